This is an optimization exercise on Yosys and OpenROAD, whose aim is small area, a short achievable clock period and few clock cycles per item, not a production implementation. At most, simulation tests tie the RTL to the original design; equivalence was not proved. Order is by start time. A run may have started before the one above it ended, and the first run may already hold edits. Some runs may be left out. An edit can pass the tests and still lose a function that they never use. The RTL of run 1 was laid out without a check of its function. Power figures rest on the tool's default switching activity, not on a simulated workload.

$ cat flow/config.mk
export PLATFORM = sky130hd
export DESIGN_NAME = die_temperature_average
export DESIGN_NICKNAME = die_temperature_average
export VERILOG_FILES = /design/flow/design.v
export SDC_FILE = /design/flow/constraint.sdc
export NUM_CORES = 4
export LEC_CHECK = 0
export CAP_MARGIN = 20
export CORE_MARGIN = 2
export CORE_UTILIZATION = 40
export SLEW_MARGIN = 20
$ cat flow/constraint.sdc
create_clock -name core_clock -period 6.0 [get_ports {aclk}]
set_input_delay 1.2000 -clock core_clock [delete_from_list [all_inputs] [get_ports {aclk}]]
set_output_delay 1.2000 -clock core_clock [all_outputs]
set_load 0.01 [all_outputs]
$ cat flow/design.v
`default_nettype none
package dta_pkg;
    localparam logic [15:0] TEMP_OFFSET = 16'd4464;
    localparam logic [15:0] TEMP_ERROR  = 16'hC190;
    localparam logic [15:0] TEMP_SAT    = 16'h7FFF;
    localparam logic [15:0] Q_SAT       = 16'd37232;
    localparam logic [1:0] REG_FILTER_ON     = 2'd0;
    localparam logic [1:0] REG_WINDOW_LENGTH = 2'd1;
    localparam logic [1:0] REG_REFERENCE_CAL = 2'd2;
endpackage
`default_nettype wire
`default_nettype none
module dta_div #(
    parameter int NB        = 16,
    parameter int DW        = 12,
    parameter int RPS       = 1,
    parameter int PW        = 1,
    parameter bit LAST_COMB = 1'b0
) (
    input  wire logic          aclk,
    input  wire logic          aresetn,
    input  wire logic          en,
    input  wire logic          vin,
    input  wire logic [DW-1:0] rem_in,
    input  wire logic [NB-1:0] lo_in,
    input  wire logic [DW-1:0] d_in,
    input  wire logic [DW+1:0] d3_in,
    input  wire logic [PW-1:0] p_in,
    output logic               vout,
    output logic [DW-1:0]      rem_out,
    output logic [NB-1:0]      q_out,
    output logic [PW-1:0]      p_out
);
    localparam int NR = NB / 2;
    localparam int NS = (NR + RPS - 1) / RPS;
    logic          v_s   [NS+1];
    logic [DW-1:0] rem_s [NS+1];
    logic [NB-1:0] lo_s  [NS+1];
    logic [DW-1:0] d_s   [NS+1];
    logic [DW+1:0] d3_s  [NS+1];
    logic [PW-1:0] p_s   [NS+1];
    assign v_s[0]   = vin;
    assign rem_s[0] = rem_in;
    assign lo_s[0]  = lo_in;
    assign d_s[0]   = d_in;
    assign d3_s[0]  = d3_in;
    assign p_s[0]   = p_in;
    for (genvar s = 0; s < NS; s++) begin : g_st
        localparam int R0 = s * RPS;
        localparam int R1 = ((s + 1) * RPS < NR) ? (s + 1) * RPS : NR;
        logic [DW-1:0] rem_c;
        logic [NB-1:0] lo_c;
        always_comb begin
            logic [DW+1:0] t;
            logic [DW+2:0] s1;
            logic [DW+2:0] s2;
            logic [DW+2:0] s3;
            rem_c = rem_s[s];
            lo_c  = lo_s[s];
            for (int r = R0; r < R1; r++) begin
                t  = {rem_c, lo_c[NB-1:NB-2]};
                s1 = {1'b0, t} - {3'b000, d_s[s]};
                s2 = {1'b0, t} - {2'b00, d_s[s], 1'b0};
                s3 = {1'b0, t} - {1'b0, d3_s[s]};
                if (!s3[DW+2]) begin
                    rem_c = s3[DW-1:0];
                    lo_c  = {lo_c[NB-3:0], 2'd3};
                end else if (!s2[DW+2]) begin
                    rem_c = s2[DW-1:0];
                    lo_c  = {lo_c[NB-3:0], 2'd2};
                end else if (!s1[DW+2]) begin
                    rem_c = s1[DW-1:0];
                    lo_c  = {lo_c[NB-3:0], 2'd1};
                end else begin
                    rem_c = t[DW-1:0];
                    lo_c  = {lo_c[NB-3:0], 2'd0};
                end
            end
        end
        if (LAST_COMB && (s == NS - 1)) begin : g_comb
            assign v_s[s+1]   = v_s[s];
            assign rem_s[s+1] = rem_c;
            assign lo_s[s+1]  = lo_c;
            assign d_s[s+1]   = d_s[s];
            assign d3_s[s+1]  = d3_s[s];
            assign p_s[s+1]   = p_s[s];
        end else begin : g_reg
            logic          v_r;
            logic [DW-1:0] rem_r;
            logic [NB-1:0] lo_r;
            logic [DW-1:0] d_r;
            logic [DW+1:0] d3_r;
            logic [PW-1:0] p_r;
            always_ff @(posedge aclk) begin
                if (!aresetn) begin
                    v_r <= 1'b0;
                end else if (en) begin
                    v_r <= v_s[s];
                end
            end
            always_ff @(posedge aclk) begin
                if (en) begin
                    rem_r <= rem_c;
                    lo_r  <= lo_c;
                    d_r   <= d_s[s];
                    d3_r  <= d3_s[s];
                    p_r   <= p_s[s];
                end
            end
            assign v_s[s+1]   = v_r;
            assign rem_s[s+1] = rem_r;
            assign lo_s[s+1]  = lo_r;
            assign d_s[s+1]   = d_r;
            assign d3_s[s+1]  = d3_r;
            assign p_s[s+1]   = p_r;
        end
    end
    assign vout    = v_s[NS];
    assign rem_out = rem_s[NS];
    assign q_out   = lo_s[NS];
    assign p_out   = p_s[NS];
endmodule
`default_nettype wire
`default_nettype none
module dta_ram #(
    parameter int WIDTH = 16,
    parameter int DEPTH = 32
) (
    input  wire logic                     aclk,
    input  wire logic                     we,
    input  wire logic [$clog2(DEPTH)-1:0] waddr,
    input  wire logic [WIDTH-1:0]         wdata,
    input  wire logic [$clog2(DEPTH)-1:0] raddr_a,
    output logic      [WIDTH-1:0]         rdata_a,
    input  wire logic [$clog2(DEPTH)-1:0] raddr_b,
    output logic      [WIDTH-1:0]         rdata_b
);
    logic [WIDTH-1:0] mem [DEPTH];
    always_ff @(posedge aclk) begin
        if (we) begin
            mem[waddr] <= wdata;
        end
    end
    assign rdata_a = mem[raddr_a];
    assign rdata_b = mem[raddr_b];
endmodule
`default_nettype wire
`default_nettype none
import dta_pkg::*;
module die_temperature_average
#(
    parameter int MAX_WINDOW   = 32,
    parameter int READING_BITS = 12,
    parameter int CONV_RPS     = 2,
    parameter int MEAN_RPS     = 2
) (
    input  wire logic                                  aclk,
    input  wire logic                                  aresetn,
    input  wire logic [((2*READING_BITS+7)/8)*8-1:0]   s_tdata,
    input  wire logic                                  s_tuser,
    input  wire logic                                  s_tvalid,
    output logic                                       s_tready,
    output logic [15:0]                                m_tdata,
    output logic                                       m_tuser,
    output logic                                       m_tvalid,
    input  wire logic                                  m_tready,
    input  wire logic                                  psel,
    input  wire logic                                  penable,
    input  wire logic                                  pwrite,
    input  wire logic [3:0]                            paddr,
    input  wire logic [31:0]                           pwdata,
    output logic [31:0]                                prdata,
    output logic                                       pready
);
    localparam int RB = READING_BITS;
    logic          filter_on_reg;
    logic [5:0]    window_length_reg;
    logic [RB-1:0] ref_cal_reg;
    logic [19:0]   cal165_reg;     
    logic [5:0]    win_reg;        
    logic [7:0]    win3_reg;       
    logic          dofilt_reg;     
    logic          cfg_write;
    logic [5:0]    wl_new;
    logic [5:0]    win_new;
    assign pready    = 1'b1;
    assign cfg_write = psel & penable & pwrite;
    always_comb begin
        wl_new = pwdata[5:0];
        if (wl_new == 6'd0)       win_new = 6'd1;
        else if (wl_new > 6'd32)  win_new = 6'd32;
        else                      win_new = wl_new;
    end
    always_ff @(posedge aclk) begin
        if (!aresetn) begin
            filter_on_reg     <= 1'b1;
            window_length_reg <= 6'd8;
            ref_cal_reg       <= RB'(1500);
            cal165_reg        <= 20'd247500;
            win_reg           <= 6'd8;
            win3_reg          <= 8'd24;
            dofilt_reg        <= 1'b1;
        end else if (cfg_write) begin
            case (paddr[3:2])
                REG_FILTER_ON: begin
                    filter_on_reg <= pwdata[0];
                    dofilt_reg    <= pwdata[0] && (win_reg > 6'd1);
                end
                REG_WINDOW_LENGTH: begin
                    window_length_reg <= pwdata[5:0];
                    win_reg           <= win_new;
                    win3_reg          <= 8'(win_new) * 8'd3;
                    dofilt_reg        <= filter_on_reg && (win_new > 6'd1);
                end
                REG_REFERENCE_CAL: begin
                    ref_cal_reg <= pwdata[RB-1:0];
                    cal165_reg  <= 20'(pwdata[RB-1:0]) * 20'd165;
                end
                default: ;
            endcase
        end
    end
    always_comb begin
        case (paddr[3:2])
            REG_FILTER_ON:     prdata = {31'd0, filter_on_reg};
            REG_WINDOW_LENGTH: prdata = {26'd0, window_length_reg};
            REG_REFERENCE_CAL: prdata = 32'(ref_cal_reg);
            default:           prdata = 32'd0;
        endcase
    end
    logic en;
    logic adv;
    logic walking;
    logic f_v;
    logic m_valid_reg;
    assign adv      = !m_valid_reg || m_tready;
    assign en       = adv && !(walking && f_v);
    assign s_tready = en;
    logic          a_v;
    logic [RB-1:0] a_s;
    logic [RB-1:0] a_r;
    logic [RB+1:0] a_r3;
    logic          a_err;
    always_ff @(posedge aclk) begin
        if (!aresetn)  a_v <= 1'b0;
        else if (en)   a_v <= s_tvalid;
    end
    always_ff @(posedge aclk) begin
        if (en) begin
            a_r   <= s_tdata[RB-1:0];
            a_r3  <= {2'b00, s_tdata[RB-1:0]} + {1'b0, s_tdata[RB-1:0], 1'b0};
            a_s   <= s_tdata[2*RB-1:RB];
            a_err <= s_tuser || (s_tdata[RB-1:0] == '0);
        end
    end
    logic          b_v;
    logic [31:0]   b_p;
    logic [RB-1:0] b_r;
    logic [RB+1:0] b_r3;
    logic          b_err;
    always_ff @(posedge aclk) begin
        if (!aresetn)  b_v <= 1'b0;
        else if (en)   b_v <= a_v;
    end
    always_ff @(posedge aclk) begin
        if (en) begin
            b_p   <= 32'(a_s) * 32'(cal165_reg);
            b_r   <= a_r;
            b_r3  <= a_r3;
            b_err <= a_err;
        end
    end
    logic [26:0] y_a0;
    logic [14:0] y_A1;
    logic [12:0] y_s1;
    logic [15:0] y_x2;
    logic [15:0] y_k2s;
    logic [4:0]  y_k;
    logic [26:0] y_base;
    logic [26:0] y_val;
    always_comb begin
        y_a0   = b_p[31:5];
        y_A1   = y_a0[26:12];
        y_s1   = {1'b0, y_a0[11:0]} + {1'b0, b_p[4:0], 7'd0};
        y_x2   = {1'b0, y_A1} + 16'(y_s1[12]) + {4'd0, y_s1[11:0]};
        y_k2s  = y_x2 + {12'd0, y_x2[15:12]} + 16'd1;
        y_k    = 5'(y_s1[12]) + 5'(y_k2s[15:12]);
        y_base = y_a0 + 27'(y_A1);
        y_val  = y_base + 27'(y_k);
    end
    logic          d_v;
    logic [26:0]   d_y;
    logic [RB-1:0] d_r;
    logic [RB+1:0] d_r3;
    logic          d_err;
    always_ff @(posedge aclk) begin
        if (!aresetn)  d_v <= 1'b0;
        else if (en)   d_v <= b_v;
    end
    always_ff @(posedge aclk) begin
        if (en) begin
            d_y   <= y_val;
            d_r   <= b_r;
            d_r3  <= b_r3;
            d_err <= b_err;
        end
    end
    logic          q_v;
    logic [15:0]   q_q;
    logic [RB-1:0] q_rem;
    logic [1:0]    q_p;
    dta_div #(
        .NB        (16),
        .DW        (RB),
        .RPS       (CONV_RPS),
        .PW        (2),
        .LAST_COMB (1'b0)
    ) u_cdiv (
        .aclk    (aclk),
        .aresetn (aresetn),
        .en      (en),
        .vin     (d_v),
        .rem_in  ({1'b0, d_y[26:16]}),
        .lo_in   (d_y[15:0]),
        .d_in    (d_r),
        .d3_in   (d_r3),
        .p_in    ({d_err, ({1'b0, d_y[26:16]} >= d_r)}),
        .vout    (q_v),
        .rem_out (q_rem),
        .q_out   (q_q),
        .p_out   (q_p)
    );
    logic        f_err;
    logic [15:0] f_smp;
    always_ff @(posedge aclk) begin
        if (!aresetn)  f_v <= 1'b0;
        else if (en)   f_v <= q_v;
    end
    always_ff @(posedge aclk) begin
        if (en) begin
            f_err <= q_p[1];
            f_smp <= (q_p[0] || (q_q >= Q_SAT)) ? TEMP_SAT : (q_q - TEMP_OFFSET);
        end
    end
    logic [4:0]         ws_reg;       
    logic [4:0]         slot_reg;     
    logic [5:0]         fill_reg;     
    logic [7:0]         fill3_reg;    
    logic [5:0]         hw_reg;       
    logic signed [20:0] sum_reg;      
    logic [3:0]         wk_reg;       
    logic        inc;
    logic [4:0]  ra_a;
    logic [4:0]  ra_b;
    logic [15:0] rd_a;
    logic [15:0] rd_b;
    logic [15:0] e_s;
    logic [15:0] e_f;
    logic        upd;
    logic signed [20:0] sum_new;
    logic [5:0]  fill_new;
    logic [7:0]  fill3_new;
    logic [5:0]  slot_inc;
    logic [4:0]  ws_new;
    logic [5:0]  n_sum;
    logic [5:0]  wk_i0;
    logic [5:0]  wk_i1;
    assign slot_inc  = {1'b0, slot_reg} + 6'd1;
    assign ws_new    = (slot_inc == win_reg) ? 5'd0 : slot_inc[4:0];
    assign inc       = fill_reg < win_reg;
    assign fill_new  = inc ? fill_reg + 6'd1 : win_reg;
    assign fill3_new = inc ? fill3_reg + 8'd3 : win3_reg;
    assign n_sum     = inc ? fill_reg : win_reg;
    assign wk_i0     = {1'b0, wk_reg, 1'b0};
    assign wk_i1     = {1'b0, wk_reg, 1'b1};
    assign ra_a      = walking ? wk_i0[4:0] : slot_reg;
    assign ra_b      = walking ? wk_i1[4:0] : fill_reg[4:0];
    assign upd       = en && f_v && !f_err && dofilt_reg;
    dta_ram #(
        .WIDTH (16),
        .DEPTH (MAX_WINDOW)
    ) u_store (
        .aclk    (aclk),
        .we      (upd),
        .waddr   (slot_reg),
        .wdata   (f_smp),
        .raddr_a (ra_a),
        .rdata_a (rd_a),
        .raddr_b (ra_b),
        .rdata_b (rd_b)
    );
    assign e_s     = ({1'b0, slot_reg} < hw_reg) ? rd_a : 16'd0;
    assign e_f     = (inc && (fill_reg < hw_reg)) ? rd_b : 16'd0;
    assign sum_new = sum_reg + 21'($signed(f_smp)) + 21'($signed(e_f)) - 21'($signed(e_s));
    logic [15:0] wk_a;
    logic [15:0] wk_b;
    assign wk_a = ((wk_i0 < n_sum) && (wk_i0 < hw_reg)) ? rd_a : 16'd0;
    assign wk_b = ((wk_i1 < n_sum) && (wk_i1 < hw_reg)) ? rd_b : 16'd0;
    always_ff @(posedge aclk) begin
        if (!aresetn) begin
            ws_reg    <= '0;
            slot_reg  <= '0;
            fill_reg  <= '0;
            fill3_reg <= '0;
            hw_reg    <= '0;
            sum_reg   <= '0;
            walking   <= 1'b0;
            wk_reg    <= '0;
        end else if (cfg_write && (paddr[3:2] == REG_WINDOW_LENGTH)) begin
            walking <= 1'b1;
            wk_reg  <= '0;
            sum_reg <= '0;
        end else if (walking) begin
            sum_reg  <= sum_reg + 21'($signed(wk_a)) + 21'($signed(wk_b));
            wk_reg   <= wk_reg + 4'd1;
            slot_reg <= ({1'b0, ws_reg} < win_reg) ? ws_reg : 5'd0;
            if ((wk_i0 + 6'd2) >= n_sum) begin
                walking <= 1'b0;
            end
        end else if (upd) begin
            ws_reg    <= ws_new;
            slot_reg  <= ws_new;
            fill_reg  <= fill_new;
            fill3_reg <= fill3_new;
            if ({1'b0, slot_reg} == hw_reg) hw_reg <= hw_reg + 6'd1;
            sum_reg   <= sum_new;
        end
    end
    logic               g_v;
    logic               g_err;
    logic signed [20:0] g_sum;
    logic [5:0]         g_fill;
    logic [7:0]         g_fill3;
    always_ff @(posedge aclk) begin
        if (!aresetn)  g_v <= 1'b0;
        else if (en)   g_v <= f_v;
    end
    always_ff @(posedge aclk) begin
        if (en) begin
            g_err <= f_err;
            if (f_err) begin
                g_sum   <= 21'($signed(TEMP_ERROR));
                g_fill  <= 6'd1;
                g_fill3 <= 8'd3;
            end else if (dofilt_reg) begin
                g_sum   <= sum_new;
                g_fill  <= fill_new;
                g_fill3 <= fill3_new;
            end else begin
                g_sum   <= 21'($signed(f_smp));
                g_fill  <= 6'd1;
                g_fill3 <= 8'd3;
            end
        end
    end
    logic        g_neg;
    logic [19:0] g_mag;
    assign g_neg = g_sum[20];
    assign g_mag = g_neg ? ~g_sum[19:0] : g_sum[19:0];
    logic        mq_v;
    logic [15:0] mq_q;
    logic [5:0]  mq_rem;
    logic [1:0]  mq_p;
    dta_div #(
        .NB        (16),
        .DW        (6),
        .RPS       (MEAN_RPS),
        .PW        (2),
        .LAST_COMB (1'b1)
    ) u_mdiv (
        .aclk    (aclk),
        .aresetn (aresetn),
        .en      (en),
        .vin     (g_v),
        .rem_in  ({2'b00, g_mag[19:16]}),
        .lo_in   (g_mag[15:0]),
        .d_in    (g_fill),
        .d3_in   (g_fill3),
        .p_in    ({g_err, g_neg}),
        .vout    (mq_v),
        .rem_out (mq_rem),
        .q_out   (mq_q),
        .p_out   (mq_p)
    );
    logic [15:0] m_temp_reg;
    logic        m_err_reg;
    always_ff @(posedge aclk) begin
        if (!aresetn)  m_valid_reg <= 1'b0;
        else if (en)   m_valid_reg <= mq_v;
    end
    always_ff @(posedge aclk) begin
        if (en) begin
            m_temp_reg <= mq_p[0] ? ~mq_q : mq_q;
            m_err_reg  <= mq_p[1];
        end
    end
    assign m_tvalid = m_valid_reg;
    assign m_tdata  = m_temp_reg;
    assign m_tuser  = m_err_reg;
endmodule
`default_nettype wire
$ cat flow/run.sh
#!/bin/bash
# synth_recipe.tcl (not shown) runs the flow's synth.tcl, then flattens the netlist and writes it again
# the make line also repeats each setting of config.mk as NAME=value (left out here)
make -C /OpenROAD-flow-scripts/flow DESIGN_CONFIG=/design/flow/config.mk WORK_HOME=/design/flow/orfs CLKGATE_MAP_FILE= SYNTH_SCRIPT=/design/flow/synth_recipe.tcl finish
==> results of run 1 <==
-- through the flow --
| step | setup slack [ns] | cell area (µm²) | utilization (%) |
|---|---|---|---|
| 3_5_place_dp | -1.75 | 90400 | 44.2 |
| 4_1_cts | -1.41 | 95600 | 46.8 |
| 5_1_grt | -1.97 | 96600 | 47.2 |
| 6_report | -1.60 | 96600 | 47.2 |
| 3_3_place_gp | -1.73 | 90400 | 44.2 |
| 2_1_floorplan | -1.12 | 82300 | - |
-- worst max path at each step --
| stage | endpoint | slack, ns | cells after the start |
|---|---|---|---|
| after floorplan | d_y[22] | -1.12 | 44 |
| after global placement | d_y[25] | -1.73 | 39 |
| after detailed placement | d_y[26] | -1.75 | 41 |
| after CTS | d_y[19] | -1.41 | 39 |
| after global routing | d_y[19] | -1.97 | 42 |
| final | d_y[26] | -1.60 | 52 |
-- per-layer routing --
layer / up-vias / wire length (µm)
met1: 30000 / 98700
met3: 379 / 12400
met4: 0 / 7750
met2: 1856 / 111000
li1: 28300 / -
met5: - / 0
-- synth_stat cells (all sizes together), types with 15 or more instances --
master	instances	area, µm²
a211o	24	213
a211oi	70	526
a21boi	58	435
a21o	151	1130
a21oi	355	1780
a22oi	35	268
a311oi	36	315
a31oi	64	419
and2	112	701
and3	62	388
buf	88	502
clkbuf	186	698
dfxtp	120	2400
edfxtp	1028	30900
fa	309	6190
ha	736	9210
inv	676	2540
mux2	20	229
mux2i	84	853
mux4	253	5700
nand2	827	3100
nand2b	90	563
nand3	158	791
nand4	31	200
nor2	425	1640
nor2b	113	707
nor3	96	485
nor4	19	119
o211ai	64	485
o21a	79	593
o21ai	331	1670
o21bai	31	233
o221ai	15	131
o22ai	18	113
o31a	17	149
o31ai	19	148
or2	22	138
or3	27	169
xnor2	255	2260
xor2	148	1300
-- final cells by class --
| type | instances | area share (%) |
|---|---|---|
| multi-input cells | 5362 | 47.8 |
| flip-flops and latches | 1148 | 34.5 |
| repair buffers | 754 | 6.75 |
| clock buffers | 183 | 3.96 |
| well taps | 2688 | 3.48 |
| inverters | 676 | 2.64 |
| clock inverters | 73 | 0.880 |
| diodes | 5 | 0.0130 |
-- repair_timing --
action / CTS / global route
cloned: 0 / 1
resized for setup: 38 / 132
setup buffers: 46 / 36
pin swaps: 30 / 52
setup endpoints to repair: 37 / 87
hold buffers: 0 / 0
-- critical path, delay by kind of cell, from the launching register on --
family                     cells  cell delay, ns
AOI/OAI and AO/OA              9            1.54
xor gates and xnor gates       1            0.14
adders and majority gates      3            0.65
buffers and inverters         34            4.12
DFF                            1            0.38
and+or+nand+nor                5            0.46
-- cells in the final DEF, fill, tap and decap left out, types with 30 or more instances in the layout --
cell	instances
o21bai_1	31
a211oi_1	67
nand2_1	825
and3_1	61
dfxtp_1	118
o21a_1	79
clkbuf_16	143
nand2b_1	85
xor2_1	146
a21o_1	151
and2_1	110
buf_4	622
xnor2_1	245
a31oi_1	48
o211ai_1	63
fa_1	303
ha_1	723
nor2b_1	109
a21boi_0	51
mux2i_1	75
buf_12	45
a311oi_1	34
o21ai_0	287
mux4_2	252
inv_1	668
nor3_1	90
nand4_1	30
nand3_1	153
clkdlybuf4s50_1	75
a22oi_1	34
a21oi_1	330
nor2_1	408
edfxtp_1	1028
-- logic make-up (layout without fill, tap and decap cells) --
logic type               after synthesis  in the layout  synth area share, %
AND/OR/NAND/NOR                     2022           2022                 11.4
AO/OA/AOI/OAI                       1514           1514                 12.2
flip-flops                          1148           1148                 40.5
adder cells (fa/ha/maj)             1045           1045                 18.8
buffers and inverters                950           1686                 4.55
XOR/XNOR                             403            403                 4.33
multiplexers                         357            357                 8.26
other                                  2             26              0.00915
==> metrics.md, run 1 <==
| Metric | Value |
|---|---|
| Reg2Reg Launch Point | b_p[1] |
| H-Tree Depth | 4 |
| Overall global routing resource usage | 21.8% |
| Layout Check Fails | setup timing |
| Met1 usage | 28.7% |
| WL/cell | 21.2 µm |
| M3 GR Usage | 2.39% |
| RSZ-0062 raised after global routing | yes |
| Biggest regs | u_store.mem x512, u_cdiv.g_st.g_reg.lo_r x64, u_mdiv.g_st.g_reg.lo_r x48 |
| Fillcell total | 18500 |
| Post-synth EDFFs | 1028 |
| Worst-case setup margin in the final layout | -1.60 ns |
| Clock buffer depth | 3 |
| Clock transition at the registers of the reported paths | 0.06 ns |
| Max Cap Viol | 0 |
| Final setup viols | 26 |
| 1st-iter DRT viols | 4639 |
| Reg area | 33300 µm² |
| Via-to-Cell Ratio | 5.56 |
| FMAX | 0.132 GHz |
| Setup TNS | -28.84 ns |
| Asr flop ratio synth | 0% |
| CP dominant cell by count | buf_4 |
| Most Crowded Layer GR | met2 |
| Number of port buffers | 76 |
| Critical path class | reg2reg |
| Io pins | 120 |
| CTS buffer count | 137 |
| Tcrit/Tclk final | 127% |
| Largest Register | u_store.mem |
| Critical Path Sink Type | register |
| Number of global-route vias before repair | 60800 |
| Antenna Nets Post-Route | 0 |
| Status | finished with violations |
| Root buf cell | clkbuf_16 |
| R2r setup slk | -1.60 ns |
| Slew Viols, Final | 0 |
| R2r endpoint | d_y[26] |
| Hold Path Origin | u_cdiv.g_st[1].g_reg.lo_r[4] |
| Worst min path class | reg2reg |
| Synth Flop Type | edfxtp_1 |
| Placer Congestion | 0.906 |
| CTS Sinks | 1148 |
| Number of antenna violations at the first check in global routing | 10 |
| Max FFs per register | 512 |
| Hold path depth | 0 |
| Synth Cell Area | 82100 µm² |
| Slowest-stage cell, CP | edfxtp_1 |
| Post-synthesis sequential area ratio | 40.5% |
| TritonCTS clock tree | built |
| Critical Path Start Type | register |
| Vias | 60500 |
| Setup crit start | b_p[1] |
| Max stage delay on crit path | 0.38 ns |
| Drc violations | 0 |
| Final wirelength | 230 mm |
| Final Non-Filler Cells | 10900 |
| CP arrival | 8.11 ns |
| Std-Cell Rows | 166 |
| Hold Vio Cnt, Final | 0 |
| # placed instances | 10500 |
| Distinct cells, synth | 107 |
| R2R cell count | 52 |
| Share of cells above drive strength 1 | 16.8% |
| Die width | 457 µm |
| HPWL Detailed | 172 mm |
| Synth Instances | 7441 |
| NumNets Final | 9192 |
| Initial core utilization | 40.2% |
| Layout Skew | 0.0430 ns |
| Area of the multi-input gates | 46200 µm² |
| Largest net degree at the start of global routing | 163 |
| YS warnings | 16 |
| Core box area | 204000 µm² |
| Die height | 457 µm |
| Drt first pass iters | 6 |
| Critical path required time | 6.50 ns |
| Synth Area per Inst | 11.0 µm² |
| Grt ovf | 0 |
| Area grow syn2layout | 17.6% |
| First-pass GRT wire length | 355 mm |
| Die area | 209000 µm² |
| Global-route met2 utilization | 37.1% |
| Seq cells post-synth | 1148 |
| WHS Endpoint | u_cdiv.g_st[2].g_reg.lo_r[8] |
| Slew HR | 31.5% |
| Clock Latency Late Sink | 0.79 ns |
| Crit Path Max Fanout | 5 |
| Fin crit period | 7.60 ns |
| Hold_ws | 0.405 ns |
| Slew @ Worst Pin | 1.02 ns |
Power of run 1 is not shown: the default activity estimate is doubtful for this run.
==> inputs of run 2 (changes only) <==
--- a/flow/design.v
+++ b/flow/design.v
@@ -152,5 +152,5 @@
     parameter int MAX_WINDOW   = 32,
     parameter int READING_BITS = 12,
-    parameter int CONV_RPS     = 2,
+    parameter int CONV_RPS     = 1,
     parameter int MEAN_RPS     = 2
 ) (
@@ -197,5 +197,4 @@
             window_length_reg <= 6'd8;
             ref_cal_reg       <= RB'(1500);
-            cal165_reg        <= 20'd247500;
             win_reg           <= 6'd8;
             win3_reg          <= 8'd24;
@@ -213,12 +212,12 @@
                     dofilt_reg        <= filter_on_reg && (win_new > 6'd1);
                 end
-                REG_REFERENCE_CAL: begin
-                    ref_cal_reg <= pwdata[RB-1:0];
-                    cal165_reg  <= 20'(pwdata[RB-1:0]) * 20'd165;
-                end
+                REG_REFERENCE_CAL: ref_cal_reg <= pwdata[RB-1:0];
                 default: ;
             endcase
         end
     end
+    always_ff @(posedge aclk) begin
+        cal165_reg <= 20'(ref_cal_reg) * 20'd165;
+    end
     always_comb begin
         case (paddr[3:2])
@@ -254,38 +253,72 @@
         end
     end
-    logic          b_v;
+    logic          b1_v;
+    logic [25:0]   b1_pl;
+    logic [25:0]   b1_ph;
+    logic [RB-1:0] b1_r;
+    logic [RB+1:0] b1_r3;
+    logic          b1_err;
+    always_ff @(posedge aclk) begin
+        if (!aresetn)  b1_v <= 1'b0;
+        else if (en)   b1_v <= a_v;
+    end
+    always_ff @(posedge aclk) begin
+        if (en) begin
+            b1_pl  <= 26'(a_s[5:0]) * 26'(cal165_reg);
+            b1_ph  <= 26'(a_s[11:6]) * 26'(cal165_reg);
+            b1_r   <= a_r;
+            b1_r3  <= a_r3;
+            b1_err <= a_err;
+        end
+    end
     logic [31:0]   b_p;
-    logic [RB-1:0] b_r;
-    logic [RB+1:0] b_r3;
-    logic          b_err;
+    logic [12:0]   b_s1;
+    assign b_p  = 32'(b1_pl) + {b1_ph, 6'd0};
+    assign b_s1 = {1'b0, b_p[16:5]} + {1'b0, b_p[4:0], 7'd0};
+    logic          b2_v;
+    logic [26:0]   b2_a0;
+    logic          b2_c1;
+    logic [11:0]   b2_r1;
+    logic [RB-1:0] b2_r;
+    logic [RB+1:0] b2_r3;
+    logic          b2_err;
     always_ff @(posedge aclk) begin
-        if (!aresetn)  b_v <= 1'b0;
-        else if (en)   b_v <= a_v;
+        if (!aresetn)  b2_v <= 1'b0;
+        else if (en)   b2_v <= b1_v;
     end
     always_ff @(posedge aclk) begin
         if (en) begin
-            b_p   <= 32'(a_s) * 32'(cal165_reg);
-            b_r   <= a_r;
-            b_r3  <= a_r3;
-            b_err <= a_err;
+            b2_a0  <= b_p[31:5];
+            b2_c1  <= b_s1[12];
+            b2_r1  <= b_s1[11:0];
+            b2_r   <= b1_r;
+            b2_r3  <= b1_r3;
+            b2_err <= b1_err;
         end
     end
-    logic [26:0] y_a0;
     logic [14:0] y_A1;
-    logic [12:0] y_s1;
     logic [15:0] y_x2;
     logic [15:0] y_k2s;
-    logic [4:0]  y_k;
-    logic [26:0] y_base;
-    logic [26:0] y_val;
-    always_comb begin
-        y_a0   = b_p[31:5];
-        y_A1   = y_a0[26:12];
-        y_s1   = {1'b0, y_a0[11:0]} + {1'b0, b_p[4:0], 7'd0};
-        y_x2   = {1'b0, y_A1} + 16'(y_s1[12]) + {4'd0, y_s1[11:0]};
-        y_k2s  = y_x2 + {12'd0, y_x2[15:12]} + 16'd1;
-        y_k    = 5'(y_s1[12]) + 5'(y_k2s[15:12]);
-        y_base = y_a0 + 27'(y_A1);
-        y_val  = y_base + 27'(y_k);
+    assign y_A1  = b2_a0[26:12];
+    assign y_x2  = {1'b0, y_A1} + 16'(b2_c1) + {4'd0, b2_r1};
+    assign y_k2s = y_x2 + {12'd0, y_x2[15:12]} + 16'd1;
+    logic          d1_v;
+    logic [26:0]   d1_base;
+    logic [3:0]    d1_k;
+    logic [RB-1:0] d1_r;
+    logic [RB+1:0] d1_r3;
+    logic          d1_err;
+    always_ff @(posedge aclk) begin
+        if (!aresetn)  d1_v <= 1'b0;
+        else if (en)   d1_v <= b2_v;
+    end
+    always_ff @(posedge aclk) begin
+        if (en) begin
+            d1_base <= b2_a0 + 27'(y_A1);
+            d1_k    <= 4'(b2_c1) + y_k2s[15:12];
+            d1_r    <= b2_r;
+            d1_r3   <= b2_r3;
+            d1_err  <= b2_err;
+        end
     end
     logic          d_v;
@@ -296,12 +329,12 @@
     always_ff @(posedge aclk) begin
         if (!aresetn)  d_v <= 1'b0;
-        else if (en)   d_v <= b_v;
+        else if (en)   d_v <= d1_v;
     end
     always_ff @(posedge aclk) begin
         if (en) begin
-            d_y   <= y_val;
-            d_r   <= b_r;
-            d_r3  <= b_r3;
-            d_err <= b_err;
+            d_y   <= d1_base + 27'(d1_k);
+            d_r   <= d1_r;
+            d_r3  <= d1_r3;
+            d_err <= d1_err;
         end
     end
@@ -332,5 +365,6 @@
     );
     logic        f_err;
-    logic [15:0] f_smp;
+    logic        f_ovf;
+    logic [15:0] f_q;
     always_ff @(posedge aclk) begin
         if (!aresetn)  f_v <= 1'b0;
@@ -340,7 +374,10 @@
         if (en) begin
             f_err <= q_p[1];
-            f_smp <= (q_p[0] || (q_q >= Q_SAT)) ? TEMP_SAT : (q_q - TEMP_OFFSET);
+            f_ovf <= q_p[0];
+            f_q   <= q_q;
         end
     end
+    logic [15:0] f_smp;
+    assign f_smp = (f_ovf || (f_q >= Q_SAT)) ? TEMP_SAT : (f_q - TEMP_OFFSET);
     logic [4:0]         ws_reg;       
     logic [4:0]         slot_reg;     
@@ -350,20 +387,31 @@
     logic signed [20:0] sum_reg;      
     logic [3:0]         wk_reg;       
+    logic [5:0]         wk_lim;       
+    logic [5:0]         lim_fw;
+    logic               wk_acc;       
+    logic        g_v;
+    logic        g_err;
+    logic [15:0] g_smp;
+    logic [15:0] g_es;
+    logic [15:0] g_ef;
+    logic        upd_g;
+    logic        upd;
     logic        inc;
+    logic [5:0]  slot_inc;
+    logic [4:0]  ws_new;
+    logic [5:0]  fill_new;
+    logic [7:0]  fill3_new;
+    logic [5:0]  hw_new;
+    logic [4:0]  nx_slot;
+    logic [5:0]  nx_fill;
+    logic [5:0]  nx_hw;
     logic [4:0]  ra_a;
     logic [4:0]  ra_b;
     logic [15:0] rd_a;
     logic [15:0] rd_b;
-    logic [15:0] e_s;
-    logic [15:0] e_f;
-    logic        upd;
-    logic signed [20:0] sum_new;
-    logic [5:0]  fill_new;
-    logic [7:0]  fill3_new;
-    logic [5:0]  slot_inc;
-    logic [4:0]  ws_new;
-    logic [5:0]  n_sum;
     logic [5:0]  wk_i0;
     logic [5:0]  wk_i1;
+    assign upd_g     = g_v && !g_err && dofilt_reg;
+    assign upd       = en && upd_g;
     assign slot_inc  = {1'b0, slot_reg} + 6'd1;
     assign ws_new    = (slot_inc == win_reg) ? 5'd0 : slot_inc[4:0];
@@ -371,10 +419,14 @@
     assign fill_new  = inc ? fill_reg + 6'd1 : win_reg;
     assign fill3_new = inc ? fill3_reg + 8'd3 : win3_reg;
-    assign n_sum     = inc ? fill_reg : win_reg;
+    assign hw_new    = ({1'b0, slot_reg} == hw_reg) ? hw_reg + 6'd1 : hw_reg;
+    assign nx_slot   = upd_g ? ws_new : slot_reg;
+    assign nx_fill   = upd_g ? fill_new : fill_reg;
+    assign nx_hw     = upd_g ? hw_new : hw_reg;
+    assign lim_fw    = (fill_reg < win_reg) ? fill_reg : win_reg;
+    assign wk_lim    = (lim_fw < hw_reg) ? lim_fw : hw_reg;
     assign wk_i0     = {1'b0, wk_reg, 1'b0};
     assign wk_i1     = {1'b0, wk_reg, 1'b1};
-    assign ra_a      = walking ? wk_i0[4:0] : slot_reg;
-    assign ra_b      = walking ? wk_i1[4:0] : fill_reg[4:0];
-    assign upd       = en && f_v && !f_err && dofilt_reg;
+    assign ra_a      = walking ? wk_i0[4:0] : nx_slot;
+    assign ra_b      = walking ? wk_i1[4:0] : nx_fill[4:0];
     dta_ram #(
         .WIDTH (16),
@@ -384,5 +436,5 @@
         .we      (upd),
         .waddr   (slot_reg),
-        .wdata   (f_smp),
+        .wdata   (g_smp),
         .raddr_a (ra_a),
         .rdata_a (rd_a),
@@ -390,11 +442,25 @@
         .rdata_b (rd_b)
     );
-    assign e_s     = ({1'b0, slot_reg} < hw_reg) ? rd_a : 16'd0;
-    assign e_f     = (inc && (fill_reg < hw_reg)) ? rd_b : 16'd0;
-    assign sum_new = sum_reg + 21'($signed(f_smp)) + 21'($signed(e_f)) - 21'($signed(e_s));
-    logic [15:0] wk_a;
-    logic [15:0] wk_b;
-    assign wk_a = ((wk_i0 < n_sum) && (wk_i0 < hw_reg)) ? rd_a : 16'd0;
-    assign wk_b = ((wk_i1 < n_sum) && (wk_i1 < hw_reg)) ? rd_b : 16'd0;
+    always_ff @(posedge aclk) begin
+        if (!aresetn)  g_v <= 1'b0;
+        else if (en)   g_v <= f_v;
+    end
+    always_ff @(posedge aclk) begin
+        if (en) begin
+            g_err <= f_err;
+            g_smp <= f_smp;
+        end
+    end
+    always_ff @(posedge aclk) begin
+        if (walking) begin
+            g_es <= (wk_i0 < wk_lim) ? rd_a : 16'd0;
+            g_ef <= (wk_i1 < wk_lim) ? rd_b : 16'd0;
+        end else if (en) begin
+            g_es <= ({1'b0, nx_slot} < nx_hw) ? rd_a : 16'd0;
+            g_ef <= ((nx_fill < win_reg) && (nx_fill < nx_hw)) ? rd_b : 16'd0;
+        end
+    end
+    logic signed [20:0] sum_new;
+    assign sum_new = sum_reg + 21'($signed(g_smp)) + 21'($signed(g_ef)) - 21'($signed(g_es));
     always_ff @(posedge aclk) begin
         if (!aresetn) begin
@@ -406,56 +472,65 @@
             sum_reg   <= '0;
             walking   <= 1'b0;
+            wk_acc    <= 1'b0;
             wk_reg    <= '0;
-        end else if (cfg_write && (paddr[3:2] == REG_WINDOW_LENGTH)) begin
-            walking <= 1'b1;
-            wk_reg  <= '0;
-            sum_reg <= '0;
-        end else if (walking) begin
-            sum_reg  <= sum_reg + 21'($signed(wk_a)) + 21'($signed(wk_b));
-            wk_reg   <= wk_reg + 4'd1;
-            slot_reg <= ({1'b0, ws_reg} < win_reg) ? ws_reg : 5'd0;
-            if ((wk_i0 + 6'd2) >= n_sum) begin
-                walking <= 1'b0;
+        end else begin
+            wk_acc <= walking;
+            if (cfg_write && (paddr[3:2] == REG_WINDOW_LENGTH)) begin
+                wk_acc  <= 1'b0;
+                walking <= 1'b1;
+                wk_reg  <= '0;
+                sum_reg <= '0;
+            end else if (walking || wk_acc) begin
+                if (wk_acc) begin
+                    sum_reg <= sum_reg + 21'($signed(g_es)) + 21'($signed(g_ef));
+                end
+                if (walking) begin
+                    wk_reg   <= wk_reg + 4'd1;
+                    slot_reg <= ({1'b0, ws_reg} < win_reg) ? ws_reg : 5'd0;
+                    if ((wk_i0 + 6'd2) >= wk_lim) begin
+                        walking <= 1'b0;
+                    end
+                end
+            end else if (upd) begin
+                ws_reg    <= ws_new;
+                slot_reg  <= ws_new;
+                fill_reg  <= fill_new;
+                fill3_reg <= fill3_new;
+                hw_reg    <= hw_new;
+                sum_reg   <= sum_new;
             end
-        end else if (upd) begin
-            ws_reg    <= ws_new;
-            slot_reg  <= ws_new;
-            fill_reg  <= fill_new;
-            fill3_reg <= fill3_new;
-            if ({1'b0, slot_reg} == hw_reg) hw_reg <= hw_reg + 6'd1;
-            sum_reg   <= sum_new;
         end
     end
-    logic               g_v;
-    logic               g_err;
-    logic signed [20:0] g_sum;
-    logic [5:0]         g_fill;
-    logic [7:0]         g_fill3;
+    logic               h_v;
+    logic               h_err;
+    logic signed [20:0] h_sum;
+    logic [5:0]         h_fill;
+    logic [7:0]         h_fill3;
     always_ff @(posedge aclk) begin
-        if (!aresetn)  g_v <= 1'b0;
-        else if (en)   g_v <= f_v;
+        if (!aresetn)  h_v <= 1'b0;
+        else if (en)   h_v <= g_v;
     end
     always_ff @(posedge aclk) begin
         if (en) begin
-            g_err <= f_err;
-            if (f_err) begin
-                g_sum   <= 21'($signed(TEMP_ERROR));
-                g_fill  <= 6'd1;
-                g_fill3 <= 8'd3;
+            h_err <= g_err;
+            if (g_err) begin
+                h_sum   <= 21'($signed(TEMP_ERROR));
+                h_fill  <= 6'd1;
+                h_fill3 <= 8'd3;
             end else if (dofilt_reg) begin
-                g_sum   <= sum_new;
-                g_fill  <= fill_new;
-                g_fill3 <= fill3_new;
+                h_sum   <= sum_new;
+                h_fill  <= fill_new;
+                h_fill3 <= fill3_new;
             end else begin
-                g_sum   <= 21'($signed(f_smp));
-                g_fill  <= 6'd1;
-                g_fill3 <= 8'd3;
+                h_sum   <= 21'($signed(g_smp));
+                h_fill  <= 6'd1;
+                h_fill3 <= 8'd3;
             end
         end
     end
-    logic        g_neg;
-    logic [19:0] g_mag;
-    assign g_neg = g_sum[20];
-    assign g_mag = g_neg ? ~g_sum[19:0] : g_sum[19:0];
+    logic        h_neg;
+    logic [19:0] h_mag;
+    assign h_neg = h_sum[20];
+    assign h_mag = h_neg ? ~h_sum[19:0] : h_sum[19:0];
     logic        mq_v;
     logic [15:0] mq_q;
@@ -472,10 +547,10 @@
         .aresetn (aresetn),
         .en      (en),
-        .vin     (g_v),
-        .rem_in  ({2'b00, g_mag[19:16]}),
-        .lo_in   (g_mag[15:0]),
-        .d_in    (g_fill),
-        .d3_in   (g_fill3),
-        .p_in    ({g_err, g_neg}),
+        .vin     (h_v),
+        .rem_in  ({2'b00, h_mag[19:16]}),
+        .lo_in   (h_mag[15:0]),
+        .d_in    (h_fill),
+        .d3_in   (h_fill3),
+        .p_in    ({h_err, h_neg}),
         .vout    (mq_v),
         .rem_out (mq_rem),
--- a/flow/config.mk
+++ b/flow/config.mk
@@ -6,4 +6,5 @@
 export NUM_CORES = 4
 export LEC_CHECK = 0
+export ABC_AREA = 1
 export CAP_MARGIN = 20
 export CORE_MARGIN = 2
==> run 2 against run 1 <==
- the run now finishes clean
- global-route usage is 0.55 points lower
- sequential share of layout area is 7.7 points higher
- non-clock buffer count fell by 534
- register-to-register slack better by 2.2 ns
- count of clock-buffer cells in the layout is 37 higher
- core utilization fell by 2.8 points
- design area grew 12%
- highest routed layer is now met5
==> metrics.md, run 2 <==
| Metric | Value |
|---|---|
| Status | timing/DRC/antenna clean |
| Vias | 75400 |
| Hold path depth | 0 |
| Die height | 500 µm |
| Largest net degree at the start of global routing | 179 |
| RSZ-0062 raised after global routing | no |
| Slew HR | 30.5% |
| Pint | 33200 µW |
| Max Cap Viol | 0 |
| Switch share | 42.6% |
| FMAX | 0.186 GHz |
| Sw Pwr | 24600 µW |
| Slew @ Worst Pin | 1.04 ns |
| Drt first pass iters | 8 |
| H-Tree Depth | 4 |
| Share of cells above drive strength 1 | 4.81% |
| Biggest regs | u_store.mem x512, u_cdiv.g_st.g_reg.lo_r x128, u_cdiv.g_st.g_reg.d3_r x98 |
| R2R cell count | 26 |
| LEAKAGE | 0.0474 µW |
| Critical path class | reg2reg |
| Grt ovf | 0 |
| Synth Cell Area | 98200 µm² |
| First-pass GRT wire length | 417 mm |
| Critical path required time | 6.50 ns |
| Critical Path Sink Type | register |
| Number of antenna violations at the first check in global routing | 12 |
| Hold Path Origin | u_cdiv.g_st[7].g_reg.lo_r[9] |
| Most frequent cells in the layout | nand2_1 (2186), nand3_1 (1462), edfxtp_1 (1434), inv_1 (1339), ha_1 (741) |
| HPWL Detailed | 188 mm |
| TritonCTS clock tree | built |
| 1st-iter DRT viols | 7758 |
| NumNets Final | 11600 |
| Setup repair bufs after CTS | 0 |
| Setup TNS | 0 ns |
| CTS buffer count | 174 |
| Top-count cell post-synth | nand2_1 |
| Synth Area per Inst | 9.33 µm² |
| CTS Sinks | 1564 |
| Distinct cells, synth | 70 |
| Synth Flop Type | edfxtp_1 |
| CP arrival | 5.87 ns |
| R2r setup slk | 0.63 ns |
| Clock buffer depth | 3 |
| Biggest area consumer among synthesized cells | edfxtp_1 |
| Cell area after layout | 108000 µm² |
| Tcrit/Tclk final | 89.4% |
| Fin crit period | 5.37 ns |
| Ranking of synthesized cells by area | edfxtp_1 (44%), ha_1 (9.4%), nand2_1 (8.4%) |
| Io pins | 120 |
| Top cell type's share of synthesized area | 43.8% |
| Synth Instances | 10500 |
| # resized after CTS | 0 |
| YS warnings | 16 |
| Layout Skew | 0.104 ns |
| Post-synthesis sequential area ratio | 46.5% |
| PD cells | 534 nW/µm² |
| Final wirelength | 270 mm |
| Slew Viols, Final | 0 |
| WHS Endpoint | f_q[9] |
| WL/cell | 19.4 µm |
| Number of global-route vias before repair | 74700 |
| Reg2Reg Launch Point | h_sum[20] |
| Drc violations | 0 |
| Via-to-Cell Ratio | 5.42 |
| Post-synth EDFFs | 1434 |
| Root buf cell | clkbuf_16 |
| Placer Congestion | 0.917 |
| Critical Path Start Type | register |
| Overall global routing resource usage | 21.2% |
| Hold_ws | 0.361 ns |
| Die width | 500 µm |
| Die area | 250000 µm² |
| Antenna Nets Post-Route | 0 |
| Most common cell after layout, fill and taps aside | nand2_1 |
| Area grow syn2layout | 10.3% |
| Clock Latency Late Sink | 0.87 ns |
| Clk pwr share | 18.6% |
| Crit Path Max Fanout | 17 |
| Number of port buffers | 76 |
| Post-DP Area | 103000 µm² |
| Final setup viols | 0 |
| Std-Cell Rows | 181 |
| R2r endpoint | u_mdiv.g_st[0].g_reg.rem_r[5] |
| Core box area | 244000 µm² |
| Worst min path class | reg2reg |
| Hold Vio Cnt, Final | 0 |
| Clock transition at the registers of the reported paths | 0.06 ns |
| Asr flop ratio synth | 0% |
| Part of the power in combinational logic | 51.0% |
| Hold-fix buffers, CTS | 0 |
| Initial core utilization | 40.3% |
| Worst IR Drop VDD | 0.000573 V |
| Synth cell count leaders | nand2_1 (2190), nand3_1 (1462), edfxtp_1 (1434) |
| Seq cells post-synth | 1564 |
| Sequential Power Share | 30.4% |
| Max FFs per register | 512 |
| Largest Register | u_store.mem |
[run 2: cell count changes in the layout (fill, tap and decap cells not counted), sizes merged, moves of 253 or more]
cell,delta
mux4,-253
inv,+672
buf,-533
edfxtp,+406
nand2,+1375
nand3,+1307
a21oi,+278
[run 2: final cells by class]
| type | instances | area [µm²] |
|---|---|---|
| Sequential cell | 1564 | 45700 |
| Clock buffer | 220 | 4600 |
| Inverter | 1359 | 5130 |
| Fill cell | 23100 | 135000 |
| Timing Repair Buffer | 220 | 2110 |
| Antenna cell | 5 | 12.5 |
| Clock inverter | 103 | 1210 |
| Tap cell | 3202 | 4010 |
| Multi-Input combinational cell | 7228 | 45600 |
[run 2: worst max-delay path by stage]
stage	startpoint	endpoint	cells after the start
floorplan	m_tready	s_tready	3
global placement	h_sum[20]	u_mdiv.g_st[0].g_reg.rem_r[0]	26
detailed placement	h_sum[20]	u_mdiv.g_st[0].g_reg.rem_r[0]	26
CTS	h_sum[20]	u_mdiv.g_st[0].g_reg.rem_r[5]	26
global route	h_sum[20]	u_mdiv.g_st[0].g_reg.rem_r[5]	26
finish	h_sum[20]	u_mdiv.g_st[0].g_reg.rem_r[5]	26
[run 2: cell families after synthesis]
group | after synthesis | synth area share, %
compound gates | 1481 | 8.64
other cells | 2 | 0.00764
fa+ha+maj | 1012 | 15.0
xor+xnor | 446 | 3.98
mux | 6 | 0.0675
flops | 1564 | 46.5
simple gates | 4262 | 18.7
buf+inv | 1759 | 7.20
[run 2: routing by layer]
metal | track usage (%) | part of all wire, %
met4 | 8.83 | 4.2
met5 | 0 | 0.0085
met2 | 35.9 | 48
met3 | 3.13 | 6.9
met1 | 27.1 | 41
[run 2: worst max-delay path: stages (launching register included)]
cell and delay [ns]:
edfxtp_1 0.47, buf_4 0.33, xor2_1 0.50, ha_1 0.39, nand3b_1 0.11, nand2_1 0.07, nand2_1 0.08, nand2_1 0.05
a21oi_1 0.41, inv_1 0.20, nand2_1 0.15, nand2_1 0.06, o211ai_1 0.09, o21ai_0 0.22, inv_1 0.21, ha_1 0.26
nand2_1 0.07, nor2_1 0.04, a211oi_1 0.32, o21ai_0 0.13, a21o_1 0.17, a21oi_1 0.12, nand2_1 0.17, inv_2 0.18
nand3_1 0.10, nand2_1 0.06, o21ai_0 0.08
[run 2: power by group through the flow]
stage | sequential (µW) | combinational, µW | clock [µW]
final | 17600 | 29500 | 10700
after global routing | 17800 | 33700 | 11400
after CTS | 17600 | 29500 | 11000
after detailed placement | 17800 | 29300 | 0
after global placement | 17800 | 28700 | 0
after floorplan | 17100 | 22300 | 0
[run 2: metrics by stage]
step	total power (µW)	setup WS (ns)	std cells	util [%]
2_1_floorplan	39300	1.08	10600	-
3_3_place_gp	46600	0.892	13600	42.1
3_5_place_dp	47100	0.875	13600	42.1
4_1_cts	58100	0.756	13900	44.5
5_1_grt	63000	0.181	13900	44.5
6_report	57800	0.633	13900	44.5
Testbench counts for the RTL of run 2, summed over its fixed seeds: cycles 2,016, items 1,280.
==> inputs of run 3 (changes only) <==
--- a/flow/design.v
+++ b/flow/design.v
@@ -12,32 +12,30 @@
 `default_nettype none
 module dta_div #(
-    parameter int NB        = 16,
-    parameter int DW        = 12,
-    parameter int RPS       = 1,
-    parameter int PW        = 1,
-    parameter bit LAST_COMB = 1'b0
+    parameter int             NR        = 8,
+    parameter int             DW        = 12,
+    parameter int             PW        = 1,
+    parameter logic [NR-1:0]  REG_AFTER = '1
 ) (
-    input  wire logic          aclk,
-    input  wire logic          aresetn,
-    input  wire logic          en,
-    input  wire logic          vin,
-    input  wire logic [DW-1:0] rem_in,
-    input  wire logic [NB-1:0] lo_in,
-    input  wire logic [DW-1:0] d_in,
-    input  wire logic [DW+1:0] d3_in,
-    input  wire logic [PW-1:0] p_in,
-    output logic               vout,
-    output logic [DW-1:0]      rem_out,
-    output logic [NB-1:0]      q_out,
-    output logic [PW-1:0]      p_out
+    input  wire logic            aclk,
+    input  wire logic            aresetn,
+    input  wire logic            en,
+    input  wire logic            vin,
+    input  wire logic [DW-1:0]   rem_in,
+    input  wire logic [2*NR-1:0] lo_in,
+    input  wire logic [DW-1:0]   d_in,
+    input  wire logic [DW+1:0]   d3_in,
+    input  wire logic [PW-1:0]   p_in,
+    output logic                 vout,
+    output logic [DW-1:0]        rem_out,
+    output logic [2*NR-1:0]      q_out,
+    output logic [PW-1:0]        p_out
 );
-    localparam int NR = NB / 2;
-    localparam int NS = (NR + RPS - 1) / RPS;
-    logic          v_s   [NS+1];
-    logic [DW-1:0] rem_s [NS+1];
-    logic [NB-1:0] lo_s  [NS+1];
-    logic [DW-1:0] d_s   [NS+1];
-    logic [DW+1:0] d3_s  [NS+1];
-    logic [PW-1:0] p_s   [NS+1];
+    localparam int NB = 2 * NR;
+    logic          v_s   [NR+1];
+    logic [DW-1:0] rem_s [NR+1];
+    logic [NB-1:0] lo_s  [NR+1];
+    logic [DW-1:0] d_s   [NR+1];
+    logic [DW+1:0] d3_s  [NR+1];
+    logic [PW-1:0] p_s   [NR+1];
     assign v_s[0]   = vin;
     assign rem_s[0] = rem_in;
@@ -46,7 +44,5 @@
     assign d3_s[0]  = d3_in;
     assign p_s[0]   = p_in;
-    for (genvar s = 0; s < NS; s++) begin : g_st
-        localparam int R0 = s * RPS;
-        localparam int R1 = ((s + 1) * RPS < NR) ? (s + 1) * RPS : NR;
+    for (genvar r = 0; r < NR; r++) begin : g_row
         logic [DW-1:0] rem_c;
         logic [NB-1:0] lo_c;
@@ -56,34 +52,23 @@
             logic [DW+2:0] s2;
             logic [DW+2:0] s3;
-            rem_c = rem_s[s];
-            lo_c  = lo_s[s];
-            for (int r = R0; r < R1; r++) begin
-                t  = {rem_c, lo_c[NB-1:NB-2]};
-                s1 = {1'b0, t} - {3'b000, d_s[s]};
-                s2 = {1'b0, t} - {2'b00, d_s[s], 1'b0};
-                s3 = {1'b0, t} - {1'b0, d3_s[s]};
-                if (!s3[DW+2]) begin
-                    rem_c = s3[DW-1:0];
-                    lo_c  = {lo_c[NB-3:0], 2'd3};
-                end else if (!s2[DW+2]) begin
-                    rem_c = s2[DW-1:0];
-                    lo_c  = {lo_c[NB-3:0], 2'd2};
-                end else if (!s1[DW+2]) begin
-                    rem_c = s1[DW-1:0];
-                    lo_c  = {lo_c[NB-3:0], 2'd1};
-                end else begin
-                    rem_c = t[DW-1:0];
-                    lo_c  = {lo_c[NB-3:0], 2'd0};
-                end
+            t  = {rem_s[r], lo_s[r][NB-1:NB-2]};
+            s1 = {1'b0, t} - {3'b000, d_s[r]};
+            s2 = {1'b0, t} - {2'b00, d_s[r], 1'b0};
+            s3 = {1'b0, t} - {1'b0, d3_s[r]};
+            if (!s3[DW+2]) begin
+                rem_c = s3[DW-1:0];
+                lo_c  = {lo_s[r][NB-3:0], 2'd3};
+            end else if (!s2[DW+2]) begin
+                rem_c = s2[DW-1:0];
+                lo_c  = {lo_s[r][NB-3:0], 2'd2};
+            end else if (!s1[DW+2]) begin
+                rem_c = s1[DW-1:0];
+                lo_c  = {lo_s[r][NB-3:0], 2'd1};
+            end else begin
+                rem_c = t[DW-1:0];
+                lo_c  = {lo_s[r][NB-3:0], 2'd0};
             end
         end
-        if (LAST_COMB && (s == NS - 1)) begin : g_comb
-            assign v_s[s+1]   = v_s[s];
-            assign rem_s[s+1] = rem_c;
-            assign lo_s[s+1]  = lo_c;
-            assign d_s[s+1]   = d_s[s];
-            assign d3_s[s+1]  = d3_s[s];
-            assign p_s[s+1]   = p_s[s];
-        end else begin : g_reg
+        if (REG_AFTER[r]) begin : g_reg
             logic          v_r;
             logic [DW-1:0] rem_r;
@@ -96,5 +81,5 @@
                     v_r <= 1'b0;
                 end else if (en) begin
-                    v_r <= v_s[s];
+                    v_r <= v_s[r];
                 end
             end
@@ -103,21 +88,28 @@
                     rem_r <= rem_c;
                     lo_r  <= lo_c;
-                    d_r   <= d_s[s];
-                    d3_r  <= d3_s[s];
-                    p_r   <= p_s[s];
+                    d_r   <= d_s[r];
+                    d3_r  <= d3_s[r];
+                    p_r   <= p_s[r];
                 end
             end
-            assign v_s[s+1]   = v_r;
-            assign rem_s[s+1] = rem_r;
-            assign lo_s[s+1]  = lo_r;
-            assign d_s[s+1]   = d_r;
-            assign d3_s[s+1]  = d3_r;
-            assign p_s[s+1]   = p_r;
-        end
-    end
-    assign vout    = v_s[NS];
-    assign rem_out = rem_s[NS];
-    assign q_out   = lo_s[NS];
-    assign p_out   = p_s[NS];
+            assign v_s[r+1]   = v_r;
+            assign rem_s[r+1] = rem_r;
+            assign lo_s[r+1]  = lo_r;
+            assign d_s[r+1]   = d_r;
+            assign d3_s[r+1]  = d3_r;
+            assign p_s[r+1]   = p_r;
+        end else begin : g_comb
+            assign v_s[r+1]   = v_s[r];
+            assign rem_s[r+1] = rem_c;
+            assign lo_s[r+1]  = lo_c;
+            assign d_s[r+1]   = d_s[r];
+            assign d3_s[r+1]  = d3_s[r];
+            assign p_s[r+1]   = p_s[r];
+        end
+    end
+    assign vout    = v_s[NR];
+    assign rem_out = rem_s[NR];
+    assign q_out   = lo_s[NR];
+    assign p_out   = p_s[NR];
 endmodule
 `default_nettype wire
@@ -151,7 +143,5 @@
 #(
     parameter int MAX_WINDOW   = 32,
-    parameter int READING_BITS = 12,
-    parameter int CONV_RPS     = 1,
-    parameter int MEAN_RPS     = 2
+    parameter int READING_BITS = 12
 ) (
     input  wire logic                                  aclk,
@@ -322,41 +312,25 @@
         end
     end
-    logic          d_v;
     logic [26:0]   d_y;
-    logic [RB-1:0] d_r;
-    logic [RB+1:0] d_r3;
-    logic          d_err;
-    always_ff @(posedge aclk) begin
-        if (!aresetn)  d_v <= 1'b0;
-        else if (en)   d_v <= d1_v;
-    end
-    always_ff @(posedge aclk) begin
-        if (en) begin
-            d_y   <= d1_base + 27'(d1_k);
-            d_r   <= d1_r;
-            d_r3  <= d1_r3;
-            d_err <= d1_err;
-        end
-    end
     logic          q_v;
     logic [15:0]   q_q;
     logic [RB-1:0] q_rem;
     logic [1:0]    q_p;
+    assign d_y = d1_base + 27'(d1_k);
     dta_div #(
-        .NB        (16),
+        .NR        (8),
         .DW        (RB),
-        .RPS       (CONV_RPS),
         .PW        (2),
-        .LAST_COMB (1'b0)
+        .REG_AFTER (8'b0101_0101)
     ) u_cdiv (
         .aclk    (aclk),
         .aresetn (aresetn),
         .en      (en),
-        .vin     (d_v),
+        .vin     (d1_v),
         .rem_in  ({1'b0, d_y[26:16]}),
         .lo_in   (d_y[15:0]),
-        .d_in    (d_r),
-        .d3_in   (d_r3),
-        .p_in    ({d_err, ({1'b0, d_y[26:16]} >= d_r)}),
+        .d_in    (d1_r),
+        .d3_in   (d1_r3),
+        .p_in    ({d1_err, ({1'b0, d_y[26:16]} >= d1_r)}),
         .vout    (q_v),
         .rem_out (q_rem),
@@ -367,15 +341,8 @@
     logic        f_ovf;
     logic [15:0] f_q;
-    always_ff @(posedge aclk) begin
-        if (!aresetn)  f_v <= 1'b0;
-        else if (en)   f_v <= q_v;
-    end
-    always_ff @(posedge aclk) begin
-        if (en) begin
-            f_err <= q_p[1];
-            f_ovf <= q_p[0];
-            f_q   <= q_q;
-        end
-    end
+    assign f_v   = q_v;
+    assign f_err = q_p[1];
+    assign f_ovf = q_p[0];
+    assign f_q   = q_q;
     logic [15:0] f_smp;
     assign f_smp = (f_ovf || (f_q >= Q_SAT)) ? TEMP_SAT : (f_q - TEMP_OFFSET);
@@ -538,9 +505,8 @@
     logic [1:0]  mq_p;
     dta_div #(
-        .NB        (16),
+        .NR        (8),
         .DW        (6),
-        .RPS       (MEAN_RPS),
         .PW        (2),
-        .LAST_COMB (1'b1)
+        .REG_AFTER (8'b0010_1010)
     ) u_mdiv (
         .aclk    (aclk),
--- a/flow/config.mk
+++ b/flow/config.mk
@@ -10,3 +10,4 @@
 export CORE_MARGIN = 2
 export CORE_UTILIZATION = 40
+export SETUP_SLACK_MARGIN = 2.0
 export SLEW_MARGIN = 20
==> run 3 against run 2 <==
- first-iteration DRC count down 9.0%
- critical path depth up 1
- design area up 4.9%
- non-clock buffer count up 668
- hold slack worse by 0.011 ns
- synthesized cell count up 0.59%
- via count up 5.2%
- global-route usage up 2.9 points
==> metrics.md, run 3 <==
| Metric | Value |
|---|---|
| Top-count cell post-synth | nand2_1 |
| Synth Flop Type | edfxtp_1 |
| Hold_ws | 0.349 ns |
| Critical Path Start Type | register |
| Max Cap Viol | 0 |
| Top cell type's share of synthesized area | 38.7% |
| Layout Skew | 0.0900 ns |
| Critical path class | reg2reg |
| Number of antenna violations at the first check in global routing | 12 |
| Final wirelength | 297 mm |
| Status | timing/DRC/antenna clean |
| Clock buffer depth | 3 |
| Number of port buffers | 76 |
| Tcrit/Tclk final | 74.0% |
| Final setup viols | 0 |
| Overall global routing resource usage | 24.1% |
| Placer Congestion | 0.947 |
| Ranking of synthesized cells by area | edfxtp_1 (39%), nand2_1 (10%), ha_1 (10%) |
| Distinct cells, synth | 64 |
| Io pins | 120 |
| Area grow syn2layout | 24.2% |
| CTS Sinks | 1304 |
| Clock transition at the registers of the reported paths | 0.06 ns |
| Post-synth EDFFs | 1180 |
| First-pass GRT wire length | 438 mm |
| Critical path required time | 6.52 ns |
| Max FFs per register | 512 |
| Largest Register | u_store.mem |
| Hold Vio Cnt, Final | 0 |
| Synth Instances | 10600 |
| Setup TNS | 0 ns |
| Core box area | 227000 µm² |
| Clock Latency Late Sink | 0.85 ns |
| Number of global-route vias before repair | 77200 |
| Synth cell count leaders | nand2_1 (2542), nand3_1 (1367), inv_1 (1359) |
| Die area | 233000 µm² |
| Most common cell after layout, fill and taps aside | nand2_1 |
| Vias | 79300 |
| Synth Area per Inst | 8.64 µm² |
| Biggest area consumer among synthesized cells | edfxtp_1 |
| Fin crit period | 4.44 ns |
| Std-Cell Rows | 175 |
| 1st-iter DRT viols | 7061 |
| Critical Path Sink Type | register |
| Die width | 482 µm |
| Asr flop ratio synth | 0% |
| R2R cell count | 27 |
| Slew HR | 23.0% |
| FMAX | 0.225 GHz |
| Seq cells post-synth | 1304 |
| Via-to-Cell Ratio | 5.50 |
| Drt first pass iters | 9 |
| Biggest regs | u_store.mem x512, u_cdiv.g_row.g_reg.lo_r x64, u_cdiv.g_row.g_reg.d3_r x56 |
| Root buf cell | clkbuf_16 |
| Slew Viols, Final | 0 |
| CTS buffer count | 150 |
| HPWL Detailed | 188 mm |
| Hold path depth | 0 |
| Drc violations | 0 |
| Antenna Nets Post-Route | 0 |
| H-Tree Depth | 4 |
| WL/cell | 20.6 µm |
| RSZ-0062 raised after global routing | yes |
| TritonCTS clock tree | built |
| Most frequent cells in the layout | nand2_1 (2362), nand3_1 (1298), inv_1 (1208), edfxtp_1 (1180), buf_4 (603) |
| Die height | 482 µm |
| Worst min path class | reg2reg |
| Synth Cell Area | 91600 µm² |
| Share of cells above drive strength 1 | 19.8% |
| Slew @ Worst Pin | 1.15 ns |
| Grt ovf | 0 |
| Post-synthesis sequential area ratio | 41.4% |
| Initial core utilization | 40.3% |
| CP arrival | 4.96 ns |
| NumNets Final | 12400 |
| Largest net degree at the start of global routing | 174 |
| Crit Path Max Fanout | 4 |
| YS warnings | 16 |
## run 3: layout make-up
cell class / instances / area, µm²
fill: 20400 / 114000
multi-input combinational: 7533 / 52700
sequential: 1304 / 38000
timing repair buffer: 888 / 8370
inverter: 1386 / 5500
clock buffer: 183 / 3980
tap: 3009 / 3760
clock inverter: 94 / 1280
timing repair inverter: 9 / 93.8
antenna: 4 / 10.0
## run 3: repair_timing
| action | in CTS | in global routing |
|---|---|---|
| setup endpoints to repair | 174 | 176 |
| pin swaps | 297 | 398 |
| setup buffers | 436 | 239 |
| hold buffers | 0 | 0 |
| cloned | 23 | 12 |
| resized for setup | 854 | 733 |
## run 3: final timing paths
check / startpoint / end / slack [ns]
max: u_cdiv.g_row[2].g_reg.rem_r[3] / u_cdiv.g_row[4].g_reg.rem_r[6] / 1.56
min: b2_err / d1_err / 0.35
max reg2reg: u_cdiv.g_row[2].g_reg.rem_r[3] / u_cdiv.g_row[4].g_reg.rem_r[6] / 1.56
min reg2reg: b2_err / d1_err / 0.35
## run 3: logic make-up (layout without fill, tap and decap cells)
group,count (synthesis),count (layout),synth area share [%]
mux,1,1,0.0109
buf+inv,1789,2560,7.84
simple gates,4596,4609,21.5
fa+ha+maj,1012,1012,16.0
xor+xnor,445,445,4.26
other cells,2,25,0.00820
flops,1304,1304,41.4
compound gates,1445,1445,8.97
## run 3: layer usage
| layer | routed length, µm | up-vias | GRT usage, % |
|---|---|---|---|
| met5 | 42 | - | 0 |
| met4 | 14600 | 6 | 10.8 |
| met3 | 22500 | 768 | 4.18 |
| met2 | 137000 | 3199 | 39.0 |
| met1 | 123000 | 38300 | 31.7 |
| li1 | - | 37100 | - |
## run 3: stage by stage
| step | std cells | cell area (µm²) | util, % | setup slack [ns] |
|---|---|---|---|---|
| final | 14400 | 114000 | 50.0 | 1.56 |
| after global routing | 14400 | 114000 | 50.0 | 1.36 |
| after CTS | 14200 | 109000 | 47.8 | 1.55 |
| after detailed placement | 13400 | 96100 | 42.3 | 0.713 |
| after global placement | 13400 | 96100 | 42.3 | 0.754 |
| after floorplan | 10600 | 92500 | - | 1.83 |
## run 3: critical path: stages (launching register included)
cell and delay [ns]:
edfxtp_1 0.46, buf_6 0.18, ha_4 0.24, a21oi_4 0.15
o21ai_2 0.08, nand2_1 0.07, nand4_1 0.20, a21oi_4 0.30
buf_6 0.14, o211ai_1 0.10, a22oi_2 0.24, buf_6 0.15
ha_4 0.21, a21oi_2 0.16, nand2_2 0.08, a21oi_2 0.15
o21bai_1 0.10, buf_4 0.14, buf_4 0.12, buf_4 0.12
buf_4 0.12, buf_4 0.12, buf_4 0.12, buf_4 0.12
nor2_1 0.08, nor2_1 0.05, nand2_1 0.06, nand2_1 0.07
Testbench counts for the RTL of run 3, summed over its fixed seeds: cycles 1,830, items 1,280.
Power of run 3 is not shown: the default activity estimate is doubtful for this run.
==> inputs of run 4 (changes only) <==
--- a/flow/design.v
+++ b/flow/design.v
@@ -229,5 +229,4 @@
     logic [RB-1:0] a_s;
     logic [RB-1:0] a_r;
-    logic [RB+1:0] a_r3;
     logic          a_err;
     always_ff @(posedge aclk) begin
@@ -238,5 +237,4 @@
         if (en) begin
             a_r   <= s_tdata[RB-1:0];
-            a_r3  <= {2'b00, s_tdata[RB-1:0]} + {1'b0, s_tdata[RB-1:0], 1'b0};
             a_s   <= s_tdata[2*RB-1:RB];
             a_err <= s_tuser || (s_tdata[RB-1:0] == '0);
@@ -247,5 +245,4 @@
     logic [25:0]   b1_ph;
     logic [RB-1:0] b1_r;
-    logic [RB+1:0] b1_r3;
     logic          b1_err;
     always_ff @(posedge aclk) begin
@@ -258,5 +255,4 @@
             b1_ph  <= 26'(a_s[11:6]) * 26'(cal165_reg);
             b1_r   <= a_r;
-            b1_r3  <= a_r3;
             b1_err <= a_err;
         end
@@ -271,5 +267,4 @@
     logic [11:0]   b2_r1;
     logic [RB-1:0] b2_r;
-    logic [RB+1:0] b2_r3;
     logic          b2_err;
     always_ff @(posedge aclk) begin
@@ -283,5 +278,4 @@
             b2_r1  <= b_s1[11:0];
             b2_r   <= b1_r;
-            b2_r3  <= b1_r3;
             b2_err <= b1_err;
         end
@@ -293,9 +287,11 @@
     assign y_x2  = {1'b0, y_A1} + 16'(b2_c1) + {4'd0, b2_r1};
     assign y_k2s = y_x2 + {12'd0, y_x2[15:12]} + 16'd1;
+    logic [26:0] y_base;
+    assign y_base = b2_a0 + 27'(y_A1);
     logic          d1_v;
     logic [26:0]   d1_base;
+    logic [12:0]   d1_bhi1;        
     logic [3:0]    d1_k;
     logic [RB-1:0] d1_r;
-    logic [RB+1:0] d1_r3;
     logic          d1_err;
     always_ff @(posedge aclk) begin
@@ -305,8 +301,8 @@
     always_ff @(posedge aclk) begin
         if (en) begin
-            d1_base <= b2_a0 + 27'(y_A1);
+            d1_base <= y_base;
+            d1_bhi1 <= y_base[26:14] + 13'd1;
             d1_k    <= 4'(b2_c1) + y_k2s[15:12];
             d1_r    <= b2_r;
-            d1_r3   <= b2_r3;
             d1_err  <= b2_err;
         end
@@ -317,5 +313,9 @@
     logic [RB-1:0] q_rem;
     logic [1:0]    q_p;
-    assign d_y = d1_base + 27'(d1_k);
+    logic [RB+1:0] d_r3;
+    logic [14:0] d_ylo;
+    assign d_ylo = {1'b0, d1_base[13:0]} + 15'(d1_k);
+    assign d_y   = {(d_ylo[14] ? d1_bhi1 : d1_base[26:14]), d_ylo[13:0]};
+    assign d_r3 = {2'b00, d1_r} + {1'b0, d1_r, 1'b0};
     dta_div #(
         .NR        (8),
@@ -331,5 +331,5 @@
         .lo_in   (d_y[15:0]),
         .d_in    (d1_r),
-        .d3_in   (d1_r3),
+        .d3_in   (d_r3),
         .p_in    ({d1_err, ({1'b0, d_y[26:16]} >= d1_r)}),
         .vout    (q_v),
@@ -498,15 +498,21 @@
     logic        h_neg;
     logic [19:0] h_mag;
+    logic [5:0]  h_t;
+    logic        h_q14;
+    logic [5:0]  h_rem;
     assign h_neg = h_sum[20];
     assign h_mag = h_neg ? ~h_sum[19:0] : h_sum[19:0];
+    assign h_t   = h_mag[19:14];
+    assign h_q14 = h_t >= h_fill;
+    assign h_rem = h_q14 ? h_t - h_fill : h_t;
     logic        mq_v;
-    logic [15:0] mq_q;
+    logic [13:0] mq_q;
     logic [5:0]  mq_rem;
-    logic [1:0]  mq_p;
+    logic [2:0]  mq_p;
     dta_div #(
-        .NR        (8),
+        .NR        (7),
         .DW        (6),
-        .PW        (2),
-        .REG_AFTER (8'b0010_1010)
+        .PW        (3),
+        .REG_AFTER (7'b001_0101)
     ) u_mdiv (
         .aclk    (aclk),
@@ -514,9 +520,9 @@
         .en      (en),
         .vin     (h_v),
-        .rem_in  ({2'b00, h_mag[19:16]}),
-        .lo_in   (h_mag[15:0]),
+        .rem_in  (h_rem),
+        .lo_in   (h_mag[13:0]),
         .d_in    (h_fill),
         .d3_in   (h_fill3),
-        .p_in    ({h_err, h_neg}),
+        .p_in    ({h_err, h_neg, h_q14}),
         .vout    (mq_v),
         .rem_out (mq_rem),
@@ -532,6 +538,6 @@
     always_ff @(posedge aclk) begin
         if (en) begin
-            m_temp_reg <= mq_p[0] ? ~mq_q : mq_q;
-            m_err_reg  <= mq_p[1];
+            m_temp_reg <= mq_p[1] ? ~{1'b0, mq_p[0], mq_q} : {1'b0, mq_p[0], mq_q};
+            m_err_reg  <= mq_p[2];
         end
     end
--- a/flow/config.mk
+++ b/flow/config.mk
@@ -12,2 +12,3 @@
 export SETUP_SLACK_MARGIN = 2.0
 export SLEW_MARGIN = 20
+export TNS_END_PERCENT = 0
==> run 4 against run 3 <==
- register-to-register slack better by 0.02 ns
- critical path depth decreased by 9
- sequential cell count shrank 42
==> metrics.md, run 4 <==
| Metric | Value |
|---|---|
| Placer Congestion | 0.918 |
| Overall global routing resource usage | 23.8% |
| Most common cell after layout, fill and taps aside | nand2_1 |
| Clock buffer depth | 3 |
| Asr flop ratio synth | 0% |
| Antenna Nets Post-Route | 0 |
| Fillcell total | 21100 |
| Synth Area per Inst | 8.60 µm² |
| HPWL Detailed | 191 mm |
| Critical path class | reg2reg |
| Slew Viols, Final | 0 |
| Die height | 477 µm |
| Number of port buffers | 76 |
| YS warnings | 16 |
| Synth Flop Type | edfxtp_1 |
| Setup TNS | 0 ns |
| Number of antenna violations at the first check in global routing | 4 |
| Biggest area consumer among synthesized cells | edfxtp_1 |
| Critical Path Sink Type | register |
| CTS Sinks | 1262 |
| Drc violations | 0 |
| Fin crit period | 4.42 ns |
| Root buf cell | clkbuf_16 |
| Pre-CTS WS | 0.535 ns |
| Hold-fix buffers, CTS | 0 |
| Area of the multi-input gates | 48600 µm² |
| Crit Path Max Fanout | 48 |
| Initial core utilization | 40.3% |
| Tcrit/Tclk final | 73.7% |
| Die area | 228000 µm² |
| Hold Vio Cnt, Final | 0 |
| Max FFs per register | 512 |
| Post-synth EDFFs | 1138 |
| Top-count cell post-synth | nand2_1 |
| Critical Path Start Type | register |
| Synth cell count leaders | nand2_1 (2436), nand3_1 (1423), inv_1 (1323) |
| Share of cells above drive strength 1 | 11.5% |
| Cell area after layout | 104000 µm² |
| Area grow syn2layout | 16.0% |
| Final Non-Filler Cells | 13800 |
| NumNets Final | 11800 |
| Clock Latency Late Sink | 0.83 ns |
| Status | timing/DRC/antenna clean |
| Top cell type's share of synthesized area | 38.1% |
| First-pass GRT wire length | 426 mm |
| Post-synthesis sequential area ratio | 40.9% |
| Layout Skew | 0.0533 ns |
| TritonCTS clock tree | built |
| Number of global-route vias before repair | 74200 |
| 1st-iter DRT viols | 7445 |
| WL/cell | 20.1 µm |
| R2r setup slk | 1.58 ns |
| Grt ovf | 0 |
| Core box area | 223000 µm² |
| Worst min path class | reg2reg |
| RSZ-0062 raised after global routing | yes |
| Drt first pass iters | 10 |
| Synth Instances | 10400 |
| H-Tree Depth | 4 |
| Seq cells post-synth | 1262 |
| Via-to-Cell Ratio | 5.45 |
| Largest Register | u_store.mem |
| Slew HR | 33.0% |
| CP arrival | 5.00 ns |
| Distinct cells, synth | 67 |
| Critical path required time | 6.58 ns |
| FMAX | 0.226 GHz |
| Biggest regs | u_store.mem x512, u_cdiv.g_row.g_reg.lo_r x64, u_cdiv.g_row.g_reg.d3_r x56 |
| Clock transition at the registers of the reported paths | 0.06 ns |
| Final setup viols | 0 |
| CTS buffer count | 150 |
| Largest net degree at the start of global routing | 181 |
| Die width | 477 µm |
| Std-Cell Rows | 173 |
| Vias | 75400 |
| Io pins | 120 |
| Max Cap Viol | 0 |
| Worst-case setup margin in the final layout | 1.58 ns |
| Slew @ Worst Pin | 1.00 ns |
| Reg area | 36700 µm² |
| Post-DP Area | 93900 µm² |
| Most frequent cells in the layout | nand2_1 (2386), nand3_1 (1401), inv_1 (1250), edfxtp_1 (1138), ha_1 (632) |
| Synth Cell Area | 89600 µm² |
| # placed instances | 13300 |
| Ranking of synthesized cells by area | edfxtp_1 (38%), nand2_1 (10%), ha_1 (10%) |
| Final wirelength | 279 mm |
==> run 4: path summary, 6_finish.rpt <==
path                             startpoint  endpoint  cells after the start
worst max register to register  slot_reg[0]   g_es[6]                     18
worst max-delay path            slot_reg[0]   g_es[6]                     18
worst min-delay path                b2_r[0]   d1_r[0]                      0
worst min register to register      b2_r[0]   d1_r[0]                      0
==> run 4: stage by stage <==
step	util [%]	hold slack (ns)
4_1_cts	46.2	0.383
3_5_place_dp	42.2	0.405
2_1_floorplan	-	0.381
3_3_place_gp	42.2	0.402
6_report	46.7	0.387
5_1_grt	46.7	0.398
==> run 4: kinds of logic (layout without fill, tap and decap cells) <==
group           Yosys count  after routing  synth area share (%)
fa+ha+maj               994            994                  16.1
simple gates           4557           4562                  21.9
other cells               2             22               0.00838
buf+inv                1743           2156                  7.82
flops                  1262           1262                  40.9
compound gates         1439           1439                  9.06
xor+xnor                417            417                  4.09
mux                      11             11                 0.134
==> run 4: cell type report <==
type / instances / area share, %
clock buffer: 179 / 3.72
multi-input combinational: 7444 / 46.8
clock inverter: 100 / 1.11
inverter: 1358 / 5.04
antenna: 1 / 0.00241
timing repair inverter: 3 / 0.0205
tap: 2975 / 3.58
sequential: 1262 / 35.3
timing repair buffer: 516 / 4.44
==> run 4: what timing repair did <==
| item | in CTS | in global routing |
|---|---|---|
| endpoints found under the setup margin | 181 | 186 |
| cloned | 13 | 2 |
| pin swaps | 120 | 85 |
| setup buffers | 214 | 51 |
| resized for setup | 482 | 142 |
==> run 4: routing by layer <==
metal | global-route usage (%) | part of all wire, % | up-vias | wire length [µm]
li1 | - | - | 35900 | -
met3 | 3.77 | 7.7 | 609 | 21500
met4 | 9.58 | 4.0 | 4 | 11200
met5 | 0 | 0.0093 | - | 26
met1 | 32.2 | 43 | 35900 | 120000
met2 | 38.1 | 45 | 3056 | 126000
==> run 4: worst max-delay path: stages (launching register included) <==
cell and delay (ns):
dfxtp_1 0.58, inv_2 0.20, ha_1 0.41, xor2_1 0.16, nor2_1 0.09, nand2_1 0.06
nor2_1 0.18, nand2_4 0.12, nand3_1 0.11, nand3_1 0.16, nand2_4 0.17, buf_4 0.63
nand3_1 0.18, nand3_1 0.13, nand3_1 0.21, nand3_1 0.34, nand2_1 0.24, nand2_1 0.12
inv_1 0.04
Testbench counts for the RTL of run 4, summed over its fixed seeds: cycles 1,830, items 1,280.
Power of run 4 is not shown: the default activity estimate is doubtful for this run.
==> inputs of run 5 (changes only) <==
--- a/flow/design.v
+++ b/flow/design.v
@@ -355,5 +355,6 @@
     logic [3:0]         wk_reg;       
     logic [5:0]         wk_lim;       
-    logic [5:0]         lim_fw;
+    logic [5:0]         lim_fw;       
+    logic [5:0]         lim_new;      
     logic               wk_acc;       
     logic        g_v;
@@ -391,4 +392,5 @@
     assign nx_hw     = upd_g ? hw_new : hw_reg;
     assign lim_fw    = (fill_reg < win_reg) ? fill_reg : win_reg;
+    assign lim_new   = (fill_reg < win_new) ? fill_reg : win_new;
     assign wk_lim    = (lim_fw < hw_reg) ? lim_fw : hw_reg;
     assign wk_i0     = {1'b0, wk_reg, 1'b0};
@@ -444,8 +446,11 @@
             wk_acc <= walking;
             if (cfg_write && (paddr[3:2] == REG_WINDOW_LENGTH)) begin
-                wk_acc  <= 1'b0;
-                walking <= 1'b1;
-                wk_reg  <= '0;
-                sum_reg <= '0;
+                wk_acc   <= 1'b0;
+                wk_reg   <= '0;
+                slot_reg <= ({1'b0, ws_reg} < win_new) ? ws_reg : 5'd0;
+                if ((lim_new != lim_fw) || walking || wk_acc) begin
+                    walking <= 1'b1;
+                    sum_reg <= '0;
+                end
             end else if (walking || wk_acc) begin
                 if (wk_acc) begin
@@ -454,5 +459,4 @@
                 if (walking) begin
                     wk_reg   <= wk_reg + 4'd1;
-                    slot_reg <= ({1'b0, ws_reg} < win_reg) ? ws_reg : 5'd0;
                     if ((wk_i0 + 6'd2) >= wk_lim) begin
                         walking <= 1'b0;
--- a/flow/config.mk
+++ b/flow/config.mk
@@ -9,5 +9,5 @@
 export CAP_MARGIN = 20
 export CORE_MARGIN = 2
-export CORE_UTILIZATION = 40
+export CORE_UTILIZATION = 60
 export SETUP_SLACK_MARGIN = 2.0
 export SLEW_MARGIN = 20
==> run 5 against run 4 <==
- die area decreased by 32%
- critical path depth increased by 7
- global-route usage rose by 10 points
- hold slack better by 0.013 ns
- clock skew rose by 0.0096 ns
- core utilization increased by 21 points
- critical path type unchanged
==> metrics.md, run 5 <==
| Metric | Value |
|---|---|
| Status | timing/DRC/antenna clean |
| Grt ovf | 0 |
| Die area | 155000 µm² |
| Share of cells above drive strength 1 | 10.8% |
| Distinct cells, synth | 80 |
| Synth Area per Inst | 8.54 µm² |
| Synth Cell Area | 91200 µm² |
| Hold Vio Cnt, Final | 0 |
| WL/cell | 20.8 µm |
| Top cell type's share of synthesized area | 37.5% |
| Placer Congestion | 0.935 |
| Slew Viols, Final | 0 |
| Most common cell after layout, fill and taps aside | nand2_1 |
| Vias | 77700 |
| Post-synth EDFFs | 1138 |
| Via-to-Cell Ratio | 5.95 |
| Max stage delay on crit path | 0.49 ns |
| Post-synthesis sequential area ratio | 40.2% |
| Antenna Nets Post-Route | 0 |
| Slew HR | 29.2% |
| RSZ-0062 raised after global routing | yes |
| Core box area | 152000 µm² |
| Critical Path Sink Type | register |
| H-Tree Depth | 4 |
| CTS buffer count | 142 |
| Tcrit/Tclk final | 75.8% |
| Synth cell count leaders | nand2_1 (2426), inv_1 (1420), nand3_1 (1407) |
| Crit Path Max Fanout | 6 |
| Number of antenna violations at the first check in global routing | 2 |
| Slew @ Worst Pin | 1.05 ns |
| Number of global-route vias before repair | 74400 |
| Seq cells post-synth | 1262 |
| CP dominant cell by count | a21oi_2 |
| Drt first pass iters | 8 |
| Slowest-stage cell, CP | edfxtp_1 |
| Synth Flop Type | edfxtp_1 |
| Ranking of synthesized cells by area | edfxtp_1 (37%), ha_1 (10%), nand2_1 (10%) |
| YS warnings | 16 |
| Final wirelength | 271 mm |
| Biggest regs | u_store.mem x512, u_cdiv.g_row.g_reg.lo_r x64, u_cdiv.g_row.g_reg.d3_r x56 |
| CP arrival | 5.09 ns |
| Std-Cell Rows | 143 |
| Critical Path Start Type | register |
| Largest Register | u_store.mem |
| Clock Latency Late Sink | 0.82 ns |
| Die width | 394 µm |
| Critical path class | reg2reg |
| Worst min path class | reg2reg |
| Biggest area consumer among synthesized cells | edfxtp_1 |
| Drc violations | 0 |
| Asr flop ratio synth | 0% |
| FMAX | 0.220 GHz |
| HPWL Detailed | 183 mm |
| Final setup viols | 0 |
| TritonCTS clock tree | built |
| Post-layout util | 68.0% |
| 1st-iter DRT viols | 8256 |
| Number of port buffers | 76 |
| Largest net degree at the start of global routing | 162 |
| Io pins | 120 |
| First-pass GRT wire length | 414 mm |
| Root buf cell | clkbuf_16 |
| Setup TNS | 0 ns |
| Clock buffer depth | 3 |
| Synth Instances | 10700 |
| N_diodes | 0 |
| Clock transition at the registers of the reported paths | 0.06 ns |
| Fin crit period | 4.55 ns |
| NumNets Final | 12000 |
| Max FFs per register | 512 |
| Die height | 394 µm |
| CTS Sinks | 1262 |
| Layout Skew | 0.0629 ns |
| Overall global routing resource usage | 33.9% |
| Critical path required time | 6.54 ns |
| Max Cap Viol | 0 |
| Area grow syn2layout | 13.0% |
| Most frequent cells in the layout | nand2_1 (2368), nand3_1 (1391), inv_1 (1346), edfxtp_1 (1138), ha_1 (660) |
| Top-count cell post-synth | nand2_1 |
| Initial core utilization | 60.2% |
run 5: path summary, 6_finish.rpt:
| kind | startpoint | to | slack [ns] | cells past startpoint |
|---|---|---|---|---|
| hold / removal | a_r[5] | b1_r[5] | 0.40 | 0 |
| setup reg to reg | u_cdiv.g_row[2].g_reg.rem_r[0] | u_cdiv.g_row[4].g_reg.rem_r[0] | 1.45 | 25 |
| setup / recovery | u_cdiv.g_row[2].g_reg.rem_r[0] | u_cdiv.g_row[4].g_reg.rem_r[0] | 1.45 | 25 |
| hold reg to reg | a_r[5] | b1_r[5] | 0.40 | 0 |
run 5: cell type report:
cell class | count | area (µm²)
Fill cell | 12000 | 48500
Multi-Input combinational cell | 7568 | 49400
Clock inverter | 84 | 960
Timing Repair Buffer | 470 | 4260
Sequential cell | 1262 | 36700
Tap cell | 2030 | 2540
Clock buffer | 174 | 3680
Inverter | 1451 | 5550
Timing Repair inverter | 4 | 27.5
run 5: through the flow:
step | worst slack, ns | instance area, µm² | cells | hold slack, ns
after floorplan | 1.91 | 91500 | 10700 | 0.381
after global placement | 0.532 | 94000 | 12500 | 0.400
after detailed placement | 0.537 | 94000 | 12500 | 0.405
after CTS | 1.55 | 101000 | 12900 | 0.404
after global routing | 1.34 | 103000 | 13000 | 0.407
final | 1.45 | 103000 | 13000 | 0.400
run 5: metal layers:
layer  wire length, µm  global-route usage [%]  part of all wire [%]  vias up
li1                  -                       -                     -    36500
met1            113000                    46.9                    42    36900
met2            123000                    53.5                    46     3640
met3             24600                    5.60                   9.1      645
met4             10200                    13.2                   3.8        2
met5                 9                       0                0.0033        -
run 5: timing repair:
item                                    4_1_cts  5_1_grt
setup buffers                               123      130
hold buffers                                  0        0
pin swaps                                    50      108
endpoints found under the setup margin      184      205
gates cloned                                  6        4
resized for setup                           249      308
run 5: worst max-delay path: cells and delay by family (launching register included):
kind | cells | cell delay [ns]
AOI/OAI and AO/OA | 7 | 1.04
adders and majority gates | 2 | 0.53
buffers and inverters | 5 | 0.87
DFF | 1 | 0.49
and+or+nand+nor | 11 | 1.37
run 5: cell families (layout without fill, tap and decap cells):
logic type	after synthesis	count (layout)	share of synthesized area, %
buf+inv	1875	2183	8.35
mux	5	5	0.0590
simple gates	4764	4768	22.9
compound gates	1342	1342	8.40
fa+ha+maj	999	999	15.9
other cells	2	21	0.00823
flops	1262	1262	40.2
xor+xnor	433	433	4.18
Testbench counts for the RTL of run 5, summed over its fixed seeds: cycles 1,824, items 1,280.
Power of run 5 is not shown: the default activity estimate is doubtful for this run.
==> inputs of run 6 (changes only) <==
--- a/flow/config.mk
+++ b/flow/config.mk
@@ -9,5 +9,7 @@
 export CAP_MARGIN = 20
 export CORE_MARGIN = 2
-export CORE_UTILIZATION = 60
+export CORE_UTILIZATION = 40
+export CTS_CLUSTER_DIAMETER = 100
+export CTS_CLUSTER_SIZE = 30
 export SETUP_SLACK_MARGIN = 2.0
 export SLEW_MARGIN = 20
==> run 6 against run 5 <==
- non-clock buffer count is 68 lower
- maximum frequency hardly changed
- setup slack hardly changed
- via count is 2.4% lower
- critical endpoint is now g_es[14]
- synthesized cell count stayed put
- still clean on timing, DRC and antenna
- hold slack better by 0.024 ns
- core utilization is 24 points lower
- count of clock-buffer cells in the layout is 98 lower
==> metrics.md, run 6 <==
| Metric | Value |
|---|---|
| Status | timing/DRC/antenna clean |
| Slew HR | 24.4% |
| Hold-fix buffers, CTS | 0 |
| Biggest area consumer among synthesized cells | edfxtp_1 |
| Number of antenna violations at the first check in global routing | 3 |
| Share of cells above drive strength 1 | 8.56% |
| Critical Path Sink Type | register |
| Std-Cell Rows | 175 |
| Clock transition at the registers of the reported paths | 0.11 ns |
| Seq cells post-synth | 1262 |
| # placed instances | 13500 |
| Hold path depth | 0 |
| CTS Sinks | 1262 |
| Root buf cell | clkbuf_16 |
| Placer Congestion | 0.930 |
| Vias | 75800 |
| Via-to-Cell Ratio | 5.49 |
| Largest Register | u_store.mem |
| Core box area | 227000 µm² |
| Area grow syn2layout | 10.6% |
| RSZ-0062 raised after global routing | yes |
| 1st-iter DRT viols | 7148 |
| Final Non-Filler Cells | 13800 |
| Worst min path class | reg2reg |
| Hold Vio Cnt, Final | 0 |
| Synth Area per Inst | 8.54 µm² |
| Fin crit period | 4.55 ns |
| Io pins | 120 |
| Critical Path Start Type | register |
| Overall global routing resource usage | 23.3% |
| Critical path class | reg2reg |
| R2R cell count | 20 |
| Setup TNS | 0 ns |
| NumNets Final | 11800 |
| Biggest regs | u_store.mem x512, u_cdiv.g_row.g_reg.lo_r x64, u_cdiv.g_row.g_reg.d3_r x56 |
| Max Cap Viol | 0 |
| Clock Latency Late Sink | 0.78 ns |
| Ranking of synthesized cells by area | edfxtp_1 (37%), ha_1 (10%), nand2_1 (10%) |
| Mux cell area share after synthesis | 0.0590% |
| Post-synth EDFFs | 1138 |
| WHS Endpoint | u_mdiv.g_row[2].g_reg.lo_r[12] |
| Layout Skew | 0.0805 ns |
| Crit Path Max Fanout | 40 |
| Die width | 482 µm |
| Most frequent cells in the layout | nand2_1 (2391), nand3_1 (1395), inv_1 (1368), edfxtp_1 (1138), ha_1 (677) |
| Post-synthesis simple-gate area fraction | 22.9% |
| Max FFs per register | 512 |
| Drc violations | 0 |
| CTS buffer count | 69 |
| Post-synthesis sequential area ratio | 40.2% |
| Number of port buffers | 76 |
| Hold_ws | 0.424 ns |
| Top cell type's share of synthesized area | 37.5% |
| Post-synthesis adder-cell area fraction | 15.9% |
| TritonCTS clock tree | built |
| R2r endpoint | g_es[14] |
| Drt first pass iters | 6 |
| Final setup viols | 0 |
| Top-count cell post-synth | nand2_1 |
| Number of global-route vias before repair | 74000 |
| CP arrival | 5.08 ns |
| WL/cell | 20.0 µm |
| Xor-xnor portion of the synthesized cell area | 4.18% |
| Reg2Reg Launch Point | slot_reg[0] |
| Most common cell after layout, fill and taps aside | nand2_1 |
| Main combinational cell family by area after synthesis | simple AND/OR/NAND/NOR gates |
| Fillcell total | 21800 |
| Distinct cells, synth | 80 |
| Clock buffer depth | 3 |
| Synth Flop Type | edfxtp_1 |
| Synth Cell Area | 91200 µm² |
| Slew @ Worst Pin | 1.13 ns |
| Synth Instances | 10700 |
| Slew Viols, Final | 0 |
| R2r setup slk | 1.45 ns |
| Die area | 232000 µm² |
| Post-synthesis compound-gate area fraction | 8.40% |
| FMAX | 0.220 GHz |
| Grt ovf | 0 |
| HPWL Detailed | 191 mm |
| H-Tree Depth | 3 |
| Critical path required time | 6.53 ns |
| Final wirelength | 277 mm |
| Die height | 482 µm |
| Tcrit/Tclk final | 75.8% |
| Post-layout util | 44.4% |
| Initial core utilization | 40.2% |
| Synth cell count leaders | nand2_1 (2426), inv_1 (1420), nand3_1 (1407) |
| YS warnings | 16 |
| Largest net degree at the start of global routing | 180 |
| Asr flop ratio synth | 0% |
| Antenna Nets Post-Route | 0 |
| First-pass GRT wire length | 424 mm |
| Hold Path Origin | u_mdiv.g_row[0].g_reg.lo_r[8] |
[run 6: metal layers]
layer	GRT usage (%)	share of wire [%]	vias to the layer above
met2	38.0	46	2816
met5	0	0	-
met3	2.98	6.7	488
met4	7.98	3.4	0
li1	-	-	36100
met1	31.8	44	36400
[run 6: kinds of logic (layout without fill, tap and decap cells)]
family	count (synthesis)	after routing
compound gates	1342	1342
xor+xnor	433	433
fa+ha+maj	999	999
buf+inv	1875	1979
flops	1262	1262
mux	5	5
other cells	2	23
simple gates	4764	4768
[run 6: critical path, stage by stage (launching register included)]
cell     delay, ns
dfxtp_1       0.52
inv_1         0.23
ha_1          0.42
inv_1         0.06
nand2_1       0.05
nand2_1       0.04
nor2_1        0.09
nand2_1       0.05
nor2_1        0.10
nand3_2       0.18
nand3_1       0.19
nand3_1       0.11
nand2_2       0.44
buf_4         0.74
nand3_1       0.19
nand3_1       0.21
nand2_1       0.08
nand2_1       0.16
nand2_1       0.23
nand2_2       0.13
inv_2         0.03
[run 6: layout make-up]
cell class | count | area, µm² | share of cell area, %
Clock inverter | 46 | 805 | 0.797
Inverter | 1451 | 5540 | 5.49
Timing Repair inverter | 4 | 25.0 | 0.0248
Timing Repair Buffer | 402 | 3520 | 3.49
Tap cell | 3009 | 3760 | 3.73
Multi-Input combinational cell | 7568 | 48800 | 48.4
Antenna cell | 2 | 5.00 | 0.00496
Sequential cell | 1262 | 36700 | 36.4
Clock buffer | 76 | 1770 | 1.76
[run 6: through the flow]
step | instance area (µm²) | worst slack [ns]
2_1_floorplan | 91500 | 1.91
3_3_place_gp | 95200 | 0.462
3_5_place_dp | 95200 | 0.407
4_1_cts | 100000 | 1.58
5_1_grt | 101000 | 1.22
6_report | 101000 | 1.45
[run 6: how the worst max path moves through the flow]
stage | from | to | slack (ns) | depth (start not counted)
after detailed placement | u_cdiv.g_row[4].g_reg.d3_r[0] | u_cdiv.g_row[6].g_reg.rem_r[0] | 0.41 | 26
final | slot_reg[0] | g_es[14] | 1.45 | 20
after CTS | u_cdiv.g_row[4].g_reg.d3_r[0] | u_cdiv.g_row[6].g_reg.rem_r[8] | 1.58 | 27
after global placement | u_cdiv.g_row[4].g_reg.d3_r[0] | u_cdiv.g_row[6].g_reg.rem_r[0] | 0.46 | 26
after global routing | u_cdiv.g_row[4].g_reg.lo_r[14] | u_cdiv.g_row[6].g_reg.rem_r[4] | 1.22 | 28
after floorplan | a_s[8] | b1_ph[25] | 1.91 | 21
[run 6: what timing repair did]
| action | in CTS | in global routing |
|---|---|---|
| gates resized for setup | 257 | 116 |
| setup endpoints to repair | 193 | 195 |
| pin swaps | 68 | 48 |
| cloned | 8 | 1 |
| setup buffers | 146 | 34 |
Power of run 6 is not shown: the default activity estimate is doubtful for this run.
==> inputs of run 7 (changes only) <==
--- a/flow/design.v
+++ b/flow/design.v
@@ -168,4 +168,5 @@
     logic [RB-1:0] ref_cal_reg;
     logic [19:0]   cal165_reg;     
+    logic [21:0]   cal495_reg;     
     logic [5:0]    win_reg;        
     logic [7:0]    win3_reg;       
@@ -209,4 +210,5 @@
     always_ff @(posedge aclk) begin
         cal165_reg <= 20'(ref_cal_reg) * 20'd165;
+        cal495_reg <= 22'(ref_cal_reg) * 22'd495;
     end
     always_comb begin
@@ -227,5 +229,7 @@
     assign s_tready = en;
     logic          a_v;
-    logic [RB-1:0] a_s;
+    logic [RB/2-1:0] a_s1;         
+    logic [RB/2-1:0] a_s2;         
+    logic [RB/2-1:0] a_s3;         
     logic [RB-1:0] a_r;
     logic          a_err;
@@ -237,11 +241,25 @@
         if (en) begin
             a_r   <= s_tdata[RB-1:0];
-            a_s   <= s_tdata[2*RB-1:RB];
+            for (int i = 0; i < RB / 2; i++) begin
+                a_s1[i] <= (s_tdata[RB+2*i+1 -: 2] == 2'd1);
+                a_s2[i] <= (s_tdata[RB+2*i+1 -: 2] == 2'd2);
+                a_s3[i] <= (s_tdata[RB+2*i+1 -: 2] == 2'd3);
+            end
             a_err <= s_tuser || (s_tdata[RB-1:0] == '0);
         end
     end
+    logic [31:0] b_pc;
+    always_comb begin
+        logic [21:0] pp;
+        b_pc = 32'd0;
+        for (int i = 0; i < RB / 2; i++) begin
+            pp = ({22{a_s1[i]}} & {2'b00, cal165_reg})
+               | ({22{a_s2[i]}} & {1'b0, cal165_reg, 1'b0})
+               | ({22{a_s3[i]}} & cal495_reg);
+            b_pc = b_pc + (32'(pp) << (2 * i));
+        end
+    end
     logic          b1_v;
-    logic [25:0]   b1_pl;
-    logic [25:0]   b1_ph;
+    logic [31:0]   b1_p;
     logic [RB-1:0] b1_r;
     logic          b1_err;
@@ -252,6 +270,5 @@
     always_ff @(posedge aclk) begin
         if (en) begin
-            b1_pl  <= 26'(a_s[5:0]) * 26'(cal165_reg);
-            b1_ph  <= 26'(a_s[11:6]) * 26'(cal165_reg);
+            b1_p   <= b_pc;
             b1_r   <= a_r;
             b1_err <= a_err;
@@ -259,51 +276,35 @@
     end
     logic [31:0]   b_p;
-    logic [12:0]   b_s1;
-    assign b_p  = 32'(b1_pl) + {b1_ph, 6'd0};
-    assign b_s1 = {1'b0, b_p[16:5]} + {1'b0, b_p[4:0], 7'd0};
-    logic          b2_v;
-    logic [26:0]   b2_a0;
-    logic          b2_c1;
-    logic [11:0]   b2_r1;
-    logic [RB-1:0] b2_r;
-    logic          b2_err;
-    always_ff @(posedge aclk) begin
-        if (!aresetn)  b2_v <= 1'b0;
-        else if (en)   b2_v <= b1_v;
-    end
-    always_ff @(posedge aclk) begin
-        if (en) begin
-            b2_a0  <= b_p[31:5];
-            b2_c1  <= b_s1[12];
-            b2_r1  <= b_s1[11:0];
-            b2_r   <= b1_r;
-            b2_err <= b1_err;
+    logic [26:0]   b_base;
+    logic [15:0]   b_z;
+    assign b_p    = b1_p;
+    assign b_base = b_p[31:5] + 27'(b_p[31:17]);
+    assign b_z    = 16'(b_p[31:17]) + 16'(b_p[16:5]) + {4'd0, b_p[4:0], 7'd0};
+    logic [2:0] b_k;
+    always_comb begin
+        b_k = 3'd0;
+        for (int j = 1; j <= 7; j++) begin
+            if (b_z >= 16'(4095 * j)) b_k = 3'(j);
         end
     end
-    logic [14:0] y_A1;
-    logic [15:0] y_x2;
-    logic [15:0] y_k2s;
-    assign y_A1  = b2_a0[26:12];
-    assign y_x2  = {1'b0, y_A1} + 16'(b2_c1) + {4'd0, b2_r1};
-    assign y_k2s = y_x2 + {12'd0, y_x2[15:12]} + 16'd1;
-    logic [26:0] y_base;
-    assign y_base = b2_a0 + 27'(y_A1);
     logic          d1_v;
-    logic [26:0]   d1_base;
+    logic [26:0]   d1_base;        
     logic [12:0]   d1_bhi1;        
-    logic [3:0]    d1_k;
+    logic          d1_b1s;         
+    logic [2:0]    d1_k;
     logic [RB-1:0] d1_r;
     logic          d1_err;
     always_ff @(posedge aclk) begin
         if (!aresetn)  d1_v <= 1'b0;
-        else if (en)   d1_v <= b2_v;
+        else if (en)   d1_v <= b1_v;
     end
     always_ff @(posedge aclk) begin
         if (en) begin
-            d1_base <= y_base;
-            d1_bhi1 <= y_base[26:14] + 13'd1;
-            d1_k    <= 4'(b2_c1) + y_k2s[15:12];
-            d1_r    <= b2_r;
-            d1_err  <= b2_err;
+            d1_base <= b_base;
+            d1_bhi1 <= b_base[26:14] + 13'd1;
+            d1_b1s  <= &b_base[13:3];
+            d1_k    <= b_k;
+            d1_r    <= b1_r;
+            d1_err  <= b1_err;
         end
     end
@@ -314,7 +315,9 @@
     logic [1:0]    q_p;
     logic [RB+1:0] d_r3;
-    logic [14:0] d_ylo;
-    assign d_ylo = {1'b0, d1_base[13:0]} + 15'(d1_k);
-    assign d_y   = {(d_ylo[14] ? d1_bhi1 : d1_base[26:14]), d_ylo[13:0]};
+    logic [3:0]  d_klo;
+    logic        d_c14;
+    assign d_klo = {1'b0, d1_base[2:0]} + {1'b0, d1_k};
+    assign d_c14 = d1_b1s && d_klo[3];
+    assign d_y   = {(d_c14 ? d1_bhi1 : d1_base[26:14]), d1_base[13:0] + 14'(d1_k)};
     assign d_r3 = {2'b00, d1_r} + {1'b0, d1_r, 1'b0};
     dta_div #(
@@ -350,4 +353,7 @@
     logic [4:0]         slot_reg;     
     logic [5:0]         fill_reg;     
+    logic [4:0]         slot_nx_reg;  
+    logic [5:0]         fill_nx_reg;  
+    logic               wfix;         
     logic [7:0]         fill3_reg;    
     logic [5:0]         hw_reg;       
@@ -374,4 +380,7 @@
     logic [5:0]  nx_fill;
     logic [5:0]  nx_hw;
+    logic [5:0]  nx2_inc;
+    logic [4:0]  nx2_slot;
+    logic [5:0]  nx2_fill;
     logic [4:0]  ra_a;
     logic [4:0]  ra_b;
@@ -388,7 +397,10 @@
     assign fill3_new = inc ? fill3_reg + 8'd3 : win3_reg;
     assign hw_new    = ({1'b0, slot_reg} == hw_reg) ? hw_reg + 6'd1 : hw_reg;
-    assign nx_slot   = upd_g ? ws_new : slot_reg;
-    assign nx_fill   = upd_g ? fill_new : fill_reg;
+    assign nx_slot   = upd_g ? slot_nx_reg : slot_reg;
+    assign nx_fill   = upd_g ? fill_nx_reg : fill_reg;
     assign nx_hw     = upd_g ? hw_new : hw_reg;
+    assign nx2_inc   = {1'b0, slot_nx_reg} + 6'd1;
+    assign nx2_slot  = (nx2_inc == win_reg) ? 5'd0 : nx2_inc[4:0];
+    assign nx2_fill  = (fill_nx_reg < win_reg) ? fill_nx_reg + 6'd1 : win_reg;
     assign lim_fw    = (fill_reg < win_reg) ? fill_reg : win_reg;
     assign lim_new   = (fill_reg < win_new) ? fill_reg : win_new;
@@ -434,7 +446,10 @@
     always_ff @(posedge aclk) begin
         if (!aresetn) begin
-            ws_reg    <= '0;
-            slot_reg  <= '0;
-            fill_reg  <= '0;
+            ws_reg      <= '0;
+            slot_reg    <= '0;
+            fill_reg    <= '0;
+            slot_nx_reg <= 5'd1;
+            fill_nx_reg <= 6'd1;
+            wfix        <= 1'b0;
             fill3_reg <= '0;
             hw_reg    <= '0;
@@ -445,4 +460,9 @@
         end else begin
             wk_acc <= walking;
+            wfix   <= cfg_write && (paddr[3:2] == REG_WINDOW_LENGTH);
+            if (wfix) begin
+                slot_nx_reg <= ws_new;
+                fill_nx_reg <= fill_new;
+            end
             if (cfg_write && (paddr[3:2] == REG_WINDOW_LENGTH)) begin
                 wk_acc   <= 1'b0;
@@ -464,7 +484,9 @@
                 end
             end else if (upd) begin
-                ws_reg    <= ws_new;
-                slot_reg  <= ws_new;
-                fill_reg  <= fill_new;
+                ws_reg      <= slot_nx_reg;
+                slot_reg    <= slot_nx_reg;
+                fill_reg    <= fill_nx_reg;
+                slot_nx_reg <= nx2_slot;
+                fill_nx_reg <= nx2_fill;
                 fill3_reg <= fill3_new;
                 hw_reg    <= hw_new;
@@ -491,5 +513,5 @@
             end else if (dofilt_reg) begin
                 h_sum   <= sum_new;
-                h_fill  <= fill_new;
+                h_fill  <= fill_nx_reg;
                 h_fill3 <= fill3_new;
             end else begin
--- a/flow/config.mk
+++ b/flow/config.mk
@@ -11,5 +11,5 @@
 export CORE_UTILIZATION = 40
 export CTS_CLUSTER_DIAMETER = 100
-export CTS_CLUSTER_SIZE = 30
+export CTS_CLUSTER_SIZE = 24
 export SETUP_SLACK_MARGIN = 2.0
 export SLEW_MARGIN = 20
==> run 7 against run 6 <==
- still clean on timing, DRC and antenna
- sequential share of layout area is 1.1 points lower
- critical path depth stayed put
- register-to-register slack better by 0.15 ns
- setup slack better by 0.15 ns
- via count is 0.61% lower
- design area is 0.16% lower
- critical endpoint is now u_cdiv.g_row[4].g_reg.rem_r[9]
==> metrics.md, run 7 <==
| Metric | Value |
|---|---|
| Drt first pass iters | 8 |
| Top cell type's share of synthesized area | 36.4% |
| Max FFs per register | 512 |
| Share of cells above drive strength 1 | 11.4% |
| Synth Area per Inst | 8.57 µm² |
| HPWL Detailed | 197 mm |
| Grt ovf | 0 |
| Critical Path Sink Type | register |
| Drc violations | 0 |
| Final wirelength | 281 mm |
| Synth Flop Type | edfxtp_1 |
| Overall global routing resource usage | 24.3% |
| Final setup viols | 0 |
| Hold_ws | 0.417 ns |
| Top-count cell post-synth | nand2_1 |
| Initial core utilization | 40.4% |
| Hold path depth | 0 |
| Critical path class | reg2reg |
| Fin crit period | 4.40 ns |
| CTS buffer count | 74 |
| Vias | 75400 |
| Setup TNS | 0 ns |
| Slew Viols, Final | 0 |
| Clock transition at the registers of the reported paths | 0.09 ns |
| Biggest regs | u_store.mem x512, u_cdiv.g_row.g_reg.lo_r x64, u_cdiv.g_row.g_reg.d3_r x56 |
| Most frequent cells in the layout | nand2_1 (2192), nand3_1 (1158), inv_1 (1120), edfxtp_1 (1078), a21oi_1 (673) |
| Slew @ Worst Pin | 1.08 ns |
| Die width | 475 µm |
| Number of antenna violations at the first check in global routing | 14 |
| 1st-iter DRT viols | 7506 |
| Crit Path Max Fanout | 6 |
| CTS Sinks | 1233 |
| Clock buffer depth | 3 |
| Synth Cell Area | 88800 µm² |
| Largest net degree at the start of global routing | 171 |
| Post-synth EDFFs | 1078 |
| Number of port buffers | 76 |
| Root buf cell | clkbuf_16 |
| Critical Path Start Type | register |
| Clock Latency Late Sink | 0.75 ns |
| Asr flop ratio synth | 0% |
| Number of global-route vias before repair | 73100 |
| CP arrival | 4.86 ns |
| Std-Cell Rows | 172 |
| NumNets Final | 11700 |
| Seq cells post-synth | 1233 |
| Max Cap Viol | 0 |
| Synth Instances | 10400 |
| Tcrit/Tclk final | 73.3% |
| YS warnings | 16 |
| Fillcell total | 20900 |
| FMAX | 0.227 GHz |
| Area grow syn2layout | 13.4% |
| R2R cell count | 20 |
| Most common cell after layout, fill and taps aside | nand2_1 |
| Area of the multi-input gates | 49300 µm² |
| Critical path required time | 6.46 ns |
| TritonCTS clock tree | built |
| Layout Skew | 0.0634 ns |
| Status | timing/DRC/antenna clean |
| Largest Register | u_store.mem |
| First-pass GRT wire length | 426 mm |
| Io pins | 120 |
| Reg area | 35500 µm² |
| RSZ-0062 raised after global routing | yes |
| Distinct cells, synth | 85 |
| Core box area | 220000 µm² |
| Synth cell count leaders | nand2_1 (2230), inv_1 (1196), nand3_1 (1185) |
| Ranking of synthesized cells by area | edfxtp_1 (36%), ha_1 (10%), nand2_1 (9.4%) |
| Hold Vio Cnt, Final | 0 |
| Die area | 226000 µm² |
| Placer Congestion | 0.931 |
| Worst min path class | reg2reg |
| H-Tree Depth | 3 |
| Via-to-Cell Ratio | 5.53 |
| WL/cell | 20.6 µm |
| Post-synthesis sequential area ratio | 39.9% |
| Biggest area consumer among synthesized cells | edfxtp_1 |
| Slew HR | 28.3% |
| Antenna Nets Post-Route | 0 |
| Die height | 475 µm |
[run 7: changes by cell type after synthesis, sizes merged, moves of 21 or more]
cell	change
inv	-229
nand3	-222
nor2	+206
nand2	-197
o21ai	+190
nand4	-173
a21oi	+144
edfxtp	-60
dfxtp	+31
xor2	-30
buf	-28
o211ai	+27
fa	-21
[run 7: cell families (layout without fill, tap and decap cells)]
logic type / after synthesis / count (layout) / synth area share (%)
simple gates: 4372 / 4375 / 21.2
fa+ha+maj: 989 / 989 / 16.0
compound gates: 1731 / 1731 / 11.1
xor+xnor: 412 / 412 / 4.09
other cells: 2 / 24 / 0.00845
flops: 1233 / 1233 / 39.9
mux: 14 / 14 / 0.166
buf+inv: 1609 / 1895 / 7.52
[run 7: worst paths after layout]
kind                                                    from                              to  slack (ns)
worst max-delay path            u_cdiv.g_row[2].g_reg.d_r[4]  u_cdiv.g_row[4].g_reg.rem_r[9]        1.60
worst min-delay path                                 b1_r[7]                         d1_r[7]        0.42
worst max register to register  u_cdiv.g_row[2].g_reg.d_r[4]  u_cdiv.g_row[4].g_reg.rem_r[9]        1.60
worst min register to register                       b1_r[7]                         d1_r[7]        0.42
[run 7: cell type report]
class,instances,area share [%]
Antenna cell,3,0.00745
Clock buffer,79,1.86
Clock inverter,40,0.595
Inverter,1224,4.73
Multi-Input combinational cell,7542,49.0
Sequential cell,1233,35.3
Tap cell,2958,3.67
Timing Repair Buffer,551,4.88
Timing Repair inverter,1,0.00870
[run 7: worst max-delay path: stages, from the launching register on]
cell and delay (ns):
edfxtp_1 0.46, inv_4 0.16, ha_1 0.31, a21oi_1 0.15
o21ai_0 0.11, a21oi_2 0.23, nor2_1 0.12, nor2_4 0.23
buf_12 0.14, o211ai_1 0.18, a21oi_4 0.34, ha_4 0.27
a21oi_1 0.25, o21ai_0 0.21, a31oi_1 0.34, o21ai_0 0.16
xor2_1 0.17, nand2_1 0.08, nand3_1 0.07, nand2_1 0.08
nand2_2 0.07
[run 7: through the flow]
step	area [µm²]	utilization (%)	worst slack, ns	cells
after CTS	100000	45.6	1.78	13600
after global placement	92900	42.2	0.703	13200
final	101000	45.7	1.60	13600
after detailed placement	92900	42.2	0.607	13200
after floorplan	89100	-	1.92	10400
after global routing	101000	45.7	1.40	13600
[run 7: metal layers]
| layer | GRT usage (%) | share of wire (%) | vias to the layer above |
|---|---|---|---|
| li1 | - | - | 35600 |
| met1 | 32.9 | 42 | 36000 |
| met2 | 39.3 | 46 | 3121 |
| met3 | 3.40 | 7.7 | 571 |
| met4 | 9.21 | 4.2 | 6 |
| met5 | 0 | 0.014 | - |
[run 7: repair_timing]
action / in CTS / in global routing
pin swaps: 171 / 34
hold buffers: 0 / 0
endpoints found under the setup margin: 184 / 189
gates cloned: 5 / 0
endpoints found under the hold margin: 0 / 0
setup buffers: 300 / 23
gates resized for setup: 552 / 64
Testbench counts for the RTL of run 7, summed over its fixed seeds: cycles 1,792, items 1,280.
Power of run 7 is not shown: the default activity estimate is doubtful for this run.
==> inputs of run 8 (changes only) <==
--- a/flow/config.mk
+++ b/flow/config.mk
@@ -10,6 +10,4 @@
 export CORE_MARGIN = 2
 export CORE_UTILIZATION = 40
-export CTS_CLUSTER_DIAMETER = 100
-export CTS_CLUSTER_SIZE = 24
 export SETUP_SLACK_MARGIN = 2.0
 export SLEW_MARGIN = 20
==> run 8 against run 7 <==
- first-iteration DRC count is 3.9% higher
- die area unchanged
- non-clock buffer count decreased by 50
- via count is 0.37% higher
- setup slack got worse by 0.032 ns
- final cell count is 0.73% higher
- design area rose by 1.4%
- area after synthesis unchanged
- count of clock-buffer cells in the layout increased by 106
- global-route usage up 0.16 points
- critical path type unchanged
- critical endpoint is now u_cdiv.g_row[6].g_reg.rem_r[0]
==> metrics.md, run 8 <==
| Metric | Value |
|---|---|
| Largest Register | u_store.mem |
| CTS Sinks | 1233 |
| Top cell type's share of synthesized area | 36.4% |
| Distinct cells, synth | 85 |
| Max Cap Viol | 0 |
| Critical Path Start Type | register |
| Setup TNS | 0 ns |
| 1st-iter DRT viols | 7795 |
| Post-synthesis sequential area ratio | 39.9% |
| Biggest area consumer among synthesized cells | edfxtp_1 |
| Root buf cell | clkbuf_16 |
| WL/cell | 20.5 µm |
| Seq cells post-synth | 1233 |
| Slew HR | 28.4% |
| Critical Path Sink Type | register |
| R2R cell count | 27 |
| Hold Vio Cnt, Final | 0 |
| Final wirelength | 282 mm |
| Max FFs per register | 512 |
| Die width | 475 µm |
| HPWL Detailed | 197 mm |
| Synth Area per Inst | 8.57 µm² |
| CP arrival | 4.97 ns |
| Ranking of synthesized cells by area | edfxtp_1 (36%), ha_1 (10%), nand2_1 (9.4%) |
| Slew @ Worst Pin | 1.07 ns |
| Core box area | 220000 µm² |
| Drc violations | 0 |
| Fin crit period | 4.43 ns |
| Asr flop ratio synth | 0% |
| Number of antenna violations at the first check in global routing | 12 |
| Hold-fix buffers, CTS | 0 |
| Drt first pass iters | 8 |
| Most frequent cells in the layout | nand2_1 (2205), nand3_1 (1170), inv_1 (1126), edfxtp_1 (1078), a21oi_1 (680) |
| Io pins | 120 |
| Largest net degree at the start of global routing | 171 |
| Overall global routing resource usage | 24.4% |
| Fillcell total | 20800 |
| Status | timing/DRC/antenna clean |
| Clock Latency Late Sink | 0.82 ns |
| Critical path required time | 6.54 ns |
| Hold path depth | 0 |
| NumNets Final | 11700 |
| Die area | 226000 µm² |
| Std-Cell Rows | 172 |
| CP dominant cell by count | a21oi_2 |
| Number of port buffers | 76 |
| Number of global-route vias before repair | 73300 |
| Synth Cell Area | 88800 µm² |
| YS warnings | 16 |
| Clock buffer depth | 3 |
| First-pass GRT wire length | 428 mm |
| TritonCTS clock tree | built |
| R2r setup slk | 1.57 ns |
| Area grow syn2layout | 15.0% |
| Clock transition at the registers of the reported paths | 0.06 ns |
| Layout Skew | 0.0475 ns |
| Synth Flop Type | edfxtp_1 |
| RSZ-0062 raised after global routing | yes |
| Grt ovf | 0 |
| H-Tree Depth | 4 |
| Slowest-stage cell, CP | edfxtp_1 |
| Die height | 475 µm |
| Post-synth EDFFs | 1078 |
| Critical path class | reg2reg |
| Via-to-Cell Ratio | 5.51 |
| Most common cell after layout, fill and taps aside | nand2_1 |
| Initial core utilization | 40.4% |
| Max stage delay on crit path | 0.40 ns |
| Post-layout util | 46.4% |
| Biggest regs | u_store.mem x512, u_cdiv.g_row.g_reg.lo_r x64, u_cdiv.g_row.g_reg.d3_r x56 |
| Final setup viols | 0 |
| Slew Viols, Final | 0 |
| Vias | 75600 |
| Worst min path class | reg2reg |
| Tcrit/Tclk final | 73.9% |
| Placer Congestion | 0.931 |
| Antenna Nets Post-Route | 0 |
| Synth Instances | 10400 |
| FMAX | 0.226 GHz |
| Top-count cell post-synth | nand2_1 |
| Synth cell count leaders | nand2_1 (2230), inv_1 (1196), nand3_1 (1185) |
| CTS buffer count | 145 |
| Crit Path Max Fanout | 8 |
| Share of cells above drive strength 1 | 11.1% |
[run 8: cell counts after synthesis]
No cell type changed its count.
[run 8: logic make-up after synthesis]
family	Yosys count	share of synthesized area, %
other	2	0.00845
xor gates and xnor gates	412	4.09
buffers and inverters	1609	7.52
muxes	14	0.166
adders and majority gates	989	16.0
DFF	1233	39.9
and+or+nand+nor	4372	21.2
AOI/OAI and AO/OA	1731	11.1
[run 8: cell type report]
cell class / instances / area (µm²) / share of cell area (%)
Antenna cell: 6 / 15.0 / 0.0147
Clock buffer: 185 / 3960 / 3.87
Clock inverter: 77 / 831 / 0.813
Inverter: 1224 / 4740 / 4.64
Multi-Input combinational cell: 7543 / 48900 / 47.9
Sequential cell: 1233 / 35500 / 34.8
Tap cell: 2958 / 3700 / 3.62
Timing Repair Buffer: 501 / 4470 / 4.38
Timing Repair inverter: 3 / 23.8 / 0.0233
[run 8: worst paths after layout]
kind / endpoint / start
worst min register to register: u_cdiv.g_row[4].g_reg.lo_r[10] / u_cdiv.g_row[2].g_reg.lo_r[6]
worst min-delay path: u_cdiv.g_row[4].g_reg.lo_r[10] / u_cdiv.g_row[2].g_reg.lo_r[6]
worst max register to register: u_cdiv.g_row[6].g_reg.rem_r[0] / u_cdiv.g_row[4].g_reg.d_r[5]
worst max-delay path: u_cdiv.g_row[6].g_reg.rem_r[0] / u_cdiv.g_row[4].g_reg.d_r[5]
[run 8: layer usage]
layer  part of all wire, %  routed length [µm]  up-vias  track usage (%)
met5                 0.015                  43        -                0
met2                    46              129000     3111             39.2
met1                    43              120000    36100             33.0
met4                   4.0               11300        8             9.82
met3                   7.8               21900      599             3.71
li1                      -                   -    35800                -
[run 8: repair_timing]
| item | CTS | global route |
|---|---|---|
| pin swaps | 98 | 55 |
| gates cloned | 8 | 1 |
| gates resized for setup | 413 | 94 |
| setup buffers | 226 | 46 |
| endpoints found under the setup margin | 183 | 191 |
[run 8: worst max-delay path: cells and delay by family (launching register included)]
| family | cells | cell delay (ns) |
|---|---|---|
| AOI/OAI and AO/OA | 8 | 1.17 |
| DFF | 1 | 0.40 |
| adders and majority gates | 2 | 0.45 |
| buffers and inverters | 6 | 0.86 |
| and+or+nand+nor | 11 | 1.30 |
[run 8: stage by stage]
| stage | setup WS (ns) | instances | instance area (µm²) | hold WS [ns] |
|---|---|---|---|---|
| finish | 1.57 | 13700 | 102000 | 0.405 |
| global route | 1.34 | 13700 | 102000 | 0.408 |
| CTS | 1.71 | 13700 | 101000 | 0.406 |
| detailed placement | 0.607 | 13200 | 92900 | 0.405 |
| global placement | 0.703 | 13200 | 92900 | 0.402 |
| floorplan | 1.92 | 10400 | 89100 | 0.388 |
Power of run 8 is not shown: the default activity estimate is doubtful for this run.
==> inputs of run 9 (changes only) <==
--- a/flow/config.mk
+++ b/flow/config.mk
@@ -10,4 +10,7 @@
 export CORE_MARGIN = 2
 export CORE_UTILIZATION = 40
+export CTS_CLUSTER_DIAMETER = 100
+export CTS_CLUSTER_SIZE = 24
+export PLACE_DENSITY = 0.7
 export SETUP_SLACK_MARGIN = 2.0
 export SLEW_MARGIN = 20
==> run 9 against run 8 <==
- still clean on timing, DRC and antenna
- synthesized cell count did not move
- setup slack improved by 0.054 ns
- core utilization fell by 0.63 points
- first-iteration DRC count fell by 4.2%
==> metrics.md, run 9 <==
| Metric | Value |
|---|---|
| First-pass GRT wire length | 389 mm |
| Most common cell after layout, fill and taps aside | nand2_1 |
| CP dominant cell by count | buf_4 |
| Ranking of synthesized cells by area | edfxtp_1 (36%), ha_1 (10%), nand2_1 (9.4%) |
| Top cell type's share of synthesized area | 36.4% |
| Die height | 475 µm |
| TritonCTS clock tree | built |
| Drt first pass iters | 8 |
| Max Cap Viol | 0 |
| Max stage delay on crit path | 0.56 ns |
| Final wirelength | 255 mm |
| Fin crit period | 4.38 ns |
| Tcrit/Tclk final | 73.0% |
| Largest net degree at the start of global routing | 181 |
| Biggest area consumer among synthesized cells | edfxtp_1 |
| Std-Cell Rows | 172 |
| Met2 wire length | 116 mm |
| CTS buffer count | 70 |
| NumNets Final | 11700 |
| Hold Vio Cnt, Final | 0 |
| Layout Skew | 0.0556 ns |
| Seq cells post-synth | 1233 |
| Worst-case setup margin in the final layout | 1.62 ns |
| Slew HR | 21.9% |
| Pre-CTS WS | 0.603 ns |
| Number of antenna violations at the first check in global routing | 8 |
| Die width | 475 µm |
| Overall global routing resource usage | 21.7% |
| Slew @ Worst Pin | 1.17 ns |
| Placer Congestion | 0.952 |
| Post-DP Area | 92700 µm² |
| Clock transition at the registers of the reported paths | 0.09 ns |
| Vias | 74300 |
| Die area | 226000 µm² |
| RSZ-0062 raised after global routing | yes |
| Crit Path Max Fanout | 9 |
| Hold path depth | 0 |
| Met3 Routed Length | 21.6 mm |
| Asr flop ratio synth | 0% |
| Most frequent cells in the layout | nand2_1 (2182), nand3_1 (1154), inv_1 (1107), edfxtp_1 (1078), a21oi_1 (651) |
| CP arrival | 4.95 ns |
| Cell area after layout | 101000 µm² |
| H-Tree Depth | 3 |
| Largest Register | u_store.mem |
| R2R cell count | 30 |
| Synth Flop Type | edfxtp_1 |
| Top-count cell post-synth | nand2_1 |
| Root buf cell | clkbuf_16 |
| Core box area | 220000 µm² |
| Share of cells above drive strength 1 | 12.0% |
| Critical Path Start Type | register |
| Distinct cells, synth | 85 |
| Antenna Nets Post-Route | 0 |
| Hold-fix buffers, CTS | 0 |
| Post-synth EDFFs | 1078 |
| Biggest regs | u_store.mem x512, u_cdiv.g_row.g_reg.lo_r x64, u_cdiv.g_row.g_reg.d3_r x56 |
| Worst min path class | reg2reg |
| HPWL Detailed | 174 mm |
| Io pins | 120 |
| Slowest-stage cell, CP | edfxtp_1 |
| Top routing layer in use | met5 |
| 1st-iter DRT viols | 7468 |
| Synth Instances | 10400 |
| CTS Sinks | 1233 |
| Critical Path Sink Type | register |
| Setup TNS | 0 ns |
| Drc violations | 0 |
| R2r setup slk | 1.62 ns |
| Status | timing/DRC/antenna clean |
| Synth Cell Area | 88800 µm² |
| Hold Path Origin | h_err |
| Slew Viols, Final | 0 |
| Clock buffer depth | 3 |
| WHS Endpoint | u_mdiv.g_row[0].g_reg.p_r[2] |
| YS warnings | 16 |
| Reg2Reg Launch Point | u_cdiv.g_row[2].g_reg.d_r[8] |
| Critical path required time | 6.57 ns |
| Post-synthesis sequential area ratio | 39.9% |
| Number of global-route vias before repair | 69500 |
| Initial core utilization | 40.4% |
| FMAX | 0.228 GHz |
| WL/cell | 18.7 µm |
| M1 WL | 107 mm |
| Final setup viols | 0 |
| R2r endpoint | u_cdiv.g_row[4].g_reg.rem_r[11] |
| Synth cell count leaders | nand2_1 (2230), inv_1 (1196), nand3_1 (1185) |
| Clock Latency Late Sink | 0.76 ns |
| Via-to-Cell Ratio | 5.45 |
| Grt ovf | 0 |
| Area grow syn2layout | 13.4% |
| Number of port buffers | 76 |
| Max FFs per register | 512 |
| Fillcell total | 20500 |
| Critical path class | reg2reg |
| Synth Area per Inst | 8.57 µm² |
run 9: changes by cell type in the layout (fill, tap and decap cells not counted), moves of 19 or more:
cell,change
nand2_1,-23
clkbuf_16,-79
nand2_2,+20
a21oi_2,+20
clkinv_1,-20
a21oi_1,-29
buf_4,+56
inv_2,+22
inv_1,-19
run 9: per-stage QoR:
step           std cells  util (%)  hold WS, ns
6_report           13600      45.8        0.419
5_1_grt            13600      45.8        0.416
4_1_cts            13500      44.8        0.417
3_5_place_dp       13200      42.1        0.405
3_3_place_gp       13200      42.1        0.401
2_1_floorplan      10400         -        0.388
run 9: cell families after synthesis:
kind of cell,share of synthesized area (%)
xor gates and xnor gates,4.09
other,0.00845
muxes,0.166
DFF,39.9
and+or+nand+nor,21.2
adders and majority gates,16.0
buffers and inverters,7.52
AOI/OAI and AO/OA,11.1
run 9: worst max path at each step:
stage	depth (start not counted)	slack, ns	end	startpoint
4_1_cts	27	1.75	u_cdiv.g_row[6].g_reg.rem_r[5]	u_cdiv.g_row[4].g_reg.d_r[6]
3_3_place_gp	24	0.72	u_cdiv.g_row[2].g_reg.rem_r[11]	u_cdiv.g_row[0].g_reg.d3_r[0]
3_5_place_dp	24	0.60	u_cdiv.g_row[2].g_reg.rem_r[8]	u_cdiv.g_row[0].g_reg.d_r[2]
2_1_floorplan	16	1.92	cal495_reg[17]	ref_cal_reg[0]
6_report	30	1.62	u_cdiv.g_row[4].g_reg.rem_r[11]	u_cdiv.g_row[2].g_reg.d_r[8]
5_1_grt	23	1.43	u_cdiv.g_row[6].g_reg.rem_r[11]	u_cdiv.g_row[4].g_reg.d_r[2]
run 9: layout make-up:
class / count / area, µm² / area share (%)
well taps: 2958 / 3700 / 3.67
clock inverters: 26 / 330 / 0.328
inverters: 1224 / 4740 / 4.70
repair inverters: 4 / 31.3 / 0.0310
diodes: 4 / 10.0 / 0.00993
flip-flops and latches: 1233 / 35500 / 35.2
clock buffers: 87 / 1840 / 1.83
repair buffers: 564 / 4960 / 4.92
multi-input cells: 7543 / 49600 / 49.3
run 9: critical path: cells and delay by family (launching register included):
kind / cells / cell delay, ns
flops: 1 / 0.56
fa+ha+maj: 1 / 0.26
compound gates: 3 / 0.46
simple gates: 8 / 0.67
buf+inv: 18 / 2.23
run 9: layer usage:
| metal | track usage [%] | vias up |
|---|---|---|
| met5 | 0 | - |
| met4 | 9.08 | 4 |
| met3 | 3.47 | 554 |
| met2 | 35.0 | 3114 |
| met1 | 29.1 | 34900 |
| li1 | - | 35700 |
run 9: repair_timing:
item	in CTS	in global routing
hold endpoints to repair	0	0
endpoints found under the setup margin	190	194
gates resized for setup	397	294
cloned	8	3
setup buffers	242	110
pin swaps	126	162
Power of run 9 is not shown: the default activity estimate is doubtful for this run.
==> inputs of run 10 (changes only) <==
--- a/flow/config.mk
+++ b/flow/config.mk
@@ -7,11 +7,10 @@
 export LEC_CHECK = 0
 export ABC_AREA = 1
-export CAP_MARGIN = 20
+export CAP_MARGIN = 10
 export CORE_MARGIN = 2
 export CORE_UTILIZATION = 40
 export CTS_CLUSTER_DIAMETER = 100
 export CTS_CLUSTER_SIZE = 24
-export PLACE_DENSITY = 0.7
 export SETUP_SLACK_MARGIN = 2.0
-export SLEW_MARGIN = 20
+export SLEW_MARGIN = 10
 export TNS_END_PERCENT = 0
==> run 10 against run 9 <==
- sequential cell count unchanged
- sequential share of layout area barely moved
- global-route usage grew 2.4 points
- synthesized cell count did not move
- count of clock-buffer cells in the layout did not move
- first-iteration DRC count grew 3.3%
- critical path type unchanged
- still clean
- register-to-register slack improved by 0.04 ns
- die area unchanged
- hold slack got worse by 0.0063 ns
- critical path depth shrank 16
- core utilization about the same
- highest routed layer unchanged
- area after synthesis did not move
==> metrics.md, run 10 <==
| Metric | Value |
|---|---|
| Most Crowded Layer GR | met2 |
| Slowest-stage cell, CP | edfxtp_1 |
| WL/cell | 20.6 µm |
| Final setup viols | 0 |
| Final wirelength | 281 mm |
| Worst-path cell chain | inv_4 -> nand2_4 -> nor2_8 -> nand2_1 -> o21ai_2 -> nand2_8 -> inv_8 -> buf_4 -> o21ai_0 -> nand3_1 -> nand3_1 -> a21oi_1 -> or2_1 -> a21oi_1 |
| Synth Instances | 10400 |
| Root buf cell | clkbuf_16 |
| Clock buffer depth | 3 |
| Initial core utilization | 40.4% |
| Vias | 75500 |
| Clock transition at the registers of the reported paths | 0.10 ns |
| Share of cells above drive strength 1 | 11.7% |
| NumNets Final | 11700 |
| Reg2Reg Launch Point | g_err |
| M3 GR Usage | 3.35% |
| Std-Cell Rows | 172 |
| Fin crit period | 4.34 ns |
| Asr flop ratio synth | 0% |
| Seq cells post-synth | 1233 |
| FMAX | 0.230 GHz |
| Slew @ Worst Pin | 1.20 ns |
| Synth Flop Type | edfxtp_1 |
| Critical path required time | 6.45 ns |
| Core box area | 220000 µm² |
| Crit Path Max Fanout | 60 |
| R2R cell count | 14 |
| Global-route met2 utilization | 38.8% |
| Grt ovf | 0 |
| Post-layout util | 45.8% |
| R2r endpoint | g_es[2] |
| Drc violations | 0 |
| Number of antenna violations at the first check in global routing | 10 |
| R2r setup slk | 1.66 ns |
| Number of global-route vias before repair | 72600 |
| Synth Area per Inst | 8.57 µm² |
| Fillcell total | 20800 |
| Tcrit/Tclk final | 72.4% |
| Clock Latency Late Sink | 0.73 ns |
| Critical Path Sink Type | register |
| Antenna Nets Post-Route | 0 |
| Via-to-Cell Ratio | 5.53 |
| HPWL Detailed | 197 mm |
| Die height | 475 µm |
| Critical Path Start Type | register |
| Post-synth EDFFs | 1078 |
| Slew HR | 19.8% |
| Drt first pass iters | 7 |
| Worst min path class | reg2reg |
| Max stage delay on crit path | 0.63 ns |
| Biggest area consumer among synthesized cells | edfxtp_1 |
| First-pass GRT wire length | 424 mm |
| Io pins | 120 |
| Layout Skew | 0.0506 ns |
| Hold Vio Cnt, Final | 0 |
| CTS Sinks | 1233 |
| Hold Path Origin | u_cdiv.g_row[2].g_reg.lo_r[6] |
| Most common cell after layout, fill and taps aside | nand2_1 |
| Slew Viols, Final | 0 |
| Overall global routing resource usage | 24.1% |
| Top cell type's share of synthesized area | 36.4% |
| H-Tree Depth | 3 |
| Distinct cells, synth | 85 |
| Synth Cell Area | 88800 µm² |
| Area grow syn2layout | 13.4% |
| 1st-iter DRT viols | 7717 |
| Number of port buffers | 76 |
| Status | timing/DRC/antenna clean |
| RSZ-0062 raised after global routing | yes |
| Post-synthesis sequential area ratio | 39.9% |
| Max FFs per register | 512 |
| Hold-fix buffers, CTS | 0 |
| WHS Endpoint | u_cdiv.g_row[4].g_reg.lo_r[10] |
| TritonCTS clock tree | built |
| Critical path class | reg2reg |
| Most frequent cells in the layout | nand2_1 (2191), nand3_1 (1168), inv_1 (1120), edfxtp_1 (1078), a21oi_1 (663) |
| Biggest regs | u_store.mem x512, u_cdiv.g_row.g_reg.lo_r x64, u_cdiv.g_row.g_reg.d3_r x56 |
| Synth cell count leaders | nand2_1 (2230), inv_1 (1196), nand3_1 (1185) |
| YS warnings | 16 |
| CP arrival | 4.80 ns |
| Die width | 475 µm |
| Die area | 226000 µm² |
| Met1 usage | 32.8% |
| Setup TNS | 0 ns |
| Top-count cell post-synth | nand2_1 |
| Largest Register | u_store.mem |
| Ranking of synthesized cells by area | edfxtp_1 (36%), ha_1 (10%), nand2_1 (9.4%) |
| CTS buffer count | 73 |
| Max Cap Viol | 0 |
| Placer Congestion | 0.931 |
| Largest net degree at the start of global routing | 171 |
| Setup crit start | g_err |
| Hold path depth | 0 |
==> run 10: cell count changes in the layout (fill, tap and decap cells not counted), moves of 10 or more <==
| cell | before | now |
|---|---|---|
| nand3_2 | 29 | 13 |
| inv_2 | 80 | 62 |
| o21ai_0 | 449 | 429 |
| a21oi_1 | 651 | 663 |
| inv_1 | 1107 | 1120 |
| o21ai_1 | 109 | 129 |
| nand3_1 | 1154 | 1168 |
| nand2_2 | 53 | 42 |
| ha_4 | 84 | 94 |
==> run 10: area by class of cell <==
| type | count | area (µm²) | share of cell area, % |
|---|---|---|---|
| Timing Repair Buffer | 564 | 4960 | 4.93 |
| Clock inverter | 32 | 380 | 0.377 |
| Multi-Input combinational cell | 7542 | 49500 | 49.1 |
| Sequential cell | 1233 | 35500 | 35.2 |
| Clock buffer | 87 | 1960 | 1.95 |
| Inverter | 1224 | 4750 | 4.72 |
| Timing Repair inverter | 3 | 25.0 | 0.0248 |
| Tap cell | 2958 | 3700 | 3.67 |
| Antenna cell | 5 | 12.5 | 0.0124 |
==> run 10: metal layers <==
| metal | part of all wire (%) | up-vias |
|---|---|---|
| li1 | - | 35700 |
| met5 | 0.0093 | - |
| met4 | 4.1 | 4 |
| met2 | 46 | 3165 |
| met1 | 42 | 36100 |
| met3 | 7.8 | 568 |
==> run 10: stage by stage <==
| stage | hold WS, ns | cell area, µm² | cells | setup WS (ns) |
|---|---|---|---|---|
| 2_1_floorplan | 0.388 | 89100 | 10400 | 1.92 |
| 3_3_place_gp | 0.402 | 92900 | 13200 | 0.703 |
| 3_5_place_dp | 0.405 | 92900 | 13200 | 0.624 |
| 4_1_cts | 0.422 | 98800 | 13500 | 1.71 |
| 5_1_grt | 0.421 | 101000 | 13600 | 1.39 |
| 6_report | 0.413 | 101000 | 13600 | 1.66 |
==> run 10: kinds of logic (layout without fill, tap and decap cells) <==
group           Yosys count  count (layout)  share of synthesized area, %
simple gates           4372            4375                          21.2
compound gates         1731            1731                          11.1
buf+inv                1609            1910                          7.52
flops                  1233            1233                          39.9
fa+ha+maj               989             989                          16.0
xor+xnor                412             412                          4.09
mux                      14              14                         0.166
other cells               2              26                       0.00845
==> run 10: worst max path at each step <==
stage                                      end  slack, ns  cells past startpoint
2_1_floorplan                   cal495_reg[17]       1.92                     16
3_3_place_gp   u_cdiv.g_row[2].g_reg.rem_r[11]       0.70                     24
3_5_place_dp    u_cdiv.g_row[2].g_reg.rem_r[8]       0.62                     23
4_1_cts         u_cdiv.g_row[6].g_reg.rem_r[0]       1.71                     27
5_1_grt         u_cdiv.g_row[2].g_reg.rem_r[9]       1.39                     25
6_report                               g_es[2]       1.66                     14
==> run 10: worst max-delay path, delay by kind of cell (launching register included) <==
kind / cells / cell delay (ns)
buf+inv: 3 / 1.26
flops: 1 / 0.63
compound gates: 4 / 0.82
simple gates: 7 / 1.22
==> run 10: timing repair <==
| item | 4_1_cts | 5_1_grt |
|---|---|---|
| setup buffers | 219 | 119 |
| gates cloned | 5 | 2 |
| setup endpoints to repair | 184 | 194 |
| pin swaps | 94 | 105 |
| resized for setup | 396 | 240 |
Power of run 10 is not shown: the default activity estimate is doubtful for this run.
==> inputs of run 11 (changes only) <==
--- a/flow/design.v
+++ b/flow/design.v
@@ -366,4 +366,5 @@
     logic        g_v;
     logic        g_err;
+    logic        g_upd;        
     logic [15:0] g_smp;
     logic [15:0] g_es;
@@ -389,5 +390,4 @@
     logic [5:0]  wk_i0;
     logic [5:0]  wk_i1;
-    assign upd_g     = g_v && !g_err && dofilt_reg;
     assign upd       = en && upd_g;
     assign slot_inc  = {1'b0, slot_reg} + 6'd1;
@@ -424,7 +424,13 @@
     );
     always_ff @(posedge aclk) begin
-        if (!aresetn)  g_v <= 1'b0;
-        else if (en)   g_v <= f_v;
+        if (!aresetn) begin
+            g_v   <= 1'b0;
+            g_upd <= 1'b0;
+        end else if (en) begin
+            g_v   <= f_v;
+            g_upd <= f_v && !f_err && dofilt_reg;
+        end
     end
+    assign upd_g = g_upd;
     always_ff @(posedge aclk) begin
         if (en) begin
--- a/flow/config.mk
+++ b/flow/config.mk
@@ -7,10 +7,11 @@
 export LEC_CHECK = 0
 export ABC_AREA = 1
-export CAP_MARGIN = 10
+export CAP_MARGIN = 20
 export CORE_MARGIN = 2
 export CORE_UTILIZATION = 40
 export CTS_CLUSTER_DIAMETER = 100
 export CTS_CLUSTER_SIZE = 24
+export PLACE_DENSITY = 0.7
 export SETUP_SLACK_MARGIN = 2.0
-export SLEW_MARGIN = 10
+export SLEW_MARGIN = 20
 export TNS_END_PERCENT = 0
==> run 11 against run 10 <==
- die area is 0.14% higher
- final cell count increased by 0.49%
- routed wire length shrank 9.4%
- register-to-register slack got worse by 0.09 ns
- first-iteration DRC count down 0.45%
- largest cell class unchanged
- critical path type unchanged
- global-route usage shrank 2.2 points
- count of clock-buffer cells in the layout shrank 3
- area after synthesis increased by 0.14%
- core utilization shrank 0.57 points
==> metrics.md, run 11 <==
| Metric | Value |
|---|---|
| Std-Cell Rows | 173 |
| CTS buffer count | 73 |
| Critical path depth in cells | 27 |
| Top-count cell post-synth | nand2_1 |
| Setup TNS | 0 ns |
| Synth Area per Inst | 8.49 µm² |
| Post-layout util | 45.2% |
| Worst min path class | reg2reg |
| HPWL Detailed | 176 mm |
| Hold Vio Cnt, Final | 0 |
| Root buf cell | clkbuf_16 |
| Via-to-Cell Ratio | 5.43 |
| 1st-iter DRT viols | 7682 |
| Share of cells above drive strength 1 | 10.8% |
| Slew HR | 25.3% |
| Critical path class | reg2reg |
| Vias | 74500 |
| Setup crit start | u_cdiv.g_row[4].g_reg.rem_r[3] |
| Critical Path Start Type | register |
| TritonCTS clock tree | built |
| Tcrit/Tclk final | 73.9% |
| CP dominant cell by count | nand2_1 |
| Most common cell after layout, fill and taps aside | nand2_1 |
| Biggest area consumer among synthesized cells | edfxtp_1 |
| CTS Sinks | 1234 |
| Status | timing/DRC/antenna clean |
| Post-synth EDFFs | 1078 |
| Critical path required time | 6.51 ns |
| R2r setup slk | 1.57 ns |
| Number of port buffers | 76 |
| Io pins | 120 |
| Fillcell total | 21100 |
| Final setup viols | 0 |
| Ranking of synthesized cells by area | edfxtp_1 (36%), nand2_1 (11%), ha_1 (10%) |
| Critical Path Sink Type | register |
| WL/cell | 18.5 µm |
| Slowest-stage cell, CP | edfxtp_1 |
| Synth Instances | 10500 |
| First-pass GRT wire length | 393 mm |
| Most frequent cells in the layout | nand2_1 (2501), nand3_1 (1174), inv_1 (1110), edfxtp_1 (1078), a21oi_1 (730) |
| Final wirelength | 254 mm |
| Synth cell count leaders | nand2_1 (2542), nand3_1 (1190), inv_1 (1189) |
| Max Cap Viol | 0 |
| YS warnings | 16 |
| FMAX | 0.226 GHz |
| Drc violations | 0 |
| Slew @ Worst Pin | 1.12 ns |
| Top cell type's share of synthesized area | 36.4% |
| Biggest regs | u_store.mem x512, u_cdiv.g_row.g_reg.lo_r x64, u_cdiv.g_row.g_reg.d3_r x56 |
| Die height | 476 µm |
| Number of antenna violations at the first check in global routing | 11 |
| Fin crit period | 4.43 ns |
| Clock transition at the registers of the reported paths | 0.09 ns |
| Post-DP Area | 93300 µm² |
| Largest Register | u_store.mem |
| Clock Latency Late Sink | 0.76 ns |
| Area grow syn2layout | 12.6% |
| Slew Viols, Final | 0 |
| H-Tree Depth | 3 |
| Drt first pass iters | 8 |
| Synth Flop Type | edfxtp_1 |
| Placer Congestion | 0.932 |
| Crit Path Max Fanout | 7 |
| Max stage delay on crit path | 0.48 ns |
| Distinct cells, synth | 74 |
| Clock buffer depth | 3 |
| Antenna Nets Post-Route | 0 |
| CP arrival | 4.94 ns |
| Overall global routing resource usage | 22.0% |
| Layout Skew | 0.0397 ns |
| R2r endpoint | u_cdiv.g_row[6].g_reg.rem_r[1] |
| Largest net degree at the start of global routing | 176 |
| Seq cells post-synth | 1234 |
| Core box area | 222000 µm² |
| NumNets Final | 11700 |
| Cell area after layout | 100000 µm² |
| Post-synthesis sequential area ratio | 39.9% |
| Number of global-route vias before repair | 70600 |
| Grt ovf | 0 |
| Initial core utilization | 40.1% |
| Hold_ws | 0.421 ns |
| CP Buf/Inv Count | 5 |
| Die width | 476 µm |
| Die area | 226000 µm² |
| RSZ-0062 raised after global routing | yes |
| Synth Cell Area | 89000 µm² |
| Max FFs per register | 512 |
| Reg2Reg Launch Point | u_cdiv.g_row[4].g_reg.rem_r[3] |
| Worst Setup EP | u_cdiv.g_row[6].g_reg.rem_r[1] |
| Asr flop ratio synth | 0% |
| R2R cell count | 27 |
| CP top delay family | simple AND/OR/NAND/NOR gates |
## run 11: layout make-up
cell class	count	area [µm²]	area share, %
Multi-Input combinational cell	7664	49500	49.4
Sequential cell	1234	35500	35.5
Inverter	1214	4690	4.68
Timing Repair Buffer	499	4340	4.33
Tap cell	2975	3720	3.72
Clock buffer	84	1880	1.87
Clock inverter	36	480	0.480
Timing Repair inverter	6	46.3	0.0462
Antenna cell	3	7.51	0.00749
## run 11: logic make-up (layout without fill, tap and decap cells)
logic type | count (synthesis) | after routing | synth area share, %
xor gates and xnor gates | 415 | 415 | 4.12
AOI/OAI and AO/OA | 1723 | 1723 | 11.1
and+or+nand+nor | 4501 | 4507 | 21.6
buffers and inverters | 1600 | 1839 | 7.18
other | 2 | 24 | 0.00844
adders and majority gates | 989 | 989 | 16.0
DFF | 1234 | 1234 | 39.9
muxes | 9 | 9 | 0.108
## run 11: repair_timing
| action | in CTS | in global routing |
|---|---|---|
| resized for setup | 369 | 155 |
| setup buffers | 209 | 67 |
| cloned | 10 | 5 |
| endpoints found under the setup margin | 182 | 202 |
| pin swaps | 91 | 80 |
| hold buffers | 0 | 0 |
## run 11: worst min path at each step
stage,start,cells after the start,slack [ns],endpoint
after global placement,a_r[10],0,0.40,b1_r[10]
after detailed placement,a_err,0,0.40,b1_err
after CTS,u_mdiv.g_row[2].g_reg.lo_r[0],0,0.42,u_mdiv.g_row[4].g_reg.lo_r[4]
after global routing,u_mdiv.g_row[2].g_reg.lo_r[0],0,0.42,u_mdiv.g_row[4].g_reg.lo_r[4]
after floorplan,ref_cal_reg[0],0,0.40,cal495_reg[0]
final,u_mdiv.g_row[2].g_reg.lo_r[0],0,0.42,u_mdiv.g_row[4].g_reg.lo_r[4]
## run 11: worst reg2reg max path, cell delays in order (launching register included)
cell	delay (ns)
edfxtp_1	0.48
buf_4	0.19
ha_4	0.29
nand2_1	0.09
o21ai_1	0.21
a21oi_2	0.08
nor2_2	0.18
nand3_2	0.11
nand2_4	0.11
buf_4	0.18
nor2_1	0.07
a22oi_2	0.23
buf_4	0.18
ha_4	0.22
a21oi_4	0.17
o21ai_2	0.08
nand2_1	0.06
nand4_1	0.13
nand2_1	0.11
a21boi_1	0.06
o21a_1	0.18
nor2_1	0.13
nand2_2	0.12
buf_12	0.16
clkinvlp_4	0.14
nand2_1	0.07
o21ai_1	0.13
nand2_1	0.06
## run 11: layer usage
metal	track usage (%)	part of all wire [%]	vias up
met3	3.65	8.4	545
met2	35.3	45	3215
met4	8.46	3.9	4
li1	-	-	35900
met1	29.5	42	34900
met5	0	0.011	-
## run 11: per-stage QoR
step	cells	setup WS [ns]
final	13700	1.57
after global routing	13700	1.39
after CTS	13600	1.77
after detailed placement	13300	0.827
after global placement	13300	0.904
after floorplan	10500	1.96
Testbench counts for the RTL of run 11, summed over its fixed seeds: cycles 1,792, items 1,280.
Power of run 11 is not shown: the default activity estimate is doubtful for this run.
==> inputs of run 12 (changes only) <==
--- a/flow/config.mk
+++ b/flow/config.mk
@@ -13,5 +13,5 @@
 export CTS_CLUSTER_SIZE = 24
 export PLACE_DENSITY = 0.7
-export SETUP_SLACK_MARGIN = 2.0
+export SETUP_SLACK_MARGIN = 2.5
 export SLEW_MARGIN = 20
 export TNS_END_PERCENT = 0
==> run 12 against run 11 <==
- still clean on timing, DRC and antenna
- critical path depth up 1
- sequential share of layout area down 0.49 points
- via count up 1.2%
- global-route usage up 0.067 points
- maximum frequency up 1.3%
- core utilization up 0.65 points
- design area up 1.4%
- final cell count up 0.47%
- first-iteration DRC count up 0.76%
- setup slack better by 0.057 ns
- hold slack worse by 0.0031 ns
- sequential cell count unchanged
- highest routed layer unchanged
==> metrics.md, run 12 <==
| Metric | Value |
|---|---|
| Antenna Nets Post-Route | 0 |
| Core box area | 222000 µm² |
| NumNets Final | 11800 |
| Hold-fix buffers, CTS | 0 |
| Area of the multi-input gates | 50300 µm² |
| Post-synthesis sequential area ratio | 39.9% |
| CP Buf/Inv Count | 7 |
| Reg area | 35500 µm² |
| Die area | 226000 µm² |
| Fillcell total | 20900 |
| Global-route met2 utilization | 35.1% |
| Top cell type's share of synthesized area | 36.4% |
| Drt first pass iters | 7 |
| Hold path depth | 0 |
| Crit Path Max Fanout | 6 |
| Critical Path Sink Type | register |
| Distinct cells, synth | 74 |
| Synth cell count leaders | nand2_1 (2542), nand3_1 (1190), inv_1 (1189) |
| YS warnings | 16 |
| Clock transition at the registers of the reported paths | 0.10 ns |
| WL/cell | 18.7 µm |
| Number of global-route vias before repair | 71300 |
| H-Tree Depth | 3 |
| # placed instances | 13300 |
| Die width | 476 µm |
| Final setup viols | 0 |
| Largest Register | u_store.mem |
| Slew HR | 26.8% |
| Critical Path Start Type | register |
| Post-synth EDFFs | 1078 |
| FMAX | 0.228 GHz |
| Biggest area consumer among synthesized cells | edfxtp_1 |
| Drc violations | 0 |
| Largest net degree at the start of global routing | 165 |
| Max stage delay on crit path | 0.40 ns |
| Clock buffer depth | 3 |
| Biggest regs | u_store.mem x512, u_cdiv.g_row.g_reg.lo_r x64, u_cdiv.g_row.g_reg.d3_r x56 |
| M3 GR Usage | 3.74% |
| Tcrit/Tclk final | 72.9% |
| Ranking of synthesized cells by area | edfxtp_1 (36%), nand2_1 (11%), ha_1 (10%) |
| Final wirelength | 258 mm |
| CP top delay family | compound AO/OA/AOI/OAI gates |
| Slowest-stage cell, CP | edfxtp_1 |
| Number of antenna violations at the first check in global routing | 8 |
| Critical path required time | 6.59 ns |
| CTS buffer count | 72 |
| Hold Vio Cnt, Final | 0 |
| Final Non-Filler Cells | 13800 |
| Critical path class | reg2reg |
| R2R cell count | 28 |
| Via-to-Cell Ratio | 5.47 |
| Worst min path class | reg2reg |
| Root buf cell | clkbuf_16 |
| Overall global routing resource usage | 22.0% |
| Synth Instances | 10500 |
| Die height | 476 µm |
| Max FFs per register | 512 |
| Fin crit period | 4.38 ns |
| Layout Skew | 0.0633 ns |
| Synth Flop Type | edfxtp_1 |
| Seq cells post-synth | 1234 |
| HPWL Detailed | 175 mm |
| 1st-iter DRT viols | 7740 |
| Synth Cell Area | 89000 µm² |
| Top-count cell post-synth | nand2_1 |
| Std-Cell Rows | 173 |
| Setup TNS | 0 ns |
| TritonCTS clock tree | built |
| Met1 usage | 29.7% |
| Asr flop ratio synth | 0% |
| Slew Viols, Final | 0 |
| Vias | 75400 |
| Clock Latency Late Sink | 0.74 ns |
| Grt ovf | 0 |
| CTS Sinks | 1234 |
| Slew @ Worst Pin | 1.10 ns |
| RSZ-0062 raised after global routing | yes |
| Placer Congestion | 0.939 |
| Number of port buffers | 76 |
| CP arrival | 4.96 ns |
| Status | timing/DRC/antenna clean |
| Most frequent cells in the layout | nand2_1 (2485), nand3_1 (1160), inv_1 (1085), edfxtp_1 (1078), a21oi_1 (718) |
| Io pins | 120 |
| Share of cells above drive strength 1 | 12.5% |
| Most Crowded Layer GR | met2 |
| Max Cap Viol | 0 |
| Initial core utilization | 40.1% |
| Most common cell after layout, fill and taps aside | nand2_1 |
| First-pass GRT wire length | 395 mm |
| Area grow syn2layout | 14.2% |
| Critical path depth in cells | 28 |
| Synth Area per Inst | 8.49 µm² |
[run 12: cell counts after synthesis]
No cell type changed its count.
[run 12: cell families after synthesis]
kind of cell | after synthesis | synth area share [%]
buffers and inverters | 1600 | 7.18
adder cells (fa/ha/maj) | 989 | 16.0
XOR/XNOR | 415 | 4.12
AND/OR/NAND/NOR | 4501 | 21.6
multiplexers | 9 | 0.108
other | 2 | 0.00844
flip-flops | 1234 | 39.9
AO/OA/AOI/OAI | 1723 | 11.1
[run 12: layer usage]
metal,routed length [µm],up-vias
li1,-,36100
met1,108000,35500
met2,116000,3247
met3,22300,616
met4,11300,8
met5,47,-
[run 12: through the flow]
stage                     area (µm²)  setup slack, ns  utilization, %  hold slack [ns]
after detailed placement       93400            0.855            42.1            0.405
after floorplan                89600             2.00               -            0.397
final                         102000             1.62            45.9            0.417
after global routing          102000             1.45            45.9            0.423
after CTS                     100000             1.83            45.1            0.421
after global placement         93400            0.866            42.1            0.401
[run 12: final timing paths]
path | slack (ns) | endpoint | startpoint
worst max-delay path | 1.62 | u_cdiv.g_row[6].g_reg.rem_r[4] | u_cdiv.g_row[4].g_reg.rem_r[7]
worst min-delay path | 0.42 | d1_r[8] | b1_r[8]
worst max register to register | 1.62 | u_cdiv.g_row[6].g_reg.rem_r[4] | u_cdiv.g_row[4].g_reg.rem_r[7]
worst min register to register | 0.42 | d1_r[8] | b1_r[8]
[run 12: layout make-up]
| type | instances | share of cell area [%] |
|---|---|---|
| clock buffers | 86 | 1.88 |
| multi-input cells | 7664 | 49.4 |
| clock inverters | 32 | 0.442 |
| repair buffers | 564 | 4.86 |
| flip-flops and latches | 1234 | 35.0 |
| repair inverters | 6 | 0.0443 |
| inverters | 1214 | 4.69 |
| well taps | 2975 | 3.66 |
| diodes | 4 | 0.00985 |
[run 12: repair_timing]
item | in CTS | in global routing
gates cloned | 15 | 4
setup endpoints to repair | 341 | 390
pin swaps | 179 | 103
resized for setup | 489 | 219
setup buffers | 269 | 77
[run 12: worst reg2reg max path, delay by kind of cell (launching register included)]
kind / cells / cell delay, ns
DFF: 1 / 0.40
buffers and inverters: 7 / 1.02
adders and majority gates: 2 / 0.60
AOI/OAI and AO/OA: 7 / 1.13
and+or+nand+nor: 12 / 1.07
Power of run 12 is not shown: the default activity estimate is doubtful for this run.
==> inputs of run 13 (changes only) <==
--- a/flow/design.v
+++ b/flow/design.v
@@ -366,5 +366,4 @@
     logic        g_v;
     logic        g_err;
-    logic        g_upd;        
     logic [15:0] g_smp;
     logic [15:0] g_es;
@@ -390,4 +389,5 @@
     logic [5:0]  wk_i0;
     logic [5:0]  wk_i1;
+    assign upd_g     = g_v && !g_err && dofilt_reg;
     assign upd       = en && upd_g;
     assign slot_inc  = {1'b0, slot_reg} + 6'd1;
@@ -424,13 +424,7 @@
     );
     always_ff @(posedge aclk) begin
-        if (!aresetn) begin
-            g_v   <= 1'b0;
-            g_upd <= 1'b0;
-        end else if (en) begin
-            g_v   <= f_v;
-            g_upd <= f_v && !f_err && dofilt_reg;
-        end
+        if (!aresetn)  g_v <= 1'b0;
+        else if (en)   g_v <= f_v;
     end
-    assign upd_g = g_upd;
     always_ff @(posedge aclk) begin
         if (en) begin
--- a/flow/config.mk
+++ b/flow/config.mk
@@ -12,6 +12,6 @@
 export CTS_CLUSTER_DIAMETER = 100
 export CTS_CLUSTER_SIZE = 24
-export PLACE_DENSITY = 0.7
-export SETUP_SLACK_MARGIN = 2.5
+export PLACE_DENSITY = 0.8
+export SETUP_SLACK_MARGIN = 2.0
 export SLEW_MARGIN = 20
 export TNS_END_PERCENT = 0
==> run 13 against run 12 <==
- via count increased by 0.86%
- still clean
- hold slack worse by 0.0078 ns
- global-route usage is 0.31 points lower
- area after synthesis down 0.14%
- register-to-register slack got worse by 0.04 ns
- routed wire length decreased by 0.71%
- critical path type unchanged
==> metrics.md, run 13 <==
| Metric | Value |
|---|---|
| Status | timing/DRC/antenna clean |
| Clock Latency Late Sink | 0.74 ns |
| Die height | 475 µm |
| Hold path depth | 0 |
| Distinct cells, synth | 85 |
| Biggest area consumer among synthesized cells | edfxtp_1 |
| Worst min path class | reg2reg |
| Die width | 475 µm |
| Slew Viols, Final | 0 |
| CP dominant cell by count | nand2_1 |
| Hold Path Origin | u_mdiv.g_row[0].g_reg.p_r[0] |
| Critical path class | reg2reg |
| Max FFs per register | 512 |
| Most frequent cells in the layout | nand2_1 (2194), nand3_1 (1160), inv_1 (1115), edfxtp_1 (1078), a21oi_1 (658) |
| Drt first pass iters | 9 |
| Top-count cell post-synth | nand2_1 |
| CP arrival | 4.88 ns |
| # placed instances | 13200 |
| Via-to-Cell Ratio | 5.61 |
| CTS buffer count | 67 |
| WL/cell | 18.9 µm |
| Io pins | 120 |
| Max stage delay on crit path | 0.46 ns |
| First-pass GRT wire length | 390 mm |
| Max Cap Viol | 0 |
| Fin crit period | 4.42 ns |
| Biggest regs | u_store.mem x512, u_cdiv.g_row.g_reg.lo_r x64, u_cdiv.g_row.g_reg.d3_r x56 |
| Core box area | 220000 µm² |
| WHS Endpoint | u_mdiv.g_row[2].g_reg.p_r[0] |
| Drc violations | 0 |
| FMAX | 0.226 GHz |
| Post-synthesis sequential area ratio | 39.9% |
| Placer Congestion | 0.965 |
| Critical Path Sink Type | register |
| Clock transition at the registers of the reported paths | 0.10 ns |
| 1st-iter DRT viols | 9671 |
| Crit Path Max Fanout | 6 |
| Fillcell total | 19900 |
| Asr flop ratio synth | 0% |
| Share of cells above drive strength 1 | 10.7% |
| Antenna Nets Post-Route | 0 |
| Number of port buffers | 76 |
| CTS Sinks | 1233 |
| Reg2Reg Launch Point | u_cdiv.g_row[4].g_reg.rem_r[5] |
| Clock buffer depth | 3 |
| H-Tree Depth | 3 |
| Synth cell count leaders | nand2_1 (2230), inv_1 (1196), nand3_1 (1185) |
| Critical Path Start Type | register |
| Number of antenna violations at the first check in global routing | 10 |
| Ranking of synthesized cells by area | edfxtp_1 (36%), ha_1 (10%), nand2_1 (9.4%) |
| Largest net degree at the start of global routing | 188 |
| Setup TNS | 0 ns |
| Synth Instances | 10400 |
| Final Non-Filler Cells | 13600 |
| Synth Cell Area | 88800 µm² |
| Slowest-stage cell, CP | edfxtp_1 |
| Area grow syn2layout | 12.2% |
| RSZ-0062 raised after global routing | yes |
| Synth Flop Type | edfxtp_1 |
| Root buf cell | clkbuf_16 |
| Slew @ Worst Pin | 1.23 ns |
| Top cell type's share of synthesized area | 36.4% |
| Std-Cell Rows | 172 |
| Seq cells post-synth | 1233 |
| HPWL Detailed | 174 mm |
| Slew HR | 18.3% |
| Post-synth EDFFs | 1078 |
| Initial core utilization | 40.4% |
| R2r setup slk | 1.58 ns |
| CP Buf/Inv Count | 5 |
| Critical path required time | 6.46 ns |
| Die area | 226000 µm² |
| R2r endpoint | u_cdiv.g_row[6].g_reg.rem_r[8] |
| Hold Vio Cnt, Final | 0 |
| NumNets Final | 11600 |
| Number of global-route vias before repair | 70900 |
| R2R cell count | 27 |
| Grt ovf | 0 |
| Overall global routing resource usage | 21.7% |
| Synth Area per Inst | 8.57 µm² |
| Largest Register | u_store.mem |
| Final wirelength | 256 mm |
| CP top delay family | compound AO/OA/AOI/OAI gates |
| YS warnings | 16 |
| Most common cell after layout, fill and taps aside | nand2_1 |
| Layout Skew | 0.0530 ns |
| Vias | 76100 |
| Final setup viols | 0 |
| Tcrit/Tclk final | 73.6% |
| TritonCTS clock tree | built |
[run 13: cell count changes in the layout (fill, tap and decap cells not counted), sizes merged, moves of 14 or more]
| cell | change |
|---|---|
| o21ai | +105 |
| a21oi | -66 |
| nor2 | +184 |
| xnor2 | +16 |
| xor2 | -19 |
| nand2 | -318 |
| buf | -89 |
| o31ai | -19 |
| nand3b | +14 |
[run 13: worst max-delay path by stage]
stage	from	to	slack, ns	cells after the start
floorplan	ref_cal_reg[0]	cal495_reg[17]	1.92	16
global route	u_cdiv.g_row[0].g_reg.rem_r[3]	u_cdiv.g_row[2].g_reg.rem_r[0]	1.40	28
global placement	u_cdiv.g_row[0].g_reg.d3_r[0]	u_cdiv.g_row[2].g_reg.rem_r[11]	0.67	24
detailed placement	u_cdiv.g_row[0].g_reg.d3_r[0]	u_cdiv.g_row[2].g_reg.rem_r[11]	0.55	24
finish	u_cdiv.g_row[4].g_reg.rem_r[5]	u_cdiv.g_row[6].g_reg.rem_r[8]	1.58	27
CTS	u_cdiv.g_row[0].g_reg.lo_r[14]	u_cdiv.g_row[2].g_reg.rem_r[2]	1.74	27
[run 13: layout make-up]
cell class              instances  area, µm²  share of cell area [%]
diodes                          8       20.0                  0.0201
multi-input cells            7541      49300                    49.4
repair buffers                476       4260                    4.28
clock inverters                21        354                   0.355
inverters                    1224       4740                    4.76
flip-flops and latches       1233      35500                    35.6
well taps                    2958       3700                    3.71
clock buffers                  92       1810                    1.82
repair inverters                1       7.51                 0.00753
[run 13: cells by family (layout without fill, tap and decap cells)]
family | Yosys count | count (layout) | share of synthesized area (%)
buffers and inverters | 1609 | 1814 | 7.52
other | 2 | 29 | 0.00845
AOI/OAI and AO/OA | 1731 | 1731 | 11.1
adders and majority gates | 989 | 989 | 16.0
xor gates and xnor gates | 412 | 412 | 4.09
DFF | 1233 | 1233 | 39.9
muxes | 14 | 14 | 0.166
and+or+nand+nor | 4372 | 4374 | 21.2
[run 13: what timing repair did]
action                     4_1_cts  5_1_grt
gates resized for setup        314      314
setup endpoints to repair      191      193
hold buffers                     0        0
setup buffers                  178       95
cloned                           3        4
pin swaps                       70      118
[run 13: worst reg2reg max path: cells and delay by family, from the launching register on]
| family | cells | cell delay (ns) |
|---|---|---|
| buf+inv | 5 | 0.68 |
| compound gates | 10 | 1.41 |
| fa+ha+maj | 2 | 0.49 |
| flops | 1 | 0.46 |
| simple gates | 10 | 1.09 |
[run 13: metrics by stage]
stage	setup WS [ns]	area [µm²]	hold slack (ns)	util, %
after floorplan	1.92	89100	0.388	-
after global placement	0.670	92600	0.400	42.1
after detailed placement	0.550	92600	0.405	42.1
after CTS	1.74	97600	0.413	44.3
after global routing	1.40	99700	0.420	45.3
final	1.58	99700	0.410	45.3
[run 13: routing by layer]
metal	up-vias	GRT usage, %	part of all wire (%)
met5	-	0	0.012
met4	4	10.2	5.4
met3	895	4.05	11
met2	4302	34.6	45
met1	35400	28.5	39
li1	35500	-	-
Testbench counts for the RTL of run 13, summed over its fixed seeds: cycles 1,792, items 1,280.
Power of run 13 is not shown: the default activity estimate is doubtful for this run.
==> inputs of run 14 (changes only) <==
--- a/flow/design.v
+++ b/flow/design.v
@@ -188,4 +188,5 @@
             window_length_reg <= 6'd8;
             ref_cal_reg       <= RB'(1500);
+            cal165_reg        <= 20'd247500;
             win_reg           <= 6'd8;
             win3_reg          <= 8'd24;
@@ -203,5 +204,8 @@
                     dofilt_reg        <= filter_on_reg && (win_new > 6'd1);
                 end
-                REG_REFERENCE_CAL: ref_cal_reg <= pwdata[RB-1:0];
+                REG_REFERENCE_CAL: begin
+                    ref_cal_reg <= pwdata[RB-1:0];
+                    cal165_reg  <= 20'(pwdata[RB-1:0]) * 20'd165;
+                end
                 default: ;
             endcase
@@ -209,6 +213,5 @@
     end
     always_ff @(posedge aclk) begin
-        cal165_reg <= 20'(ref_cal_reg) * 20'd165;
-        cal495_reg <= 22'(ref_cal_reg) * 22'd495;
+        cal495_reg <= 22'(cal165_reg) + {1'b0, cal165_reg, 1'b0};
     end
     always_comb begin
--- a/flow/config.mk
+++ b/flow/config.mk
@@ -12,5 +12,5 @@
 export CTS_CLUSTER_DIAMETER = 100
 export CTS_CLUSTER_SIZE = 24
-export PLACE_DENSITY = 0.8
+export PLACE_DENSITY = 0.7
 export SETUP_SLACK_MARGIN = 2.0
 export SLEW_MARGIN = 20
==> run 14 against run 13 <==
- synthesized cell count grew 0.17%
- clock skew decreased by 0.022 ns
- routed wire length up 5.6%
- highest routed layer is now met4
- critical path depth is 12 lower
- area after synthesis is 1.2% lower
- count of clock-buffer cells in the layout grew 4
- first-iteration DRC count is 14% lower
- sequential share of layout area up 0.17 points
- non-clock buffer count rose by 19
- maximum frequency increased by 0.90%
- register-to-register slack gained 0.04 ns
- global-route usage is 1.6 points higher
==> metrics.md, run 14 <==
| Metric | Value |
|---|---|
| Top-count cell post-synth | nand2_1 |
| Met3 Routed Length | 25.0 mm |
| Vias | 76000 |
| Critical Path Sink Type | register |
| WL/cell | 20.0 µm |
| Layout Skew | 0.0311 ns |
| Placer Congestion | 0.962 |
| Fillcell total | 20500 |
| Largest net degree at the start of global routing | 189 |
| Met2 wire length | 120 mm |
| Seq cells post-synth | 1233 |
| Drt first pass iters | 9 |
| Number of port buffers | 76 |
| Biggest regs | u_store.mem x512, u_cdiv.g_row.g_reg.lo_r x64, u_cdiv.g_row.g_reg.d3_r x56 |
| Final wirelength | 270 mm |
| Root buf cell | clkbuf_16 |
| Slew HR | 15.3% |
| CP arrival | 4.92 ns |
| Max FFs per register | 512 |
| Synth Cell Area | 87800 µm² |
| Synth Flop Type | edfxtp_1 |
| Synth Area per Inst | 8.46 µm² |
| Tcrit/Tclk final | 73.0% |
| NumNets Final | 11600 |
| Most common cell after layout, fill and taps aside | nand2_1 |
| 1st-iter DRT viols | 8360 |
| Core box area | 218000 µm² |
| Top routing layer in use | met4 |
| Final setup viols | 0 |
| Worst-case setup margin in the final layout | 1.62 ns |
| FMAX | 0.228 GHz |
| Critical path class | reg2reg |
| Top cell type's share of synthesized area | 36.9% |
| Status | timing/DRC/antenna clean |
| Hold Vio Cnt, Final | 0 |
| Fin crit period | 4.38 ns |
| First-pass GRT wire length | 411 mm |
| Biggest area consumer among synthesized cells | edfxtp_1 |
| Grt ovf | 0 |
| Clock Latency Late Sink | 0.76 ns |
| Via-to-Cell Ratio | 5.62 |
| Overall global routing resource usage | 23.3% |
| Most frequent cells in the layout | nand2_1 (2447), nand3_1 (1242), edfxtp_1 (1078), inv_1 (1066), a21oi_1 (681) |
| Std-Cell Rows | 171 |
| Number of antenna violations at the first check in global routing | 6 |
| R2r setup slk | 1.62 ns |
| Synth Instances | 10400 |
| Io pins | 120 |
| HPWL Detailed | 189 mm |
| Die height | 473 µm |
| Crit Path Max Fanout | 36 |
| Worst min path class | reg2reg |
| Slew @ Worst Pin | 1.27 ns |
| RSZ-0062 raised after global routing | yes |
| Initial core utilization | 40.4% |
| Clock buffer depth | 3 |
| Die width | 473 µm |
| Critical Path Start Type | register |
| CTS Sinks | 1233 |
| Distinct cells, synth | 60 |
| Area grow syn2layout | 13.0% |
| Share of cells above drive strength 1 | 11.2% |
| Asr flop ratio synth | 0% |
| Post-synth EDFFs | 1078 |
| Die area | 223000 µm² |
| YS warnings | 16 |
| Pre-CTS WS | 0.838 ns |
| Number of global-route vias before repair | 72600 |
| H-Tree Depth | 3 |
| Post-synthesis sequential area ratio | 40.4% |
| Antenna Nets Post-Route | 0 |
| TritonCTS clock tree | built |
| Synth cell count leaders | nand2_1 (2498), nand3_1 (1260), inv_1 (1153) |
| Setup TNS | 0 ns |
| Largest Register | u_store.mem |
| M1 WL | 114 mm |
| Drc violations | 0 |
| Max Cap Viol | 0 |
| Clock transition at the registers of the reported paths | 0.09 ns |
| Ranking of synthesized cells by area | edfxtp_1 (37%), nand2_1 (11%), ha_1 (10%) |
| Slew Viols, Final | 0 |
| CTS buffer count | 74 |
| Critical path required time | 6.55 ns |
run 14: metrics by stage:
stage / area (µm²) / hold slack [ns] / std cells / util (%)
3_5_place_dp: 92000 / 0.393 / 13100 / 42.3
2_1_floorplan: 88100 / 0.377 / 10400 / -
4_1_cts: 97500 / 0.422 / 13400 / 44.8
6_report: 99300 / 0.423 / 13500 / 45.6
5_1_grt: 99300 / 0.426 / 13500 / 45.6
3_3_place_gp: 92000 / 0.398 / 13100 / 42.3
run 14: final timing paths:
kind,startpoint,end,cells after the start
worst max-delay path,dofilt_reg,g_ef[3],15
worst min-delay path,u_cdiv.g_row[4].g_reg.lo_r[1],u_cdiv.g_row[6].g_reg.lo_r[5],0
worst max register to register,dofilt_reg,g_ef[3],15
worst min register to register,u_cdiv.g_row[4].g_reg.lo_r[1],u_cdiv.g_row[6].g_reg.lo_r[5],0
run 14: critical path: stages (launching register included):
cell	delay, ns
dfxtp_1	0.31
buf_4	0.30
inv_2	0.27
nor2_4	0.22
nand2_2	0.25
buf_4	0.28
o21ai_1	0.51
or2_1	0.24
o21ai_4	0.09
inv_2	0.37
buf_12	0.32
nand3_1	0.12
nand3_1	0.09
nand2_1	0.15
mux2_2	0.34
a21oi_1	0.27
run 14: repair_timing:
action	in CTS	in global routing
hold endpoints to repair	0	0
gates resized for setup	412	233
setup buffers	176	81
gates cloned	11	4
pin swaps	70	87
setup endpoints to repair	182	227
hold buffers	0	0
run 14: cell families after synthesis:
family,Yosys count,share of synthesized area (%)
buffers and inverters,1558,7.22
XOR/XNOR,399,3.99
AO/OA/AOI/OAI,1670,10.9
adder cells (fa/ha/maj),923,14.9
flip-flops,1233,40.4
other,2,0.00855
AND/OR/NAND/NOR,4555,22.1
multiplexers,40,0.512
run 14: layout make-up:
| class | count | area, µm² | area share [%] |
|---|---|---|---|
| Timing Repair Buffer | 495 | 4380 | 4.41 |
| Tap cell | 2854 | 3570 | 3.60 |
| Sequential cell | 1233 | 35500 | 35.8 |
| Clock buffer | 96 | 1930 | 1.95 |
| Clock inverter | 37 | 641 | 0.645 |
| Timing Repair inverter | 3 | 20.0 | 0.0202 |
| Antenna cell | 3 | 7.51 | 0.00756 |
| Inverter | 1178 | 4590 | 4.62 |
| Multi-Input combinational cell | 7617 | 48600 | 49.0 |
run 14: per-layer routing:
metal | up-vias | track usage [%]
met5 | - | 0
met2 | 3627 | 36.4
met1 | 36000 | 32.1
met3 | 597 | 4.05
met4 | 0 | 9.40
li1 | 35800 | -
Testbench counts for the RTL of run 14, summed over its fixed seeds: cycles 1,792, items 1,280.
Power of run 14 is not shown: the default activity estimate is doubtful for this run.
==> inputs of run 15 (changes only) <==
--- a/flow/config.mk
+++ b/flow/config.mk
@@ -12,5 +12,5 @@
 export CTS_CLUSTER_DIAMETER = 100
 export CTS_CLUSTER_SIZE = 24
-export PLACE_DENSITY = 0.7
+export PLACE_DENSITY = 0.8
 export SETUP_SLACK_MARGIN = 2.0
 export SLEW_MARGIN = 20
==> run 15 against run 14 <==
- die area is the same
- design area is essentially flat
- critical path type unchanged
- non-clock buffer count grew 28
- first-iteration DRC count grew 15%
- core utilization is essentially flat
- still clean
- setup slack lost 0.089 ns
- area after synthesis is the same
- via count grew 1.1%
==> metrics.md, run 15 <==
| Metric | Value |
|---|---|
| # placed instances | 13100 |
| Root buf cell | clkbuf_16 |
| Xor-xnor portion of the synthesized cell area | 3.99% |
| WL/cell | 19.0 µm |
| Clock Latency Late Sink | 0.75 ns |
| Number of port buffers | 76 |
| Post-synthesis compound-gate area fraction | 10.9% |
| Post-synthesis adder-cell area fraction | 14.9% |
| Number of global-route vias before repair | 72100 |
| TritonCTS clock tree | built |
| Asr flop ratio synth | 0% |
| Most frequent cells in the layout | nand2_1 (2445), nand3_1 (1244), edfxtp_1 (1078), inv_1 (1067), a21oi_1 (683) |
| Seq cells post-synth | 1233 |
| Final Non-Filler Cells | 13500 |
| Fin crit period | 4.47 ns |
| Vias | 76800 |
| Synth Cell Area | 87800 µm² |
| Slowest-stage cell, CP | edfxtp_1 |
| R2r endpoint | u_cdiv.g_row[4].g_reg.rem_r[2] |
| Slew HR | 23.3% |
| Largest net degree at the start of global routing | 183 |
| First-pass GRT wire length | 392 mm |
| NumNets Final | 11600 |
| Biggest regs | u_store.mem x512, u_cdiv.g_row.g_reg.lo_r x64, u_cdiv.g_row.g_reg.d3_r x56 |
| Max stage delay on crit path | 0.51 ns |
| Post-layout util | 45.6% |
| WHS Endpoint | d1_r[10] |
| Synth Area per Inst | 8.46 µm² |
| Mux cell area share after synthesis | 0.512% |
| Max Cap Viol | 0 |
| Die width | 473 µm |
| Top-count cell post-synth | nand2_1 |
| HPWL Detailed | 174 mm |
| Critical Path Sink Type | register |
| Overall global routing resource usage | 22.0% |
| Placer Congestion | 0.972 |
| Post-synthesis simple-gate area fraction | 22.1% |
| YS warnings | 16 |
| Final setup viols | 0 |
| Initial core utilization | 40.4% |
| Post-synth EDFFs | 1078 |
| R2R cell count | 30 |
| Critical Path Start Type | register |
| Biggest area consumer among synthesized cells | edfxtp_1 |
| Synth cell count leaders | nand2_1 (2498), nand3_1 (1260), inv_1 (1153) |
| Clock buffer depth | 3 |
| Hold Path Origin | b1_r[10] |
| Synth Instances | 10400 |
| Hold Vio Cnt, Final | 0 |
| R2r setup slk | 1.53 ns |
| Io pins | 120 |
| Post-synthesis sequential area ratio | 40.4% |
| Antenna Nets Post-Route | 0 |
| Slew @ Worst Pin | 1.15 ns |
| Tcrit/Tclk final | 74.4% |
| Via-to-Cell Ratio | 5.68 |
| Clock transition at the registers of the reported paths | 0.10 ns |
| Critical path required time | 6.50 ns |
| CP dominant cell by count | nand2_1 |
| Crit Path Max Fanout | 10 |
| Critical path class | reg2reg |
| Slew Viols, Final | 0 |
| Hold_ws | 0.404 ns |
| Ranking of synthesized cells by area | edfxtp_1 (37%), nand2_1 (11%), ha_1 (10%) |
| Grt ovf | 0 |
| Main combinational cell family by area after synthesis | simple AND/OR/NAND/NOR gates |
| Synth Flop Type | edfxtp_1 |
| Most common cell after layout, fill and taps aside | nand2_1 |
| Hold path depth | 0 |
| Share of cells above drive strength 1 | 11.0% |
| Status | timing/DRC/antenna clean |
| CTS buffer count | 71 |
| Die area | 223000 µm² |
| Drc violations | 0 |
| Final wirelength | 257 mm |
| Worst min path class | reg2reg |
| FMAX | 0.224 GHz |
| Number of antenna violations at the first check in global routing | 8 |
| Drt first pass iters | 10 |
| Core box area | 218000 µm² |
| Distinct cells, synth | 60 |
| CP arrival | 4.96 ns |
| RSZ-0062 raised after global routing | yes |
| Die height | 473 µm |
| Max FFs per register | 512 |
| Layout Skew | 0.0503 ns |
| H-Tree Depth | 3 |
| Largest Register | u_store.mem |
| 1st-iter DRT viols | 9654 |
| Std-Cell Rows | 171 |
| CTS Sinks | 1233 |
| Reg2Reg Launch Point | u_cdiv.g_row[2].g_reg.rem_r[5] |
| Setup TNS | 0 ns |
| Top cell type's share of synthesized area | 36.9% |
| Area grow syn2layout | 13.0% |
[run 15: cell counts after synthesis]
Identical to the previous run, type by type.
[run 15: logic make-up after synthesis]
kind of cell               after synthesis
other                                    2
muxes                                   40
adders and majority gates              923
and+or+nand+nor                       4555
DFF                                   1233
buffers and inverters                 1558
xor gates and xnor gates               399
AOI/OAI and AO/OA                     1670
[run 15: metrics by stage]
step / area [µm²] / setup slack, ns
2_1_floorplan: 88100 / 1.87
6_report: 99200 / 1.53
3_5_place_dp: 92000 / 0.714
4_1_cts: 97900 / 1.80
5_1_grt: 99200 / 1.36
3_3_place_gp: 92000 / 0.695
[run 15: repair_timing]
item,4_1_cts,5_1_grt
gates resized for setup,423,188
pin swaps,74,78
hold endpoints to repair,0,0
setup buffers,213,69
hold buffers,0,0
endpoints found under the setup margin,174,190
gates cloned,8,6
[run 15: how the worst max path moves through the flow]
stage	from	endpoint	slack (ns)	depth (start not counted)
floorplan	pwdata[2]	cal165_reg[16]	1.87	17
global placement	pwdata[3]	cal165_reg[19]	0.69	20
detailed placement	pwdata[3]	cal165_reg[17]	0.71	19
CTS	g_smp[4]	sum_reg[13]	1.80	18
global route	u_cdiv.g_row[2].g_reg.rem_r[5]	u_cdiv.g_row[4].g_reg.rem_r[4]	1.36	30
finish	u_cdiv.g_row[2].g_reg.rem_r[5]	u_cdiv.g_row[4].g_reg.rem_r[2]	1.53	30
[run 15: worst max-delay path: cells and delay by family (launching register included)]
kind	cells	cell delay [ns]
fa+ha+maj	2	0.51
buf+inv	6	0.84
compound gates	6	0.77
flops	1	0.51
simple gates	16	1.58
[run 15: per-layer routing]
layer,track usage (%),wire length [µm],vias up
met4,11.3,14600,4
met3,4.18,28700,876
met1,28.5,99200,35500
li1,-,-,35900
met2,34.8,114000,4560
met5,0,26,-
[run 15: final cells by class]
class,instances,area (µm²)
tap,2854,3570
fill,19700,118000
antenna,6,15.0
sequential,1233,35500
timing repair inverter,2,11.3
clock buffer,99,1960
timing repair buffer,523,4620
multi-input combinational,7615,48500
clock inverter,24,429
inverter,1178,4610
Power of run 15 is not shown: the default activity estimate is doubtful for this run.

[port drivers added, routing unchanged]
In the flow no input, the clock included, has a driving cell. The finished layouts below were timed again as built, in two steps.
Step 1 assumes that a clkbuf_16 drives the clock port and a buf_2 every other input.
Step 2 also shifts input and output timing later by t, the mid clock arrival at the registers, as if the neighbouring blocks saw the same clock.
a / b / c = ideal ports / drivers / drivers and shift; a / b = the first two.
run | t (ns) | setup slack, ns | hold slack, ns | worst register clock-pin slew, ns | worst slew at a driven data input, ns
run 1 | 0.858 | -1.602 / -1.602 / -1.602 | 0.405 / 0.405 / 0.405 | 0.06 / 0.06 | 0.18
run 2 | 0.901 | 0.633 / 0.633 / 0.633 | 0.361 / 0.361 / 0.361 | 0.06 / 0.06 | 0.22
run 3 | 0.894 | 1.560 / 1.560 / 1.384 | 0.349 / 0.349 / 0.349 | 0.07 / 0.07 | 0.24
run 4 | 0.908 | 1.581 / 1.581 / 1.581 | 0.387 / 0.387 / 0.387 | 0.08 / 0.08 | 0.04
run 5 | 0.877 | 1.452 / 1.452 / 1.116 | 0.400 / 0.400 / 0.400 | 0.07 / 0.07 | 0.06
run 6 | 0.839 | 1.452 / 1.452 / 0.916 | 0.424 / 0.424 / 0.424 | 0.12 / 0.12 | 0.06
run 7 | 0.816 | 1.600 / 1.504 / 0.995 | 0.417 / 0.417 / 0.417 | 0.10 / 0.10 | 0.30
run 8 | 0.881 | 1.568 / 1.433 / 0.981 | 0.405 / 0.405 / 0.405 | 0.07 / 0.07 | 0.32
run 9 | 0.817 | 1.622 / 1.622 / 1.173 | 0.419 / 0.419 / 0.419 | 0.11 / 0.11 | 0.19
run 10 | 0.794 | 1.658 / 1.528 / 0.993 | 0.413 / 0.413 / 0.413 | 0.11 / 0.11 | 0.32
run 11 | 0.830 | 1.566 / 1.566 / 1.078 | 0.421 / 0.421 / 0.421 | 0.10 / 0.10 | 0.21
run 12 | 0.803 | 1.623 / 1.623 / 1.081 | 0.417 / 0.417 / 0.417 | 0.10 / 0.10 | 0.20
run 13 | 0.792 | 1.583 / 1.583 / 1.042 | 0.410 / 0.410 / 0.410 | 0.10 / 0.10 | 0.18
run 14 | 0.837 | 1.622 / 1.459 / 0.949 | 0.423 / 0.423 / 0.423 | 0.10 / 0.10 | 0.26
run 15 | 0.815 | 1.533 / 1.533 / 1.053 | 0.404 / 0.404 / 0.404 | 0.10 / 0.10 | 0.16
The setup slack of run 14, which loses most, moves by -0.163 ns with the drivers and by -0.673 ns with both steps.
